This is an optimization exercise on Yosys and OpenROAD, whose aim is small area, a short achievable clock period and few clock cycles, not a production implementation.
At most, simulation tests tie the RTL to the original design; equivalence was not proved.
Order is by start time. A run may have started before the one above it ended, and the first run may already hold edits.
The series may have gaps, and a smaller design here may also do less where the tests do not look.
The RTL of runs 2 to 10, 12 to 15, 21 to 23 and 26 was laid out without a check of its function.

`design/flow/run.sh`:
```
#!/bin/bash
# synth_recipe.tcl (not shown) runs the flow's synth.tcl, then flattens the netlist and writes it again
# the make line also repeats each setting of config.mk as NAME=value (left out here)
make -C /OpenROAD-flow-scripts/flow DESIGN_CONFIG=/design/flow/config.mk WORK_HOME=/design/flow/orfs CLKGATE_MAP_FILE= SYNTH_SCRIPT=/design/flow/synth_recipe.tcl finish
```
`design/flow/config.mk`:
```
export PLATFORM = sky130hd
export DESIGN_NAME = odp_writer
export DESIGN_NICKNAME = odp_writer
export VERILOG_FILES = /design/flow/design.v
export SDC_FILE = /design/flow/constraint.sdc
export NUM_CORES = 4
export LEC_CHECK = 0
export CAP_MARGIN = 20
export CORE_MARGIN = 2
export CORE_UTILIZATION = 40
export SLEW_MARGIN = 20
```
`design/flow/constraint.sdc`:
```
create_clock -name core_clock -period 12.0 [get_ports {clk}]
set_input_delay 2.4000 -clock core_clock [delete_from_list [all_inputs] [get_ports {clk}]]
set_output_delay 2.4000 -clock core_clock [all_outputs]
set_load 0.01 [all_outputs]
```
`design/flow/design.v`:
```
module odp_writer #(
    parameter int FIFO_DEPTH = 32,
    parameter int BURST_LEN  = 16
) (
    input  logic        clk,
    input  logic        rst_n,
    input  logic        px_in_vld,
    input  logic [15:0] px_in,
    output logic        px_in_rdy,
    output logic        MEM_REQ,
    output logic [31:0] MEM_ADDR,
    output logic [3:0]  MEM_CMD,
    output logic        MEM_WE,
    output logic [31:0] MEM_DOUT,
    output logic        MEM_WVLD,
    input  logic        MEM_WRDY,
    input  logic        MEM_ODP_SEL,
    input  logic        MEM_FIN,
    input  logic        ODP_START,
    output logic        ODP_STATUS,
    input  logic [31:0] CFG_WRITE_START_ADDR,
    input  logic [8:0]  CFG_WIDTH,
    input  logic [8:0]  CFG_HEIGHT,
    input  logic [9:0]  CFG_NUM_FMAP
);
    localparam int AW = $clog2(FIFO_DEPTH);
    localparam int CW = AW + 1;
    typedef enum logic [2:0] {
        S_IDLE, S_CALC, S_FILL, S_REQ, S_DATA, S_WAIT_FIN, S_DONE
    } state_t;
    state_t        state_q, state_d;
    logic          status_q, status_d;
    logic [31:0]   addr_q, addr_d;
    logic [27:0]   p_q, p_d;
    logic [26:0]   t_q, t_d;
    logic [26:0]   w_done_q, w_done_d;
    logic [27:0]   px_cnt_q, px_cnt_d;
    logic          half_q, half_d;
    logic [15:0]   hold_q, hold_d;
    logic [AW-1:0] wr_ptr_q, wr_ptr_d, rd_ptr_q, rd_ptr_d;
    logic [CW-1:0] count_q, count_d;
    logic [4:0]    pop_cnt_q, pop_cnt_d;
    logic [31:0]   mem_q [FIFO_DEPTH];
    logic          fifo_full, fifo_empty, px_xfer, push, pop, job_start, mem_req;
    logic [31:0]   push_data;
    logic [26:0]   words_left;
    logic [4:0]    burst_len;
    assign fifo_full  = (count_q == CW'(FIFO_DEPTH));
    assign fifo_empty = (count_q == '0);
    assign px_in_rdy  = status_q && !fifo_full && (px_cnt_q < p_q);
    assign px_xfer    = px_in_vld && px_in_rdy;
    assign job_start  = (state_q == S_IDLE) && ODP_START;
    assign words_left = t_q - w_done_q;
    assign burst_len  = (words_left < 27'(BURST_LEN)) ? words_left[4:0] : 5'(BURST_LEN);
    assign mem_req    = (state_q == S_REQ) || (state_q == S_DATA) || (state_q == S_WAIT_FIN);
    assign MEM_REQ    = mem_req;
    assign MEM_WE     = mem_req;
    assign MEM_ADDR   = mem_req ? (addr_q + {3'b000, w_done_q, 2'b00}) : 32'h0;
    assign MEM_CMD    = mem_req ? 4'(burst_len - 5'd1) : 4'h0;
    assign MEM_WVLD   = (state_q == S_DATA) && !fifo_empty;
    assign MEM_DOUT   = MEM_WVLD ? mem_q[rd_ptr_q] : 32'h0;
    assign ODP_STATUS = status_q;
    assign pop        = MEM_WVLD && MEM_WRDY;
    always_comb begin
        push      = 1'b0;
        push_data = '0;
        half_d    = half_q;
        hold_d    = hold_q;
        px_cnt_d  = px_cnt_q;
        if (job_start) begin
            px_cnt_d = '0;
            half_d   = 1'b0;
        end else if (px_xfer) begin
            px_cnt_d = px_cnt_q + 28'd1;
            if (half_q) begin
                push      = 1'b1;
                push_data = {px_in, hold_q};
                half_d    = 1'b0;
            end else if (px_cnt_q == p_q - 28'd1) begin
                push      = 1'b1;
                push_data = {16'h0000, px_in};
            end else begin
                hold_d = px_in;
                half_d = 1'b1;
            end
        end
    end
    always_comb begin
        wr_ptr_d = push ? wr_ptr_q + AW'(1) : wr_ptr_q;
        rd_ptr_d = pop ? rd_ptr_q + AW'(1) : rd_ptr_q;
        count_d  = count_q;
        case ({push, pop})
            2'b10:   count_d = count_q + CW'(1);
            2'b01:   count_d = count_q - CW'(1);
            default: count_d = count_q;
        endcase
    end
    always_comb begin
        state_d   = state_q;
        status_d  = status_q;
        addr_d    = addr_q;
        p_d       = p_q;
        t_d       = t_q;
        w_done_d  = w_done_q;
        pop_cnt_d = pop_cnt_q;
        case (state_q)
            S_IDLE: begin
                if (ODP_START) begin
                    p_d      = 28'(CFG_WIDTH) * 28'(CFG_HEIGHT) * 28'(CFG_NUM_FMAP);
                    addr_d   = CFG_WRITE_START_ADDR;
                    w_done_d = '0;
                    if (p_d != 28'd0) begin
                        state_d  = S_CALC;
                        status_d = 1'b1;
                    end
                end
            end
            S_CALC: begin
                t_d     = p_q[27:1] + 27'(p_q[0]);
                state_d = S_FILL;
            end
            S_FILL: begin
                if (count_q >= CW'(burst_len)) begin
                    pop_cnt_d = '0;
                    state_d   = S_REQ;
                end
            end
            S_REQ: begin
                if (MEM_ODP_SEL) state_d = S_DATA;
            end
            S_DATA: begin
                if (pop) begin
                    pop_cnt_d = pop_cnt_q + 5'd1;
                    if (pop_cnt_d == burst_len) state_d = S_WAIT_FIN;
                end
            end
            S_WAIT_FIN: begin
                if (MEM_FIN) begin
                    w_done_d = w_done_q + 27'(burst_len);
                    state_d  = (w_done_d < t_q) ? S_FILL : S_DONE;
                end
            end
            S_DONE: begin
                status_d = 1'b0;
                state_d  = S_IDLE;
            end
            default: state_d = S_IDLE;
        endcase
    end
    always_ff @(posedge clk or negedge rst_n) begin
        if (!rst_n) begin
            state_q   <= S_IDLE;
            status_q  <= 1'b0;
            addr_q    <= '0;
            p_q       <= '0;
            t_q       <= '0;
            w_done_q  <= '0;
            px_cnt_q  <= '0;
            half_q    <= 1'b0;
            hold_q    <= '0;
            wr_ptr_q  <= '0;
            rd_ptr_q  <= '0;
            count_q   <= '0;
            pop_cnt_q <= '0;
        end else begin
            state_q   <= state_d;
            status_q  <= status_d;
            addr_q    <= addr_d;
            p_q       <= p_d;
            t_q       <= t_d;
            w_done_q  <= w_done_d;
            px_cnt_q  <= px_cnt_d;
            half_q    <= half_d;
            hold_q    <= hold_d;
            wr_ptr_q  <= wr_ptr_d;
            rd_ptr_q  <= rd_ptr_d;
            count_q   <= count_d;
            pop_cnt_q <= pop_cnt_d;
        end
    end
    always_ff @(posedge clk) begin
        if (push) mem_q[wr_ptr_q] <= push_data;
    end
endmodule
```
==> results of run 1 <==
cell usage in the layout (no fill, tap or decap), drive strengths merged, types with 166 or more instances in the layout:
master / count
nand2: 379
edfxtp: 1024
dfrtp: 184
nor2: 231
inv: 328
buf: 199
fa: 180
ha: 233
mux4: 320
a21oi: 166
final cells by class:
| cell class | instances | area (um2) | share of cell area |
|---|---|---|---|
| Sequential cell | 1208 | 35400 | 0.493 |
| Multi-Input combinational cell | 2639 | 25400 | 0.354 |
| Inverter | 322 | 1210 | 0.0169 |
| Timing Repair Buffer | 354 | 3130 | 0.0437 |
| Clock inverter | 79 | 871 | 0.0121 |
| Tap cell | 2044 | 2560 | 0.0357 |
| Clock buffer | 147 | 3150 | 0.0440 |
flip-flops by register name, summed over array words and instances, names as in the netlist:
signal	count
rd_ptr_q	5
px_cnt_q	28
status_q	1
pop_cnt_q	5
addr_q	32
mem_q	1024
count_q	6
half_q	1
p_q	28
t_q	27
hold_q	16
wr_ptr_q	5
w_done_q	27
state_q	3
metrics by stage:
stage               setup TNS [ns]  cells  hold slack [ns]  area, um2  setup WS (ns)
global placement             -4.19   6560            0.451      67400         -0.926
global route               -0.0207   6793            0.506      71700        -0.0207
finish                           0   6793            0.473      71700          0.468
detailed placement           -5.05   6560            0.464      67400          -1.00
CTS                              0   6787            0.478      71400        0.00227
floorplan                        0   4379            0.438      62300        0.00964
cells in the mapped netlist (125+ instances only):
library cell	number	area, um2
edfxtp_1	1024	30700
nand2_1	379	1420
inv_1	321	1200
mux4_2	320	7210
ha_1	233	2920
nor2_1	230	863
dfrtp_1	184	4600
fa_1	180	3600
clkbuf_1	169	634
a21oi_1	166	831
and2_1	134	838
xnor2_1	125	1090
worst max-delay path, delay by kind of cell:
kind,cells,cell delay (ns)
adders and majority gates,11,5.09
AOI/OAI and AO/OA,11,1.70
buffers and inverters,12,1.39
and+or+nand+nor,7,1.20
xor gates and xnor gates,2,0.34
path summary, 6_finish.rpt:
| check | startpoint | depth (start not counted) | to | slack, ns |
|---|---|---|---|---|
| setup / recovery | CFG_HEIGHT[0] | 43 | state_q[2] | 0.47 |
| hold / removal | addr_q[1] | 2 | addr_q[1] | 0.47 |
| setup reg to reg | w_done_q[11] | 31 | state_q[2] | 3.43 |
| hold reg to reg | addr_q[1] | 2 | addr_q[1] | 0.47 |
| max in group asynchronous | rst_n | 2 | px_cnt_q[6] | 9.02 |
| min in group asynchronous | rst_n | 1 | rd_ptr_q[2] | 1.60 |
per-layer routing:
metal  track usage  share of wire  up-vias
li1              -              -    16800
met1         0.289           0.45    19300
met2         0.317           0.47     1115
met3        0.0268          0.060      175
met4        0.0484          0.020        0
met5             0              0        -
repair_timing:
item	in CTS	in global routing
setup buffers	1	3
resized for setup	5	35
pin swaps	0	18
gates cloned	0	0
endpoints found under the hold margin	0	0
endpoints found under the setup margin	4	7
cells by family (layout without fill, tap and decap cells):
kind of cell | count (synthesis) | after routing
adder cells (fa/ha/maj) | 413 | 413
buffers and inverters | 532 | 902
multiplexers | 389 | 389
AO/OA/AOI/OAI | 520 | 520
XOR/XNOR | 174 | 174
AND/OR/NAND/NOR | 1143 | 1143
flip-flops | 1208 | 1208
==> metrics.yaml, run 1 <==
layout:
  n_antenna_cell: 0
  final_util: 0.464
  drive_above_1_share: 0.176
  final_nets: 5140
  fill_cells: 13300
  synthToLayoutAreaGrowth_pct: 15.0
routing:
  firstDrtPassIters: 6
  vias: 37400
  viasPerCell: 5.51
  ant_nets: 0
  first_iter_violations: 3506
  drt-wirelength-per-cell_um: 23.3
  drcViolationCount: 0
  routed_wl_um: 158000
die:
  initial_utilization: 0.404
  core_mm2: 0.154
  rows: 144
  ios: 156
  die_h_um: 399
  die_area_mm2: 0.159
  die_w_um: 399
worst_setup_path:
  startpoint_type: "primary input"
  required_ns: 12.62
  critPathMaxStageDelay_ns: 0.57
  crit_top_cell: "fa_1"
  critPathSlowestCell: "fa_1"
  cp_data_arrival_time_ns: 12.15
  path_max_fanout: 12
  worstSetupPathType: "in2reg"
  crit_path_end_kind: "register"
timing:
  period_minus_slack_ns: 11.53
  skew_ns: 0.0795
  maxClockFrequency_mhz: 86.7
  slew_viol_final: 0
  slew_headroom: 0.266
  finalHoldViolCount: 0
  period_share: 0.961
  worst_pin_slew_ns: 1.09
  setup_viol: 0
global_routing:
  grt_usage: 0.199
  grt_pass1_wl_um: 239000
  grt_antenna_before_repair: 0
  grt_pass1_vias: 37600
  grt_max_degree: 148
  gr-total-overflow: 0
min_path:
  hold_path.class: "reg2reg"
yosys:
  synth-xor-area-share: 0.0244
  muxShareOfSynthArea: 0.128
  synth_comb_area_leader: "multiplexers"
  ys_seq_elements: 1208
  synth_nets: 4875
  synth-main-ff-cell: "edfxtp_1"
  synth_adder_area_share: 0.105
  ys_warn_count: 1
  syn_area_mm2: 0.0623
  synth-simple-area-share: 0.0903
  synth_area_per_cell_um2: 14.2
  ys_types: 86
  async_reset_ff_frac: 0.152
  synth_edf_count: 1024
  synth_cells: 4379
  ys_seq_area_frac: 0.567
  synth-compound-area-share: 0.0528
placed_design:
  io_buffers: 155
  place_hpwl_um: 102000
  gp_congestion: 0.851
clock_network:
  cts_hold_buf: 0
  numCtsBuffers: 119
  root_buffer: "clkbuf_16"
  clk_latency_ns: 0.77
  cts_tree: "built"
  cts_buffer_depth: 3
  h-tree-depth: 3
  clock_sinks: 1208
  clk_pin_slew_ns: 0.06
status:
  status: "finished clean"
run:
  max_cap_violations: 0
Testbench counts, summed over its fixed seeds: cycles 170,333.
Power of run 1 is left out: the tool's default activity adds up to more than one toggle a clock period on the data nets, which glitch-free logic cannot reach.
==> run 2: changes to the inputs <==
==> design/flow/design.v (replaced) <==
module odp_writer #(
    parameter int DEPTH = 20           
) (
    input  logic        clk,
    input  logic        rst_n,
    input  logic        px_in_vld,
    input  logic [15:0] px_in,
    output logic        px_in_rdy,
    output logic        MEM_REQ,
    output logic [31:0] MEM_ADDR,
    output logic [3:0]  MEM_CMD,
    output logic        MEM_WE,
    output logic [31:0] MEM_DOUT,
    output logic        MEM_WVLD,
    input  logic        MEM_WRDY,
    input  logic        MEM_ODP_SEL,
    input  logic        MEM_FIN,
    input  logic        ODP_START,
    output logic        ODP_STATUS,
    input  logic [31:0] CFG_WRITE_START_ADDR,
    input  logic [8:0]  CFG_WIDTH,
    input  logic [8:0]  CFG_HEIGHT,
    input  logic [9:0]  CFG_NUM_FMAP
);
    localparam int MD = DEPTH - 1;             
    localparam int PW = $clog2(MD);
    localparam int CW = $clog2(DEPTH + 1);
    typedef enum logic [1:0] {B_IDLE, B_REQ, B_DATA, B_FIN} bst_t;
    logic          status_q, rdy_q, in_done_q, half_q;
    logic [8:0]    wlen_q, hlen_q, wc_q, hc_q;
    logic [9:0]    nc_q;
    logic [31:0]   addr_q;
    logic [31:0]   mem_q [MD];
    logic [PW-1:0] wr_q, rd_q;
    logic [CW-1:0] mcnt_q;                     
    logic          hv_q;                       
    logic [31:0]   dout_q;
    bst_t          bst_q;
    logic          req_q, wvld_q;
    logic [3:0]    cmd_q, beat_q;
    logic          xfer, last_px, commit, pop, ld, start, empty_job;
    logic [CW-1:0] mcnt_d, tot_d;
    logic          hv_d, in_done_d, half_d, status_d;
    assign px_in_rdy  = rdy_q;
    assign ODP_STATUS = status_q;
    assign MEM_REQ    = req_q;
    assign MEM_WE     = req_q;
    assign MEM_ADDR   = addr_q;
    assign MEM_CMD    = cmd_q;
    assign MEM_WVLD   = wvld_q;
    assign MEM_DOUT   = dout_q;
    assign empty_job = (CFG_WIDTH == '0) || (CFG_HEIGHT == '0) || (CFG_NUM_FMAP == '0);
    assign start     = !status_q && ODP_START && !empty_job;
    assign xfer      = px_in_vld && rdy_q;
    assign last_px   = (wc_q == 9'd1) && (hc_q == 9'd1) && (nc_q == 10'd1);
    assign commit    = xfer && (half_q || last_px);
    assign pop       = wvld_q && MEM_WRDY;
    assign ld        = (pop || !hv_q) && (mcnt_q != '0);
    assign mcnt_d    = mcnt_q + CW'(commit) - CW'(ld);
    assign hv_d      = ld ? 1'b1 : (pop ? 1'b0 : hv_q);
    assign tot_d     = mcnt_d + CW'(hv_d);
    assign in_done_d = start ? 1'b0 : (in_done_q || (xfer && last_px));
    assign half_d    = start ? 1'b0 : (xfer ? !half_q : half_q);
    always_comb begin
        status_d = status_q;
        if (start) status_d = 1'b1;
        else if (bst_q == B_FIN && MEM_FIN && in_done_q && mcnt_q == '0 && !hv_q) status_d = 1'b0;
    end
    always_ff @(posedge clk or negedge rst_n) begin
        if (!rst_n) begin
            status_q  <= 1'b0;
            rdy_q     <= 1'b0;
            in_done_q <= 1'b0;
            half_q    <= 1'b0;
            wr_q      <= '0;
            rd_q      <= '0;
            mcnt_q    <= '0;
            hv_q      <= 1'b0;
            bst_q     <= B_IDLE;
            req_q     <= 1'b0;
            wvld_q    <= 1'b0;
        end else begin
            status_q  <= status_d;
            in_done_q <= in_done_d;
            half_q    <= half_d;
            rdy_q     <= status_d && !in_done_d && (half_d || mcnt_d != CW'(MD));
            mcnt_q    <= mcnt_d;
            hv_q      <= hv_d;
            if (commit) wr_q <= (wr_q == PW'(MD - 1)) ? '0 : wr_q + PW'(1);
            if (ld)     rd_q <= (rd_q == PW'(MD - 1)) ? '0 : rd_q + PW'(1);
            case (bst_q)
                B_IDLE: if (status_q && (tot_d >= CW'(16) || (in_done_d && tot_d != '0))) begin
                    req_q <= 1'b1;
                    bst_q <= B_REQ;
                end
                B_REQ: if (MEM_ODP_SEL) begin
                    wvld_q <= 1'b1;
                    bst_q  <= B_DATA;
                end
                B_DATA: if (pop && beat_q == 4'd0) begin
                    wvld_q <= 1'b0;
                    bst_q  <= B_FIN;
                end
                B_FIN: if (MEM_FIN) begin
                    req_q <= 1'b0;
                    bst_q <= B_IDLE;
                end
                default: bst_q <= B_IDLE;
            endcase
        end
    end
    always_ff @(posedge clk) begin
        if (start) begin
            wlen_q <= CFG_WIDTH;
            hlen_q <= CFG_HEIGHT;
            wc_q   <= CFG_WIDTH;
            hc_q   <= CFG_HEIGHT;
            nc_q   <= CFG_NUM_FMAP;
            addr_q <= CFG_WRITE_START_ADDR;
        end else begin
            if (xfer) begin
                if (wc_q == 9'd1) begin
                    wc_q <= wlen_q;
                    if (hc_q == 9'd1) begin
                        hc_q <= hlen_q;
                        nc_q <= nc_q - 10'd1;
                    end else begin
                        hc_q <= hc_q - 9'd1;
                    end
                end else begin
                    wc_q <= wc_q - 9'd1;
                end
            end
            if (bst_q == B_FIN && MEM_FIN) addr_q[31:6] <= addr_q[31:6] + 26'd1;
        end
        if (bst_q == B_IDLE) begin
            cmd_q  <= (tot_d >= CW'(16)) ? 4'd15 : 4'(tot_d - CW'(1));
            beat_q <= (tot_d >= CW'(16)) ? 4'd15 : 4'(tot_d - CW'(1));
        end else if (bst_q == B_DATA && pop) begin
            beat_q <= beat_q - 4'd1;
        end
        if (ld) dout_q <= mem_q[rd_q];
    end
    always_ff @(posedge clk) begin
        if (xfer && !half_q) mem_q[wr_q][15:0] <= px_in;
        if (commit) mem_q[wr_q][31:16] <= half_q ? px_in : 16'h0000;
    end
endmodule
==> run 2 against run 1 <==
  * Still clean on timing, DRC and antenna
  * Critical path depth fell by 27
  * Global-route usage shrank 2.2 points
  * Wire length is 57% lower
  * Flip-flop and latch count is 458 lower
  * Non-clock buffer count is 145 lower
  * Core utilization rose by 1.3 points
==> metrics.yaml, run 2 <==
routing:
  drcViolationCount: 0
  firstDrtPassIters: 5
  first_iter_violations: 1505
  vias: 15500
  viasPerCell: 5.34
  routed_wl_um: 68100
  ant_nets: 0
  drt-wirelength-per-cell_um: 23.4
timing:
  maxClockFrequency_mhz: 169
  slew_viol_final: 0
  fin_ws_ns: 6.10
  period_share: 0.492
  fin_setup_tns_ns: 0
  worst_pin_slew_ns: 1.02
  finalHoldViolCount: 0
  period_minus_slack_ns: 5.90
  whs_ns: 0.494
  rsz0062_at_grt: "no"
  setup_viol: 0
  slew_headroom: 0.317
  skew_ns: 0.0225
global_routing:
  grt_max_degree: 96
  grt_antenna_before_repair: 2
  grt_usage: 0.177
  grt_pass1_wl_um: 103000
  grt_pass1_vias: 16300
  gr-total-overflow: 0
clock_network:
  post_cts_resized: 0
  cts_setup_buffers: 0
  h-tree-depth: 3
  numCtsBuffers: 81
  cts_tree: "built"
  cts_buffer_depth: 3
  clock_sinks: 750
  clk_latency_ns: 0.63
  root_buffer: "clkbuf_16"
  clk_pin_slew_ns: 0.06
  cts_hold_buf: 0
layout:
  synthToLayoutAreaGrowth_pct: 18.4
  top_regs: "mem_q x608, addr_q x32, dout_q x32"
  drive_above_1_share: 0.224
  most-common-layout-cells: "edfxtp_1, mux4_2, clkdlybuf4s50_1"
  top_register: "mem_q"
  final_nets: 1980
  largest_reg_flops: 608
  design_area_mm2: 0.0362
  final_common_cell: "edfxtp_1"
  fill_cells: 6312
die:
  rows: 101
  die_area_mm2: 0.0786
  die_h_um: 280
  ios: 156
  core_mm2: 0.0758
  initial_utilization: 0.403
  die_w_um: 280
placed_design:
  place_hpwl_um: 39400
  gp_congestion: 0.799
  dp_slack_ns: 5.45
  io_buffers: 155
  postPlaceCellArea_mm2: 0.0335
worst_setup_path:
  startpoint_type: "primary input"
  path_max_fanout: 36
  crit_path_end_kind: "register"
  required_ns: 12.38
  worstSetupPathType: "in2reg"
  cp_data_arrival_time_ns: 6.28
yosys:
  synth_most_common_cell: "edfxtp_1"
  synth_nets: 1763
  synth_top_area_frac: 0.714
  async_reset_ff_frac: 0.0320
  ys_seq_area_frac: 0.734
  yosys-top-cells-area: "edfxtp_1, mux4_2, dfrtp_1"
  ys_types: 64
  synth_cells: 1649
  synth_edf_count: 726
  synth_common_cells: "edfxtp_1, mux4_2, nand2_1"
  synth-main-ff-cell: "edfxtp_1"
  ys_warn_count: 1
  synth_area_per_cell_um2: 18.5
  ys_seq_elements: 750
  yosysTopAreaCell: "edfxtp_1"
  syn_area_mm2: 0.0305
min_path:
  hold_path.class: "reg2reg"
status:
  status: "finished clean"
run:
  max_cap_violations: 0
## run 2: cell count changes after synthesis, sizes merged, moves of 146 or more
cell	change
edfxtp	-298
nor2	-146
dfrtp	-160
nand2	-251
ha	-203
mux4	-160
inv	-281
fa	-179
## run 2: per-stage QoR
step | cells | utilization
floorplan | 1649 | -
global placement | 2760 | 0.441
detailed placement | 2761 | 0.441
CTS | 2908 | 0.477
global route | 2908 | 0.477
finish | 2909 | 0.477
## run 2: cell families (layout without fill, tap and decap cells)
group / after synthesis / in the layout / share of synthesized area
AOI/OAI and AO/OA: 151 / 151 / 0.0289
DFF: 750 / 750 / 0.734
adders and majority gates: 31 / 31 / 0.0129
xor gates and xnor gates: 52 / 52 / 0.0152
and+or+nand+nor: 314 / 314 / 0.0482
muxes: 236 / 236 / 0.145
other: 0 / 1 / 0
buffers and inverters: 115 / 396 / 0.0166
## run 2: worst max-delay path: stages
cell	delay, ns
clkdlybuf4s50_1	0.48
nand2_1	0.07
nand2_1	0.09
nand2_1	0.14
inv_2	0.07
buf_4	0.53
ha_1	0.22
inv_1	0.04
ha_1	0.20
fa_1	0.44
xnor2_1	0.47
inv_1	0.20
o211ai_1	0.17
xnor2_1	0.30
nand2_1	0.15
mux2_2	0.28
## run 2: cell type report
type / count / area [um2] / share of cell area
Timing Repair Buffer: 209 / 1960 / 0.0543
Clock inverter: 50 / 541 / 0.0149
Sequential cell: 750 / 22400 / 0.620
Inverter: 40 / 151 / 0.00419
Clock buffer: 97 / 2150 / 0.0594
Multi-Input combinational cell: 784 / 7730 / 0.214
Antenna cell: 1 / 2.50 / 0.0000692
Tap cell: 978 / 1220 / 0.0338
## run 2: routing by layer
| layer | routed length, um | up-vias | GRT usage |
|---|---|---|---|
| met5 | 0 | - | 0 |
| li1 | - | 6967 | - |
| met2 | 33600 | 466 | 0.295 |
| met4 | 1250 | 0 | 0.0496 |
| met3 | 4630 | 85 | 0.0406 |
| met1 | 28600 | 8027 | 0.232 |
## run 2: worst paths after layout
check / start / to / cells past startpoint / slack [ns]
max: MEM_WRDY / beat_q[0] / 16 / 6.10
max reg2reg: hc_q[1] / beat_q[0] / 18 / 6.98
max in group asynchronous: rst_n / rd_q[1] / 2 / 9.56
min: rd_q[4] / rd_q[4] / 1 / 0.49
min in group asynchronous: rst_n / bst_q[0] / 2 / 2.15
min reg2reg: rd_q[4] / rd_q[4] / 1 / 0.49
Power of run 2 is not shown: the default activity estimate is doubtful for this run.
==> run 3: changes to the inputs <==
--- a/design/flow/design.v
+++ b/design/flow/design.v
@@ -1,5 +1,5 @@
 module odp_writer #(
-    parameter int DEPTH = 20           
+    parameter int DEPTH = 17           
 ) (
     input  logic        clk,
     input  logic        rst_n,
@@ -33,14 +33,17 @@
     logic [31:0]   mem_q [MD];
     logic [PW-1:0] wr_q, rd_q;
     logic [CW-1:0] mcnt_q;                     
+    logic [CW-1:0] tot_q;                      
     logic          hv_q;                       
     logic [31:0]   dout_q;
     bst_t          bst_q;
     logic          req_q, wvld_q;
     logic [3:0]    cmd_q, beat_q;
-    logic          xfer, last_px, commit, pop, ld, start, empty_job;
+    logic          empty_job, start, xfer, last_px, fin_px, commit, pop, ld, job_end;
+    logic          space0, space1, rdy_run, req_go;
     logic [CW-1:0] mcnt_d, tot_d;
-    logic          hv_d, in_done_d, half_d, status_d;
+    logic [3:0]    cmd_d;
+    logic [PW-1:0] wr_inc, rd_inc;
     assign px_in_rdy  = rdy_q;
     assign ODP_STATUS = status_q;
     assign MEM_REQ    = req_q;
@@ -53,19 +56,32 @@
     assign start     = !status_q && ODP_START && !empty_job;
     assign xfer      = px_in_vld && rdy_q;
     assign last_px   = (wc_q == 9'd1) && (hc_q == 9'd1) && (nc_q == 10'd1);
+    assign fin_px    = xfer && last_px;
     assign commit    = xfer && (half_q || last_px);
     assign pop       = wvld_q && MEM_WRDY;
     assign ld        = (pop || !hv_q) && (mcnt_q != '0);
-    assign mcnt_d    = mcnt_q + CW'(commit) - CW'(ld);
-    assign hv_d      = ld ? 1'b1 : (pop ? 1'b0 : hv_q);
-    assign tot_d     = mcnt_d + CW'(hv_d);
-    assign in_done_d = start ? 1'b0 : (in_done_q || (xfer && last_px));
-    assign half_d    = start ? 1'b0 : (xfer ? !half_q : half_q);
+    assign job_end   = (bst_q == B_FIN) && MEM_FIN && in_done_q && (tot_q == '0);
     always_comb begin
-        status_d = status_q;
-        if (start) status_d = 1'b1;
-        else if (bst_q == B_FIN && MEM_FIN && in_done_q && mcnt_q == '0 && !hv_q) status_d = 1'b0;
+        case ({commit, ld})
+            2'b10:   mcnt_d = mcnt_q + CW'(1);
+            2'b01:   mcnt_d = mcnt_q - CW'(1);
+            default: mcnt_d = mcnt_q;
+        endcase
+        case ({commit, pop})
+            2'b10:   tot_d = tot_q + CW'(1);
+            2'b01:   tot_d = tot_q - CW'(1);
+            default: tot_d = tot_q;
+        endcase
     end
+    assign space0  = ld || (mcnt_q < CW'(MD));                       
+    assign space1  = ld ? (mcnt_q < CW'(MD)) : (mcnt_q < CW'(MD - 1));  
+    assign rdy_run = xfer ? (!half_q || space1) : (half_q || space0);
+    assign req_go = status_q && ((tot_q >= CW'(16)) || (commit && tot_q == CW'(15)) ||
+                                 (in_done_q && tot_q != '0) || fin_px);
+    assign cmd_d  = commit ? ((tot_q >= CW'(15)) ? 4'd15 : tot_q[3:0])
+                           : ((tot_q >= CW'(16)) ? 4'd15 : 4'(tot_q - CW'(1)));
+    assign wr_inc = (wr_q == PW'(MD - 1)) ? '0 : wr_q + PW'(1);
+    assign rd_inc = (rd_q == PW'(MD - 1)) ? '0 : rd_q + PW'(1);
     always_ff @(posedge clk or negedge rst_n) begin
         if (!rst_n) begin
             status_q  <= 1'b0;
@@ -75,21 +91,30 @@
             wr_q      <= '0;
             rd_q      <= '0;
             mcnt_q    <= '0;
+            tot_q     <= '0;
             hv_q      <= 1'b0;
             bst_q     <= B_IDLE;
             req_q     <= 1'b0;
             wvld_q    <= 1'b0;
         end else begin
-            status_q  <= status_d;
-            in_done_q <= in_done_d;
-            half_q    <= half_d;
-            rdy_q     <= status_d && !in_done_d && (half_d || mcnt_d != CW'(MD));
-            mcnt_q    <= mcnt_d;
-            hv_q      <= hv_d;
-            if (commit) wr_q <= (wr_q == PW'(MD - 1)) ? '0 : wr_q + PW'(1);
-            if (ld)     rd_q <= (rd_q == PW'(MD - 1)) ? '0 : rd_q + PW'(1);
+            if (!status_q) begin
+                status_q  <= start;
+                rdy_q     <= start;
+                in_done_q <= 1'b0;
+                half_q    <= 1'b0;
+            end else begin
+                if (job_end) status_q <= 1'b0;
+                rdy_q     <= !in_done_q && !fin_px && rdy_run;
+                in_done_q <= in_done_q || fin_px;
+                half_q    <= half_q ^ xfer;
+            end
+            mcnt_q <= mcnt_d;
+            tot_q  <= tot_d;
+            hv_q   <= ld || (hv_q && !pop);
+            if (commit) wr_q <= wr_inc;
+            if (ld)     rd_q <= rd_inc;
             case (bst_q)
-                B_IDLE: if (status_q && (tot_d >= CW'(16) || (in_done_d && tot_d != '0))) begin
+                B_IDLE: if (req_go) begin
                     req_q <= 1'b1;
                     bst_q <= B_REQ;
                 end
@@ -110,7 +135,7 @@
         end
     end
     always_ff @(posedge clk) begin
-        if (start) begin
+        if (!status_q) begin
             wlen_q <= CFG_WIDTH;
             hlen_q <= CFG_HEIGHT;
             wc_q   <= CFG_WIDTH;
@@ -134,8 +159,8 @@
             if (bst_q == B_FIN && MEM_FIN) addr_q[31:6] <= addr_q[31:6] + 26'd1;
         end
         if (bst_q == B_IDLE) begin
-            cmd_q  <= (tot_d >= CW'(16)) ? 4'd15 : 4'(tot_d - CW'(1));
-            beat_q <= (tot_d >= CW'(16)) ? 4'd15 : 4'(tot_d - CW'(1));
+            cmd_q  <= cmd_d;
+            beat_q <= cmd_d;
         end else if (bst_q == B_DATA && pop) begin
             beat_q <= beat_q - 4'd1;
         end
==> run 3 against run 2 <==
  * Still clean
  * Clock-buffer cell count down 15
  * Critical path depth fell by 4
  * Die area is 12% lower
  * Synthesized area decreased by 13%
  * Setup slack better by 0.34 ns
  * Register-to-register slack gained 0.70 ns
  * Global-route usage grew 0.079 points
  * Non-clock buffer count down 35
  * Core utilization is 0.11 points higher
  * Critical path type unchanged
  * Highest routed layer is now met5
==> metrics.yaml, run 3 <==
worst_setup_path:
  crit_path_end_kind: "register"
  path_max_fanout: 16
  required_ns: 12.52
  worstPathCellList: "clkdlybuf4s50_1 > nand2_1 > or4_1 > o31ai_4 > inv_2 > ha_1 > ha_1 > nor2b_1 > o21ai_0 > a21oi_1 > nor3_1 > xor2_1"
  crit_top_cell: "ha_1"
  startpoint_type: "primary input"
  cpLargestDelayFamily: "simple AND/OR/NAND/NOR gates"
  path_buf_inv: 2
  critPathSlowestCell: "o31ai_4"
  cp_data_arrival_time_ns: 6.08
  critPathMaxStageDelay_ns: 0.74
  worstSetupPathType: "in2reg"
timing:
  finalHoldViolCount: 0
  rsz0062_at_grt: "no"
  fin_setup_tns_ns: 0
  worst_pin_slew_ns: 1.18
  skew_ns: 0.0323
  slew_headroom: 0.215
  maxClockFrequency_mhz: 180
  period_minus_slack_ns: 5.56
  whs_ns: 0.533
  slew_viol_final: 0
  period_share: 0.463
  setup_viol: 0
die:
  die_h_um: 262
  initial_utilization: 0.405
  die_area_mm2: 0.0688
  core_mm2: 0.0659
  die_w_um: 262
  ios: 156
  rows: 94
run:
  max_cap_violations: 0
global_routing:
  grt_pass1_wl_um: 91200
  grt_usage: 0.177
  grt_pass1_vias: 14200
  gr-total-overflow: 0
  use_met3: 0.0421
  grt_max_degree: 92
  grt_antenna_before_repair: 6
  gr-usage-met1: 0.243
  use_met2: 0.284
  top_usage_layer: "met2"
yosys:
  ys_types: 59
  yosys-top-cells-area: "edfxtp_1, mux4_2, dfrtp_1"
  ys_seq_area_frac: 0.735
  syn_area_mm2: 0.0267
  synth_nets: 1521
  synth_area_per_cell_um2: 18.9
  yosysTopAreaCell: "edfxtp_1"
  synth-main-ff-cell: "edfxtp_1"
  synth_top_area_frac: 0.709
  ys_seq_elements: 657
  synth_cells: 1409
  synth_edf_count: 630
  synth_common_cells: "edfxtp_1, mux4_2, nor2_1"
  synth_most_common_cell: "edfxtp_1"
  async_reset_ff_frac: 0.0411
  ys_warn_count: 1
layout:
  drive_above_1_share: 0.213
  synthToLayoutAreaGrowth_pct: 18.1
  largest_reg_flops: 512
  top_register: "mem_q"
  final_common_cell: "edfxtp_1"
  most-common-layout-cells: "edfxtp_1, mux4_2, clkdlybuf4s50_1"
  top_regs: "mem_q x512, addr_q x32, dout_q x32"
  final_nets: 1700
  n_antenna_cell: 0
  final_util: 0.478
placed_design:
  place_hpwl_um: 38100
  gp_congestion: 0.814
  io_buffers: 155
routing:
  routed_wl_um: 60400
  drcViolationCount: 0
  first_iter_violations: 1099
  vias: 13500
  ant_nets: 0
  drt-wirelength-per-cell_um: 24.1
  viasPerCell: 5.40
  firstDrtPassIters: 5
clock_network:
  post_cts_resized: 0
  clk_pin_slew_ns: 0.06
  cts_buffer_depth: 3
  cts_tree: "built"
  clock_sinks: 657
  cts_hold_buf: 0
  numCtsBuffers: 69
  root_buffer: "clkbuf_16"
  clk_latency_ns: 0.61
  cts_setup_buffers: 0
  h-tree-depth: 3
status:
  status: "finished clean"
min_path:
  hold_path.class: "reg2reg"
## run 3: changes by cell type after synthesis, moves of 24 or more
cell / delta
a21oi_1: +24
edfxtp_1: -96
mux2i_1: -34
nand2_1: -74
nor2_1: +25
o21ai_0: -69
## run 3: cell families after synthesis
kind of cell    after synthesis  share of synthesized area
simple gates                274                     0.0489
compound gates              111                     0.0258
fa+ha+maj                    29                     0.0139
flops                       657                      0.735
mux                         182                      0.144
xor+xnor                     53                     0.0174
buf+inv                     103                     0.0150
## run 3: worst register-to-register path, cell delays in order (launching register included)
cell and delay (ns):
edfxtp_1 0.41, inv_1 0.11, ha_1 0.13, or4b_2 0.62, or4_1 0.48, o31ai_4 0.74
inv_2 0.26, ha_1 0.34, ha_1 0.34, nor2b_1 0.14, o21ai_0 0.18, a21oi_1 0.10
nor3_1 0.24, xor2_1 0.17
## run 3: final timing paths
path                       startpoint         to  slack (ns)  cells past startpoint
setup / recovery            px_in_vld  mcnt_q[4]        6.44                     12
hold / removal                   hv_q       hv_q        0.53                      2
setup reg to reg              nc_q[1]  mcnt_q[4]        7.68                     13
hold reg to reg                  hv_q       hv_q        0.53                      2
max in group asynchronous       rst_n    rd_q[0]        9.43                      2
min in group asynchronous       rst_n      rdy_q        2.23                      2
## run 3: through the flow
step           setup WS, ns  instances  area [um2]
4_1_cts                6.47       2502       31500
2_1_floorplan          5.87       1409       26700
5_1_grt                6.19       2502       31500
3_5_place_dp           5.82       2381       29300
6_report               6.44       2502       31500
3_3_place_gp           5.92       2380       29300
## run 3: layout make-up
cell class / count / area [um2]
fillers: 5493 / 34400
flip-flops and latches: 657 / 19600
well taps: 864 / 1080
repair buffers: 174 / 1700
clock inverters: 39 / 362
clock buffers: 82 / 1830
multi-input cells: 649 / 6780
inverters: 37 / 139
## run 3: per-layer routing
| layer | part of all wire | up-vias |
|---|---|---|
| li1 | - | 6001 |
| met1 | 0.43 | 6956 |
| met2 | 0.48 | 455 |
| met3 | 0.073 | 88 |
| met4 | 0.019 | 8 |
| met5 | 0.00076 | - |
Power of run 3 is not shown: the default activity estimate is doubtful for this run.
==> run 4: changes to the inputs <==
--- a/design/flow/config.mk
+++ b/design/flow/config.mk
@@ -5,7 +5,8 @@
 export SDC_FILE = /design/flow/constraint.sdc
 export NUM_CORES = 4
 export LEC_CHECK = 0
+export ABC_CLOCK_PERIOD_IN_PS = 3000
 export CAP_MARGIN = 20
 export CORE_MARGIN = 2
-export CORE_UTILIZATION = 40
+export CORE_UTILIZATION = 55
 export SLEW_MARGIN = 20
==> run 4 against run 3 <==
  * Still clean on timing, DRC and antenna
  * Fmax rose by 1.9%
  * Clock-buffer cell count grew 9
  * Global-route usage rose by 6.3 points
  * Flip-flop and latch count is the same
  * Clock skew is 0.00066 ns higher
  * Wire length is 3.3% lower
  * Setup slack better by 0.11 ns
  * First-iteration DRC count up 29%
  * Register-to-register slack improved by 0.02 ns
==> metrics.yaml, run 4 <==
yosys:
  yosys-top-cells-area: "edfxtp_1, mux4_2, dfrtp_1"
  synth-main-ff-cell: "edfxtp_1"
  ys_seq_elements: 657
  synth_cells: 1409
  synth_common_cells: "edfxtp_1, mux4_2, nor2_1"
  ys_warn_count: 1
  synth_most_common_cell: "edfxtp_1"
  synth_area_per_cell_um2: 18.9
  synth_comb_area_leader: "multiplexers"
  synth_nets: 1521
  muxShareOfSynthArea: 0.144
  synth-compound-area-share: 0.0258
  syn_area_mm2: 0.0267
  synth_adder_area_share: 0.0139
  async_reset_ff_frac: 0.0411
  ys_types: 59
  ys_seq_area_frac: 0.735
  synth-simple-area-share: 0.0489
  synth-xor-area-share: 0.0174
  synth_edf_count: 630
  synth_top_area_frac: 0.709
  yosysTopAreaCell: "edfxtp_1"
clock_network:
  cts_buffer_depth: 3
  post_cts_resized: 0
  clk_pin_slew_ns: 0.06
  clock_sinks: 657
  cts_setup_buffers: 0
  clk_latency_ns: 0.61
  root_buffer: "clkbuf_16"
  cts_hold_buf: 0
  h-tree-depth: 3
  cts_tree: "built"
  numCtsBuffers: 68
layout:
  final_util: 0.650
  largest_reg_flops: 512
  layout.cells.non_filler: 2249
  final_common_cell: "edfxtp_1"
  most-common-layout-cells: "edfxtp_1, mux4_2, clkdlybuf4s50_1"
  drive_above_1_share: 0.204
  synthToLayoutAreaGrowth_pct: 16.7
  n_antenna_cell: 0
  fill_cells: 3335
  top_regs: "mem_q x512, addr_q x32, dout_q x32"
  final_nets: 1696
  regArea_mm2: 0.0196
  multi_input_area_mm2: 0.00676
  top_register: "mem_q"
routing:
  firstDrtPassIters: 5
  ant_nets: 0
  drt-wirelength-per-cell_um: 26.0
  routed_wl_um: 58400
  viasPerCell: 6.06
  first_iter_violations: 1418
  drcViolationCount: 0
  vias: 13600
worst_setup_path:
  crit_path_end_kind: "register"
  r2r_slack_ns: 7.70
  path_max_fanout: 16
  r2r_end: "mcnt_q[4]"
  worstSetupPathType: "in2reg"
  required_ns: 12.51
  rr_startpoint: "wc_q[2]"
  cp_data_arrival_time_ns: 5.96
  reg2reg_depth: 11
  setup.worst_path.start: "px_in_vld"
  startpoint_type: "primary input"
timing:
  slew_viol_final: 0
  rsz0062_at_grt: "no"
  period_minus_slack_ns: 5.45
  period_share: 0.454
  finalHoldViolCount: 0
  fin_setup_tns_ns: 0
  slew_headroom: 0.261
  worst_pin_slew_ns: 1.11
  maxClockFrequency_mhz: 183
  setup_viol: 0
  skew_ns: 0.0330
die:
  ios: 156
  core_mm2: 0.0478
  die_w_um: 224
  die_h_um: 224
  rows: 80
  die_area_mm2: 0.0503
  initial_utilization: 0.557
global_routing:
  grt_pass1_wl_um: 87500
  grt_usage: 0.241
  gr-total-overflow: 0
  use_met2: 0.368
  use_met3: 0.0492
  gr-usage-met1: 0.359
  grt_antenna_before_repair: 2
  grt_max_degree: 94
  grt_pass1_vias: 13800
  top_usage_layer: "met2"
min_path:
  min_from: "hv_q"
  hold_path.class: "reg2reg"
  holdPathStages: 2
  hold_end: "hv_q"
placed_design:
  place_hpwl_um: 37100
  place_inst: 2129
  io_buffers: 155
  gp_congestion: 0.773
status:
  status: "finished clean"
run:
  max_cap_violations: 0
run 4: cell counts after synthesis:
Identical to the previous run, type by type.
run 4: layer usage:
| layer | wire length [um] | vias to the layer above | part of all wire |
|---|---|---|---|
| li1 | - | 6007 | - |
| met1 | 25700 | 7104 | 0.44 |
| met2 | 27700 | 440 | 0.48 |
| met3 | 3960 | 71 | 0.068 |
| met4 | 1030 | 0 | 0.018 |
| met5 | 0 | - | 0 |
run 4: kinds of logic (layout without fill, tap and decap cells):
| group | Yosys count | in the layout |
|---|---|---|
| compound gates | 111 | 111 |
| xor+xnor | 53 | 53 |
| fa+ha+maj | 29 | 29 |
| buf+inv | 103 | 328 |
| flops | 657 | 657 |
| mux | 182 | 182 |
| simple gates | 274 | 274 |
run 4: critical path, stage by stage:
cell and delay (ns):
clkdlybuf4s50_1 0.50, nand2_1 0.11, or4_1 0.56, o31ai_4 0.66, inv_2 0.23, ha_1 0.33, ha_1 0.34, nor2b_1 0.14
o21ai_0 0.18, a21oi_1 0.09, nor3_1 0.23, xor2_1 0.18
run 4: worst max-delay path by stage:
stage | slack [ns] | cells after the start | to
final | 6.55 | 12 | mcnt_q[4]
after global routing | 6.22 | 12 | mcnt_q[4]
after CTS | 6.54 | 12 | mcnt_q[4]
after detailed placement | 5.89 | 12 | mcnt_q[4]
after global placement | 5.98 | 12 | mcnt_q[4]
after floorplan | 5.87 | 10 | mcnt_q[4]
run 4: area by class of cell:
class | instances | area share
Clock buffer | 91 | 0.0598
Clock inverter | 29 | 0.00957
Inverter | 37 | 0.00446
Multi-Input combinational cell | 649 | 0.217
Sequential cell | 657 | 0.630
Tap cell | 615 | 0.0247
Timing Repair Buffer | 171 | 0.0540
run 4: metrics by stage:
step / setup WS [ns] / hold WS, ns / cell area, um2
finish: 6.55 / 0.526 / 31100
global route: 6.22 / 0.552 / 31100
CTS: 6.54 / 0.529 / 31100
detailed placement: 5.89 / 0.520 / 29000
global placement: 5.98 / 0.508 / 28900
floorplan: 5.87 / 0.471 / 26700
Power of run 4 is not shown: the default activity estimate is doubtful for this run.
==> run 5: changes to the inputs <==
--- a/design/flow/design.v
+++ b/design/flow/design.v
@@ -24,7 +24,6 @@
 );
     localparam int MD = DEPTH - 1;             
     localparam int PW = $clog2(MD);
-    localparam int CW = $clog2(DEPTH + 1);
     typedef enum logic [1:0] {B_IDLE, B_REQ, B_DATA, B_FIN} bst_t;
     logic          status_q, rdy_q, in_done_q, half_q;
     logic [8:0]    wlen_q, hlen_q, wc_q, hc_q;
@@ -32,8 +31,7 @@
     logic [31:0]   addr_q;
     logic [31:0]   mem_q [MD];
     logic [PW-1:0] wr_q, rd_q;
-    logic [CW-1:0] mcnt_q;                     
-    logic [CW-1:0] tot_q;                      
+    logic [DEPTH-1:0] tot_q;                   
     logic          hv_q;                       
     logic [31:0]   dout_q;
     bst_t          bst_q;
@@ -41,7 +39,8 @@
     logic [3:0]    cmd_q, beat_q;
     logic          empty_job, start, xfer, last_px, fin_px, commit, pop, ld, job_end;
     logic          space0, space1, rdy_run, req_go;
-    logic [CW-1:0] mcnt_d, tot_d;
+    logic          mnz, m_lt_md, m_lt_md1, ge16, ge15, nz;
+    logic [3:0]    cnt4, cnt4m1;
     logic [3:0]    cmd_d;
     logic [PW-1:0] wr_inc, rd_inc;
     assign px_in_rdy  = rdy_q;
@@ -59,27 +58,25 @@
     assign fin_px    = xfer && last_px;
     assign commit    = xfer && (half_q || last_px);
     assign pop       = wvld_q && MEM_WRDY;
-    assign ld        = (pop || !hv_q) && (mcnt_q != '0);
-    assign job_end   = (bst_q == B_FIN) && MEM_FIN && in_done_q && (tot_q == '0);
+    assign ld        = (pop || !hv_q) && mnz;
+    assign job_end   = (bst_q == B_FIN) && MEM_FIN && in_done_q && !nz;
+    assign nz       = tot_q[0];
+    assign ge15     = tot_q[14];
+    assign ge16     = tot_q[15];
+    assign mnz      = hv_q ? tot_q[1] : tot_q[0];
+    assign m_lt_md  = hv_q ? !tot_q[MD] : !tot_q[MD-1];
+    assign m_lt_md1 = hv_q ? !tot_q[MD-1] : !tot_q[MD-2];
     always_comb begin
-        case ({commit, ld})
-            2'b10:   mcnt_d = mcnt_q + CW'(1);
-            2'b01:   mcnt_d = mcnt_q - CW'(1);
-            default: mcnt_d = mcnt_q;
-        endcase
-        case ({commit, pop})
-            2'b10:   tot_d = tot_q + CW'(1);
-            2'b01:   tot_d = tot_q - CW'(1);
-            default: tot_d = tot_q;
-        endcase
+        cnt4   = 4'd0;                       
+        cnt4m1 = 4'd0;                       
+        for (int k = 0; k < 15; k++) if (tot_q[k]) cnt4 = 4'(k + 1);
+        for (int k = 1; k < 16; k++) if (tot_q[k]) cnt4m1 = 4'(k);
     end
-    assign space0  = ld || (mcnt_q < CW'(MD));                       
-    assign space1  = ld ? (mcnt_q < CW'(MD)) : (mcnt_q < CW'(MD - 1));  
+    assign space0  = ld || m_lt_md;                  
+    assign space1  = ld ? m_lt_md : m_lt_md1;        
     assign rdy_run = xfer ? (!half_q || space1) : (half_q || space0);
-    assign req_go = status_q && ((tot_q >= CW'(16)) || (commit && tot_q == CW'(15)) ||
-                                 (in_done_q && tot_q != '0) || fin_px);
-    assign cmd_d  = commit ? ((tot_q >= CW'(15)) ? 4'd15 : tot_q[3:0])
-                           : ((tot_q >= CW'(16)) ? 4'd15 : 4'(tot_q - CW'(1)));
+    assign req_go = status_q && (ge16 || (commit && ge15) || (in_done_q && nz) || fin_px);
+    assign cmd_d  = commit ? cnt4 : cnt4m1;
     assign wr_inc = (wr_q == PW'(MD - 1)) ? '0 : wr_q + PW'(1);
     assign rd_inc = (rd_q == PW'(MD - 1)) ? '0 : rd_q + PW'(1);
     always_ff @(posedge clk or negedge rst_n) begin
@@ -90,7 +87,6 @@
             half_q    <= 1'b0;
             wr_q      <= '0;
             rd_q      <= '0;
-            mcnt_q    <= '0;
             tot_q     <= '0;
             hv_q      <= 1'b0;
             bst_q     <= B_IDLE;
@@ -108,8 +104,8 @@
                 in_done_q <= in_done_q || fin_px;
                 half_q    <= half_q ^ xfer;
             end
-            mcnt_q <= mcnt_d;
-            tot_q  <= tot_d;
+            if (commit && !pop)      tot_q <= {tot_q[DEPTH-2:0], 1'b1};
+            else if (pop && !commit) tot_q <= {1'b0, tot_q[DEPTH-1:1]};
             hv_q   <= ld || (hv_q && !pop);
             if (commit) wr_q <= wr_inc;
             if (ld)     rd_q <= rd_inc;
==> run 5 against run 4 <==
  * Core utilization is 0.22 points lower
  * Non-clock buffer count grew 2
  * Sequential share of layout area is 0.27 points lower
  * Global-route usage about the same
  * First-iteration DRC count shrank 8.8%
  * Largest cell class unchanged
  * Setup slack improved by 0.51 ns
  * Critical path depth down 5
  * Register-to-register slack improved by 0.66 ns
  * Worst hold slack gained 0.0018 ns
  * Via count grew 1.8%
==> metrics.yaml, run 5 <==
global_routing:
  grt_pass1_vias: 13800
  grt_pass1_wl_um: 87900
  grt_antenna_before_repair: 4
  grt_usage: 0.240
  grt_max_degree: 93
  gr-total-overflow: 0
die:
  initial_utilization: 0.555
  rows: 81
  die_h_um: 226
  die_w_um: 226
  die_area_mm2: 0.0509
  ios: 156
  core_mm2: 0.0486
timing:
  whs_ns: 0.528
  period_share: 0.412
  fin_setup_tns_ns: 0
  worst_pin_slew_ns: 1.07
  maxClockFrequency_mhz: 202
  period_minus_slack_ns: 4.94
  slew_viol_final: 0
  rsz0062_at_grt: "no"
  finalHoldViolCount: 0
  skew_ns: 0.0141
  slew_headroom: 0.285
  setup_viol: 0
yosys:
  yosysTopAreaCell: "edfxtp_1"
  synth-compound-area-share: 0.0304
  ys_types: 60
  synth_most_common_cell: "edfxtp_1"
  muxShareOfSynthArea: 0.146
  synth_comb_area_leader: "multiplexers"
  synth_edf_count: 630
  async_reset_ff_frac: 0.0512
  synth_adder_area_share: 0.00927
  ys_seq_area_frac: 0.733
  synth-main-ff-cell: "edfxtp_1"
  syn_area_mm2: 0.0270
  synth_common_cells: "edfxtp_1, mux4_2, nor2_1"
  yosys-top-cells-area: "edfxtp_1, mux4_2, dfrtp_1"
  ys_seq_elements: 664
  synth_top_area_frac: 0.701
  synth-simple-area-share: 0.0510
  synth_cells: 1442
  synth_nets: 1545
  ys_warn_count: 1
  synth_area_per_cell_um2: 18.7
  synth-xor-area-share: 0.0140
layout:
  design_area_mm2: 0.0315
  drive_above_1_share: 0.203
  most-common-layout-cells: "edfxtp_1, mux4_2, clkdlybuf4s50_1"
  final_common_cell: "edfxtp_1"
  n_antenna_cell: 0
  final_util: 0.648
  top_regs: "mem_q x512, addr_q x32, dout_q x32"
  top_register: "mem_q"
  largest_reg_flops: 512
  final_nets: 1717
  synthToLayoutAreaGrowth_pct: 16.8
clock_network:
  clk_pin_slew_ns: 0.06
  clk_latency_ns: 0.59
  h-tree-depth: 3
  cts_setup_buffers: 0
  root_buffer: "clkbuf_16"
  clock_sinks: 664
  cts_tree: "built"
  post_cts_resized: 0
  cts_buffer_depth: 3
  cts_hold_buf: 0
  numCtsBuffers: 70
min_path:
  hold_path.class: "reg2reg"
routing:
  drcViolationCount: 0
  ant_nets: 0
  firstDrtPassIters: 5
  vias: 13900
  drt-wirelength-per-cell_um: 26.0
  routed_wl_um: 59500
  viasPerCell: 6.06
  first_iter_violations: 1293
worst_setup_path:
  critPathMaxStageDelay_ns: 0.87
  worstPathCellList: "clkdlybuf4s50_1 > nand2_1 > inv_1 > nand4_1 > o21ai_4 > nand2_1 > nor2_2"
  path_max_fanout: 16
  startpoint_type: "primary input"
  worstSetupPathType: "in2reg"
  cp_data_arrival_time_ns: 5.15
  crit_top_cell: "nand2_1"
  crit_path_end_kind: "register"
  required_ns: 12.20
  critPathSlowestCell: "nor2_2"
run:
  max_cap_violations: 0
placed_design:
  io_buffers: 155
  place_hpwl_um: 36800
  postPlaceCellArea_mm2: 0.0292
  gp_congestion: 0.798
status:
  status: "finished clean"
-- run 5: cell types whose count changed after synthesis, moves of 8 or more --
cell     before  now
xnor2_1      35   17
mux2i_1       4   20
o21ai_0      20   35
nand2_1      53   66
inv_1        36   25
buf_6         1    9
ha_1         28   20
nand3_1      17   25
xor2_1       18   26
-- run 5: per-stage QoR --
| stage | setup slack (ns) | cells |
|---|---|---|
| floorplan | 6.91 | 1442 |
| global placement | 6.62 | 2163 |
| detailed placement | 6.53 | 2163 |
| CTS | 7.16 | 2287 |
| global route | 6.95 | 2288 |
| finish | 7.06 | 2288 |
-- run 5: cell families (layout without fill, tap and decap cells) --
logic type	Yosys count	after routing
AOI/OAI and AO/OA	135	135
xor gates and xnor gates	43	43
adders and majority gates	20	20
buffers and inverters	99	323
DFF	664	664
muxes	192	192
and+or+nand+nor	289	289
-- run 5: path summary, 6_finish.rpt --
path                           start             to  slack, ns  cells after the start
min in group asynchronous      rst_n       tot_q[9]       1.93                      1
max reg2reg                  hc_q[1]  mem_q[11][26]       8.36                      7
max in group asynchronous      rst_n        rd_q[1]       9.40                      1
min                        in_done_q          rdy_q       0.53                      1
min reg2reg                in_done_q          rdy_q       0.53                      1
max                        px_in_vld  mem_q[11][26]       7.06                      7
-- run 5: per-layer routing --
metal | vias to the layer above | part of all wire | global-route usage
met4 | 2 | 0.015 | 0.0620
met1 | 7206 | 0.44 | 0.353
met2 | 436 | 0.48 | 0.377
met5 | - | 0.00018 | 0
met3 | 71 | 0.064 | 0.0441
li1 | 6151 | - | -
-- run 5: cell type report --
type / instances / area [um2]
Sequential cell: 664 / 19800
Timing Repair Buffer: 173 / 1710
Inverter: 26 / 97.6
Multi-Input combinational cell: 679 / 6860
Tap cell: 622 / 778
Clock buffer: 92 / 1950
Fill cell: 3368 / 17100
Clock inverter: 32 / 363
-- run 5: worst max-delay path: cells and delay by family --
| family | cells | cell delay, ns |
|---|---|---|
| simple gates | 4 | 1.53 |
| compound gates | 1 | 0.56 |
| buf+inv | 2 | 0.63 |
Power of run 5 is not shown: the default activity estimate is doubtful for this run.
==> run 6: changes to the inputs <==
--- a/design/flow/design.v
+++ b/design/flow/design.v
@@ -1,5 +1,5 @@
 module odp_writer #(
-    parameter int DEPTH = 17           
+    parameter int DEPTH = 18           
 ) (
     input  logic        clk,
     input  logic        rst_n,
==> run 6 against run 5 <==
  * Global-route usage up 0.72 points
  * Still clean on timing, DRC and antenna
  * Via count up 14%
  * Clock skew grew 0.017 ns
==> metrics.yaml, run 6 <==
status:
  status: "finished clean"
routing:
  first_iter_violations: 1430
  drcViolationCount: 0
  firstDrtPassIters: 5
  drt-wirelength-per-cell_um: 24.1
  ant_nets: 0
  routed_wl_um: 64400
  vias: 15800
  viasPerCell: 5.88
run:
  max_cap_violations: 0
yosys:
  ys_types: 58
  synth_top_area_frac: 0.694
  ys_warn_count: 1
  yosysTopAreaCell: "edfxtp_1"
  synth_common_cells: "edfxtp_1, nor2_1, mux4_2"
  yosys-top-cells-area: "edfxtp_1, mux4_2, nor2_1"
  ys_seq_area_frac: 0.726
  synth_area_per_cell_um2: 16.1
  async_reset_ff_frac: 0.0529
  synth_edf_count: 662
  synth_cells: 1782
  syn_area_mm2: 0.0287
  ys_seq_elements: 699
  synth_nets: 1886
  synth-main-ff-cell: "edfxtp_1"
  synth_most_common_cell: "edfxtp_1"
global_routing:
  use_met2: 0.399
  gr-usage-met1: 0.354
  use_met3: 0.0414
  grt_pass1_wl_um: 97900
  grt_pass1_vias: 16000
  gr-total-overflow: 0
  grt_antenna_before_repair: 3
  grt_usage: 0.247
  grt_max_degree: 94
  top_usage_layer: "met2"
timing:
  worst_pin_slew_ns: 1.04
  slew_headroom: 0.307
  period_share: 0.404
  finalHoldViolCount: 0
  slew_viol_final: 0
  setup_viol: 0
  fin_ws_ns: 7.16
  fin_setup_tns_ns: 0
  period_minus_slack_ns: 4.84
  rsz0062_at_grt: "no"
  maxClockFrequency_mhz: 206
  skew_ns: 0.0316
die:
  rows: 83
  die_w_um: 232
  initial_utilization: 0.557
  die_area_mm2: 0.0539
  die_h_um: 232
  ios: 156
  core_mm2: 0.0514
layout:
  n_antenna_cell: 0
  final_common_cell: "edfxtp_1"
  top_register: "mem_q"
  most-common-layout-cells: "edfxtp_1, nor2_1, clkdlybuf4s50_1"
  top_regs: "mem_q x544, addr_q x32, dout_q x32"
  final_nets: 2047
  drive_above_1_share: 0.157
  largest_reg_flops: 544
  synthToLayoutAreaGrowth_pct: 16.1
placed_design:
  place_hpwl_um: 39200
  gp_congestion: 0.808
  io_buffers: 155
  dp_slack_ns: 6.51
worst_setup_path:
  worstPathCellList: "clkdlybuf4s50_1 > nand2_1 > inv_1 > nand4_1 > o31a_1 > inv_2 > nand2_1 > nor2_2"
  path_max_fanout: 16
  crit_path_end_kind: "register"
  cp_data_arrival_time_ns: 5.07
  cpLargestDelayFamily: "simple AND/OR/NAND/NOR gates"
  startpoint_type: "primary input"
  crit_top_cell: "nand2_1"
  required_ns: 12.23
  worstSetupPathType: "in2reg"
  critPathSlowestCell: "nor2_2"
  path_buf_inv: 3
  critPathMaxStageDelay_ns: 0.81
clock_network:
  numCtsBuffers: 72
  clock_sinks: 699
  root_buffer: "clkbuf_16"
  cts_tree: "built"
  post_cts_resized: 0
  clk_pin_slew_ns: 0.06
  cts_hold_buf: 0
  h-tree-depth: 3
  cts_setup_buffers: 0
  cts_buffer_depth: 3
  clk_latency_ns: 0.62
min_path:
  hold_path.class: "reg2reg"
[run 6: per-layer routing]
metal	up-vias	part of all wire
li1	7114	-
met1	8075	0.43
met2	469	0.49
met3	96	0.058
met4	0	0.023
met5	-	0
[run 6: cells by family after synthesis]
kind of cell,share of synthesized area
AO/OA/AOI/OAI,0.0410
multiplexers,0.112
buffers and inverters,0.0220
AND/OR/NAND/NOR,0.0768
XOR/XNOR,0.0134
adder cells (fa/ha/maj),0.00917
flip-flops,0.726
[run 6: final timing paths]
check,startpoint,to,slack [ns],depth (start not counted)
min in group asynchronous,rst_n,tot_q[6],1.92,1
hold / removal,tot_q[17],tot_q[17],0.55,2
max in group asynchronous,rst_n,rd_q[1],9.39,1
hold reg to reg,tot_q[17],tot_q[17],0.55,2
setup reg to reg,wc_q[1],mem_q[2][18],8.34,8
setup / recovery,px_in_vld,mem_q[2][18],7.16,8
[run 6: worst reg2reg max path: stages (launching register included)]
cell      delay, ns
edfxtp_1       0.43
inv_1          0.11
ha_1           0.13
or4b_4         0.47
nand2b_4       0.28
o31a_1         0.45
inv_2          0.33
nand2_1        0.27
nor2_2         0.81
[run 6: cell type report]
cell class	instances	area, um2
Sequential cell	699	20800
Fill cell	3681	18100
Multi-Input combinational cell	924	7300
Clock buffer	89	1930
Timing Repair Buffer	183	1760
Tap cell	680	851
Clock inverter	40	387
Inverter	63	236
[run 6: per-stage QoR]
step                cell area, um2  hold slack, ns  instances  utilization
floorplan                    28700           0.492       1782            -
global placement             30900           0.544       2548        0.602
detailed placement           30900           0.546       2548        0.602
CTS                          33300           0.564       2677        0.647
global route                 33300           0.596       2678        0.647
finish                       33300           0.554       2678        0.647
Power of run 6 is not shown: the default activity estimate is doubtful for this run.
==> run 7: changes to the inputs <==
--- a/design/flow/design.v
+++ b/design/flow/design.v
@@ -1,5 +1,5 @@
 module odp_writer #(
-    parameter int DEPTH = 18           
+    parameter int DEPTH = 17           
 ) (
     input  logic        clk,
     input  logic        rst_n,
==> design/flow/flow/run.sh (new file) <==
#!/bin/bash
# Own layout flow: the standard ORFS flow (standard.sh), with
#  - the port buffers made from buf_2 cells instead of the default delay-buffer cells,
set -euo pipefail
export BUFFER_PORTS_ARGS="-buffer_cell sky130_fd_sc_hd__buf_2"
bash standard.sh SETUP_SLACK_MARGIN=${MARGIN:-8} finish > flow_make.log 2>&1
==> design/flow/standard.sh (new file) <==
#!/bin/bash
# synth_recipe.tcl (not shown) runs the flow's synth.tcl, then flattens the netlist and writes it again
# the make line also repeats each setting of config.mk as NAME=value (left out here)
make -C /OpenROAD-flow-scripts/flow DESIGN_CONFIG=/design/flow/config.mk WORK_HOME=/design/flow/orfs CLKGATE_MAP_FILE= SYNTH_SCRIPT=/design/flow/synth_recipe.tcl "${@:-finish}"
removed: design/flow/run.sh
==> run 7 against run 6 <==
  * Synthesized area is 5.8% lower
  * Sequential share of layout area is 1.1 points higher
  * Cell count is 14% lower
  * Via count is 12% lower
  * Register-to-register slack better by 0.41 ns
  * Core utilization is 0.88 points lower
  * Die area is 5.7% lower
  * Clock-buffer cell count is 4 higher
  * Non-clock buffer count is 4 higher
  * Worst hold slack worse by 0.044 ns
  * Largest cell class unchanged
==> metrics.yaml, run 7 <==
status:
  status: "finished clean"
routing:
  vias: 13800
  drt-wirelength-per-cell_um: 25.9
  ant_nets: 0
  routed_wl_um: 59900
  drcViolationCount: 0
  firstDrtPassIters: 5
  first_iter_violations: 1142
  viasPerCell: 5.98
timing:
  finalHoldViolCount: 0
  slew_viol_final: 0
  period_share: 0.321
  fin_setup_tns_ns: 0
  maxClockFrequency_mhz: 260
  period_minus_slack_ns: 3.85
  setup_viol: 0
  worst_pin_slew_ns: 1.00
  skew_ns: 0.0220
  rsz0062_at_grt: "no"
  whs_ns: 0.510
  slew_headroom: 0.330
yosys:
  ys_seq_area_frac: 0.733
  synth_top_area_frac: 0.701
  synth_nets: 1545
  yosysTopAreaCell: "edfxtp_1"
  synth_edf_count: 630
  async_reset_ff_frac: 0.0512
  ys_seq_elements: 664
  ys_types: 60
  synth_common_cells: "edfxtp_1, mux4_2, nor2_1"
  synth_most_common_cell: "edfxtp_1"
  synth_area_per_cell_um2: 18.7
  synth_cells: 1442
  ys_warn_count: 1
  syn_area_mm2: 0.0270
  synth-main-ff-cell: "edfxtp_1"
  yosys-top-cells-area: "edfxtp_1, mux4_2, dfrtp_1"
placed_design:
  gp_congestion: 0.795
  io_buffers: 155
  postPlaceCellArea_mm2: 0.0284
  place_hpwl_um: 37100
global_routing:
  grt_antenna_before_repair: 5
  grt_usage: 0.245
  gr-total-overflow: 0
  grt_max_degree: 92
  grt_pass1_wl_um: 89400
  grt_pass1_vias: 14000
die:
  die_area_mm2: 0.0509
  die_h_um: 226
  rows: 81
  ios: 156
  core_mm2: 0.0486
  die_w_um: 226
  initial_utilization: 0.555
layout:
  design_area_mm2: 0.0311
  final_common_cell: "edfxtp_1"
  largest_reg_flops: 512
  top_register: "mem_q"
  most-common-layout-cells: "edfxtp_1, mux4_2, buf_2"
  fill_cells: 3445
  drive_above_1_share: 0.300
  synthToLayoutAreaGrowth_pct: 15.1
  top_regs: "mem_q x512, addr_q x32, dout_q x32"
  final_nets: 1731
  final_util: 0.639
clock_network:
  cts_tree: "built"
  numCtsBuffers: 70
  clk_pin_slew_ns: 0.06
  clk_latency_ns: 0.61
  clock_sinks: 664
  cts_buffer_depth: 3
  h-tree-depth: 3
  root_buffer: "clkbuf_16"
worst_setup_path:
  startpoint_type: "primary input"
  cp_data_arrival_time_ns: 4.06
  rr_startpoint: "rd_q[0]"
  setup.worst_path.start: "px_in_vld"
  path_max_fanout: 16
  required_ns: 12.21
  worstSetupPathType: "in2reg"
  crit_path_end_kind: "register"
run:
  max_cap_violations: 0
min_path:
  min_from: "rd_q[3]"
  hold_path.class: "reg2reg"
-- run 7: repair_timing --
item                                    4_1_cts  5_1_grt
resized for setup                             5        0
endpoints found under the setup margin      273      251
hold buffers                                  0        0
setup buffers                                19        2
pin swaps                                    15        1
-- run 7: cells by family (layout without fill, tap and decap cells) --
| kind of cell | count (synthesis) | count (layout) | share of synthesized area |
|---|---|---|---|
| AO/OA/AOI/OAI | 135 | 135 | 0.0304 |
| XOR/XNOR | 43 | 43 | 0.0140 |
| adder cells (fa/ha/maj) | 20 | 20 | 0.00927 |
| buffers and inverters | 99 | 341 | 0.0169 |
| flip-flops | 664 | 664 | 0.733 |
| multiplexers | 192 | 192 | 0.146 |
| other | 0 | 4 | 0 |
| AND/OR/NAND/NOR | 289 | 289 | 0.0510 |
-- run 7: worst paths after layout --
check	depth (start not counted)	slack (ns)	end
min in group asynchronous	1	1.93	tot_q[6]
worst min register to register	1	0.51	rd_q[3]
worst min-delay path	1	0.51	rd_q[3]
worst max-delay path	6	8.15	mem_q[0][13]
max in group asynchronous	1	9.43	rd_q[0]
worst max register to register	3	8.75	dout_q[5]
-- run 7: critical path, cell delays in order --
cell	delay, ns
buf_2	0.09
nand2_1	0.10
inv_2	0.11
ha_1	0.27
nand2_1	0.24
nor2_2	0.84
-- run 7: per-stage QoR --
| step | worst slack, ns | instances |
|---|---|---|
| after floorplan | 7.91 | 1442 |
| after global placement | 7.05 | 2157 |
| after detailed placement | 7.00 | 2157 |
| after CTS | 8.11 | 2304 |
| after global routing | 8.02 | 2306 |
| final | 8.15 | 2310 |
-- run 7: routing by layer --
metal	wire length [um]	global-route usage	part of all wire
met1	26700	0.365	0.44
met3	3530	0.0443	0.059
met5	27	0	0.00045
met2	28500	0.377	0.48
met4	1150	0.0692	0.019
-- run 7: final cells by class --
| type | instances | area [um2] | share of cell area |
|---|---|---|---|
| Antenna cell | 4 | 10.0 | 0.000322 |
| Clock buffer | 93 | 1940 | 0.0626 |
| Clock inverter | 35 | 310 | 0.00999 |
| Inverter | 26 | 97.6 | 0.00314 |
| Multi-Input combinational cell | 679 | 6940 | 0.223 |
| Sequential cell | 664 | 19800 | 0.637 |
| Tap cell | 622 | 778 | 0.0251 |
| Timing Repair Buffer | 187 | 1210 | 0.0389 |
Power of run 7 is not shown: the default activity estimate is doubtful for this run.
==> run 8: changes to the inputs <==
--- a/design/flow/design.v
+++ b/design/flow/design.v
@@ -1,5 +1,5 @@
 module odp_writer #(
-    parameter int DEPTH = 17           
+    parameter int DEPTH = 18           
 ) (
     input  logic        clk,
     input  logic        rst_n,
@@ -23,14 +23,16 @@
     input  logic [9:0]  CFG_NUM_FMAP
 );
     localparam int MD = DEPTH - 1;             
-    localparam int PW = $clog2(MD);
     typedef enum logic [1:0] {B_IDLE, B_REQ, B_DATA, B_FIN} bst_t;
     logic          status_q, rdy_q, in_done_q, half_q;
+    logic          last_q;                     
     logic [8:0]    wlen_q, hlen_q, wc_q, hc_q;
     logic [9:0]    nc_q;
     logic [31:0]   addr_q;
     logic [31:0]   mem_q [MD];
-    logic [PW-1:0] wr_q, rd_q;
+    logic [MD-1:0] wsel_q;                     
+    logic [MD-1:0] rsel_q;                     
+    logic [31:0]   rdata;
     logic [DEPTH-1:0] tot_q;                   
     logic          hv_q;                       
     logic [31:0]   dout_q;
@@ -42,7 +44,7 @@
     logic          mnz, m_lt_md, m_lt_md1, ge16, ge15, nz;
     logic [3:0]    cnt4, cnt4m1;
     logic [3:0]    cmd_d;
-    logic [PW-1:0] wr_inc, rd_inc;
+    logic          last_nx, lo_ok, hi_ok;
     assign px_in_rdy  = rdy_q;
     assign ODP_STATUS = status_q;
     assign MEM_REQ    = req_q;
@@ -54,7 +56,7 @@
     assign empty_job = (CFG_WIDTH == '0) || (CFG_HEIGHT == '0) || (CFG_NUM_FMAP == '0);
     assign start     = !status_q && ODP_START && !empty_job;
     assign xfer      = px_in_vld && rdy_q;
-    assign last_px   = (wc_q == 9'd1) && (hc_q == 9'd1) && (nc_q == 10'd1);
+    assign last_px   = last_q;
     assign fin_px    = xfer && last_px;
     assign commit    = xfer && (half_q || last_px);
     assign pop       = wvld_q && MEM_WRDY;
@@ -77,16 +79,23 @@
     assign rdy_run = xfer ? (!half_q || space1) : (half_q || space0);
     assign req_go = status_q && (ge16 || (commit && ge15) || (in_done_q && nz) || fin_px);
     assign cmd_d  = commit ? cnt4 : cnt4m1;
-    assign wr_inc = (wr_q == PW'(MD - 1)) ? '0 : wr_q + PW'(1);
-    assign rd_inc = (rd_q == PW'(MD - 1)) ? '0 : rd_q + PW'(1);
+    always_comb begin
+        if (wc_q != 9'd1)      last_nx = (wc_q == 9'd2) && (hc_q == 9'd1) && (nc_q == 10'd1);
+        else if (hc_q != 9'd1) last_nx = (wlen_q == 9'd1) && (hc_q == 9'd2) && (nc_q == 10'd1);
+        else                   last_nx = (wlen_q == 9'd1) && (hlen_q == 9'd1) && (nc_q == 10'd2);
+    end
+    always_comb begin
+        rdata = '0;
+        for (int i = 0; i < MD; i++) rdata = rdata | (mem_q[i] & {32{rsel_q[i]}});
+    end
     always_ff @(posedge clk or negedge rst_n) begin
         if (!rst_n) begin
             status_q  <= 1'b0;
             rdy_q     <= 1'b0;
             in_done_q <= 1'b0;
             half_q    <= 1'b0;
-            wr_q      <= '0;
-            rd_q      <= '0;
+            wsel_q    <= MD'(1);
+            rsel_q    <= MD'(1);
             tot_q     <= '0;
             hv_q      <= 1'b0;
             bst_q     <= B_IDLE;
@@ -107,8 +116,8 @@
             if (commit && !pop)      tot_q <= {tot_q[DEPTH-2:0], 1'b1};
             else if (pop && !commit) tot_q <= {1'b0, tot_q[DEPTH-1:1]};
             hv_q   <= ld || (hv_q && !pop);
-            if (commit) wr_q <= wr_inc;
-            if (ld)     rd_q <= rd_inc;
+            if (commit) wsel_q <= {wsel_q[MD-2:0], wsel_q[MD-1]};
+            if (ld)     rsel_q <= {rsel_q[MD-2:0], rsel_q[MD-1]};
             case (bst_q)
                 B_IDLE: if (req_go) begin
                     req_q <= 1'b1;
@@ -138,7 +147,9 @@
             hc_q   <= CFG_HEIGHT;
             nc_q   <= CFG_NUM_FMAP;
             addr_q <= CFG_WRITE_START_ADDR;
+            last_q <= (CFG_WIDTH == 9'd1) && (CFG_HEIGHT == 9'd1) && (CFG_NUM_FMAP == 10'd1);
         end else begin
+            if (xfer) last_q <= last_nx;
             if (xfer) begin
                 if (wc_q == 9'd1) begin
                     wc_q <= wlen_q;
@@ -160,10 +171,14 @@
         end else if (bst_q == B_DATA && pop) begin
             beat_q <= beat_q - 4'd1;
         end
-        if (ld) dout_q <= mem_q[rd_q];
+        if (ld) dout_q <= rdata;
     end
+    assign lo_ok = rdy_q && !half_q;
+    assign hi_ok = rdy_q && (half_q || last_q);
     always_ff @(posedge clk) begin
-        if (xfer && !half_q) mem_q[wr_q][15:0] <= px_in;
-        if (commit) mem_q[wr_q][31:16] <= half_q ? px_in : 16'h0000;
+        for (int i = 0; i < MD; i++) begin
+            if (px_in_vld && lo_ok && wsel_q[i]) mem_q[i][15:0]  <= px_in;
+            if (px_in_vld && hi_ok && wsel_q[i]) mem_q[i][31:16] <= half_q ? px_in : 16'h0000;
+        end
     end
 endmodule
==> design/flow/flow/run.sh (replaced) <==
#!/bin/bash
# Own layout flow: the standard ORFS flow (standard.sh), with
#  - the port buffers made from buf_2 cells instead of the default delay-buffer cells,
set -euo pipefail
export BUFFER_PORTS_ARGS="-buffer_cell sky130_fd_sc_hd__buf_2"
bash standard.sh SETUP_SLACK_MARGIN=9 finish > flow_make.log 2>&1
--- a/design/flow/config.mk
+++ b/design/flow/config.mk
@@ -9,4 +9,6 @@
 export CAP_MARGIN = 20
 export CORE_MARGIN = 2
 export CORE_UTILIZATION = 55
+export CTS_CLUSTER_DIAMETER = 150
+export CTS_CLUSTER_SIZE = 30
 export SLEW_MARGIN = 20
==> run 8 against run 7 <==
  * Die area increased by 3.8%
  * Synthesized area rose by 3.8%
  * Critical path depth down 5
  * First-iteration DRC count rose by 100%
  * Fmax increased by 5.5%
  * Cell count is 18% higher
  * Synthesized cell count up 24%
  * Clock-buffer cell count fell by 42
  * Design area grew 4.8%
  * Critical path type is now reg2out
  * Critical endpoint is now MEM_ADDR[19]
  * Largest cell class unchanged
==> metrics.yaml, run 8 <==
status:
  status: "finished clean"
min_path:
  hold_path.class: "reg2reg"
clock_network:
  cts_hold_buf: 0
  h-tree-depth: 1
  root_buffer: "clkbuf_16"
  cts_buffer_depth: 3
  numCtsBuffers: 28
  clk_pin_slew_ns: 0.12
  clock_sinks: 724
  clk_latency_ns: 0.63
  cts_tree: "built"
global_routing:
  grt_pass1_wl_um: 111000
  grt_usage: 0.289
  grt_antenna_before_repair: 4
  gr-total-overflow: 0
  grt_pass1_vias: 16700
  grt_max_degree: 96
routing:
  drcViolationCount: 0
  drt-wirelength-per-cell_um: 28.3
  first_iter_violations: 2283
  viasPerCell: 6.34
  ant_nets: 0
  firstDrtPassIters: 6
  vias: 17300
  routed_wl_um: 77300
layout:
  fill_cells: 3605
  final_nets: 2134
  multi_input_area_mm2: 0.00673
  final_common_cell: "edfxtp_1"
  top_register: "mem_q"
  drive_above_1_share: 0.231
  synthToLayoutAreaGrowth_pct: 16.2
  regArea_mm2: 0.0214
  largest_reg_flops: 544
  top_regs: "mem_q x544, addr_q x32, dout_q x32"
  most-common-layout-cells: "edfxtp_1, a22oi_1, buf_2"
timing:
  period_minus_slack_ns: 3.65
  rsz0062_at_grt: "yes"
  maxClockFrequency_mhz: 274
  finalHoldViolCount: 0
  fin_setup_tns_ns: 0
  worst_pin_slew_ns: 1.03
  skew_ns: 0.0452
  setup_viol: 0
  period_share: 0.304
  slew_headroom: 0.314
  slew_viol_final: 0
yosys:
  synth_top_area_frac: 0.710
  syn_area_mm2: 0.0280
  synth_common_cells: "edfxtp_1, a22oi_1, nand2_1"
  synth_cells: 1794
  ys_warn_count: 2
  synth_edf_count: 663
  synth_area_per_cell_um2: 15.6
  synth_nets: 1894
  synth_most_common_cell: "edfxtp_1"
  async_reset_ff_frac: 0.0843
  yosysTopAreaCell: "edfxtp_1"
  ys_seq_elements: 724
  ys_types: 58
  ys_seq_area_frac: 0.765
  synth-main-ff-cell: "edfxtp_1"
  yosys-top-cells-area: "edfxtp_1, a22oi_1, dfrtp_1"
worst_setup_path:
  reg2reg_depth: 8
  crit_end: "MEM_ADDR[19]"
  r2r_slack_ns: 9.46
  crit_path_end_kind: "primary output"
  cpLargestDelayFamily: "flip-flops"
  startpoint_type: "register"
  rr_startpoint: "half_q"
  path_max_fanout: 2
  worstSetupPathType: "reg2out"
  setup.worst_path.start: "addr_q[19]"
  path_buf_inv: 1
  required_ns: 9.60
  critPathMaxStageDelay_ns: 0.45
  cp_data_arrival_time_ns: 1.25
  critPathSlowestCell: "edfxtp_1"
  r2r_end: "mem_q[9][25]"
  worstPathCellList: "buf_2"
  critical_path_depth: 1
die:
  die_h_um: 230
  initial_utilization: 0.557
  ios: 156
  rows: 82
  die_area_mm2: 0.0528
  core_mm2: 0.0503
  die_w_um: 230
run:
  max_cap_violations: 0
placed_design:
  io_buffers: 155
  place_hpwl_um: 45600
  gp_congestion: 0.848
[run 8: how the worst min path moves through the flow]
| stage | cells past startpoint | to | slack (ns) | start |
|---|---|---|---|---|
| after floorplan | 1 | wsel_q[1] | 0.46 | wsel_q[1] |
| after global placement | 2 | rsel_q[2] | 0.48 | rsel_q[1] |
| after detailed placement | 2 | rsel_q[16] | 0.50 | rsel_q[15] |
| after CTS | 2 | rsel_q[16] | 0.52 | rsel_q[15] |
| after global routing | 2 | rsel_q[3] | 0.55 | rsel_q[3] |
| final | 2 | rsel_q[16] | 0.52 | rsel_q[15] |
[run 8: per-stage QoR]
stage | hold slack (ns) | instances | util | setup slack, ns | instance area (um2)
finish | 0.522 | 2729 | 0.648 | 8.35 | 32600
global route | 0.554 | 2729 | 0.648 | 8.32 | 32600
CTS | 0.524 | 2698 | 0.638 | 8.35 | 32100
detailed placement | 0.497 | 2528 | 0.587 | 7.61 | 29500
global placement | 0.480 | 2528 | 0.587 | 7.64 | 29500
floorplan | 0.464 | 1794 | - | 8.24 | 28400
[run 8: layout make-up]
class,instances,area share
antenna,1,0.0000768
clock buffer,51,0.0248
clock inverter,1,0.000922
inverter,24,0.00365
multi-input combinational,962,0.207
sequential,724,0.659
tap,672,0.0258
timing repair buffer,291,0.0782
timing repair inverter,3,0.00134
[run 8: logic make-up after synthesis]
logic type                 after synthesis  synth area share
AOI/OAI and AO/OA                      407             0.105
xor gates and xnor gates                45            0.0141
adders and majority gates               17           0.00759
buffers and inverters                  135            0.0206
DFF                                    724             0.765
muxes                                   29            0.0108
and+or+nand+nor                        437            0.0768
[run 8: routing by layer]
layer / wire length (um) / GRT usage / up-vias
met5: 30 / 0 / -
li1: - / - / 7535
met1: 32000 / 0.427 / 8801
met4: 997 / 0.0452 / 4
met3: 8010 / 0.0680 / 66
met2: 36200 / 0.451 / 901
[run 8: what timing repair did]
action	CTS	global route
hold endpoints to repair	0	0
endpoints found under the setup margin	992	592
setup buffers	90	20
pin swaps	17	22
cloned	28	10
resized for setup	120	64
[run 8: tightest hold or removal path, cell delays in order, from the launching register on]
cell and delay (ns):
dfrtp_1 0.39, nand2_1 0.06, nand2_1 0.05
Power of run 8 is not shown: the default activity estimate is doubtful for this run.
==> run 9: changes to the inputs <==
--- a/design/flow/design.v
+++ b/design/flow/design.v
@@ -1,5 +1,5 @@
 module odp_writer #(
-    parameter int DEPTH = 18           
+    parameter int DEPTH = 17           
 ) (
     input  logic        clk,
     input  logic        rst_n,
==> run 9 against run 8 <==
  * Still clean
  * Synthesized cell count shrank 9.4%
  * Via count down 8.8%
  * Die area decreased by 4.6%
  * Flip-flop and latch count down 35
  * Synthesized area decreased by 4.7%
  * Wire length fell by 11%
  * Critical path type unchanged
==> metrics.yaml, run 9 <==
run:
  max_cap_violations: 0
layout:
  top_regs: "mem_q x512, addr_q x32, dout_q x32"
  final_nets: 1934
  synthToLayoutAreaGrowth_pct: 14.6
  multi_input_area_mm2: 0.00620
  top_register: "mem_q"
  drive_above_1_share: 0.227
  most-common-layout-cells: "edfxtp_1, buf_2, a22o_1"
  regArea_mm2: 0.0204
  largest_reg_flops: 512
  final_common_cell: "edfxtp_1"
  final_util: 0.640
  fill_cells: 3457
  design_area_mm2: 0.0306
routing:
  ant_nets: 0
  vias: 15800
  firstDrtPassIters: 7
  routed_wl_um: 68500
  drcViolationCount: 0
  viasPerCell: 6.38
  first_iter_violations: 1481
  drt-wirelength-per-cell_um: 27.7
timing:
  maxClockFrequency_mhz: 274
  slew_headroom: 0.212
  fin_ws_ns: 8.35
  setup_viol: 0
  skew_ns: 0.0254
  finalHoldViolCount: 0
  worst_pin_slew_ns: 1.18
  slew_viol_final: 0
  period_share: 0.304
  rsz0062_at_grt: "yes"
  fin_setup_tns_ns: 0
  period_minus_slack_ns: 3.65
clock_network:
  cts_tree: "built"
  root_buffer: "clkbuf_16"
  clk_latency_ns: 0.62
  clock_sinks: 689
  clk_pin_slew_ns: 0.11
  cts_buffer_depth: 3
  numCtsBuffers: 26
  cts_hold_buf: 0
  h-tree-depth: 1
die:
  initial_utilization: 0.558
  die_area_mm2: 0.0504
  die_w_um: 224
  ios: 156
  die_h_um: 224
  rows: 80
  core_mm2: 0.0478
worst_setup_path:
  critPathMaxStageDelay_ns: 0.51
  worstSetupPathType: "reg2out"
  cpLargestDelayFamily: "flip-flops"
  startpoint_type: "register"
  required_ns: 9.60
  worstPathCellList: "buf_6"
  cp_data_arrival_time_ns: 1.25
  critPathSlowestCell: "dfrtp_4"
  path_buf_inv: 1
  crit_path_end_kind: "primary output"
  path_max_fanout: 2
yosys:
  syn_area_mm2: 0.0267
  synth_edf_count: 631
  ys_seq_area_frac: 0.764
  synth_nets: 1726
  yosysTopAreaCell: "edfxtp_1"
  ys_types: 53
  synth_common_cells: "edfxtp_1, a22o_1, a221oi_1"
  synth_top_area_frac: 0.709
  synth_most_common_cell: "edfxtp_1"
  ys_warn_count: 2
  synth_cells: 1626
  yosys-top-cells-area: "edfxtp_1, dfrtp_1, a22o_1"
  ys_seq_elements: 689
  async_reset_ff_frac: 0.0842
  synth_area_per_cell_um2: 16.4
  synth-main-ff-cell: "edfxtp_1"
min_path:
  hold_path.class: "reg2reg"
global_routing:
  grt_max_degree: 66
  grt_pass1_wl_um: 98900
  gr-total-overflow: 0
  grt_pass1_vias: 15200
  grt_antenna_before_repair: 2
  grt_usage: 0.268
placed_design:
  gp_congestion: 0.789
  io_buffers: 155
  place_hpwl_um: 35900
  dp_slack_ns: 6.76
  postPlaceCellArea_mm2: 0.0282
status:
  status: "finished clean"
run 9: changes by cell type after synthesis, sizes merged, moves of 39 or more:
| cell | delta |
|---|---|
| a221oi | +109 |
| nand2 | -77 |
| nand3 | -39 |
| a22o | +122 |
| a22oi | -195 |
run 9: through the flow:
stage / cells / hold WS [ns]
global route: 2470 / 0.542
finish: 2471 / 0.523
global placement: 2306 / 0.493
CTS: 2435 / 0.530
detailed placement: 2306 / 0.502
floorplan: 1626 / 0.469
run 9: layout make-up:
class                      instances  share of cell area
sequential                       689               0.667
multi-input combinational        812               0.202
timing repair buffer             277              0.0768
tap                              615              0.0251
clock buffer                      48              0.0246
inverter                          25             0.00343
timing repair inverter             3            0.000654
antenna                            2            0.000163
run 9: layer usage:
| layer | track usage | share of wire | vias to the layer above | routed length, um |
|---|---|---|---|---|
| met5 | 0 | 0.00016 | - | 11 |
| met4 | 0.0643 | 0.019 | 2 | 1320 |
| met3 | 0.0383 | 0.067 | 79 | 4570 |
| met2 | 0.442 | 0.49 | 572 | 33800 |
| met1 | 0.381 | 0.42 | 8171 | 28800 |
| li1 | - | - | 6952 | - |
run 9: timing repair:
action | 4_1_cts | 5_1_grt
pin swaps | 15 | 21
resized for setup | 32 | 18
endpoints found under the setup margin | 695 | 330
cloned | 4 | 1
setup buffers | 77 | 33
run 9: cell families (layout without fill, tap and decap cells):
family	after synthesis	after routing	synth area share
AOI/OAI and AO/OA	402	403	0.118
xor gates and xnor gates	44	44	0.0144
adders and majority gates	17	17	0.00796
buffers and inverters	127	353	0.0185
DFF	689	689	0.764
muxes	45	45	0.0180
other	0	2	0
and+or+nand+nor	302	303	0.0590
run 9: final timing paths:
check	from	to	slack (ns)	cells past startpoint
max	status_q	ODP_STATUS	8.35	1
min	wsel_q[9]	wsel_q[9]	0.52	1
max reg2reg	hc_q[4]	nc_q[4]	9.36	3
min reg2reg	wsel_q[9]	wsel_q[9]	0.52	1
max in group asynchronous	rst_n	status_q	9.49	2
min in group asynchronous	rst_n	tot_q[10]	1.90	2
Power of run 9 is not shown: the default activity estimate is doubtful for this run.
==> run 10: changes to the inputs <==
--- a/design/flow/design.v
+++ b/design/flow/design.v
@@ -23,6 +23,7 @@
     input  logic [9:0]  CFG_NUM_FMAP
 );
     localparam int MD = DEPTH - 1;             
+    localparam int PW = $clog2(MD);
     typedef enum logic [1:0] {B_IDLE, B_REQ, B_DATA, B_FIN} bst_t;
     logic          status_q, rdy_q, in_done_q, half_q;
     logic          last_q;                     
@@ -30,7 +31,8 @@
     logic [9:0]    nc_q;
     logic [31:0]   addr_q;
     logic [31:0]   mem_q [MD];
-    logic [MD-1:0] wsel_q;                     
+    logic [PW-1:0] wr_q;                       
+    logic [MD-1:0] wsel;                       
     logic [MD-1:0] rsel_q;                     
     logic [31:0]   rdata;
     logic [DEPTH-1:0] tot_q;                   
@@ -88,13 +90,14 @@
         rdata = '0;
         for (int i = 0; i < MD; i++) rdata = rdata | (mem_q[i] & {32{rsel_q[i]}});
     end
+    always_comb for (int i = 0; i < MD; i++) wsel[i] = (wr_q == PW'(i));
     always_ff @(posedge clk or negedge rst_n) begin
         if (!rst_n) begin
             status_q  <= 1'b0;
             rdy_q     <= 1'b0;
             in_done_q <= 1'b0;
             half_q    <= 1'b0;
-            wsel_q    <= MD'(1);
+            wr_q      <= '0;
             rsel_q    <= MD'(1);
             tot_q     <= '0;
             hv_q      <= 1'b0;
@@ -116,7 +119,7 @@
             if (commit && !pop)      tot_q <= {tot_q[DEPTH-2:0], 1'b1};
             else if (pop && !commit) tot_q <= {1'b0, tot_q[DEPTH-1:1]};
             hv_q   <= ld || (hv_q && !pop);
-            if (commit) wsel_q <= {wsel_q[MD-2:0], wsel_q[MD-1]};
+            if (commit) wr_q <= (wr_q == PW'(MD - 1)) ? '0 : wr_q + PW'(1);
             if (ld)     rsel_q <= {rsel_q[MD-2:0], rsel_q[MD-1]};
             case (bst_q)
                 B_IDLE: if (req_go) begin
@@ -177,8 +180,8 @@
     assign hi_ok = rdy_q && (half_q || last_q);
     always_ff @(posedge clk) begin
         for (int i = 0; i < MD; i++) begin
-            if (px_in_vld && lo_ok && wsel_q[i]) mem_q[i][15:0]  <= px_in;
-            if (px_in_vld && hi_ok && wsel_q[i]) mem_q[i][31:16] <= half_q ? px_in : 16'h0000;
+            if (px_in_vld && lo_ok && wsel[i]) mem_q[i][15:0]  <= px_in;
+            if (px_in_vld && hi_ok && wsel[i]) mem_q[i][31:16] <= half_q ? px_in : 16'h0000;
         end
     end
 endmodule
==> design/flow/flow/run.sh (replaced) <==
#!/bin/bash
# Own layout flow: the standard ORFS flow (standard.sh), with
#  - the port buffers made from buf_2 cells instead of the default delay-buffer cells,
set -euo pipefail
export BUFFER_PORTS_ARGS="-buffer_cell sky130_fd_sc_hd__buf_2"
bash standard.sh SETUP_SLACK_MARGIN=8.5 finish > flow_make.log 2>&1
--- a/design/flow/config.mk
+++ b/design/flow/config.mk
@@ -9,6 +9,6 @@
 export CAP_MARGIN = 20
 export CORE_MARGIN = 2
 export CORE_UTILIZATION = 55
-export CTS_CLUSTER_DIAMETER = 150
-export CTS_CLUSTER_SIZE = 30
+export CTS_CLUSTER_DIAMETER = 100
+export CTS_CLUSTER_SIZE = 20
 export SLEW_MARGIN = 20
==> run 10 against run 9 <==
  * Fmax increased by 1.9%
  * First-iteration DRC count is 25% higher
  * Non-clock buffer count shrank 23
  * Critical path depth unchanged
  * Cell count down 1.1%
  * Synthesized cell count fell by 0.31%
  * Via count shrank 1.2%
  * Register-to-register slack got worse by 0.43 ns
  * Global-route usage grew 0.094 points
  * Clock skew decreased by 0.0099 ns
  * Critical path type unchanged
  * Largest cell class unchanged
  * Highest routed layer is now met4
==> metrics.yaml, run 10 <==
status:
  status: "finished clean"
timing:
  skew_ns: 0.0155
  slew_headroom: 0.236
  maxClockFrequency_mhz: 279
  period_minus_slack_ns: 3.59
  period_share: 0.299
  finalHoldViolCount: 0
  rsz0062_at_grt: "yes"
  slew_viol_final: 0
  setup_viol: 0
  fin_setup_tns_ns: 0
  worst_pin_slew_ns: 1.15
yosys:
  ys_types: 60
  ys_warn_count: 2
  synth_common_cells: "edfxtp_1, a221oi_1, a22o_1"
  synth_nets: 1725
  synth_top_area_frac: 0.720
  synth_edf_count: 631
  synth-main-ff-cell: "edfxtp_1"
  synth_most_common_cell: "edfxtp_1"
  yosysTopAreaCell: "edfxtp_1"
  ys_seq_elements: 677
  async_reset_ff_frac: 0.0679
  syn_area_mm2: 0.0263
  yosys-top-cells-area: "edfxtp_1, a221oi_1, a22o_1"
  ys_seq_area_frac: 0.764
  synth_area_per_cell_um2: 16.2
  synth_cells: 1621
worst_setup_path:
  critPathSlowestCell: "edfxtp_1"
  worstSetupPathType: "reg2out"
  setup.worst_path.start: "addr_q[16]"
  cpLargestDelayFamily: "flip-flops"
  r2r_end: "nc_q[4]"
  worstPathCellList: "buf_2"
  critPathMaxStageDelay_ns: 0.44
  crit_path_end_kind: "primary output"
  crit_end: "MEM_ADDR[16]"
  reg2reg_depth: 3
  rr_startpoint: "hc_q[5]"
  path_max_fanout: 2
  path_buf_inv: 1
  startpoint_type: "register"
  cp_data_arrival_time_ns: 1.19
  required_ns: 9.60
  critical_path_depth: 1
  r2r_slack_ns: 8.93
layout:
  final_util: 0.636
  synthToLayoutAreaGrowth_pct: 14.7
  final_common_cell: "edfxtp_1"
  most-common-layout-cells: "edfxtp_1, buf_2, a22o_1, a221oi_1, nor2_1"
  top_register: "mem_q"
  drive_above_1_share: 0.214
  final_nets: 1917
  largest_reg_flops: 512
  top_regs: "mem_q x512, addr_q x32, dout_q x32"
  fill_cells: 3451
global_routing:
  grt_pass1_vias: 15200
  top_usage_layer: "met2"
  gr-total-overflow: 0
  grt_antenna_before_repair: 1
  use_met2: 0.443
  gr-usage-met1: 0.384
  grt_pass1_wl_um: 97900
  grt_max_degree: 99
  use_met3: 0.0401
  grt_usage: 0.269
clock_network:
  root_buffer: "clkbuf_16"
  h-tree-depth: 2
  clock_sinks: 677
  clk_pin_slew_ns: 0.09
  cts_buffer_depth: 3
  numCtsBuffers: 39
  cts_tree: "built"
  clk_latency_ns: 0.58
  cts_hold_buf: 0
placed_design:
  gp_congestion: 0.798
  io_buffers: 155
  place_hpwl_um: 36000
run:
  max_cap_violations: 0
die:
  rows: 80
  ios: 156
  die_h_um: 223
  initial_utilization: 0.555
  die_area_mm2: 0.0496
  die_w_um: 223
  core_mm2: 0.0474
routing:
  firstDrtPassIters: 5
  first_iter_violations: 1853
  viasPerCell: 6.38
  drcViolationCount: 0
  ant_nets: 0
  drt-wirelength-per-cell_um: 27.4
  routed_wl_um: 67000
  vias: 15600
min_path:
  hold_path.class: "reg2reg"
==> run 10: area by class of cell <==
cell class,instances,area [um2],share of cell area
Clock buffer,52,1050,0.0346
Antenna cell,1,2.50,0.0000829
Clock inverter,3,30.0,0.000995
Timing Repair inverter,1,7.51,0.000249
Multi-Input combinational cell,808,6090,0.202
Timing Repair Buffer,254,1990,0.0661
Inverter,32,138,0.00456
Sequential cell,677,20100,0.666
Tap cell,615,769,0.0255
==> run 10: stage by stage <==
stage / cell area (um2) / setup WS [ns] / instances / hold slack, ns
5_1_grt: 30200 / 8.37 / 2443 / 0.542
6_report: 30200 / 8.41 / 2443 / 0.537
3_3_place_gp: 28000 / 6.69 / 2301 / 0.514
4_1_cts: 29900 / 8.36 / 2417 / 0.537
2_1_floorplan: 26800 / 8.25 / 1621 / 0.469
3_5_place_dp: 28000 / 6.67 / 2301 / 0.518
==> run 10: worst min path at each step <==
stage	start	end	slack (ns)	cells past startpoint
after floorplan	tot_q[16]	tot_q[16]	0.47	2
after global placement	rsel_q[9]	rsel_q[10]	0.51	1
after detailed placement	rsel_q[9]	rsel_q[9]	0.52	1
after CTS	rsel_q[9]	rsel_q[9]	0.54	1
after global routing	rsel_q[11]	rsel_q[11]	0.54	1
final	rsel_q[11]	rsel_q[11]	0.54	1
==> run 10: per-layer routing <==
layer | vias to the layer above | wire, um
li1 | 6888 | -
met2 | 595 | 32700
met1 | 8019 | 28300
met4 | 0 | 1240
met5 | - | 0
met3 | 83 | 4660
==> run 10: what timing repair did <==
item                                   in CTS  in global routing
setup endpoints to repair                 445                351
endpoints found under the hold margin       0                  0
pin swaps                                  20                 10
gates cloned                                1                  0
gates resized for setup                    11                  4
setup buffers                              60                 25
==> run 10: worst register-to-register path: stages, from the launching register on <==
cell and delay [ns]:
edfxtp_1 0.47, nor4_1 0.61, nand3_1 0.68, o31ai_2 0.94
==> run 10: cell families (layout without fill, tap and decap cells) <==
family / count (synthesis) / count (layout) / share of synthesized area
compound gates: 404 / 404 / 0.119
xor+xnor: 44 / 44 / 0.0146
simple gates: 301 / 301 / 0.0572
flops: 677 / 677 / 0.764
other cells: 0 / 1 / 0
mux: 38 / 38 / 0.0154
fa+ha+maj: 21 / 21 / 0.00998
buf+inv: 136 / 342 / 0.0201
Power of run 10 is not shown: the default activity estimate is doubtful for this run.
==> run 11: changes to the inputs <==
--- a/design/flow/design.v
+++ b/design/flow/design.v
@@ -31,10 +31,8 @@
     logic [9:0]    nc_q;
     logic [31:0]   addr_q;
     logic [31:0]   mem_q [MD];
-    logic [PW-1:0] wr_q;                       
-    logic [MD-1:0] wsel;                       
-    logic [MD-1:0] rsel_q;                     
-    logic [31:0]   rdata;
+    logic [MD-1:0] wsel_q;                     
+    logic [PW-1:0] rd_q;
     logic [DEPTH-1:0] tot_q;                   
     logic          hv_q;                       
     logic [31:0]   dout_q;
@@ -46,6 +44,7 @@
     logic          mnz, m_lt_md, m_lt_md1, ge16, ge15, nz;
     logic [3:0]    cnt4, cnt4m1;
     logic [3:0]    cmd_d;
+    logic [PW-1:0] rd_inc;
     logic          last_nx, lo_ok, hi_ok;
     assign px_in_rdy  = rdy_q;
     assign ODP_STATUS = status_q;
@@ -86,19 +85,15 @@
         else if (hc_q != 9'd1) last_nx = (wlen_q == 9'd1) && (hc_q == 9'd2) && (nc_q == 10'd1);
         else                   last_nx = (wlen_q == 9'd1) && (hlen_q == 9'd1) && (nc_q == 10'd2);
     end
-    always_comb begin
-        rdata = '0;
-        for (int i = 0; i < MD; i++) rdata = rdata | (mem_q[i] & {32{rsel_q[i]}});
-    end
-    always_comb for (int i = 0; i < MD; i++) wsel[i] = (wr_q == PW'(i));
+    assign rd_inc = (rd_q == PW'(MD - 1)) ? '0 : rd_q + PW'(1);
     always_ff @(posedge clk or negedge rst_n) begin
         if (!rst_n) begin
             status_q  <= 1'b0;
             rdy_q     <= 1'b0;
             in_done_q <= 1'b0;
             half_q    <= 1'b0;
-            wr_q      <= '0;
-            rsel_q    <= MD'(1);
+            wsel_q    <= MD'(1);
+            rd_q      <= '0;
             tot_q     <= '0;
             hv_q      <= 1'b0;
             bst_q     <= B_IDLE;
@@ -119,8 +114,8 @@
             if (commit && !pop)      tot_q <= {tot_q[DEPTH-2:0], 1'b1};
             else if (pop && !commit) tot_q <= {1'b0, tot_q[DEPTH-1:1]};
             hv_q   <= ld || (hv_q && !pop);
-            if (commit) wr_q <= (wr_q == PW'(MD - 1)) ? '0 : wr_q + PW'(1);
-            if (ld)     rsel_q <= {rsel_q[MD-2:0], rsel_q[MD-1]};
+            if (commit) wsel_q <= {wsel_q[MD-2:0], wsel_q[MD-1]};
+            if (ld)     rd_q <= rd_inc;
             case (bst_q)
                 B_IDLE: if (req_go) begin
                     req_q <= 1'b1;
@@ -174,14 +169,14 @@
         end else if (bst_q == B_DATA && pop) begin
             beat_q <= beat_q - 4'd1;
         end
-        if (ld) dout_q <= rdata;
+        if (ld) dout_q <= mem_q[rd_q];
     end
     assign lo_ok = rdy_q && !half_q;
     assign hi_ok = rdy_q && (half_q || last_q);
     always_ff @(posedge clk) begin
         for (int i = 0; i < MD; i++) begin
-            if (px_in_vld && lo_ok && wsel[i]) mem_q[i][15:0]  <= px_in;
-            if (px_in_vld && hi_ok && wsel[i]) mem_q[i][31:16] <= half_q ? px_in : 16'h0000;
+            if (px_in_vld && lo_ok && wsel_q[i]) mem_q[i][15:0]  <= px_in;
+            if (px_in_vld && hi_ok && wsel_q[i]) mem_q[i][31:16] <= half_q ? px_in : 16'h0000;
         end
     end
 endmodule
--- a/design/flow/config.mk
+++ b/design/flow/config.mk
@@ -9,6 +9,4 @@
 export CAP_MARGIN = 20
 export CORE_MARGIN = 2
 export CORE_UTILIZATION = 55
-export CTS_CLUSTER_DIAMETER = 100
-export CTS_CLUSTER_SIZE = 20
 export SLEW_MARGIN = 20
==> run 11 against run 10 <==
  * Design area is 5.3% higher
  * Global-route usage is 0.36 points higher
  * First-iteration DRC count is 12% lower
  * Synthesized area is 5.5% higher
  * Via count is 9.2% higher
  * Clock skew is 0.00090 ns higher
  * Register-to-register slack worse by 0.37 ns
  * Wire length is 6.3% higher
  * Clock-buffer cell count is 40 higher
  * Cell count is 13% higher
  * Worst hold slack worse by 0.016 ns
  * Largest cell class unchanged
==> metrics.yaml, run 11 <==
yosys:
  syn_area_mm2: 0.0278
  synth_edf_count: 631
  ys_types: 80
  synth_area_per_cell_um2: 14.8
  ys_warn_count: 2
  yosys-top-cells-area: "edfxtp_1, dfrtp_1, a21oi_1"
  synth_nets: 1975
  synth_most_common_cell: "edfxtp_1"
  synth-main-ff-cell: "edfxtp_1"
  synth_common_cells: "edfxtp_1, nand2_1, nor2_1"
  yosysTopAreaCell: "edfxtp_1"
  ys_seq_elements: 677
  ys_seq_area_frac: 0.724
  synth_cells: 1871
  synth_top_area_frac: 0.683
  async_reset_ff_frac: 0.0679
timing:
  period_minus_slack_ns: 3.58
  fin_setup_tns_ns: 0
  setup_viol: 0
  period_share: 0.298
  whs_ns: 0.521
  worst_pin_slew_ns: 0.884
  slew_viol_final: 0
  slew_headroom: 0.410
  finalHoldViolCount: 0
  skew_ns: 0.0164
  rsz0062_at_grt: "yes"
  maxClockFrequency_mhz: 279
layout:
  top_regs: "mem_q x512, addr_q x32, dout_q x32"
  final_common_cell: "edfxtp_1"
  final_nets: 2133
  final_util: 0.636
  synthToLayoutAreaGrowth_pct: 14.5
  multi_input_area_mm2: 0.00717
  top_register: "mem_q"
  fill_cells: 3734
  regArea_mm2: 0.0201
  drive_above_1_share: 0.202
  most-common-layout-cells: "edfxtp_1, buf_2, nand2_1"
  largest_reg_flops: 512
routing:
  drcViolationCount: 0
  first_iter_violations: 1638
  firstDrtPassIters: 6
  vias: 17000
  ant_nets: 0
  viasPerCell: 6.17
  routed_wl_um: 71100
  drt-wirelength-per-cell_um: 25.8
worst_setup_path:
  reg2reg_depth: 7
  required_ns: 9.60
  path_buf_inv: 1
  crit_path_end_kind: "primary output"
  startpoint_type: "register"
  critPathSlowestCell: "edfxtp_1"
  critical_path_depth: 1
  cp_data_arrival_time_ns: 1.18
  critPathMaxStageDelay_ns: 0.42
  cpLargestDelayFamily: "flip-flops"
  worstPathCellList: "buf_2"
  worstSetupPathType: "reg2out"
  path_max_fanout: 2
global_routing:
  gr-total-overflow: 0
  grt_pass1_vias: 17000
  grt_antenna_before_repair: 3
  grt_pass1_wl_um: 107000
  grt_usage: 0.272
  grt_max_degree: 82
placed_design:
  io_buffers: 155
  place_hpwl_um: 40600
  gp_congestion: 0.799
clock_network:
  clock_sinks: 677
  cts_tree: "built"
  cts_buffer_depth: 3
  cts_hold_buf: 0
  root_buffer: "clkbuf_16"
  clk_latency_ns: 0.60
  clk_pin_slew_ns: 0.06
  h-tree-depth: 3
  numCtsBuffers: 71
run:
  max_cap_violations: 0
min_path:
  holdPathStages: 1
  hold_path.class: "reg2reg"
die:
  die_h_um: 229
  initial_utilization: 0.556
  rows: 82
  ios: 156
  die_area_mm2: 0.0523
  core_mm2: 0.0500
  die_w_um: 229
status:
  status: "finished clean"
==> run 11: cell count changes in the layout (fill, tap and decap cells not counted), moves of 27 or more <==
cell,change
nand2_1,+74
a222oi_1,+38
nor2_4,-33
a22oi_1,+51
a21oi_1,+48
a22o_1,-106
clkbuf_16,+34
o21ai_0,+31
nand4_1,-27
buf_12,-34
a221oi_1,-93
nor2_1,+44
==> run 11: layout make-up <==
class | instances | share of cell area
flip-flops and latches | 677 | 0.633
multi-input cells | 1043 | 0.226
clock buffers | 92 | 0.0617
well taps | 672 | 0.0265
clock inverters | 37 | 0.00913
diodes | 3 | 0.000236
repair inverters | 1 | 0.000236
inverters | 22 | 0.00272
repair buffers | 213 | 0.0410
==> run 11: metrics by stage <==
stage | setup slack, ns | instance area [um2] | cells
2_1_floorplan | 8.30 | 27900 | 1871
3_3_place_gp | 7.45 | 29100 | 2587
3_5_place_dp | 7.40 | 29100 | 2587
4_1_cts | 8.37 | 31600 | 2742
5_1_grt | 8.37 | 31800 | 2759
6_report | 8.42 | 31800 | 2760
==> run 11: timing repair <==
action / CTS / global route
cloned: 0 / 1
setup buffers: 26 / 14
resized for setup: 23 / 20
endpoints found under the setup margin: 589 / 412
pin swaps: 0 / 1
==> run 11: final timing paths <==
kind	start	to	slack, ns
worst max-delay path	addr_q[23]	MEM_ADDR[23]	8.42
max in group asynchronous	rst_n	rd_q[2]	9.64
worst min-delay path	wsel_q[3]	wsel_q[3]	0.52
worst max register to register	rd_q[3]	dout_q[29]	8.56
worst min register to register	wsel_q[3]	wsel_q[3]	0.52
min in group asynchronous	rst_n	tot_q[9]	1.89
==> run 11: cell families (layout without fill, tap and decap cells) <==
family	Yosys count	count (layout)	synth area share
buffers and inverters	151	365	0.0246
AO/OA/AOI/OAI	467	467	0.119
adder cells (fa/ha/maj)	21	21	0.00946
AND/OR/NAND/NOR	439	439	0.0787
other	0	3	0
flip-flops	677	677	0.724
XOR/XNOR	45	45	0.0142
multiplexers	71	71	0.0303
==> run 11: metal layers <==
metal  track usage  part of all wire  vias to the layer above  routed length, um
met3        0.0452             0.069                      100               4910
met2         0.443              0.49                      662              34500
met5             0                 0                        -                  0
li1              -                 -                     7683                  -
met1         0.385              0.43                     8574              30300
met4        0.0739             0.020                        0               1410
Testbench counts for the RTL of run 11, summed over its fixed seeds: cycles 181,168.
Power of run 11 is not shown: the default activity estimate is doubtful for this run.
==> run 12: changes to the inputs <==
--- a/design/flow/design.v
+++ b/design/flow/design.v
@@ -31,11 +31,15 @@
     logic [9:0]    nc_q;
     logic [31:0]   addr_q;
     logic [31:0]   mem_q [MD];
-    logic [MD-1:0] wsel_q;                     
-    logic [PW-1:0] rd_q;
+    logic [PW-1:0] wr_q;                       
+    logic [MD-1:0] wsel;                       
+    logic [MD-1:0] rsel_q;                     
+    logic [31:0]   rdata;
     logic [DEPTH-1:0] tot_q;                   
     logic          hv_q;                       
     logic [31:0]   dout_q;
+    logic [15:0]   px_q;
+    logic          wlo_q, whi_q, hz_q;
     bst_t          bst_q;
     logic          req_q, wvld_q;
     logic [3:0]    cmd_q, beat_q;
@@ -44,8 +48,7 @@
     logic          mnz, m_lt_md, m_lt_md1, ge16, ge15, nz;
     logic [3:0]    cnt4, cnt4m1;
     logic [3:0]    cmd_d;
-    logic [PW-1:0] rd_inc;
-    logic          last_nx, lo_ok, hi_ok;
+    logic          last_nx;
     assign px_in_rdy  = rdy_q;
     assign ODP_STATUS = status_q;
     assign MEM_REQ    = req_q;
@@ -66,7 +69,7 @@
     assign nz       = tot_q[0];
     assign ge15     = tot_q[14];
     assign ge16     = tot_q[15];
-    assign mnz      = hv_q ? tot_q[1] : tot_q[0];
+    assign mnz      = hv_q ? (whi_q ? tot_q[2] : tot_q[1]) : (whi_q ? tot_q[1] : tot_q[0]);
     assign m_lt_md  = hv_q ? !tot_q[MD] : !tot_q[MD-1];
     assign m_lt_md1 = hv_q ? !tot_q[MD-1] : !tot_q[MD-2];
     always_comb begin
@@ -78,24 +81,30 @@
     assign space0  = ld || m_lt_md;                  
     assign space1  = ld ? m_lt_md : m_lt_md1;        
     assign rdy_run = xfer ? (!half_q || space1) : (half_q || space0);
-    assign req_go = status_q && (ge16 || (commit && ge15) || (in_done_q && nz) || fin_px);
+    assign req_go = status_q && (ge16 || (commit && ge15) || (in_done_q && nz) || (fin_px && nz));
     assign cmd_d  = commit ? cnt4 : cnt4m1;
     always_comb begin
         if (wc_q != 9'd1)      last_nx = (wc_q == 9'd2) && (hc_q == 9'd1) && (nc_q == 10'd1);
         else if (hc_q != 9'd1) last_nx = (wlen_q == 9'd1) && (hc_q == 9'd2) && (nc_q == 10'd1);
         else                   last_nx = (wlen_q == 9'd1) && (hlen_q == 9'd1) && (nc_q == 10'd2);
     end
-    assign rd_inc = (rd_q == PW'(MD - 1)) ? '0 : rd_q + PW'(1);
+    always_comb begin
+        rdata = '0;
+        for (int i = 0; i < MD; i++) rdata = rdata | (mem_q[i] & {32{rsel_q[i]}});
+    end
+    always_comb for (int i = 0; i < MD; i++) wsel[i] = (wr_q == PW'(i));
     always_ff @(posedge clk or negedge rst_n) begin
         if (!rst_n) begin
             status_q  <= 1'b0;
             rdy_q     <= 1'b0;
             in_done_q <= 1'b0;
             half_q    <= 1'b0;
-            wsel_q    <= MD'(1);
-            rd_q      <= '0;
+            wr_q      <= '0;
+            rsel_q    <= MD'(1);
             tot_q     <= '0;
             hv_q      <= 1'b0;
+            wlo_q     <= 1'b0;
+            whi_q     <= 1'b0;
             bst_q     <= B_IDLE;
             req_q     <= 1'b0;
             wvld_q    <= 1'b0;
@@ -114,8 +123,10 @@
             if (commit && !pop)      tot_q <= {tot_q[DEPTH-2:0], 1'b1};
             else if (pop && !commit) tot_q <= {1'b0, tot_q[DEPTH-1:1]};
             hv_q   <= ld || (hv_q && !pop);
-            if (commit) wsel_q <= {wsel_q[MD-2:0], wsel_q[MD-1]};
-            if (ld)     rd_q <= rd_inc;
+            wlo_q  <= xfer && !half_q;
+            whi_q  <= commit;
+            if (whi_q) wr_q <= (wr_q == PW'(MD - 1)) ? '0 : wr_q + PW'(1);
+            if (ld)     rsel_q <= {rsel_q[MD-2:0], rsel_q[MD-1]};
             case (bst_q)
                 B_IDLE: if (req_go) begin
                     req_q <= 1'b1;
@@ -169,14 +180,14 @@
         end else if (bst_q == B_DATA && pop) begin
             beat_q <= beat_q - 4'd1;
         end
-        if (ld) dout_q <= mem_q[rd_q];
+        if (ld) dout_q <= rdata;
     end
-    assign lo_ok = rdy_q && !half_q;
-    assign hi_ok = rdy_q && (half_q || last_q);
     always_ff @(posedge clk) begin
+        px_q <= px_in;
+        hz_q <= !half_q;
         for (int i = 0; i < MD; i++) begin
-            if (px_in_vld && lo_ok && wsel_q[i]) mem_q[i][15:0]  <= px_in;
-            if (px_in_vld && hi_ok && wsel_q[i]) mem_q[i][31:16] <= half_q ? px_in : 16'h0000;
+            if (wlo_q && wsel[i]) mem_q[i][15:0]  <= px_q;
+            if (whi_q && wsel[i]) mem_q[i][31:16] <= hz_q ? 16'h0000 : px_q;
         end
     end
 endmodule
--- a/design/flow/config.mk
+++ b/design/flow/config.mk
@@ -9,4 +9,6 @@
 export CAP_MARGIN = 20
 export CORE_MARGIN = 2
 export CORE_UTILIZATION = 55
+export CTS_CLUSTER_DIAMETER = 100
+export CTS_CLUSTER_SIZE = 20
 export SLEW_MARGIN = 20
==> run 12 against run 11 <==
  * First-iteration DRC count shrank 0.67%
  * Clock-buffer cell count shrank 27
  * Cell count shrank 9.9%
  * Highest routed layer unchanged
  * Largest cell class unchanged
  * Critical path type unchanged
  * Flip-flop and latch count grew 19
  * Via count shrank 6.5%
  * Clock skew grew 0.0062 ns
  * Synthesized cell count shrank 11%
  * Fmax shrank 1.6%
  * Die area shrank 2.8%
  * Non-clock buffer count grew 31
  * Still clean
==> metrics.yaml, run 12 <==
die:
  die_area_mm2: 0.0508
  die_w_um: 225
  ios: 156
  core_mm2: 0.0486
  rows: 81
  initial_utilization: 0.554
  die_h_um: 225
worst_setup_path:
  r2r_slack_ns: 8.99
  path_buf_inv: 1
  crit_path_end_kind: "primary output"
  rr_startpoint: "wc_q[5]"
  critPathSlowestCell: "edfxtp_1"
  crit_end: "MEM_ADDR[15]"
  cp_data_arrival_time_ns: 1.24
  startpoint_type: "register"
  r2r_end: "nc_q[8]"
  cpLargestDelayFamily: "flip-flops"
  path_max_fanout: 5
  worstSetupPathType: "reg2out"
  critPathMaxStageDelay_ns: 0.48
  required_ns: 9.60
  setup.worst_path.start: "addr_q[15]"
  reg2reg_depth: 3
  critical_path_depth: 1
  worstPathCellList: "buf_6"
global_routing:
  gr-total-overflow: 0
  grt_pass1_vias: 15500
  grt_usage: 0.274
  grt_max_degree: 90
  grt_antenna_before_repair: 2
  grt_pass1_wl_um: 100000
routing:
  firstDrtPassIters: 5
  viasPerCell: 6.39
  routed_wl_um: 69000
  vias: 15900
  ant_nets: 0
  drcViolationCount: 0
  drt-wirelength-per-cell_um: 27.7
  first_iter_violations: 1627
yosys:
  syn_area_mm2: 0.0270
  ys_warn_count: 2
  synth_most_common_cell: "edfxtp_1"
  ys_seq_elements: 696
  yosysTopAreaCell: "edfxtp_1"
  synth_common_cells: "edfxtp_1, a221oi_1, a22o_1"
  async_reset_ff_frac: 0.0690
  synth_area_per_cell_um2: 16.2
  synth_top_area_frac: 0.703
  synth_nets: 1766
  synth-main-ff-cell: "edfxtp_1"
  synth_cells: 1661
  ys_types: 68
  yosys-top-cells-area: "edfxtp_1, dfrtp_1, a221oi_1"
  synth_edf_count: 631
  ys_seq_area_frac: 0.760
placed_design:
  place_hpwl_um: 38000
  io_buffers: 155
  place_inst: 2379
  gp_congestion: 0.804
layout:
  most-common-layout-cells: "edfxtp_1, buf_2, a22o_1"
  final_common_cell: "edfxtp_1"
  regArea_mm2: 0.0205
  largest_reg_flops: 512
  multi_input_area_mm2: 0.00612
  drive_above_1_share: 0.208
  layout.cells.non_filler: 2488
  synthToLayoutAreaGrowth_pct: 11.7
  fill_cells: 3618
  final_nets: 1945
  top_regs: "mem_q x512, addr_q x32, dout_q x32"
  top_register: "mem_q"
clock_network:
  clk_pin_slew_ns: 0.09
  cts_hold_buf: 0
  root_buffer: "clkbuf_16"
  clock_sinks: 696
  clk_latency_ns: 0.60
  cts_tree: "built"
  cts_buffer_depth: 3
  numCtsBuffers: 40
  h-tree-depth: 2
timing:
  rsz0062_at_grt: "yes"
  slew_headroom: 0.214
  setup_viol: 0
  finalHoldViolCount: 0
  fin_setup_tns_ns: 0
  slew_viol_final: 0
  skew_ns: 0.0226
  maxClockFrequency_mhz: 275
  period_share: 0.303
  period_minus_slack_ns: 3.64
  worst_pin_slew_ns: 1.18
min_path:
  hold_path.class: "reg2reg"
status:
  status: "finished clean"
run:
  max_cap_violations: 0
run 12: how the worst min path moves through the flow:
stage,slack (ns),start,cells after the start,to
after detailed placement,0.51,rsel_q[12],1,rsel_q[12]
after CTS,0.53,rsel_q[12],1,rsel_q[12]
after global routing,0.55,rsel_q[12],1,rsel_q[12]
final,0.53,rsel_q[12],1,rsel_q[12]
after floorplan,0.49,tot_q[16],2,tot_q[16]
after global placement,0.50,rsel_q[12],1,rsel_q[12]
run 12: metrics by stage:
step / hold WS (ns) / setup slack [ns] / utilization / cell area (um2)
2_1_floorplan: 0.493 / 8.46 / - / 27100
3_3_place_gp: 0.502 / 7.81 / 0.588 / 28600
3_5_place_dp: 0.508 / 7.76 / 0.588 / 28600
4_1_cts: 0.529 / 8.32 / 0.617 / 30000
5_1_grt: 0.548 / 8.33 / 0.619 / 30100
6_report: 0.527 / 8.36 / 0.619 / 30100
run 12: cell families after synthesis:
kind of cell             Yosys count  share of synthesized area
AO/OA/AOI/OAI                    395                      0.115
XOR/XNOR                          44                     0.0143
flip-flops                       696                      0.760
buffers and inverters            134                     0.0194
multiplexers                      43                     0.0171
adder cells (fa/ha/maj)           22                     0.0102
AND/OR/NAND/NOR                  327                     0.0638
run 12: layer usage:
layer / GRT usage / wire length (um)
met1: 0.413 / 30100
met4: 0.0667 / 1460
met5: 0 / 0
met3: 0.0442 / 5430
met2: 0.422 / 32000
run 12: area by class of cell:
class                      instances  share of cell area
antenna                            1           0.0000831
timing repair buffer             244              0.0492
clock inverter                     2            0.000831
tap                              622              0.0258
sequential                       696               0.680
inverter                          27             0.00336
multi-input combinational        831               0.203
clock buffer                      65              0.0370
run 12: timing repair:
| item | 4_1_cts | 5_1_grt |
|---|---|---|
| resized for setup | 6 | 2 |
| setup buffers | 29 | 11 |
| hold endpoints to repair | 0 | 0 |
| setup endpoints to repair | 89 | 73 |
| pin swaps | 0 | 0 |
Power of run 12 is not shown: the default activity estimate is doubtful for this run.
==> run 13: changes to the inputs <==
--- a/design/flow/design.v
+++ b/design/flow/design.v
@@ -42,7 +42,7 @@
     logic          wlo_q, whi_q, hz_q;
     bst_t          bst_q;
     logic          req_q, wvld_q;
-    logic [3:0]    cmd_q, beat_q;
+    logic [3:0]    beat_q;                     
     logic          empty_job, start, xfer, last_px, fin_px, commit, pop, ld, job_end;
     logic          space0, space1, rdy_run, req_go;
     logic          mnz, m_lt_md, m_lt_md1, ge16, ge15, nz;
@@ -54,7 +54,7 @@
     assign MEM_REQ    = req_q;
     assign MEM_WE     = req_q;
     assign MEM_ADDR   = addr_q;
-    assign MEM_CMD    = cmd_q;
+    assign MEM_CMD    = beat_q;                   
     assign MEM_WVLD   = wvld_q;
     assign MEM_DOUT   = dout_q;
     assign empty_job = (CFG_WIDTH == '0) || (CFG_HEIGHT == '0) || (CFG_NUM_FMAP == '0);
@@ -175,7 +175,6 @@
             if (bst_q == B_FIN && MEM_FIN) addr_q[31:6] <= addr_q[31:6] + 26'd1;
         end
         if (bst_q == B_IDLE) begin
-            cmd_q  <= cmd_d;
             beat_q <= cmd_d;
         end else if (bst_q == B_DATA && pop) begin
             beat_q <= beat_q - 4'd1;
--- a/design/flow/config.mk
+++ b/design/flow/config.mk
@@ -8,7 +8,7 @@
 export ABC_CLOCK_PERIOD_IN_PS = 3000
 export CAP_MARGIN = 20
 export CORE_MARGIN = 2
-export CORE_UTILIZATION = 55
+export CORE_UTILIZATION = 65
 export CTS_CLUSTER_DIAMETER = 100
 export CTS_CLUSTER_SIZE = 20
 export SLEW_MARGIN = 20
==> run 13 against run 12 <==
  * Still clean on timing, DRC and antenna
  * Via count shrank 0.35%
  * Critical path depth is the same
  * Critical endpoint is now MEM_DOUT[15]
  * Synthesized cell count shrank 1.4%
  * Cell count shrank 4.0%
  * Global-route usage grew 3.8 points
  * Design area shrank 0.62%
  * Synthesized area shrank 0.81%
==> metrics.yaml, run 13 <==
worst_setup_path:
  worstPathCellList: "buf_6"
  startpoint_type: "register"
  cpLargestDelayFamily: "flip-flops"
  worstSetupPathType: "reg2out"
  critPathSlowestCell: "edfxtp_1"
  path_buf_inv: 1
  cp_data_arrival_time_ns: 1.21
  required_ns: 9.60
  path_max_fanout: 1
  critPathMaxStageDelay_ns: 0.47
  crit_path_end_kind: "primary output"
clock_network:
  h-tree-depth: 2
  clock_sinks: 692
  root_buffer: "clkbuf_16"
  clk_pin_slew_ns: 0.08
  clk_latency_ns: 0.58
  cts_buffer_depth: 3
  cts_tree: "built"
  numCtsBuffers: 40
layout:
  largest_reg_flops: 512
  drive_above_1_share: 0.209
  final_util: 0.735
  multi_input_area_mm2: 0.00616
  top_register: "mem_q"
  synthToLayoutAreaGrowth_pct: 12.0
  most-common-layout-cells: "edfxtp_1, buf_2, a22o_1"
  regArea_mm2: 0.0204
  design_area_mm2: 0.0299
  final_common_cell: "edfxtp_1"
  layout.cells.non_filler: 2388
  final_nets: 1930
  fill_cells: 2558
  top_regs: "mem_q x512, addr_q x32, dout_q x32"
routing:
  viasPerCell: 6.64
  drt-wirelength-per-cell_um: 27.4
  ant_nets: 0
  vias: 15900
  drcViolationCount: 0
  first_iter_violations: 1663
  firstDrtPassIters: 5
  routed_wl_um: 65500
yosys:
  ys_warn_count: 2
  synth_nets: 1742
  synth_edf_count: 627
  async_reset_ff_frac: 0.0694
  ys_types: 67
  synth_area_per_cell_um2: 16.3
  ys_seq_area_frac: 0.762
  yosys-top-cells-area: "edfxtp_1, dfrtp_1, a221oi_1"
  synth-main-ff-cell: "edfxtp_1"
  yosysTopAreaCell: "edfxtp_1"
  synth_cells: 1637
  synth_top_area_frac: 0.704
  synth_common_cells: "edfxtp_1, a221oi_1, a22o_1"
  synth_most_common_cell: "edfxtp_1"
  syn_area_mm2: 0.0267
  ys_seq_elements: 692
timing:
  period_minus_slack_ns: 3.61
  skew_ns: 0.0153
  finalHoldViolCount: 0
  setup_viol: 0
  slew_headroom: 0.194
  rsz0062_at_grt: "yes"
  fin_setup_tns_ns: 0
  slew_viol_final: 0
  worst_pin_slew_ns: 1.21
  period_share: 0.300
  maxClockFrequency_mhz: 277
placed_design:
  gp_congestion: 0.846
  io_buffers: 155
  place_inst: 2270
  postPlaceCellArea_mm2: 0.0284
  place_hpwl_um: 36400
global_routing:
  grt_antenna_before_repair: 2
  gr-total-overflow: 0
  grt_max_degree: 78
  grt_pass1_wl_um: 96400
  grt_pass1_vias: 15400
  grt_usage: 0.312
die:
  die_w_um: 207
  die_h_um: 207
  core_mm2: 0.0407
  rows: 74
  initial_utilization: 0.656
  ios: 156
  die_area_mm2: 0.0428
run:
  max_cap_violations: 0
status:
  status: "finished clean"
min_path:
  hold_path.class: "reg2reg"
-- run 13: final timing paths --
check,cells after the start,startpoint,slack (ns),endpoint
max in group asynchronous,2,rst_n,9.61,rdy_q
worst min-delay path,2,tot_q[16],0.54,tot_q[16]
worst max register to register,3,wc_q[5],9.11,nc_q[3]
worst max-delay path,1,dout_q[15],8.39,MEM_DOUT[15]
worst min register to register,2,tot_q[16],0.54,tot_q[16]
min in group asynchronous,2,rst_n,1.92,bst_q[0]
-- run 13: area by class of cell --
cell class                      count  share of cell area
Timing Repair Buffer              246              0.0502
Antenna cell                        1           0.0000836
Tap cell                          532              0.0222
Clock inverter                      1            0.000292
Clock buffer                       71              0.0380
Sequential cell                   692               0.680
Multi-Input combinational cell    822               0.206
Inverter                           23             0.00305
-- run 13: cell families (layout without fill, tap and decap cells) --
logic type / count (synthesis) / count (layout) / synth area share
flip-flops: 692 / 692 / 0.762
AO/OA/AOI/OAI: 391 / 391 / 0.115
AND/OR/NAND/NOR: 318 / 321 / 0.0629
buffers and inverters: 126 / 341 / 0.0185
XOR/XNOR: 46 / 46 / 0.0151
multiplexers: 42 / 42 / 0.0169
adder cells (fa/ha/maj): 22 / 22 / 0.0103
other: 0 / 1 / 0
-- run 13: metrics by stage --
step	setup WS, ns	hold slack (ns)
after floorplan	8.45	0.465
after global placement	7.67	0.503
after detailed placement	7.58	0.520
after CTS	8.39	0.543
after global routing	8.38	0.569
final	8.39	0.538
-- run 13: layer usage --
layer  part of all wire  routed length [um]  GRT usage  vias up
li1                   -                   -          -     6933
met1               0.40               26200      0.454     8053
met2               0.49               31800      0.502      768
met3              0.090                5910     0.0444       95
met4              0.023                1500     0.0838        2
met5            0.00017                  11          0        -
-- run 13: repair_timing --
item / 4_1_cts / 5_1_grt
cloned: 3 / 0
pin swaps: 2 / 1
endpoints found under the hold margin: 0 / 0
setup buffers: 32 / 8
endpoints found under the setup margin: 128 / 76
hold buffers: 0 / 0
resized for setup: 8 / 6
Power of run 13 is not shown: the default activity estimate is doubtful for this run.
==> run 14: changes to the inputs <==
--- a/design/flow/design.v
+++ b/design/flow/design.v
@@ -23,7 +23,6 @@
     input  logic [9:0]  CFG_NUM_FMAP
 );
     localparam int MD = DEPTH - 1;             
-    localparam int PW = $clog2(MD);
     typedef enum logic [1:0] {B_IDLE, B_REQ, B_DATA, B_FIN} bst_t;
     logic          status_q, rdy_q, in_done_q, half_q;
     logic          last_q;                     
@@ -31,21 +30,20 @@
     logic [9:0]    nc_q;
     logic [31:0]   addr_q;
     logic [31:0]   mem_q [MD];
-    logic [PW-1:0] wr_q;                       
-    logic [MD-1:0] wsel;                       
-    logic [MD-1:0] rsel_q;                     
+    logic [MD-1:0] nw_q;                       
+    logic [MD-1:0] rsel;                       
     logic [31:0]   rdata;
-    logic [DEPTH-1:0] tot_q;                   
+    logic [DEPTH:0] tot_q;                     
     logic          hv_q;                       
     logic [31:0]   dout_q;
     logic [15:0]   px_q;
-    logic          wlo_q, whi_q, hz_q;
+    logic          slo_q, shi_q, hz_q;         
     bst_t          bst_q;
     logic          req_q, wvld_q;
     logic [3:0]    beat_q;                     
     logic          empty_job, start, xfer, last_px, fin_px, commit, pop, ld, job_end;
-    logic          space0, space1, rdy_run, req_go;
-    logic          mnz, m_lt_md, m_lt_md1, ge16, ge15, nz;
+    logic          can_lo, wr_lo, wr_hi, s_free, slo_d, nw_top_d, req_go;
+    logic          mnz, ge16, ge15, nz;
     logic [3:0]    cnt4, cnt4m1;
     logic [3:0]    cmd_d;
     logic          last_nx;
@@ -69,18 +67,19 @@
     assign nz       = tot_q[0];
     assign ge15     = tot_q[14];
     assign ge16     = tot_q[15];
-    assign mnz      = hv_q ? (whi_q ? tot_q[2] : tot_q[1]) : (whi_q ? tot_q[1] : tot_q[0]);
-    assign m_lt_md  = hv_q ? !tot_q[MD] : !tot_q[MD-1];
-    assign m_lt_md1 = hv_q ? !tot_q[MD-1] : !tot_q[MD-2];
+    assign mnz      = hv_q ? (shi_q ? tot_q[2] : tot_q[1]) : (shi_q ? tot_q[1] : tot_q[0]);
     always_comb begin
         cnt4   = 4'd0;                       
         cnt4m1 = 4'd0;                       
         for (int k = 0; k < 15; k++) if (tot_q[k]) cnt4 = 4'(k + 1);
         for (int k = 1; k < 16; k++) if (tot_q[k]) cnt4m1 = 4'(k);
     end
-    assign space0  = ld || m_lt_md;                  
-    assign space1  = ld ? m_lt_md : m_lt_md1;        
-    assign rdy_run = xfer ? (!half_q || space1) : (half_q || space0);
+    assign can_lo   = !nw_q[MD-1] || ld;
+    assign wr_lo    = slo_q && can_lo;
+    assign wr_hi    = shi_q && (!slo_q || can_lo);
+    assign s_free   = !slo_q || can_lo;
+    assign slo_d    = xfer ? !half_q : (s_free ? 1'b0 : slo_q);
+    assign nw_top_d = (wr_lo && !ld) ? nw_q[MD-2] : ((ld && !wr_lo) ? 1'b0 : nw_q[MD-1]);
     assign req_go = status_q && (ge16 || (commit && ge15) || (in_done_q && nz) || (fin_px && nz));
     assign cmd_d  = commit ? cnt4 : cnt4m1;
     always_comb begin
@@ -90,21 +89,20 @@
     end
     always_comb begin
         rdata = '0;
-        for (int i = 0; i < MD; i++) rdata = rdata | (mem_q[i] & {32{rsel_q[i]}});
+        for (int i = 0; i < MD; i++) rdata = rdata | (mem_q[i] & {32{rsel[i]}});
     end
-    always_comb for (int i = 0; i < MD; i++) wsel[i] = (wr_q == PW'(i));
+    assign rsel = nw_q & ~{1'b0, nw_q[MD-1:1]};
     always_ff @(posedge clk or negedge rst_n) begin
         if (!rst_n) begin
             status_q  <= 1'b0;
             rdy_q     <= 1'b0;
             in_done_q <= 1'b0;
             half_q    <= 1'b0;
-            wr_q      <= '0;
-            rsel_q    <= MD'(1);
+            nw_q      <= '0;
             tot_q     <= '0;
             hv_q      <= 1'b0;
-            wlo_q     <= 1'b0;
-            whi_q     <= 1'b0;
+            slo_q     <= 1'b0;
+            shi_q     <= 1'b0;
             bst_q     <= B_IDLE;
             req_q     <= 1'b0;
             wvld_q    <= 1'b0;
@@ -116,17 +114,17 @@
                 half_q    <= 1'b0;
             end else begin
                 if (job_end) status_q <= 1'b0;
-                rdy_q     <= !in_done_q && !fin_px && rdy_run;
+                rdy_q     <= !in_done_q && !fin_px && (!slo_d || !nw_top_d);
                 in_done_q <= in_done_q || fin_px;
                 half_q    <= half_q ^ xfer;
             end
-            if (commit && !pop)      tot_q <= {tot_q[DEPTH-2:0], 1'b1};
-            else if (pop && !commit) tot_q <= {1'b0, tot_q[DEPTH-1:1]};
+            if (commit && !pop)      tot_q <= {tot_q[DEPTH-1:0], 1'b1};
+            else if (pop && !commit) tot_q <= {1'b0, tot_q[DEPTH:1]};
             hv_q   <= ld || (hv_q && !pop);
-            wlo_q  <= xfer && !half_q;
-            whi_q  <= commit;
-            if (whi_q) wr_q <= (wr_q == PW'(MD - 1)) ? '0 : wr_q + PW'(1);
-            if (ld)     rsel_q <= {rsel_q[MD-2:0], rsel_q[MD-1]};
+            slo_q  <= slo_d;
+            shi_q  <= xfer ? commit : (s_free ? 1'b0 : shi_q);
+            if (wr_lo && !ld)      nw_q <= {nw_q[MD-2:0], 1'b1};
+            else if (ld && !wr_lo) nw_q <= {1'b0, nw_q[MD-1:1]};
             case (bst_q)
                 B_IDLE: if (req_go) begin
                     req_q <= 1'b1;
@@ -182,11 +180,14 @@
         if (ld) dout_q <= rdata;
     end
     always_ff @(posedge clk) begin
-        px_q <= px_in;
-        hz_q <= !half_q;
-        for (int i = 0; i < MD; i++) begin
-            if (wlo_q && wsel[i]) mem_q[i][15:0]  <= px_q;
-            if (whi_q && wsel[i]) mem_q[i][31:16] <= hz_q ? 16'h0000 : px_q;
+        if (xfer) begin
+            px_q <= px_in;
+            hz_q <= !half_q;
         end
+        if (wr_lo) begin
+            for (int i = 1; i < MD; i++) mem_q[i] <= mem_q[i-1];
+            mem_q[0][15:0] <= px_q;
+        end
+        if (wr_hi) mem_q[0][31:16] <= hz_q ? 16'h0000 : px_q;
     end
 endmodule
--- a/design/flow/config.mk
+++ b/design/flow/config.mk
@@ -9,6 +9,7 @@
 export CAP_MARGIN = 20
 export CORE_MARGIN = 2
 export CORE_UTILIZATION = 65
-export CTS_CLUSTER_DIAMETER = 100
-export CTS_CLUSTER_SIZE = 20
+export CTS_BUF_LIST = sky130_fd_sc_hd__clkbuf_8 sky130_fd_sc_hd__clkbuf_16
+export CTS_CLUSTER_DIAMETER = 80
+export CTS_CLUSTER_SIZE = 15
 export SLEW_MARGIN = 20
==> run 14 against run 13 <==
  * Still clean on timing, DRC and antenna
  * Global-route usage up 1.1 points
  * Clock-buffer cell count down 19
  * First-iteration DRC count is 9.3% higher
  * Synthesized area decreased by 0.50%
  * Clock skew rose by 0.0082 ns
  * Setup slack got worse by 0.43 ns
  * Worst hold slack worse by 0.099 ns
  * Wire length rose by 4.9%
  * Fmax down 11%
  * Non-clock buffer count up 117
  * Synthesized cell count decreased by 0.73%
  * Critical path type is now in2reg
  * Critical endpoint is now mem_q[1][23]
  * Highest routed layer is now met4
==> metrics.yaml, run 14 <==
status:
  status: "finished clean"
yosys:
  synth-simple-area-share: 0.0577
  synth_common_cells: "edfxtp_1, a221oi_1, a22o_1"
  synth_adder_area_share: 0.00893
  ys_types: 56
  syn_area_mm2: 0.0266
  muxShareOfSynthArea: 0.0155
  ys_seq_elements: 689
  synth_area_per_cell_um2: 16.4
  synth_top_area_frac: 0.727
  synth_cells: 1625
  yosys-top-cells-area: "edfxtp_1, a221oi_1, dfrtp_1"
  synth_nets: 1727
  synth-xor-area-share: 0.0142
  synth_comb_area_leader: "compound AO/OA/AOI/OAI gates"
  yosysTopAreaCell: "edfxtp_1"
  synth-compound-area-share: 0.116
  synth-main-ff-cell: "edfxtp_1"
  synth_edf_count: 644
  ys_seq_area_frac: 0.769
  async_reset_ff_frac: 0.0653
  ys_warn_count: 2
  synth_most_common_cell: "edfxtp_1"
layout:
  drive_above_1_share: 0.247
  n_antenna_cell: 0
  fill_cells: 2031
  design_area_mm2: 0.0328
  top_regs: "mem_q x512, addr_q x32, dout_q x32"
  most-common-layout-cells: "edfxtp_1, buf_2, a221oi_1"
  final_common_cell: "edfxtp_1"
  regArea_mm2: 0.0205
  top_register: "mem_q"
  synthToLayoutAreaGrowth_pct: 23.3
  largest_reg_flops: 512
  layout.cells.non_filler: 2484
  final_nets: 2044
  multi_input_area_mm2: 0.00594
global_routing:
  gr-total-overflow: 0
  grt_antenna_before_repair: 0
  grt_max_degree: 64
  grt_pass1_wl_um: 101000
  grt_usage: 0.322
  grt_pass1_vias: 16500
die:
  die_h_um: 206
  initial_utilization: 0.655
  rows: 74
  die_w_um: 206
  die_area_mm2: 0.0426
  ios: 156
  core_mm2: 0.0406
routing:
  ant_nets: 0
  first_iter_violations: 1817
  routed_wl_um: 68700
  drcViolationCount: 0
  drt-wirelength-per-cell_um: 27.6
  vias: 16700
  firstDrtPassIters: 5
  viasPerCell: 6.72
placed_design:
  io_buffers: 155
  place_hpwl_um: 32300
  postPlaceCellArea_mm2: 0.0281
  place_inst: 2239
  gp_congestion: 0.838
clock_network:
  root_buffer: "clkbuf_16"
  clk_latency_ns: 0.61
  cts_hold_buf: 0
  h-tree-depth: 2
  cts_buffer_depth: 3
  cts_tree: "built"
  numCtsBuffers: 51
  clk_pin_slew_ns: 0.07
  clock_sinks: 689
worst_setup_path:
  r2r_slack_ns: 8.75
  required_ns: 12.36
  rr_startpoint: "wc_q[5]"
  setup.worst_path.start: "MEM_WRDY"
  startpoint_type: "primary input"
  cp_data_arrival_time_ns: 4.39
  path_max_fanout: 14
  crit_path_end_kind: "register"
  worstSetupPathType: "in2reg"
timing:
  maxClockFrequency_mhz: 248
  slew_headroom: 0.365
  rsz0062_at_grt: "yes"
  period_minus_slack_ns: 4.03
  worst_pin_slew_ns: 0.952
  setup_viol: 0
  skew_ns: 0.0236
  whs_ns: 0.439
  period_share: 0.336
  fin_setup_tns_ns: 0
  finalHoldViolCount: 0
  slew_viol_final: 0
min_path:
  min_from: "mem_q[3][9]"
  hold_path.class: "reg2reg"
run:
  max_cap_violations: 0
## run 14: cell count changes after synthesis, sizes merged, moves of 8 or more
cell,previous run,this run
dfxtp,17,0
edfxtp,627,644
mux2,26,9
mux2i,16,31
nand2,59,69
nor2,111,87
nor2b,20,35
nor4,20,12
o21ai,38,53
## run 14: repair_timing
item                       in CTS  in global routing
cloned                         59                  2
pin swaps                      12                 10
setup buffers                 101                 20
hold endpoints to repair        0                  0
setup endpoints to repair     658                637
resized for setup             180                 28
## run 14: logic make-up after synthesis
| family | after synthesis |
|---|---|
| DFF | 689 |
| AOI/OAI and AO/OA | 399 |
| and+or+nand+nor | 306 |
| buffers and inverters | 129 |
| xor gates and xnor gates | 43 |
| muxes | 40 |
| adders and majority gates | 19 |
## run 14: stage by stage
step / worst slack (ns) / utilization
2_1_floorplan: 0.0613 / -
3_3_place_gp: 6.13 / 0.691
3_5_place_dp: 6.05 / 0.691
4_1_cts: 8.14 / 0.799
5_1_grt: 7.98 / 0.807
6_report: 7.97 / 0.807
## run 14: cell type report
cell class	instances	share of cell area
flip-flops and latches	689	0.624
multi-input cells	807	0.181
repair buffers	363	0.129
clock buffers	52	0.0397
well taps	532	0.0203
inverters	29	0.00370
clock inverters	11	0.00179
repair inverters	1	0.000229
## run 14: final timing paths
path | end | depth (start not counted)
min in group asynchronous | bst_q[0] | 1
max in group asynchronous | status_q | 1
worst min register to register | mem_q[4][9] | 0
worst min-delay path | mem_q[4][9] | 0
worst max register to register | nc_q[3] | 4
worst max-delay path | mem_q[1][23] | 12
## run 14: worst max-delay path, cell delays in order
cell and delay [ns]:
buf_8 0.10, nand4b_1 0.14, o21ai_2 0.10, a222oi_1 0.36, buf_4 0.20, nand2_4 0.06
nand2_4 0.12, clkinvlp_4 0.13, buf_12 0.17, buf_12 0.13, buf_16 0.15, bufbuf_16 0.30
## run 14: metal layers
layer | track usage | routed length, um | vias up
li1 | - | - | 7186
met1 | 0.457 | 26200 | 8351
met2 | 0.517 | 33500 | 1011
met3 | 0.0519 | 6850 | 153
met4 | 0.112 | 2130 | 0
met5 | 0 | 0 | -
Power of run 14 is not shown: the default activity estimate is doubtful for this run.
==> run 15: changes to the inputs <==
--- a/design/flow/config.mk
+++ b/design/flow/config.mk
@@ -9,7 +9,6 @@
 export CAP_MARGIN = 20
 export CORE_MARGIN = 2
 export CORE_UTILIZATION = 65
-export CTS_BUF_LIST = sky130_fd_sc_hd__clkbuf_8 sky130_fd_sc_hd__clkbuf_16
-export CTS_CLUSTER_DIAMETER = 80
-export CTS_CLUSTER_SIZE = 15
+export CTS_CLUSTER_DIAMETER = 100
+export CTS_CLUSTER_SIZE = 20
 export SLEW_MARGIN = 20
==> run 15 against run 14 <==
  * Register-to-register slack about the same
  * Flip-flop and latch count unchanged
  * Setup slack worse by 0.023 ns
  * Critical path depth is the same
  * Global-route usage shrank 0.34 points
  * Design area decreased by 0.23%
  * Non-clock buffer count grew 10
  * Sequential share of layout area grew 0.15 points
  * First-iteration DRC count is 0.44% lower
  * Critical path type unchanged
  * Die area unchanged
  * Worst hold slack lost 0.0034 ns
  * Cell count shrank 0.12%
==> metrics.yaml, run 15 <==
status:
  status: "finished clean"
die:
  die_w_um: 206
  ios: 156
  core_mm2: 0.0406
  initial_utilization: 0.655
  die_h_um: 206
  rows: 74
  die_area_mm2: 0.0426
timing:
  period_share: 0.338
  setup_viol: 0
  fin_setup_tns_ns: 0
  period_minus_slack_ns: 4.05
  skew_ns: 0.0268
  rsz0062_at_grt: "yes"
  whs_ns: 0.436
  maxClockFrequency_mhz: 247
  slew_viol_final: 0
  worst_pin_slew_ns: 0.859
  slew_headroom: 0.420
  finalHoldViolCount: 0
layout:
  final_nets: 2043
  largest_reg_flops: 512
  top_regs: "mem_q x512, addr_q x32, dout_q x32"
  layout.cells.non_filler: 2481
  n_antenna_cell: 0
  final_common_cell: "edfxtp_1"
  fill_cells: 2033
  final_util: 0.805
  synthToLayoutAreaGrowth_pct: 23.0
  most-common-layout-cells: "edfxtp_1, buf_2, a221oi_1"
  drive_above_1_share: 0.251
  top_register: "mem_q"
routing:
  first_iter_violations: 1809
  drcViolationCount: 0
  ant_nets: 0
  viasPerCell: 6.77
  routed_wl_um: 68400
  firstDrtPassIters: 8
  drt-wirelength-per-cell_um: 27.6
  vias: 16800
yosys:
  synth_comb_area_leader: "compound AO/OA/AOI/OAI gates"
  synth-compound-area-share: 0.116
  syn_area_mm2: 0.0266
  async_reset_ff_frac: 0.0653
  synth_nets: 1727
  ys_seq_elements: 689
  synth_edf_count: 644
  synth_adder_area_share: 0.00893
  synth-main-ff-cell: "edfxtp_1"
  synth-xor-area-share: 0.0142
  ys_warn_count: 2
  synth_area_per_cell_um2: 16.4
  synth_top_area_frac: 0.727
  synth_most_common_cell: "edfxtp_1"
  synth-simple-area-share: 0.0577
  yosys-top-cells-area: "edfxtp_1, a221oi_1, dfrtp_1"
  synth_common_cells: "edfxtp_1, a221oi_1, a22o_1"
  synth_cells: 1625
  yosysTopAreaCell: "edfxtp_1"
  muxShareOfSynthArea: 0.0155
  ys_seq_area_frac: 0.769
  ys_types: 56
placed_design:
  gp_congestion: 0.838
  place_inst: 2239
  place_hpwl_um: 32300
  io_buffers: 155
clock_network:
  clock_sinks: 689
  cts_tree: "built"
  clk_latency_ns: 0.60
  cts_hold_buf: 0
  cts_buffer_depth: 3
  numCtsBuffers: 40
  clk_pin_slew_ns: 0.09
  h-tree-depth: 2
  root_buffer: "clkbuf_16"
worst_setup_path:
  r2r_slack_ns: 8.75
  crit_path_end_kind: "register"
  required_ns: 12.35
  rr_startpoint: "wc_q[5]"
  cp_data_arrival_time_ns: 4.41
  reg2reg_depth: 4
  path_max_fanout: 9
  r2r_end: "nc_q[1]"
  worstSetupPathType: "in2reg"
  startpoint_type: "primary input"
global_routing:
  grt_pass1_vias: 16300
  gr-total-overflow: 0
  grt_pass1_wl_um: 99300
  grt_max_degree: 64
  grt_usage: 0.319
  grt_antenna_before_repair: 0
min_path:
  holdPathStages: 0
  hold_path.class: "reg2reg"
  min_from: "mem_q[3][9]"
  hold_end: "mem_q[4][9]"
run:
  max_cap_violations: 0
[run 15: cell counts after synthesis]
No cell type changed its count.
[run 15: cells by family after synthesis]
group	after synthesis
XOR/XNOR	43
buffers and inverters	129
AO/OA/AOI/OAI	399
adder cells (fa/ha/maj)	19
flip-flops	689
AND/OR/NAND/NOR	306
multiplexers	40
[run 15: through the flow]
step	setup slack [ns]	instance area (um2)
floorplan	0.0613	26800
global placement	6.13	28100
CTS	8.14	32200
global route	7.91	32700
finish	7.95	32700
detailed placement	6.05	28100
[run 15: timing repair]
item	4_1_cts	5_1_grt
setup buffers	105	19
endpoints found under the hold margin	0	0
gates cloned	61	7
pin swaps	3	8
endpoints found under the setup margin	656	636
resized for setup	168	63
[run 15: worst max-delay path by stage]
stage          startpoint             to  slack (ns)  cells after the start
2_1_floorplan    MEM_WRDY        nw_q[2]        0.06                     10
3_3_place_gp     MEM_WRDY    mem_q[7][0]        6.13                      9
3_5_place_dp     MEM_WRDY    mem_q[4][0]        6.05                      9
4_1_cts          MEM_WRDY  mem_q[15][16]        8.14                     11
5_1_grt          MEM_WRDY   mem_q[9][19]        7.91                     11
6_report         MEM_WRDY   mem_q[8][29]        7.95                     12
[run 15: layout make-up]
type	instances	area [um2]	share of cell area
Sequential cell	689	20500	0.625
Clock buffer	47	1050	0.0320
Multi-Input combinational cell	807	5930	0.181
Timing Repair inverter	1	7.51	0.000229
Inverter	29	124	0.00378
Timing Repair Buffer	373	4450	0.136
Tap cell	532	666	0.0203
Clock inverter	3	33.8	0.00103
[run 15: critical path: stages]
cell        delay (ns)
buf_8             0.10
nand4b_1          0.13
o21ai_2           0.08
a222oi_1          0.48
nand2_1           0.18
nand2_4           0.14
clkinvlp_4        0.12
buf_12            0.17
buf_16            0.16
buf_16            0.15
buf_12            0.12
buf_16            0.14
[run 15: routing by layer]
layer,wire length [um],global-route usage
met5,0,0
met4,2160,0.117
met3,6450,0.0555
met2,33600,0.512
met1,26200,0.445
Power of run 15 is not shown: the default activity estimate is doubtful for this run.
==> run 16: changes to the inputs <==
--- a/design/flow/design.v
+++ b/design/flow/design.v
@@ -74,7 +74,7 @@
         for (int k = 0; k < 15; k++) if (tot_q[k]) cnt4 = 4'(k + 1);
         for (int k = 1; k < 16; k++) if (tot_q[k]) cnt4m1 = 4'(k);
     end
-    assign can_lo   = !nw_q[MD-1] || ld;
+    assign can_lo   = !nw_q[MD-1];
     assign wr_lo    = slo_q && can_lo;
     assign wr_hi    = shi_q && (!slo_q || can_lo);
     assign s_free   = !slo_q || can_lo;
--- a/design/flow/config.mk
+++ b/design/flow/config.mk
@@ -8,7 +8,7 @@
 export ABC_CLOCK_PERIOD_IN_PS = 3000
 export CAP_MARGIN = 20
 export CORE_MARGIN = 2
-export CORE_UTILIZATION = 65
+export CORE_UTILIZATION = 55
 export CTS_CLUSTER_DIAMETER = 100
 export CTS_CLUSTER_SIZE = 20
 export SLEW_MARGIN = 20
==> run 16 against run 15 <==
  * Still clean on timing, DRC and antenna
  * Clock-buffer cell count is 1 lower
  * Via count shrank 8.6%
  * Sequential share of layout area up 5.8 points
  * Cell count down 2.5%
  * Core utilization decreased by 18 points
  * Critical path depth fell by 11
  * Fmax grew 12%
  * Die area rose by 18%
  * First-iteration DRC count decreased by 0.72%
  * Synthesized cell count grew 0.25%
  * Flip-flop and latch count stayed put
==> metrics.yaml, run 16 <==
status:
  status: "finished clean"
clock_network:
  cts_hold_buf: 0
  h-tree-depth: 2
  clk_latency_ns: 0.59
  cts_buffer_depth: 3
  clock_sinks: 689
  clk_pin_slew_ns: 0.08
  numCtsBuffers: 40
  cts_tree: "built"
  root_buffer: "clkbuf_16"
routing:
  viasPerCell: 6.35
  first_iter_violations: 1796
  ant_nets: 0
  firstDrtPassIters: 5
  drt-wirelength-per-cell_um: 25.7
  drcViolationCount: 0
  vias: 15400
  routed_wl_um: 62100
timing:
  finalHoldViolCount: 0
  skew_ns: 0.0255
  maxClockFrequency_mhz: 276
  setup_viol: 0
  slew_viol_final: 0
  period_share: 0.302
  period_minus_slack_ns: 3.63
  slew_headroom: 0.337
  worst_pin_slew_ns: 0.989
  rsz0062_at_grt: "yes"
  fin_setup_tns_ns: 0
worst_setup_path:
  critPathSlowestCell: "edfxtp_1"
  path_buf_inv: 1
  crit_path_end_kind: "primary output"
  required_ns: 9.60
  path_max_fanout: 1
  worstPathCellList: "buf_2"
  worstSetupPathType: "reg2out"
  cpLargestDelayFamily: "flip-flops"
  startpoint_type: "register"
  cp_data_arrival_time_ns: 1.23
  critPathMaxStageDelay_ns: 0.46
die:
  die_w_um: 225
  core_mm2: 0.0478
  ios: 156
  die_area_mm2: 0.0504
  initial_utilization: 0.559
  die_h_um: 225
  rows: 80
layout:
  drive_above_1_share: 0.183
  synthToLayoutAreaGrowth_pct: 12.1
  top_register: "mem_q"
  final_common_cell: "edfxtp_1"
  largest_reg_flops: 512
  most-common-layout-cells: "edfxtp_1, buf_2, a22o_1"
  final_nets: 1897
  fill_cells: 3542
  top_regs: "mem_q x512, addr_q x32, dout_q x32"
  layout.cells.non_filler: 2418
yosys:
  synth_edf_count: 644
  synth_nets: 1731
  synth-main-ff-cell: "edfxtp_1"
  synth_most_common_cell: "edfxtp_1"
  ys_seq_area_frac: 0.765
  yosys-top-cells-area: "edfxtp_1, a22o_1, dfrtp_1"
  synth_area_per_cell_um2: 16.4
  ys_seq_elements: 689
  ys_warn_count: 2
  async_reset_ff_frac: 0.0653
  synth_cells: 1629
  synth_top_area_frac: 0.723
  ys_types: 62
  synth_common_cells: "edfxtp_1, a22o_1, a221oi_1"
  yosysTopAreaCell: "edfxtp_1"
  syn_area_mm2: 0.0267
placed_design:
  gp_congestion: 0.789
  place_hpwl_um: 32800
  io_buffers: 155
  place_inst: 2320
global_routing:
  grt_pass1_wl_um: 92100
  grt_usage: 0.245
  gr-total-overflow: 0
  grt_pass1_vias: 14900
  grt_max_degree: 108
  grt_antenna_before_repair: 4
min_path:
  hold_path.class: "reg2reg"
run:
  max_cap_violations: 0
## run 16: worst paths after layout
kind                            from           end  slack (ns)  depth (start not counted)
setup / recovery           dout_q[2]   MEM_DOUT[2]        8.37                          1
hold / removal               px_q[1]   mem_q[0][1]        0.45                          0
setup reg to reg            nw_q[15]  mem_q[5][25]        8.76                          6
hold reg to reg              px_q[1]   mem_q[0][1]        0.45                          0
max in group asynchronous      rst_n      status_q        9.75                          1
min in group asynchronous      rst_n     tot_q[17]        1.82                          1
## run 16: routing by layer
| metal | global-route usage | wire, um |
|---|---|---|
| met5 | 0 | 40 |
| met4 | 0.0579 | 1080 |
| met3 | 0.0434 | 4560 |
| met2 | 0.379 | 29200 |
| met1 | 0.367 | 27200 |
## run 16: cell type report
type | count | area (um2) | area share
clock inverter | 3 | 36.3 | 0.00121
clock buffer | 46 | 1020 | 0.0342
antenna | 1 | 2.50 | 0.0000835
sequential | 689 | 20500 | 0.683
tap | 615 | 769 | 0.0257
inverter | 30 | 129 | 0.00430
multi-input combinational | 806 | 5960 | 0.199
timing repair buffer | 228 | 1580 | 0.0529
## run 16: what timing repair did
action	CTS	global route
resized for setup	21	20
setup buffers	31	14
setup endpoints to repair	179	102
pin swaps	1	4
gates cloned	3	0
## run 16: cell families after synthesis
family,share of synthesized area
flops,0.765
compound gates,0.117
simple gates,0.0596
buf+inv,0.0195
xor+xnor,0.0141
mux,0.0162
fa+ha+maj,0.00889
## run 16: per-stage QoR
step / cell area [um2] / hold WS, ns / util / worst slack, ns
6_report: 30000 / 0.446 / 0.626 / 8.37
5_1_grt: 30000 / 0.449 / 0.626 / 8.31
4_1_cts: 29800 / 0.438 / 0.622 / 8.32
3_5_place_dp: 28300 / 0.427 / 0.592 / 7.27
3_3_place_gp: 28300 / 0.425 / 0.591 / 7.33
2_1_floorplan: 26900 / 0.418 / - / 2.62
Testbench counts for the RTL of run 16, summed over its fixed seeds: cycles 176,730.
Power of run 16 is not shown: the default activity estimate is doubtful for this run.
==> run 17: changes to the inputs <==
--- a/design/flow/config.mk
+++ b/design/flow/config.mk
@@ -8,7 +8,7 @@
 export ABC_CLOCK_PERIOD_IN_PS = 3000
 export CAP_MARGIN = 20
 export CORE_MARGIN = 2
-export CORE_UTILIZATION = 55
+export CORE_UTILIZATION = 65
 export CTS_CLUSTER_DIAMETER = 100
 export CTS_CLUSTER_SIZE = 20
 export SLEW_MARGIN = 20
==> run 17 against run 16 <==
  * Global-route usage up 3.0 points
  * Critical path depth is the same
  * Via count is 0.37% higher
  * Register-to-register slack improved by 0.09 ns
  * Sequential share of layout area increased by 0.56 points
  * Flip-flop and latch count did not move
  * Largest cell class unchanged
  * Worst hold slack got worse by 0.0029 ns
==> metrics.yaml, run 17 <==
status:
  status: "finished clean"
timing:
  setup_viol: 0
  fin_setup_tns_ns: 0
  maxClockFrequency_mhz: 278
  finalHoldViolCount: 0
  fin_ws_ns: 8.40
  skew_ns: 0.0261
  slew_viol_final: 0
  period_minus_slack_ns: 3.60
  rsz0062_at_grt: "yes"
  period_share: 0.300
  slew_headroom: 0.266
  worst_pin_slew_ns: 1.10
clock_network:
  cts_buffer_depth: 3
  root_buffer: "clkbuf_16"
  clk_pin_slew_ns: 0.08
  cts_tree: "built"
  clock_sinks: 689
  numCtsBuffers: 40
  h-tree-depth: 2
  clk_latency_ns: 0.58
yosys:
  synth_area_per_cell_um2: 16.4
  synth-main-ff-cell: "edfxtp_1"
  yosys-top-cells-area: "edfxtp_1, a22o_1, dfrtp_1"
  synth_most_common_cell: "edfxtp_1"
  async_reset_ff_frac: 0.0653
  yosysTopAreaCell: "edfxtp_1"
  syn_area_mm2: 0.0267
  ys_warn_count: 2
  ys_types: 62
  ys_seq_area_frac: 0.765
  ys_seq_elements: 689
  synth_nets: 1731
  synth_common_cells: "edfxtp_1, a22o_1, a221oi_1"
  synth_top_area_frac: 0.723
  synth_edf_count: 644
  synth_cells: 1629
worst_setup_path:
  cpLargestDelayFamily: "flip-flops"
  crit_path_end_kind: "primary output"
  path_buf_inv: 1
  reg2reg_depth: 4
  cp_data_arrival_time_ns: 1.20
  setup.worst_path.start: "status_q"
  startpoint_type: "register"
  path_max_fanout: 2
  critPathMaxStageDelay_ns: 0.51
  critical_path_depth: 1
  required_ns: 9.60
  worstPathCellList: "buf_6"
  worstSetupPathType: "reg2out"
  rr_startpoint: "nw_q[15]"
  critPathSlowestCell: "dfrtp_4"
die:
  core_mm2: 0.0407
  rows: 74
  die_area_mm2: 0.0428
  initial_utilization: 0.656
  die_h_um: 207
  ios: 156
  die_w_um: 207
global_routing:
  grt_usage: 0.275
  gr-total-overflow: 0
  grt_antenna_before_repair: 4
  grt_pass1_wl_um: 87400
  grt_pass1_vias: 14900
  grt_max_degree: 89
routing:
  routed_wl_um: 59600
  drt-wirelength-per-cell_um: 25.5
  firstDrtPassIters: 5
  first_iter_violations: 1576
  drcViolationCount: 0
  viasPerCell: 6.60
  ant_nets: 0
  vias: 15400
layout:
  most-common-layout-cells: "edfxtp_1, buf_2, a22o_1"
  largest_reg_flops: 512
  regArea_mm2: 0.0205
  top_regs: "mem_q x512, addr_q x32, dout_q x32"
  final_common_cell: "edfxtp_1"
  final_nets: 1896
  drive_above_1_share: 0.183
  top_register: "mem_q"
  multi_input_area_mm2: 0.00597
  synthToLayoutAreaGrowth_pct: 11.2
  fill_cells: 2574
placed_design:
  dp_slack_ns: 7.28
  gp_congestion: 0.819
  io_buffers: 155
  place_hpwl_um: 33000
min_path:
  hold_path.class: "reg2reg"
  min_from: "mem_q[1][16]"
  holdPathStages: 0
run:
  max_cap_violations: 0
==> run 17: cell counts after synthesis <==
Identical to the previous run, type by type.
==> run 17: cell families (layout without fill, tap and decap cells) <==
kind of cell | Yosys count | after routing | share of synthesized area
AOI/OAI and AO/OA | 404 | 404 | 0.117
xor gates and xnor gates | 43 | 43 | 0.0141
adders and majority gates | 19 | 19 | 0.00889
buffers and inverters | 134 | 305 | 0.0195
DFF | 689 | 689 | 0.765
muxes | 42 | 42 | 0.0162
other | 0 | 5 | 0
and+or+nand+nor | 298 | 298 | 0.0596
==> run 17: area by class of cell <==
type | count | area share
Sequential cell | 689 | 0.689
Multi-Input combinational cell | 806 | 0.201
Timing Repair Buffer | 227 | 0.0479
Clock buffer | 45 | 0.0343
Tap cell | 532 | 0.0224
Inverter | 30 | 0.00434
Clock inverter | 3 | 0.00139
Antenna cell | 5 | 0.000421
==> run 17: what timing repair did <==
item,4_1_cts,5_1_grt
setup buffers,30,16
gates cloned,0,2
resized for setup,9,9
hold buffers,0,0
endpoints found under the setup margin,85,83
pin swaps,1,1
==> run 17: path summary, 6_finish.rpt <==
kind                                      to  slack [ns]
worst max-delay path              ODP_STATUS        8.40
worst min-delay path            mem_q[2][16]        0.44
worst max register to register  mem_q[9][12]        8.85
worst min register to register  mem_q[2][16]        0.44
max in group asynchronous           status_q        9.71
min in group asynchronous          tot_q[13]        1.82
==> run 17: routing by layer <==
| layer | track usage | vias to the layer above | share of wire |
|---|---|---|---|
| li1 | - | 6863 | - |
| met1 | 0.406 | 7774 | 0.42 |
| met2 | 0.437 | 689 | 0.48 |
| met3 | 0.0477 | 93 | 0.082 |
| met4 | 0.0646 | 0 | 0.020 |
| met5 | 0 | - | 0 |
==> run 17: metrics by stage <==
stage / instance area (um2) / hold slack [ns] / cells / utilization
2_1_floorplan: 26900 / 0.418 / 1629 / -
5_1_grt: 29700 / 0.445 / 2333 / 0.729
3_5_place_dp: 28200 / 0.427 / 2236 / 0.691
4_1_cts: 29500 / 0.444 / 2314 / 0.724
3_3_place_gp: 28200 / 0.423 / 2236 / 0.691
6_report: 29700 / 0.443 / 2337 / 0.730
Power of run 17 is not shown: the default activity estimate is doubtful for this run.
==> run 18: changes to the inputs <==
--- a/design/flow/config.mk
+++ b/design/flow/config.mk
@@ -5,7 +5,7 @@
 export SDC_FILE = /design/flow/constraint.sdc
 export NUM_CORES = 4
 export LEC_CHECK = 0
-export ABC_CLOCK_PERIOD_IN_PS = 3000
+export ABC_AREA = 1
 export CAP_MARGIN = 20
 export CORE_MARGIN = 2
 export CORE_UTILIZATION = 65
==> run 18 against run 17 <==
  * Critical path type unchanged
  * Via count rose by 15%
  * Setup slack got worse by 0.035 ns
  * Register-to-register slack got worse by 0.13 ns
  * Worst hold slack barely moved
  * Die area is 3.2% higher
  * Global-route usage up 1.2 points
  * Fmax is 0.98% lower
  * Cell count rose by 24%
  * Largest cell class unchanged
==> metrics.yaml, run 18 <==
layout:
  regArea_mm2: 0.0205
  largest_reg_flops: 512
  top_register: "mem_q"
  drive_above_1_share: 0.147
  most-common-layout-cells: "edfxtp_1, nand2_1, inv_1"
  fill_cells: 2825
  final_nets: 2443
  final_common_cell: "edfxtp_1"
  synthToLayoutAreaGrowth_pct: 11.1
  multi_input_area_mm2: 0.00610
  top_regs: "mem_q x512, addr_q x32, dout_q x32"
worst_setup_path:
  cp_data_arrival_time_ns: 1.24
  r2r_slack_ns: 8.72
  path_max_fanout: 4
  reg2reg_depth: 7
  r2r_end: "mem_q[8][0]"
  required_ns: 9.60
  cpLargestDelayFamily: "flip-flops"
  path_buf_inv: 1
  rr_startpoint: "nw_q[15]"
  startpoint_type: "register"
  crit_path_end_kind: "primary output"
  critPathSlowestCell: "edfxtp_1"
  worstSetupPathType: "reg2out"
  critPathMaxStageDelay_ns: 0.47
  worstPathCellList: "buf_2"
yosys:
  ys_warn_count: 2
  synth_nets: 2254
  ys_seq_area_frac: 0.741
  ys_seq_elements: 689
  async_reset_ff_frac: 0.0653
  syn_area_mm2: 0.0276
  synth_top_area_frac: 0.700
  yosysTopAreaCell: "edfxtp_1"
  ys_types: 45
  synth_edf_count: 644
  yosys-top-cells-area: "edfxtp_1, nand2_1, dfrtp_1"
  synth-main-ff-cell: "edfxtp_1"
  synth_common_cells: "edfxtp_1, nand2_1, inv_1"
  synth_area_per_cell_um2: 12.8
  synth_cells: 2152
  synth_most_common_cell: "edfxtp_1"
global_routing:
  grt_antenna_before_repair: 4
  grt_max_degree: 102
  gr-total-overflow: 0
  grt_usage: 0.288
  grt_pass1_wl_um: 96100
  grt_pass1_vias: 16900
placed_design:
  io_buffers: 155
  dp_slack_ns: 7.25
  gp_congestion: 0.892
  place_hpwl_um: 36000
die:
  core_mm2: 0.0419
  die_h_um: 210
  die_w_um: 210
  initial_utilization: 0.659
  rows: 75
  ios: 156
  die_area_mm2: 0.0442
timing:
  maxClockFrequency_mhz: 275
  skew_ns: 0.0263
  finalHoldViolCount: 0
  fin_ws_ns: 8.36
  period_share: 0.303
  period_minus_slack_ns: 3.64
  fin_setup_tns_ns: 0
  worst_pin_slew_ns: 0.992
  slew_viol_final: 0
  slew_headroom: 0.321
  rsz0062_at_grt: "yes"
  setup_viol: 0
clock_network:
  numCtsBuffers: 40
  clk_latency_ns: 0.59
  clk_pin_slew_ns: 0.09
  clock_sinks: 689
  cts_buffer_depth: 3
  root_buffer: "clkbuf_16"
  cts_tree: "built"
  h-tree-depth: 2
min_path:
  holdPathStages: 0
  min_from: "mem_q[2][6]"
  hold_path.class: "reg2reg"
  hold_end: "mem_q[3][6]"
status:
  status: "finished clean"
routing:
  routed_wl_um: 63600
  viasPerCell: 6.10
  ant_nets: 0
  firstDrtPassIters: 5
  drcViolationCount: 0
  vias: 17700
  drt-wirelength-per-cell_um: 22.0
  first_iter_violations: 1989
run:
  max_cap_violations: 0
==> run 18: how the worst max path moves through the flow <==
stage	startpoint	end	slack [ns]	depth (start not counted)
finish	addr_q[19]	MEM_ADDR[19]	8.36	1
global route	addr_q[19]	MEM_ADDR[19]	8.31	1
CTS	addr_q[10]	MEM_ADDR[10]	8.28	1
detailed placement	MEM_WRDY	rdy_q	7.25	12
global placement	MEM_WRDY	rdy_q	7.34	12
floorplan	nw_q[15]	rdy_q	2.79	12
==> run 18: metal layers <==
metal,part of all wire,vias to the layer above,global-route usage
met3,0.094,102,0.0599
met5,0.00080,-,0
li1,-,8064,-
met1,0.42,8656,0.429
met4,0.022,8,0.0778
met2,0.46,847,0.439
==> run 18: area by class of cell <==
class	count	area share
clock buffer	55	0.0358
timing repair inverter	2	0.000489
clock inverter	2	0.00106
inverter	229	0.0286
antenna	1	0.0000815
tap	539	0.0220
sequential	689	0.666
timing repair buffer	227	0.0469
multi-input combinational	1152	0.199
==> run 18: stage by stage <==
stage	std cells	util	hold WS, ns	instance area [um2]
floorplan	2152	-	0.422	27700
global placement	2786	0.692	0.429	29000
detailed placement	2786	0.692	0.432	29000
CTS	2875	0.727	0.445	30500
global route	2895	0.732	0.456	30700
finish	2896	0.732	0.444	30700
==> run 18: cell families (layout without fill, tap and decap cells) <==
| logic type | count (synthesis) | after routing | share of synthesized area |
|---|---|---|---|
| simple gates | 759 | 759 | 0.119 |
| flops | 689 | 689 | 0.741 |
| compound gates | 342 | 342 | 0.0786 |
| buf+inv | 311 | 515 | 0.0427 |
| xor+xnor | 32 | 32 | 0.0101 |
| fa+ha+maj | 19 | 19 | 0.00860 |
| other cells | 0 | 1 | 0 |
==> run 18: what timing repair did <==
item	4_1_cts	5_1_grt
hold buffers	0	0
pin swaps	1	0
setup endpoints to repair	226	165
cloned	3	1
resized for setup	13	8
setup buffers	29	19
Power of run 18 is not shown: the default activity estimate is doubtful for this run.
==> run 19: changes to the inputs <==
==> design/flow/config.mk (replaced) <==
export PLATFORM = sky130hd
export DESIGN_NAME = odp_writer
export DESIGN_NICKNAME = odp_writer
export VERILOG_FILES = /design/flow/design.v
export SDC_FILE = /design/flow/constraint.sdc
export NUM_CORES = 4
export LEC_CHECK = 0
export ABC_CLOCK_PERIOD_IN_PS = 3000
export CAP_MARGIN = 20
export CORE_MARGIN = 2
export CORE_UTILIZATION = 65
export CTS_CLUSTER_DIAMETER = 120
export CTS_CLUSTER_SIZE = 28
export SLEW_MARGIN = 20
==> run 19 against run 18 <==
  * First-iteration DRC count shrank 25%
  * Still clean on timing, DRC and antenna
  * Synthesized cell count shrank 24%
  * Worst hold slack gained 0.0026 ns
  * Global-route usage shrank 1.7 points
  * Die area shrank 3.1%
  * Non-clock buffer count shrank 2
  * Critical path type unchanged
  * Wire length shrank 8.3%
==> metrics.yaml, run 19 <==
routing:
  first_iter_violations: 1496
  drcViolationCount: 0
  viasPerCell: 6.56
  ant_nets: 0
  drt-wirelength-per-cell_um: 25.1
  routed_wl_um: 58300
  vias: 15300
  firstDrtPassIters: 5
global_routing:
  grt_antenna_before_repair: 5
  grt_pass1_vias: 14800
  grt_max_degree: 89
  gr-total-overflow: 0
  grt_pass1_wl_um: 86400
  grt_usage: 0.270
worst_setup_path:
  r2r_slack_ns: 9.23
  worstSetupPathType: "reg2out"
  r2r_end: "mem_q[6][21]"
  required_ns: 9.60
  path_max_fanout: 2
  worstPathCellList: "buf_6"
  path_buf_inv: 1
  cp_data_arrival_time_ns: 1.25
  crit_end: "ODP_STATUS"
  critical_path_depth: 1
  reg2reg_depth: 5
  setup.worst_path.start: "status_q"
  crit_path_end_kind: "primary output"
  critPathMaxStageDelay_ns: 0.52
  cpLargestDelayFamily: "flip-flops"
  critPathSlowestCell: "dfrtp_4"
  rr_startpoint: "nw_q[15]"
  startpoint_type: "register"
timing:
  period_share: 0.304
  skew_ns: 0.0158
  finalHoldViolCount: 0
  rsz0062_at_grt: "yes"
  maxClockFrequency_mhz: 274
  fin_setup_tns_ns: 0
  period_minus_slack_ns: 3.65
  worst_pin_slew_ns: 1.09
  slew_headroom: 0.273
  setup_viol: 0
  slew_viol_final: 0
min_path:
  min_from: "px_q[12]"
  holdPathStages: 0
  hold_path.class: "reg2reg"
yosys:
  synth_area_per_cell_um2: 16.4
  ys_seq_area_frac: 0.765
  yosys-top-cells-area: "edfxtp_1, a22o_1, dfrtp_1"
  ys_warn_count: 2
  ys_types: 62
  synth_cells: 1629
  ys_seq_elements: 689
  synth_top_area_frac: 0.723
  async_reset_ff_frac: 0.0653
  yosysTopAreaCell: "edfxtp_1"
  synth_most_common_cell: "edfxtp_1"
  syn_area_mm2: 0.0267
  synth_edf_count: 644
  synth-main-ff-cell: "edfxtp_1"
  synth_common_cells: "edfxtp_1, a22o_1, a221oi_1"
  synth_nets: 1731
die:
  die_w_um: 207
  die_area_mm2: 0.0428
  initial_utilization: 0.656
  rows: 74
  core_mm2: 0.0407
  die_h_um: 207
  ios: 156
clock_network:
  cts_hold_buf: 0
  h-tree-depth: 1
  clk_pin_slew_ns: 0.10
  numCtsBuffers: 28
  clock_sinks: 689
  root_buffer: "clkbuf_16"
  clk_latency_ns: 0.61
  cts_buffer_depth: 3
  cts_tree: "built"
layout:
  fill_cells: 2584
  drive_above_1_share: 0.174
  regArea_mm2: 0.0205
  final_common_cell: "edfxtp_1"
  largest_reg_flops: 512
  final_nets: 1882
  top_regs: "mem_q x512, addr_q x32, dout_q x32"
  synthToLayoutAreaGrowth_pct: 10.0
  most-common-layout-cells: "edfxtp_1, buf_2, a22o_1"
  top_register: "mem_q"
  multi_input_area_mm2: 0.00595
placed_design:
  io_buffers: 155
  place_hpwl_um: 33000
  gp_congestion: 0.819
run:
  max_cap_violations: 0
status:
  status: "finished clean"
-- run 19: how the worst min path moves through the flow --
stage | slack (ns) | endpoint
floorplan | 0.42 | mem_q[0][0]
global placement | 0.42 | mem_q[0][0]
detailed placement | 0.43 | mem_q[0][15]
CTS | 0.45 | mem_q[0][12]
global route | 0.46 | mem_q[7][28]
finish | 0.45 | mem_q[0][12]
-- run 19: area by class of cell --
class | count | share of cell area
flip-flops and latches | 689 | 0.696
inverters | 30 | 0.00438
multi-input cells | 806 | 0.202
repair buffers | 225 | 0.0479
diodes | 6 | 0.000510
clock inverters | 1 | 0.000553
clock buffers | 39 | 0.0259
well taps | 532 | 0.0226
-- run 19: what timing repair did --
item | 4_1_cts | 5_1_grt
setup buffers | 31 | 13
gates resized for setup | 7 | 8
pin swaps | 1 | 0
setup endpoints to repair | 90 | 74
-- run 19: layer usage --
metal / routed length (um) / track usage / vias up
li1: - / - / 6844
met1: 24100 / 0.402 / 7668
met2: 28100 / 0.433 / 682
met3: 5000 / 0.0392 / 81
met4: 1140 / 0.0618 / 0
met5: 0 / 0 / -
-- run 19: logic make-up (layout without fill, tap and decap cells) --
family | count (synthesis) | count (layout) | share of synthesized area
compound gates | 404 | 404 | 0.117
other cells | 0 | 6 | 0
fa+ha+maj | 19 | 19 | 0.00889
buf+inv | 134 | 295 | 0.0195
simple gates | 298 | 298 | 0.0596
mux | 42 | 42 | 0.0162
xor+xnor | 43 | 43 | 0.0141
flops | 689 | 689 | 0.765
-- run 19: through the flow --
step	std cells	hold slack, ns	instance area (um2)	worst slack [ns]	util
2_1_floorplan	1629	0.418	26900	2.62	-
3_3_place_gp	2236	0.423	28200	7.39	0.691
3_5_place_dp	2236	0.427	28200	7.28	0.691
4_1_cts	2307	0.451	29200	8.32	0.717
5_1_grt	2324	0.460	29400	8.31	0.722
6_report	2328	0.446	29400	8.35	0.722
Power of run 19 is not shown: the default activity estimate is doubtful for this run.
==> run 20: changes to the inputs <==
==> design/flow/flow/run.sh (replaced) <==
#!/bin/bash
# Own layout flow: the standard ORFS flow (standard.sh), with
#  - the port buffers made from buf_2 cells instead of the default delay-buffer cells,
set -euo pipefail
export BUFFER_PORTS_ARGS="-buffer_cell sky130_fd_sc_hd__buf_2"
bash standard.sh SETUP_SLACK_MARGIN=8.8 finish > flow_make.log 2>&1
--- a/design/flow/config.mk
+++ b/design/flow/config.mk
@@ -9,6 +9,6 @@
 export CAP_MARGIN = 20
 export CORE_MARGIN = 2
 export CORE_UTILIZATION = 65
-export CTS_CLUSTER_DIAMETER = 120
-export CTS_CLUSTER_SIZE = 28
+export CTS_CLUSTER_DIAMETER = 100
+export CTS_CLUSTER_SIZE = 20
 export SLEW_MARGIN = 20
==> run 20 against run 19 <==
  * Still clean on timing, DRC and antenna
  * Setup slack better by 0.024 ns
  * Non-clock buffer count is 41 higher
  * Worst hold slack hardly changed
  * Via count increased by 2.6%
  * Register-to-register slack worse by 0.05 ns
  * Flip-flop and latch count did not move
  * Design area increased by 3.1%
  * Synthesized area stayed put
  * Sequential share of layout area fell by 2.1 points
  * Global-route usage is 0.83 points higher
  * Largest cell class unchanged
  * Highest routed layer is now met5
==> metrics.yaml, run 20 <==
yosys:
  async_reset_ff_frac: 0.0653
  synth_nets: 1731
  synth_most_common_cell: "edfxtp_1"
  ys_warn_count: 2
  synth_top_area_frac: 0.723
  synth_cells: 1629
  synth_edf_count: 644
  ys_seq_area_frac: 0.765
  yosys-top-cells-area: "edfxtp_1, a22o_1, dfrtp_1"
  yosysTopAreaCell: "edfxtp_1"
  ys_types: 62
  synth_common_cells: "edfxtp_1, a22o_1, a221oi_1"
  ys_seq_elements: 689
  syn_area_mm2: 0.0267
  synth-main-ff-cell: "edfxtp_1"
  synth_area_per_cell_um2: 16.4
routing:
  ant_nets: 0
  drt-wirelength-per-cell_um: 25.6
  drcViolationCount: 0
  firstDrtPassIters: 5
  vias: 15700
  routed_wl_um: 60800
  viasPerCell: 6.60
  first_iter_violations: 1548
timing:
  slew_headroom: 0.297
  fin_setup_tns_ns: 0
  slew_viol_final: 0
  finalHoldViolCount: 0
  period_minus_slack_ns: 3.62
  setup_viol: 0
  worst_pin_slew_ns: 1.06
  skew_ns: 0.0169
  rsz0062_at_grt: "yes"
  maxClockFrequency_mhz: 276
  period_share: 0.302
  fin_ws_ns: 8.38
clock_network:
  clk_latency_ns: 0.57
  h-tree-depth: 2
  cts_tree: "built"
  root_buffer: "clkbuf_16"
  cts_buffer_depth: 3
  clk_pin_slew_ns: 0.09
  numCtsBuffers: 40
  clock_sinks: 689
global_routing:
  grt_usage: 0.279
  grt_pass1_vias: 15100
  grt_max_degree: 199
  grt_pass1_wl_um: 88700
  grt_antenna_before_repair: 1
  gr-total-overflow: 0
die:
  ios: 156
  die_area_mm2: 0.0428
  core_mm2: 0.0407
  rows: 74
  die_h_um: 207
  die_w_um: 207
  initial_utilization: 0.656
status:
  status: "finished clean"
layout:
  drive_above_1_share: 0.209
  top_regs: "mem_q x512, addr_q x32, dout_q x32"
  final_nets: 1936
  largest_reg_flops: 512
  synthToLayoutAreaGrowth_pct: 13.4
  top_register: "mem_q"
  most-common-layout-cells: "edfxtp_1, buf_2, a22o_1"
  final_common_cell: "edfxtp_1"
placed_design:
  gp_congestion: 0.827
  io_buffers: 155
  dp_slack_ns: 7.24
  place_hpwl_um: 33200
min_path:
  hold_path.class: "reg2reg"
worst_setup_path:
  startpoint_type: "register"
  crit_path_end_kind: "primary output"
  worstPathCellList: "buf_6"
  cp_data_arrival_time_ns: 1.22
  worstSetupPathType: "reg2out"
  required_ns: 9.60
  cpLargestDelayFamily: "flip-flops"
  critPathSlowestCell: "dfrtp_4"
  critPathMaxStageDelay_ns: 0.52
  path_max_fanout: 2
  path_buf_inv: 1
run:
  max_cap_violations: 0
-- run 20: cell families after synthesis --
kind of cell | Yosys count | synth area share
DFF | 689 | 0.765
AOI/OAI and AO/OA | 404 | 0.117
and+or+nand+nor | 298 | 0.0596
buffers and inverters | 134 | 0.0195
xor gates and xnor gates | 43 | 0.0141
muxes | 42 | 0.0162
adders and majority gates | 19 | 0.00889
-- run 20: worst paths after layout --
| path | startpoint | end | depth (start not counted) | slack (ns) |
|---|---|---|---|---|
| setup / recovery | status_q | ODP_STATUS | 1 | 8.38 |
| hold / removal | px_q[6] | mem_q[0][6] | 0 | 0.45 |
| setup reg to reg | nw_q[15] | mem_q[15][3] | 5 | 9.18 |
| hold reg to reg | px_q[6] | mem_q[0][6] | 0 | 0.45 |
| max in group asynchronous | rst_n | status_q | 1 | 9.74 |
| min in group asynchronous | rst_n | req_q | 1 | 1.82 |
-- run 20: through the flow --
stage                     hold slack [ns]  std cells  cell area (um2)   util
after global routing                0.459       2372            30300  0.744
after floorplan                     0.418       1629            27000      -
final                               0.446       2373            30300  0.744
after global placement              0.425       2234            28200  0.693
after detailed placement            0.426       2234            28200  0.693
after CTS                           0.446       2327            29700  0.730
-- run 20: metal layers --
metal | up-vias | track usage | share of wire
li1 | 6949 | - | -
met1 | 7857 | 0.410 | 0.41
met2 | 765 | 0.442 | 0.48
met3 | 98 | 0.0454 | 0.092
met4 | 2 | 0.0760 | 0.021
met5 | - | 0 | 0.00021
-- run 20: timing repair --
action | CTS | global route
setup buffers | 45 | 41
resized for setup | 20 | 48
hold endpoints to repair | 0 | 0
gates cloned | 0 | 3
hold buffers | 0 | 0
pin swaps | 3 | 12
endpoints found under the setup margin | 206 | 207
-- run 20: final cells by class --
cell class                      count  area [um2]
Sequential cell                   689       20500
Inverter                           30         171
Fill cell                        2536       10400
Clock buffer                       45        1020
Timing Repair Buffer              266        1870
Clock inverter                      3        41.3
Timing Repair inverter              1        20.0
Multi-Input combinational cell    806        6060
Tap cell                          532         666
Antenna cell                        1        2.50
Power of run 20 is not shown: the default activity estimate is doubtful for this run.
==> run 21: changes to the inputs <==
--- a/design/flow/design.v
+++ b/design/flow/design.v
@@ -25,6 +25,7 @@
     localparam int MD = DEPTH - 1;             
     typedef enum logic [1:0] {B_IDLE, B_REQ, B_DATA, B_FIN} bst_t;
     logic          status_q, rdy_q, in_done_q, half_q;
+    logic          idle_q, nrdy_q;             
     logic          last_q;                     
     logic [8:0]    wlen_q, hlen_q, wc_q, hc_q;
     logic [9:0]    nc_q;
@@ -32,7 +33,8 @@
     logic [31:0]   mem_q [MD];
     logic [MD-1:0] nw_q;                       
     logic [MD-1:0] rsel;                       
-    logic [31:0]   rdata;
+    logic [31:0]   dout_d, addr_d;
+    logic          fin_b;
     logic [DEPTH:0] tot_q;                     
     logic          hv_q;                       
     logic [31:0]   dout_q;
@@ -56,12 +58,12 @@
     assign MEM_WVLD   = wvld_q;
     assign MEM_DOUT   = dout_q;
     assign empty_job = (CFG_WIDTH == '0) || (CFG_HEIGHT == '0) || (CFG_NUM_FMAP == '0);
-    assign start     = !status_q && ODP_START && !empty_job;
-    assign xfer      = px_in_vld && rdy_q;
+    assign start     = idle_q && ODP_START && !empty_job;
+    assign xfer      = px_in_vld && !nrdy_q;
     assign last_px   = last_q;
     assign fin_px    = xfer && last_px;
     assign commit    = xfer && (half_q || last_px);
-    assign pop       = wvld_q && MEM_WRDY;
+    assign pop       = (bst_q == B_DATA) && MEM_WRDY;      
     assign ld        = (pop || !hv_q) && mnz;
     assign job_end   = (bst_q == B_FIN) && MEM_FIN && in_done_q && !nz;
     assign nz       = tot_q[0];
@@ -80,7 +82,7 @@
     assign s_free   = !slo_q || can_lo;
     assign slo_d    = xfer ? !half_q : (s_free ? 1'b0 : slo_q);
     assign nw_top_d = (wr_lo && !ld) ? nw_q[MD-2] : ((ld && !wr_lo) ? 1'b0 : nw_q[MD-1]);
-    assign req_go = status_q && (ge16 || (commit && ge15) || (in_done_q && nz) || (fin_px && nz));
+    assign req_go = !idle_q && (ge16 || (commit && ge15) || (in_done_q && nz) || (fin_px && nz));
     assign cmd_d  = commit ? cnt4 : cnt4m1;
     always_comb begin
         if (wc_q != 9'd1)      last_nx = (wc_q == 9'd2) && (hc_q == 9'd1) && (nc_q == 10'd1);
@@ -88,14 +90,20 @@
         else                   last_nx = (wlen_q == 9'd1) && (hlen_q == 9'd1) && (nc_q == 10'd2);
     end
     always_comb begin
-        rdata = '0;
-        for (int i = 0; i < MD; i++) rdata = rdata | (mem_q[i] & {32{rsel[i]}});
-    end
+        dout_d = dout_q & {32{!ld}};
+        for (int i = 0; i < MD; i++) dout_d = dout_d | (mem_q[i] & {32{ld && rsel[i]}});
+    end
+    assign fin_b  = (bst_q == B_FIN) && MEM_FIN;
+    assign addr_d = (CFG_WRITE_START_ADDR & {32{idle_q}}) |
+                    ({addr_q[31:6] + 26'd1, addr_q[5:0]} & {32{!idle_q && fin_b}}) |
+                    (addr_q & {32{!idle_q && !fin_b}});
     assign rsel = nw_q & ~{1'b0, nw_q[MD-1:1]};
     always_ff @(posedge clk or negedge rst_n) begin
         if (!rst_n) begin
             status_q  <= 1'b0;
+            idle_q    <= 1'b1;
             rdy_q     <= 1'b0;
+            nrdy_q    <= 1'b1;
             in_done_q <= 1'b0;
             half_q    <= 1'b0;
             nw_q      <= '0;
@@ -107,14 +115,20 @@
             req_q     <= 1'b0;
             wvld_q    <= 1'b0;
         end else begin
-            if (!status_q) begin
+            if (idle_q) begin
                 status_q  <= start;
+                idle_q    <= !start;
                 rdy_q     <= start;
+                nrdy_q    <= !start;
                 in_done_q <= 1'b0;
                 half_q    <= 1'b0;
             end else begin
-                if (job_end) status_q <= 1'b0;
+                if (job_end) begin
+                    status_q <= 1'b0;
+                    idle_q   <= 1'b1;
+                end
                 rdy_q     <= !in_done_q && !fin_px && (!slo_d || !nw_top_d);
+                nrdy_q    <= !(!in_done_q && !fin_px && (!slo_d || !nw_top_d));
                 in_done_q <= in_done_q || fin_px;
                 half_q    <= half_q ^ xfer;
             end
@@ -147,13 +161,12 @@
         end
     end
     always_ff @(posedge clk) begin
-        if (!status_q) begin
+        if (idle_q) begin
             wlen_q <= CFG_WIDTH;
             hlen_q <= CFG_HEIGHT;
             wc_q   <= CFG_WIDTH;
             hc_q   <= CFG_HEIGHT;
             nc_q   <= CFG_NUM_FMAP;
-            addr_q <= CFG_WRITE_START_ADDR;
             last_q <= (CFG_WIDTH == 9'd1) && (CFG_HEIGHT == 9'd1) && (CFG_NUM_FMAP == 10'd1);
         end else begin
             if (xfer) last_q <= last_nx;
@@ -170,14 +183,14 @@
                     wc_q <= wc_q - 9'd1;
                 end
             end
-            if (bst_q == B_FIN && MEM_FIN) addr_q[31:6] <= addr_q[31:6] + 26'd1;
         end
         if (bst_q == B_IDLE) begin
             beat_q <= cmd_d;
         end else if (bst_q == B_DATA && pop) begin
             beat_q <= beat_q - 4'd1;
         end
-        if (ld) dout_q <= rdata;
+        dout_q <= dout_d;
+        addr_q <= addr_d;
     end
     always_ff @(posedge clk) begin
         if (xfer) begin
==> design/flow/flow/run.sh (replaced) <==
#!/bin/bash
# Own layout flow: the standard ORFS flow (standard.sh), with
#  - the port buffers made from buf_2 cells instead of the default delay-buffer cells,
set -euo pipefail
export BUFFER_PORTS_ARGS="-buffer_cell sky130_fd_sc_hd__buf_2"
bash standard.sh SETUP_SLACK_MARGIN=8.5 finish > flow_make.log 2>&1
==> run 21 against run 20 <==
  * Still clean on timing, DRC and antenna
  * Flip-flop and latch count up 2
  * Wire length decreased by 1.3%
  * Synthesized area is 1.1% lower
  * Global-route usage rose by 1.0 points
  * Synthesized cell count rose by 4.4%
  * Clock skew is 0.0034 ns higher
  * Highest routed layer is now met4
==> metrics.yaml, run 21 <==
yosys:
  synth_edf_count: 586
  synth-main-ff-cell: "edfxtp_1"
  yosys-top-cells-area: "edfxtp_1, a22oi_1, dfxtp_1"
  ys_seq_elements: 691
  async_reset_ff_frac: 0.0680
  synth_area_per_cell_um2: 15.5
  syn_area_mm2: 0.0264
  yosysTopAreaCell: "edfxtp_1"
  synth_common_cells: "edfxtp_1, a22oi_1, nand2_1"
  ys_warn_count: 2
  ys_seq_area_frac: 0.754
  ys_types: 67
  synth_most_common_cell: "edfxtp_1"
  synth_nets: 1804
  synth_cells: 1701
  synth_top_area_frac: 0.666
global_routing:
  grt_pass1_wl_um: 91500
  grt_usage: 0.289
  grt_max_degree: 95
  gr-total-overflow: 0
  grt_pass1_vias: 15800
  grt_antenna_before_repair: 1
die:
  rows: 73
  ios: 156
  die_h_um: 206
  die_area_mm2: 0.0423
  initial_utilization: 0.662
  die_w_um: 206
  core_mm2: 0.0399
routing:
  drt-wirelength-per-cell_um: 24.7
  firstDrtPassIters: 6
  vias: 15900
  drcViolationCount: 0
  first_iter_violations: 1597
  viasPerCell: 6.54
  ant_nets: 0
  routed_wl_um: 60000
timing:
  finalHoldViolCount: 0
  setup_viol: 0
  rsz0062_at_grt: "yes"
  period_minus_slack_ns: 3.57
  slew_viol_final: 0
  maxClockFrequency_mhz: 280
  worst_pin_slew_ns: 1.06
  period_share: 0.297
  skew_ns: 0.0204
  fin_setup_tns_ns: 0
  slew_headroom: 0.292
layout:
  final_common_cell: "edfxtp_1"
  final_nets: 1974
  drive_above_1_share: 0.199
  synthToLayoutAreaGrowth_pct: 13.2
  largest_reg_flops: 512
  design_area_mm2: 0.0299
  top_register: "mem_q"
  most-common-layout-cells: "edfxtp_1, a22oi_1, buf_2"
  top_regs: "mem_q x512, dout_q x32, addr_q x26"
  final_util: 0.750
clock_network:
  cts_tree: "built"
  clk_pin_slew_ns: 0.09
  h-tree-depth: 2
  root_buffer: "clkbuf_16"
  clock_sinks: 691
  clk_latency_ns: 0.59
  cts_buffer_depth: 3
  numCtsBuffers: 40
  cts_hold_buf: 0
status:
  status: "finished clean"
worst_setup_path:
  required_ns: 9.60
  critPathSlowestCell: "edfxtp_1"
  worstPathCellList: "buf_2"
  path_buf_inv: 1
  startpoint_type: "register"
  worstSetupPathType: "reg2out"
  path_max_fanout: 3
  crit_path_end_kind: "primary output"
  cp_data_arrival_time_ns: 1.17
  critPathMaxStageDelay_ns: 0.42
  cpLargestDelayFamily: "flip-flops"
placed_design:
  postPlaceCellArea_mm2: 0.0279
  gp_congestion: 0.798
  place_hpwl_um: 32200
  io_buffers: 155
min_path:
  hold_path.class: "reg2reg"
run:
  max_cap_violations: 0
[run 21: metal layers]
| layer | vias to the layer above | share of wire | track usage |
|---|---|---|---|
| li1 | 7098 | - | - |
| met1 | 7941 | 0.41 | 0.416 |
| met2 | 756 | 0.48 | 0.460 |
| met3 | 89 | 0.094 | 0.0589 |
| met4 | 0 | 0.020 | 0.0707 |
| met5 | - | 0 | 0 |
[run 21: worst paths after layout]
check                      slack, ns         start      endpoint  cells past startpoint
max                             8.43     beat_q[1]    MEM_CMD[1]                      1
min                             0.44  mem_q[2][23]  mem_q[3][23]                      0
max reg2reg                     8.69      nw_q[15]   mem_q[4][0]                      5
min reg2reg                     0.44  mem_q[2][23]  mem_q[3][23]                      0
max in group asynchronous       9.64         rst_n      nw_q[15]                      2
min in group asynchronous       1.89         rst_n        wvld_q                      2
[run 21: final cells by class]
class / count / area (um2)
clock inverters: 2 / 27.5
repair buffers: 219 / 1630
repair inverters: 2 / 16.3
inverters: 32 / 149
multi-input cells: 885 / 6230
flip-flops and latches: 691 / 20100
clock buffers: 72 / 1160
well taps: 525 / 657
fillers: 2385 / 9990
diodes: 2 / 5.00
[run 21: kinds of logic after synthesis]
group / after synthesis / share of synthesized area
buf+inv: 125 / 0.0191
simple gates: 340 / 0.0671
xor+xnor: 44 / 0.0146
mux: 38 / 0.0147
fa+ha+maj: 20 / 0.00946
flops: 691 / 0.754
compound gates: 443 / 0.121
[run 21: worst reg2reg max path: stages, from the launching register on]
cell	delay, ns
dfrtp_2	0.41
nand2b_4	0.20
clkinvlp_4	0.49
buf_6	0.66
buf_16	0.45
buf_6	0.67
[run 21: metrics by stage]
stage | worst slack [ns] | hold WS [ns] | cells
3_3_place_gp | 6.87 | 0.426 | 2311
5_1_grt | 8.38 | 0.453 | 2428
6_report | 8.43 | 0.442 | 2430
2_1_floorplan | 2.58 | 0.418 | 1701
3_5_place_dp | 6.78 | 0.431 | 2311
4_1_cts | 8.41 | 0.439 | 2415
[run 21: timing repair]
item	4_1_cts	5_1_grt
gates resized for setup	95	47
setup buffers	26	12
pin swaps	5	5
gates cloned	4	1
endpoints found under the setup margin	326	76
Power of run 21 is not shown: the default activity estimate is doubtful for this run.
==> run 22: changes to the inputs <==
--- a/design/flow/design.v
+++ b/design/flow/design.v
@@ -25,7 +25,6 @@
     localparam int MD = DEPTH - 1;             
     typedef enum logic [1:0] {B_IDLE, B_REQ, B_DATA, B_FIN} bst_t;
     logic          status_q, rdy_q, in_done_q, half_q;
-    logic          idle_q, nrdy_q;             
     logic          last_q;                     
     logic [8:0]    wlen_q, hlen_q, wc_q, hc_q;
     logic [9:0]    nc_q;
@@ -35,6 +34,7 @@
     logic [MD-1:0] rsel;                       
     logic [31:0]   dout_d, addr_d;
     logic          fin_b;
+    logic [3:0]    beat_d;
     logic [DEPTH:0] tot_q;                     
     logic          hv_q;                       
     logic [31:0]   dout_q;
@@ -58,12 +58,12 @@
     assign MEM_WVLD   = wvld_q;
     assign MEM_DOUT   = dout_q;
     assign empty_job = (CFG_WIDTH == '0) || (CFG_HEIGHT == '0) || (CFG_NUM_FMAP == '0);
-    assign start     = idle_q && ODP_START && !empty_job;
-    assign xfer      = px_in_vld && !nrdy_q;
+    assign start     = !status_q && ODP_START && !empty_job;
+    assign xfer      = px_in_vld && rdy_q;
     assign last_px   = last_q;
     assign fin_px    = xfer && last_px;
     assign commit    = xfer && (half_q || last_px);
-    assign pop       = (bst_q == B_DATA) && MEM_WRDY;      
+    assign pop       = wvld_q && MEM_WRDY;
     assign ld        = (pop || !hv_q) && mnz;
     assign job_end   = (bst_q == B_FIN) && MEM_FIN && in_done_q && !nz;
     assign nz       = tot_q[0];
@@ -82,7 +82,7 @@
     assign s_free   = !slo_q || can_lo;
     assign slo_d    = xfer ? !half_q : (s_free ? 1'b0 : slo_q);
     assign nw_top_d = (wr_lo && !ld) ? nw_q[MD-2] : ((ld && !wr_lo) ? 1'b0 : nw_q[MD-1]);
-    assign req_go = !idle_q && (ge16 || (commit && ge15) || (in_done_q && nz) || (fin_px && nz));
+    assign req_go = status_q && (ge16 || (commit && ge15) || (in_done_q && nz) || (fin_px && nz));
     assign cmd_d  = commit ? cnt4 : cnt4m1;
     always_comb begin
         if (wc_q != 9'd1)      last_nx = (wc_q == 9'd2) && (hc_q == 9'd1) && (nc_q == 10'd1);
@@ -93,17 +93,18 @@
         dout_d = dout_q & {32{!ld}};
         for (int i = 0; i < MD; i++) dout_d = dout_d | (mem_q[i] & {32{ld && rsel[i]}});
     end
+    assign beat_d = (cmd_d & {4{bst_q == B_IDLE}}) |
+                    ((beat_q - 4'd1) & {4{bst_q == B_DATA && pop}}) |
+                    (beat_q & {4{bst_q != B_IDLE && !(bst_q == B_DATA && pop)}});
     assign fin_b  = (bst_q == B_FIN) && MEM_FIN;
-    assign addr_d = (CFG_WRITE_START_ADDR & {32{idle_q}}) |
-                    ({addr_q[31:6] + 26'd1, addr_q[5:0]} & {32{!idle_q && fin_b}}) |
-                    (addr_q & {32{!idle_q && !fin_b}});
+    assign addr_d = (CFG_WRITE_START_ADDR & {32{!status_q}}) |
+                    ({addr_q[31:6] + 26'd1, addr_q[5:0]} & {32{status_q && fin_b}}) |
+                    (addr_q & {32{status_q && !fin_b}});
     assign rsel = nw_q & ~{1'b0, nw_q[MD-1:1]};
     always_ff @(posedge clk or negedge rst_n) begin
         if (!rst_n) begin
             status_q  <= 1'b0;
-            idle_q    <= 1'b1;
             rdy_q     <= 1'b0;
-            nrdy_q    <= 1'b1;
             in_done_q <= 1'b0;
             half_q    <= 1'b0;
             nw_q      <= '0;
@@ -115,20 +116,14 @@
             req_q     <= 1'b0;
             wvld_q    <= 1'b0;
         end else begin
-            if (idle_q) begin
+            if (!status_q) begin
                 status_q  <= start;
-                idle_q    <= !start;
                 rdy_q     <= start;
-                nrdy_q    <= !start;
                 in_done_q <= 1'b0;
                 half_q    <= 1'b0;
             end else begin
-                if (job_end) begin
-                    status_q <= 1'b0;
-                    idle_q   <= 1'b1;
-                end
+                if (job_end) status_q <= 1'b0;
                 rdy_q     <= !in_done_q && !fin_px && (!slo_d || !nw_top_d);
-                nrdy_q    <= !(!in_done_q && !fin_px && (!slo_d || !nw_top_d));
                 in_done_q <= in_done_q || fin_px;
                 half_q    <= half_q ^ xfer;
             end
@@ -161,7 +156,7 @@
         end
     end
     always_ff @(posedge clk) begin
-        if (idle_q) begin
+        if (!status_q) begin
             wlen_q <= CFG_WIDTH;
             hlen_q <= CFG_HEIGHT;
             wc_q   <= CFG_WIDTH;
@@ -184,11 +179,7 @@
                 end
             end
         end
-        if (bst_q == B_IDLE) begin
-            beat_q <= cmd_d;
-        end else if (bst_q == B_DATA && pop) begin
-            beat_q <= beat_q - 4'd1;
-        end
+        beat_q <= beat_d;
         dout_q <= dout_d;
         addr_q <= addr_d;
     end
==> run 22 against run 21 <==
  * First-iteration DRC count is 7.3% higher
  * Register-to-register slack better by 0.10 ns
  * Wire length is 0.79% higher
  * Via count is 0.94% higher
  * Non-clock buffer count is 6 higher
  * Global-route usage is 0.39 points lower
  * Worst hold slack worse by 0.0029 ns
  * Core utilization is 0.21 points lower
  * Fmax is 0.38% higher
  * Sequential share of layout area is 0.17 points lower
  * Clock skew is 0.0066 ns higher
  * Synthesized cell count is 0.71% higher
  * Highest routed layer is now met5
==> metrics.yaml, run 22 <==
global_routing:
  gr-total-overflow: 0
  grt_usage: 0.285
  top_usage_layer: "met2"
  use_met2: 0.457
  grt_pass1_wl_um: 90100
  use_met3: 0.0529
  grt_pass1_vias: 15500
  grt_max_degree: 207
  gr-usage-met1: 0.406
  grt_antenna_before_repair: 1
layout:
  most-common-layout-cells: "edfxtp_1, a22oi_1, buf_2"
  final_nets: 1984
  top_regs: "mem_q x512, dout_q x32, addr_q x26"
  final_common_cell: "edfxtp_1"
  largest_reg_flops: 512
  synthToLayoutAreaGrowth_pct: 13.0
  top_register: "mem_q"
  drive_above_1_share: 0.198
  design_area_mm2: 0.0298
worst_setup_path:
  path_buf_inv: 1
  critPathSlowestCell: "dfrtp_1"
  startpoint_type: "register"
  cp_data_arrival_time_ns: 1.15
  path_max_fanout: 4
  worstPathCellList: "buf_2"
  rr_startpoint: "nw_q[15]"
  setup.worst_path.start: "req_q"
  required_ns: 9.60
  worstSetupPathType: "reg2out"
  crit_path_end_kind: "primary output"
  critPathMaxStageDelay_ns: 0.42
  cpLargestDelayFamily: "flip-flops"
die:
  initial_utilization: 0.662
  die_w_um: 206
  core_mm2: 0.0399
  die_area_mm2: 0.0423
  die_h_um: 206
  ios: 156
  rows: 73
timing:
  skew_ns: 0.0270
  finalHoldViolCount: 0
  worst_pin_slew_ns: 1.16
  period_share: 0.296
  rsz0062_at_grt: "yes"
  maxClockFrequency_mhz: 282
  period_minus_slack_ns: 3.55
  slew_viol_final: 0
  fin_setup_tns_ns: 0
  setup_viol: 0
  slew_headroom: 0.230
yosys:
  synth_most_common_cell: "edfxtp_1"
  yosys-top-cells-area: "edfxtp_1, a22oi_1, dfxtp_1"
  synth_common_cells: "edfxtp_1, a22oi_1, nor2_1"
  synth_top_area_frac: 0.662
  syn_area_mm2: 0.0264
  ys_seq_area_frac: 0.752
  synth_edf_count: 582
  yosysTopAreaCell: "edfxtp_1"
  synth_area_per_cell_um2: 15.4
  synth_cells: 1713
  ys_seq_elements: 689
  synth_nets: 1815
  ys_types: 59
  ys_warn_count: 2
  synth-main-ff-cell: "edfxtp_1"
  async_reset_ff_frac: 0.0653
clock_network:
  clock_sinks: 689
  clk_latency_ns: 0.59
  cts_buffer_depth: 3
  numCtsBuffers: 40
  root_buffer: "clkbuf_16"
  h-tree-depth: 2
  cts_tree: "built"
  clk_pin_slew_ns: 0.09
  cts_hold_buf: 0
placed_design:
  gp_congestion: 0.824
  io_buffers: 155
  postPlaceCellArea_mm2: 0.0279
  place_hpwl_um: 32400
routing:
  routed_wl_um: 60500
  ant_nets: 0
  drt-wirelength-per-cell_um: 24.8
  vias: 16000
  drcViolationCount: 0
  firstDrtPassIters: 5
  viasPerCell: 6.58
  first_iter_violations: 1714
min_path:
  hold_path.class: "reg2reg"
  min_from: "mem_q[2][15]"
run:
  max_cap_violations: 0
status:
  status: "finished clean"
[run 22: what timing repair did]
action,in CTS,in global routing
setup endpoints to repair,116,40
hold endpoints to repair,0,0
cloned,2,2
gates resized for setup,90,35
setup buffers,36,5
pin swaps,2,5
[run 22: final timing paths]
| kind | cells after the start | slack [ns] | to |
|---|---|---|---|
| max in group asynchronous | 1 | 9.72 | nw_q[15] |
| setup reg to reg | 5 | 8.79 | mem_q[6][11] |
| min in group asynchronous | 1 | 1.80 | req_q |
| hold / removal | 0 | 0.44 | mem_q[3][15] |
| hold reg to reg | 0 | 0.44 | mem_q[3][15] |
| setup / recovery | 1 | 8.45 | MEM_REQ |
[run 22: kinds of logic after synthesis]
| kind of cell | after synthesis | synth area share |
|---|---|---|
| compound gates | 449 | 0.123 |
| xor+xnor | 44 | 0.0146 |
| fa+ha+maj | 19 | 0.00900 |
| buf+inv | 126 | 0.0183 |
| flops | 689 | 0.752 |
| mux | 37 | 0.0143 |
| simple gates | 349 | 0.0694 |
[run 22: stage by stage]
stage               setup slack, ns  instances  hold slack, ns  utilization
finish                         8.45       2436           0.440        0.748
global route                   8.41       2435           0.459        0.748
CTS                            8.41       2428           0.437        0.743
detailed placement             6.83       2320           0.433        0.699
global placement               6.91       2320           0.424        0.699
floorplan                      2.62       1713           0.418            -
[run 22: area by class of cell]
cell class / count / area (um2)
fillers: 2428 / 10100
multi-input cells: 898 / 6360
repair buffers: 225 / 1620
well taps: 525 / 657
flip-flops and latches: 689 / 19900
inverters: 28 / 118
clock buffers: 67 / 1100
clock inverters: 3 / 41.3
diodes: 1 / 2.50
[run 22: layer usage]
layer	vias to the layer above	part of all wire
li1	7181	-
met1	7993	0.41
met2	749	0.48
met3	109	0.090
met4	2	0.026
met5	-	0.00030
Power of run 22 is not shown: the default activity estimate is doubtful for this run.
==> run 23: changes to the inputs <==
--- a/design/flow/config.mk
+++ b/design/flow/config.mk
@@ -5,7 +5,7 @@
 export SDC_FILE = /design/flow/constraint.sdc
 export NUM_CORES = 4
 export LEC_CHECK = 0
-export ABC_CLOCK_PERIOD_IN_PS = 3000
+export ABC_CLOCK_PERIOD_IN_PS = 2000
 export CAP_MARGIN = 20
 export CORE_MARGIN = 2
 export CORE_UTILIZATION = 65
==> run 23 against run 22 <==
  * Global-route usage is the same
  * Die area is the same
  * Still clean on timing, DRC and antenna
  * Critical path type unchanged
  * Critical path depth is the same
  * Flip-flop and latch count is the same
  * Synthesized area is the same
  * Via count is the same
  * Fmax is the same
  * Worst hold slack is the same
  * Synthesized cell count is the same
  * Clock skew is the same
==> metrics.yaml, run 23 <==
layout:
  top_regs: "mem_q x512, dout_q x32, addr_q x26"
  design_area_mm2: 0.0298
  largest_reg_flops: 512
  top_register: "mem_q"
  final_nets: 1984
  drive_above_1_share: 0.198
  synthToLayoutAreaGrowth_pct: 13.0
  final_common_cell: "edfxtp_1"
  most-common-layout-cells: "edfxtp_1, a22oi_1, buf_2"
timing:
  skew_ns: 0.0270
  worst_pin_slew_ns: 1.16
  slew_viol_final: 0
  period_minus_slack_ns: 3.55
  period_share: 0.296
  maxClockFrequency_mhz: 282
  rsz0062_at_grt: "yes"
  finalHoldViolCount: 0
  whs_ns: 0.440
  fin_setup_tns_ns: 0
  slew_headroom: 0.230
  fin_ws_ns: 8.45
  setup_viol: 0
yosys:
  ys_seq_elements: 689
  yosys-top-cells-area: "edfxtp_1, a22oi_1, dfxtp_1"
  yosysTopAreaCell: "edfxtp_1"
  ys_types: 59
  synth-main-ff-cell: "edfxtp_1"
  synth_cells: 1713
  ys_seq_area_frac: 0.752
  ys_warn_count: 2
  synth_common_cells: "edfxtp_1, a22oi_1, nor2_1"
  synth_top_area_frac: 0.662
  synth_most_common_cell: "edfxtp_1"
  async_reset_ff_frac: 0.0653
  syn_area_mm2: 0.0264
  synth_nets: 1815
  synth_area_per_cell_um2: 15.4
  synth_edf_count: 582
worst_setup_path:
  rr_startpoint: "nw_q[15]"
  critPathMaxStageDelay_ns: 0.42
  worstPathCellList: "buf_2"
  setup.worst_path.start: "req_q"
  worstSetupPathType: "reg2out"
  path_max_fanout: 4
  path_buf_inv: 1
  cpLargestDelayFamily: "flip-flops"
  crit_path_end_kind: "primary output"
  cp_data_arrival_time_ns: 1.15
  required_ns: 9.60
  critPathSlowestCell: "dfrtp_1"
  startpoint_type: "register"
run:
  max_cap_violations: 0
routing:
  drcViolationCount: 0
  viasPerCell: 6.58
  vias: 16000
  drt-wirelength-per-cell_um: 24.8
  routed_wl_um: 60500
  firstDrtPassIters: 5
  ant_nets: 0
  first_iter_violations: 1714
status:
  status: "finished clean"
die:
  ios: 156
  die_w_um: 206
  rows: 73
  core_mm2: 0.0399
  initial_utilization: 0.662
  die_h_um: 206
  die_area_mm2: 0.0423
placed_design:
  place_hpwl_um: 32400
  gp_congestion: 0.824
  postPlaceCellArea_mm2: 0.0279
  io_buffers: 155
  dp_slack_ns: 6.83
global_routing:
  grt_pass1_vias: 15500
  grt_usage: 0.285
  grt_antenna_before_repair: 1
  gr-total-overflow: 0
  grt_pass1_wl_um: 90100
  grt_max_degree: 207
clock_network:
  cts_tree: "built"
  numCtsBuffers: 40
  clk_pin_slew_ns: 0.09
  clock_sinks: 689
  cts_buffer_depth: 3
  clk_latency_ns: 0.59
  h-tree-depth: 2
  root_buffer: "clkbuf_16"
min_path:
  min_from: "mem_q[2][15]"
  hold_path.class: "reg2reg"
-- run 23: cell counts in the layout (fill, tap and decap cells not counted) --
Identical to the previous run, type by type.
-- run 23: layout make-up --
cell class / count / area, um2
clock buffer: 67 / 1100
sequential: 689 / 19900
clock inverter: 3 / 41.3
tap: 525 / 657
inverter: 28 / 118
multi-input combinational: 898 / 6360
fill: 2428 / 10100
antenna: 1 / 2.50
timing repair buffer: 225 / 1620
-- run 23: path summary, 6_finish.rpt --
| check | to | cells past startpoint | slack [ns] |
|---|---|---|---|
| setup / recovery | MEM_REQ | 1 | 8.45 |
| hold / removal | mem_q[3][15] | 0 | 0.44 |
| setup reg to reg | mem_q[6][11] | 5 | 8.79 |
| hold reg to reg | mem_q[3][15] | 0 | 0.44 |
| max in group asynchronous | nw_q[15] | 1 | 9.72 |
| min in group asynchronous | req_q | 1 | 1.80 |
-- run 23: kinds of logic (layout without fill, tap and decap cells) --
kind of cell	count (synthesis)	count (layout)	share of synthesized area
muxes	37	37	0.0143
xor gates and xnor gates	44	44	0.0146
DFF	689	689	0.752
buffers and inverters	126	323	0.0183
other	0	1	0
and+or+nand+nor	349	349	0.0694
AOI/OAI and AO/OA	449	449	0.123
adders and majority gates	19	19	0.00900
-- run 23: what timing repair did --
item / in CTS / in global routing
hold buffers: 0 / 0
pin swaps: 2 / 5
setup endpoints to repair: 116 / 40
setup buffers: 36 / 5
hold endpoints to repair: 0 / 0
cloned: 2 / 2
resized for setup: 90 / 35
-- run 23: metal layers --
layer  track usage  part of all wire
met2         0.457              0.48
met1         0.406              0.41
met4        0.0830             0.026
met5             0           0.00030
met3        0.0529             0.090
-- run 23: stage by stage --
step,util,instances
6_report,0.748,2436
4_1_cts,0.743,2428
3_3_place_gp,0.699,2320
5_1_grt,0.748,2435
2_1_floorplan,-,1713
3_5_place_dp,0.699,2320
Power of run 23 is not shown: the default activity estimate is doubtful for this run.
==> run 24: changes to the inputs <==
--- a/design/flow/design.v
+++ b/design/flow/design.v
@@ -34,7 +34,6 @@
     logic [MD-1:0] rsel;                       
     logic [31:0]   dout_d, addr_d;
     logic          fin_b;
-    logic [3:0]    beat_d;
     logic [DEPTH:0] tot_q;                     
     logic          hv_q;                       
     logic [31:0]   dout_q;
@@ -93,9 +92,6 @@
         dout_d = dout_q & {32{!ld}};
         for (int i = 0; i < MD; i++) dout_d = dout_d | (mem_q[i] & {32{ld && rsel[i]}});
     end
-    assign beat_d = (cmd_d & {4{bst_q == B_IDLE}}) |
-                    ((beat_q - 4'd1) & {4{bst_q == B_DATA && pop}}) |
-                    (beat_q & {4{bst_q != B_IDLE && !(bst_q == B_DATA && pop)}});
     assign fin_b  = (bst_q == B_FIN) && MEM_FIN;
     assign addr_d = (CFG_WRITE_START_ADDR & {32{!status_q}}) |
                     ({addr_q[31:6] + 26'd1, addr_q[5:0]} & {32{status_q && fin_b}}) |
@@ -179,7 +175,11 @@
                 end
             end
         end
-        beat_q <= beat_d;
+        if (bst_q == B_IDLE) begin
+            beat_q <= cmd_d;
+        end else if (bst_q == B_DATA && pop) begin
+            beat_q <= beat_q - 4'd1;
+        end
         dout_q <= dout_d;
         addr_q <= addr_d;
     end
--- a/design/flow/config.mk
+++ b/design/flow/config.mk
@@ -5,7 +5,7 @@
 export SDC_FILE = /design/flow/constraint.sdc
 export NUM_CORES = 4
 export LEC_CHECK = 0
-export ABC_CLOCK_PERIOD_IN_PS = 2000
+export ABC_CLOCK_PERIOD_IN_PS = 3000
 export CAP_MARGIN = 20
 export CORE_MARGIN = 2
 export CORE_UTILIZATION = 65
==> run 24 against run 23 <==
  * Still clean on timing, DRC and antenna
  * Setup slack got worse by 0.029 ns
  * Clock-buffer cell count unchanged
  * Worst hold slack about the same
  * Global-route usage increased by 0.32 points
  * First-iteration DRC count increased by 13%
  * Clock skew increased by 0.0029 ns
  * Wire length increased by 0.28%
  * Die area about the same
  * Synthesized area about the same
  * Cell count decreased by 0.74%
  * Critical path type unchanged
  * Critical endpoint is now MEM_CMD[2]
==> metrics.yaml, run 24 <==
status:
  status: "finished clean"
yosys:
  synth-main-ff-cell: "edfxtp_1"
  yosys-top-cells-area: "edfxtp_1, a22oi_1, dfxtp_1"
  synth_edf_count: 586
  synth_area_per_cell_um2: 15.6
  ys_types: 62
  ys_warn_count: 2
  ys_seq_elements: 689
  synth_nets: 1794
  synth_cells: 1692
  async_reset_ff_frac: 0.0653
  synth_top_area_frac: 0.667
  yosysTopAreaCell: "edfxtp_1"
  syn_area_mm2: 0.0264
  synth_common_cells: "edfxtp_1, a22oi_1, nor2_1"
  synth_most_common_cell: "edfxtp_1"
  ys_seq_area_frac: 0.753
timing:
  period_minus_slack_ns: 3.58
  slew_viol_final: 0
  worst_pin_slew_ns: 0.932
  skew_ns: 0.0299
  period_share: 0.298
  finalHoldViolCount: 0
  slew_headroom: 0.379
  rsz0062_at_grt: "yes"
  setup_viol: 0
  fin_setup_tns_ns: 0
  maxClockFrequency_mhz: 279
routing:
  viasPerCell: 6.58
  firstDrtPassIters: 8
  first_iter_violations: 1929
  drt-wirelength-per-cell_um: 25.1
  ant_nets: 0
  vias: 15900
  drcViolationCount: 0
  routed_wl_um: 60600
worst_setup_path:
  cpLargestDelayFamily: "flip-flops"
  worstPathCellList: "buf_2"
  worstSetupPathType: "reg2out"
  cp_data_arrival_time_ns: 1.18
  startpoint_type: "register"
  critPathSlowestCell: "edfxtp_1"
  crit_path_end_kind: "primary output"
  path_buf_inv: 1
  critPathMaxStageDelay_ns: 0.43
  path_max_fanout: 2
  required_ns: 9.60
min_path:
  hold_path.class: "reg2reg"
global_routing:
  grt_max_degree: 192
  use_met3: 0.0570
  top_usage_layer: "met2"
  grt_antenna_before_repair: 1
  grt_pass1_wl_um: 91000
  gr-total-overflow: 0
  grt_usage: 0.288
  gr-usage-met1: 0.422
  grt_pass1_vias: 15800
  use_met2: 0.446
layout:
  largest_reg_flops: 512
  drive_above_1_share: 0.196
  top_regs: "mem_q x512, dout_q x32, addr_q x26"
  top_register: "mem_q"
  final_nets: 1964
  synthToLayoutAreaGrowth_pct: 12.1
  most-common-layout-cells: "edfxtp_1, a22oi_1, buf_2"
  final_common_cell: "edfxtp_1"
die:
  core_mm2: 0.0399
  die_h_um: 205
  initial_utilization: 0.661
  die_w_um: 205
  rows: 73
  ios: 156
  die_area_mm2: 0.0422
clock_network:
  clk_pin_slew_ns: 0.09
  numCtsBuffers: 40
  h-tree-depth: 2
  clock_sinks: 689
  cts_tree: "built"
  root_buffer: "clkbuf_16"
  clk_latency_ns: 0.58
  cts_buffer_depth: 3
  cts_hold_buf: 0
run:
  max_cap_violations: 0
placed_design:
  io_buffers: 155
  place_hpwl_um: 32500
  gp_congestion: 0.825
run 24: changes by cell type in the layout (fill, tap and decap cells not counted), sizes merged, moves of 6 or more:
cell	delta
nor2	+11
a21oi	-9
nand4	-9
a211oi	+8
o21ai	-8
nand2	+7
a221oi	+6
a22oi	-6
nor3	-6
nor4	-6
run 24: area by class of cell:
type                    count  area [um2]
multi-input cells         881        6230
well taps                 525         657
flip-flops and latches    689       20000
clock buffers              67        1100
diodes                      3        7.51
inverters                  28         113
repair buffers            222        1470
clock inverters             3        41.3
fillers                  2450       10300
run 24: repair_timing:
action / 4_1_cts / 5_1_grt
resized for setup: 71 / 21
setup buffers: 29 / 10
gates cloned: 2 / 1
hold endpoints to repair: 0 / 0
endpoints found under the setup margin: 220 / 237
pin swaps: 2 / 2
run 24: layer usage:
| metal | vias up | share of wire | wire length (um) |
|---|---|---|---|
| met1 | 7931 | 0.40 | 24300 |
| met5 | - | 0 | 0 |
| met2 | 811 | 0.47 | 28500 |
| li1 | 7049 | - | - |
| met3 | 115 | 0.10 | 6310 |
| met4 | 0 | 0.026 | 1560 |
run 24: path summary, 6_finish.rpt:
check	from	endpoint	slack, ns	cells after the start
min in group asynchronous	rst_n	wvld_q	1.80	1
worst min register to register	mem_q[13][30]	mem_q[14][30]	0.44	0
worst max register to register	nw_q[15]	mem_q[10][12]	8.84	5
worst min-delay path	mem_q[13][30]	mem_q[14][30]	0.44	0
max in group asynchronous	rst_n	status_q	9.74	1
worst max-delay path	beat_q[2]	MEM_CMD[2]	8.42	1
run 24: logic make-up after synthesis:
kind of cell    count (synthesis)  share of synthesized area
simple gates                  342                     0.0676
buf+inv                       122                     0.0185
compound gates                436                      0.121
fa+ha+maj                      19                    0.00901
flops                         689                      0.753
mux                            39                     0.0153
xor+xnor                       45                     0.0149
run 24: per-stage QoR:
step / hold WS (ns) / instance area, um2 / setup WS, ns / std cells / util
2_1_floorplan: 0.418 / 26600 / 2.62 / 1692 / -
3_3_place_gp: 0.427 / 27800 / 6.91 / 2303 / 0.697
3_5_place_dp: 0.432 / 27800 / 6.86 / 2303 / 0.697
4_1_cts: 0.440 / 29400 / 8.40 / 2404 / 0.737
5_1_grt: 0.447 / 29600 / 8.38 / 2415 / 0.741
6_report: 0.439 / 29600 / 8.42 / 2418 / 0.741
Testbench counts for the RTL of run 24, summed over its fixed seeds: cycles 176,730.
Power of run 24 is not shown: the default activity estimate is doubtful for this run.
==> run 25: changes to the inputs <==
--- a/design/flow/config.mk
+++ b/design/flow/config.mk
@@ -9,6 +9,6 @@
 export CAP_MARGIN = 20
 export CORE_MARGIN = 2
 export CORE_UTILIZATION = 65
-export CTS_CLUSTER_DIAMETER = 100
-export CTS_CLUSTER_SIZE = 20
+export CTS_CLUSTER_DIAMETER = 110
+export CTS_CLUSTER_SIZE = 24
 export SLEW_MARGIN = 20
==> run 25 against run 24 <==
  * Still clean on timing, DRC and antenna
  * Die area did not move
  * Global-route usage about the same
  * Sequential share of layout area is 0.27 points higher
  * Clock skew fell by 0.0079 ns
  * Critical path type unchanged
==> metrics.yaml, run 25 <==
yosys:
  yosysTopAreaCell: "edfxtp_1"
  async_reset_ff_frac: 0.0653
  synth_cells: 1692
  ys_warn_count: 2
  synth-main-ff-cell: "edfxtp_1"
  synth_edf_count: 586
  synth_common_cells: "edfxtp_1, a22oi_1, nor2_1"
  ys_types: 62
  synth_most_common_cell: "edfxtp_1"
  ys_seq_elements: 689
  synth_nets: 1794
  syn_area_mm2: 0.0264
  ys_seq_area_frac: 0.753
  synth_top_area_frac: 0.667
  yosys-top-cells-area: "edfxtp_1, a22oi_1, dfxtp_1"
  synth_area_per_cell_um2: 15.6
timing:
  fin_setup_tns_ns: 0
  period_minus_slack_ns: 3.56
  slew_headroom: 0.333
  maxClockFrequency_mhz: 281
  setup_viol: 0
  skew_ns: 0.0219
  rsz0062_at_grt: "yes"
  period_share: 0.297
  finalHoldViolCount: 0
  slew_viol_final: 0
  worst_pin_slew_ns: 1.00
layout:
  top_register: "mem_q"
  final_util: 0.738
  final_common_cell: "edfxtp_1"
  most-common-layout-cells: "edfxtp_1, a22oi_1, buf_2"
  drive_above_1_share: 0.196
  synthToLayoutAreaGrowth_pct: 11.7
  largest_reg_flops: 512
  layout.cells.non_filler: 2414
  fill_cells: 2466
  top_regs: "mem_q x512, dout_q x32, addr_q x26"
  final_nets: 1961
worst_setup_path:
  rr_startpoint: "nw_q[15]"
  required_ns: 9.60
  cp_data_arrival_time_ns: 1.16
  startpoint_type: "register"
  critPathMaxStageDelay_ns: 0.43
  cpLargestDelayFamily: "flip-flops"
  critPathSlowestCell: "edfxtp_1"
  r2r_slack_ns: 8.85
  path_buf_inv: 1
  reg2reg_depth: 5
  path_max_fanout: 2
  r2r_end: "mem_q[15][17]"
  worstSetupPathType: "reg2out"
  worstPathCellList: "buf_2"
  crit_path_end_kind: "primary output"
die:
  die_area_mm2: 0.0422
  die_w_um: 205
  initial_utilization: 0.661
  die_h_um: 205
  ios: 156
  rows: 73
  core_mm2: 0.0399
routing:
  vias: 15800
  ant_nets: 0
  routed_wl_um: 60400
  drt-wirelength-per-cell_um: 25.0
  drcViolationCount: 0
  firstDrtPassIters: 5
  first_iter_violations: 1857
  viasPerCell: 6.53
clock_network:
  clk_latency_ns: 0.58
  clock_sinks: 689
  h-tree-depth: 2
  cts_buffer_depth: 3
  root_buffer: "clkbuf_16"
  cts_hold_buf: 0
  numCtsBuffers: 34
  cts_tree: "built"
  clk_pin_slew_ns: 0.10
min_path:
  min_from: "mem_q[9][24]"
  holdPathStages: 0
  hold_path.class: "reg2reg"
  hold_end: "mem_q[10][24]"
status:
  status: "finished clean"
global_routing:
  grt_usage: 0.289
  gr-total-overflow: 0
  grt_pass1_wl_um: 90900
  grt_pass1_vias: 15700
  grt_max_degree: 192
  grt_antenna_before_repair: 1
run:
  max_cap_violations: 0
placed_design:
  place_inst: 2303
  place_hpwl_um: 32500
  gp_congestion: 0.825
  io_buffers: 155
run 25: cell counts after synthesis:
No cell type changed its count.
run 25: cell type report:
cell class                      count  area (um2)  share of cell area
Sequential cell                   689       20000               0.678
Multi-Input combinational cell    881        6230               0.211
Timing Repair Buffer              225        1480              0.0503
Clock buffer                       59         966              0.0328
Tap cell                          525         657              0.0223
Inverter                           28         113             0.00382
Clock inverter                      3        41.3             0.00140
Antenna cell                        4        10.0            0.000340
run 25: cells by family after synthesis:
family / Yosys count / synth area share
simple gates: 342 / 0.0676
fa+ha+maj: 19 / 0.00901
flops: 689 / 0.753
buf+inv: 122 / 0.0185
compound gates: 436 / 0.121
mux: 39 / 0.0153
xor+xnor: 45 / 0.0149
run 25: how the worst max path moves through the flow:
| stage | slack (ns) | cells past startpoint | to | startpoint |
|---|---|---|---|---|
| 6_report | 8.44 | 1 | MEM_CMD[2] | beat_q[2] |
| 5_1_grt | 8.38 | 11 | rdy_q | MEM_WRDY |
| 4_1_cts | 8.41 | 1 | MEM_CMD[2] | beat_q[2] |
| 3_5_place_dp | 6.86 | 11 | rdy_q | MEM_WRDY |
| 3_3_place_gp | 6.91 | 11 | rdy_q | MEM_WRDY |
| 2_1_floorplan | 2.62 | 10 | rdy_q | nw_q[15] |
run 25: metal layers:
layer | part of all wire | global-route usage
met2 | 0.47 | 0.450
met5 | 0 | 0
met3 | 0.096 | 0.0527
met1 | 0.41 | 0.423
met4 | 0.023 | 0.0825
run 25: timing repair:
item,CTS,global route
setup buffers,28,15
pin swaps,2,3
cloned,2,0
resized for setup,73,18
endpoints found under the setup margin,225,235
run 25: per-stage QoR:
stage          area [um2]  hold slack, ns  setup WS, ns
2_1_floorplan       26600           0.418          2.62
3_3_place_gp        27800           0.427          6.91
3_5_place_dp        27800           0.432          6.86
4_1_cts             29300           0.442          8.41
5_1_grt             29500           0.460          8.38
6_report            29500           0.446          8.44
Power of run 25 is not shown: the default activity estimate is doubtful for this run.
==> run 26: changes to the inputs <==
--- a/design/flow/design.v
+++ b/design/flow/design.v
@@ -34,6 +34,7 @@
     logic [MD-1:0] rsel;                       
     logic [31:0]   dout_d, addr_d;
     logic          fin_b;
+    logic [3:0]    beat_d;
     logic [DEPTH:0] tot_q;                     
     logic          hv_q;                       
     logic [31:0]   dout_q;
@@ -92,6 +93,9 @@
         dout_d = dout_q & {32{!ld}};
         for (int i = 0; i < MD; i++) dout_d = dout_d | (mem_q[i] & {32{ld && rsel[i]}});
     end
+    assign beat_d = (cmd_d & {4{bst_q == B_IDLE}}) |
+                    ((beat_q - 4'd1) & {4{bst_q == B_DATA && pop}}) |
+                    (beat_q & {4{bst_q != B_IDLE && !(bst_q == B_DATA && pop)}});
     assign fin_b  = (bst_q == B_FIN) && MEM_FIN;
     assign addr_d = (CFG_WRITE_START_ADDR & {32{!status_q}}) |
                     ({addr_q[31:6] + 26'd1, addr_q[5:0]} & {32{status_q && fin_b}}) |
@@ -175,11 +179,7 @@
                 end
             end
         end
-        if (bst_q == B_IDLE) begin
-            beat_q <= cmd_d;
-        end else if (bst_q == B_DATA && pop) begin
-            beat_q <= beat_q - 4'd1;
-        end
+        beat_q <= beat_d;
         dout_q <= dout_d;
         addr_q <= addr_d;
     end
==> run 26 against run 25 <==
  * Still clean on timing, DRC and antenna
  * Synthesized area about the same
  * Worst hold slack worse by 0.0056 ns
  * Cell count rose by 0.41%
  * Non-clock buffer count fell by 1
  * Register-to-register slack better by 0.04 ns
  * Wire length decreased by 0.42%
==> metrics.yaml, run 26 <==
die:
  die_w_um: 206
  die_area_mm2: 0.0423
  ios: 156
  die_h_um: 206
  core_mm2: 0.0399
  initial_utilization: 0.662
  rows: 73
yosys:
  yosys-top-cells-area: "edfxtp_1, a22oi_1, dfxtp_1"
  ys_seq_area_frac: 0.752
  ys_seq_elements: 689
  ys_warn_count: 2
  synth-main-ff-cell: "edfxtp_1"
  synth_cells: 1713
  synth_nets: 1815
  syn_area_mm2: 0.0264
  synth_area_per_cell_um2: 15.4
  ys_types: 59
  synth_edf_count: 582
  synth_top_area_frac: 0.662
  synth_most_common_cell: "edfxtp_1"
  synth_common_cells: "edfxtp_1, a22oi_1, nor2_1"
  async_reset_ff_frac: 0.0653
  yosysTopAreaCell: "edfxtp_1"
layout:
  top_register: "mem_q"
  fill_cells: 2428
  most-common-layout-cells: "edfxtp_1, a22oi_1, buf_2"
  final_nets: 1977
  synthToLayoutAreaGrowth_pct: 12.2
  top_regs: "mem_q x512, dout_q x32, addr_q x26"
  largest_reg_flops: 512
  drive_above_1_share: 0.197
  final_common_cell: "edfxtp_1"
clock_network:
  h-tree-depth: 2
  cts_buffer_depth: 3
  cts_hold_buf: 0
  cts_tree: "built"
  clk_latency_ns: 0.59
  numCtsBuffers: 34
  root_buffer: "clkbuf_16"
  clock_sinks: 689
  clk_pin_slew_ns: 0.10
routing:
  viasPerCell: 6.64
  vias: 16100
  wl_met1_um: 24000
  firstDrtPassIters: 6
  drt-wirelength-per-cell_um: 24.8
  wl_met3_um: 5940
  highest_layer: "met5"
  ant_nets: 0
  routed_wl_um: 60100
  first_iter_violations: 1761
  drcViolationCount: 0
  met2WireLength_um: 28600
worst_setup_path:
  critical_path_depth: 10
  critPathMaxStageDelay_ns: 0.41
  path_max_fanout: 5
  cp_data_arrival_time_ns: 4.02
  worstPathCellList: "buf_8 > nand4b_1 > o21ai_2 > a221o_2 > clkbuf_16 > buf_6 > ha_4 > o21ai_4 > nand2_1 > a31o_2"
  path_buf_inv: 3
  worstSetupPathType: "in2reg"
  crit_path_end_kind: "register"
  startpoint_type: "primary input"
  reg2reg_depth: 5
  cpLargestDelayFamily: "compound AO/OA/AOI/OAI gates"
  required_ns: 12.46
  critPathSlowestCell: "a221o_2"
timing:
  slew_viol_final: 0
  skew_ns: 0.0312
  fin_setup_tns_ns: 0
  slew_headroom: 0.249
  maxClockFrequency_mhz: 281
  finalHoldViolCount: 0
  rsz0062_at_grt: "yes"
  period_share: 0.297
  period_minus_slack_ns: 3.56
  worst_pin_slew_ns: 1.13
  setup_viol: 0
placed_design:
  place_hpwl_um: 32400
  io_buffers: 155
  gp_congestion: 0.824
run:
  max_cap_violations: 0
global_routing:
  grt_pass1_wl_um: 90000
  gr-total-overflow: 0
  grt_usage: 0.285
  grt_pass1_vias: 15400
  grt_max_degree: 207
  grt_antenna_before_repair: 1
status:
  status: "finished clean"
min_path:
  holdPathStages: 0
  hold_path.class: "reg2reg"
-- run 26: what timing repair did --
action                     CTS  global route
setup buffers               35             7
gates resized for setup     79            49
pin swaps                    2             5
gates cloned                 2             0
setup endpoints to repair  118            46
-- run 26: layout make-up --
| class | instances | area, um2 | share of cell area |
|---|---|---|---|
| Antenna cell | 1 | 2.50 | 0.0000845 |
| Clock buffer | 56 | 955 | 0.0322 |
| Clock inverter | 3 | 41.3 | 0.00139 |
| Inverter | 28 | 125 | 0.00422 |
| Multi-Input combinational cell | 898 | 6370 | 0.215 |
| Sequential cell | 689 | 19900 | 0.673 |
| Tap cell | 525 | 657 | 0.0222 |
| Timing Repair Buffer | 224 | 1540 | 0.0520 |
-- run 26: cell families (layout without fill, tap and decap cells) --
family / count (synthesis) / in the layout / synth area share
buffers and inverters: 126 / 311 / 0.0183
flip-flops: 689 / 689 / 0.752
XOR/XNOR: 44 / 44 / 0.0146
AND/OR/NAND/NOR: 349 / 349 / 0.0694
AO/OA/AOI/OAI: 449 / 449 / 0.123
other: 0 / 1 / 0
multiplexers: 37 / 37 / 0.0143
adder cells (fa/ha/maj): 19 / 19 / 0.00900
-- run 26: final timing paths --
kind                              startpoint  slack (ns)      endpoint
max in group asynchronous              rst_n        9.74      nw_q[15]
min in group asynchronous              rst_n        1.82        wvld_q
worst min register to register  mem_q[2][15]        0.44  mem_q[3][15]
worst max-delay path                MEM_WRDY        8.44         rdy_q
worst max register to register      nw_q[15]        8.89  mem_q[4][18]
worst min-delay path            mem_q[2][15]        0.44  mem_q[3][15]
-- run 26: layer usage --
layer / track usage / vias to the layer above
met2: 0.455 / 798
met4: 0.0822 / 2
met5: 0 / -
met1: 0.408 / 8015
li1: - / 7145
met3: 0.0524 / 125
-- run 26: through the flow --
step | cells | worst slack (ns) | instance area [um2] | util | hold WS (ns)
6_report | 2424 | 8.44 | 29600 | 0.742 | 0.440
5_1_grt | 2423 | 8.42 | 29600 | 0.742 | 0.457
3_3_place_gp | 2320 | 6.91 | 27900 | 0.699 | 0.424
2_1_floorplan | 1713 | 2.62 | 26600 | - | 0.418
4_1_cts | 2416 | 8.43 | 29400 | 0.737 | 0.443
3_5_place_dp | 2320 | 6.83 | 27900 | 0.699 | 0.433
Power of run 26 is not shown: the default activity estimate is doubtful for this run.
==> run 27: changes to the inputs <==
--- a/design/flow/design.v
+++ b/design/flow/design.v
@@ -34,7 +34,6 @@
     logic [MD-1:0] rsel;                       
     logic [31:0]   dout_d, addr_d;
     logic          fin_b;
-    logic [3:0]    beat_d;
     logic [DEPTH:0] tot_q;                     
     logic          hv_q;                       
     logic [31:0]   dout_q;
@@ -93,9 +92,6 @@
         dout_d = dout_q & {32{!ld}};
         for (int i = 0; i < MD; i++) dout_d = dout_d | (mem_q[i] & {32{ld && rsel[i]}});
     end
-    assign beat_d = (cmd_d & {4{bst_q == B_IDLE}}) |
-                    ((beat_q - 4'd1) & {4{bst_q == B_DATA && pop}}) |
-                    (beat_q & {4{bst_q != B_IDLE && !(bst_q == B_DATA && pop)}});
     assign fin_b  = (bst_q == B_FIN) && MEM_FIN;
     assign addr_d = (CFG_WRITE_START_ADDR & {32{!status_q}}) |
                     ({addr_q[31:6] + 26'd1, addr_q[5:0]} & {32{status_q && fin_b}}) |
@@ -179,7 +175,11 @@
                 end
             end
         end
-        beat_q <= beat_d;
+        if (bst_q == B_IDLE) begin
+            beat_q <= cmd_d;
+        end else if (bst_q == B_DATA && pop) begin
+            beat_q <= beat_q - 4'd1;
+        end
         dout_q <= dout_d;
         addr_q <= addr_d;
     end
--- a/design/flow/config.mk
+++ b/design/flow/config.mk
@@ -8,7 +8,7 @@
 export ABC_CLOCK_PERIOD_IN_PS = 3000
 export CAP_MARGIN = 20
 export CORE_MARGIN = 2
-export CORE_UTILIZATION = 65
+export CORE_UTILIZATION = 70
 export CTS_CLUSTER_DIAMETER = 110
 export CTS_CLUSTER_SIZE = 24
 export SLEW_MARGIN = 20
==> run 27 against run 26 <==
  * Fmax about the same
  * Worst hold slack better by 0.0017 ns
  * Die area down 7.1%
  * Register-to-register slack worse by 0.18 ns
==> metrics.yaml, run 27 <==
die:
  ios: 156
  die_w_um: 198
  initial_utilization: 0.706
  die_h_um: 198
  rows: 71
  die_area_mm2: 0.0393
  core_mm2: 0.0374
layout:
  drive_above_1_share: 0.197
  synthToLayoutAreaGrowth_pct: 12.0
  top_regs: "mem_q x512, dout_q x32, addr_q x26"
  final_common_cell: "edfxtp_1"
  top_register: "mem_q"
  fill_cells: 2153
  largest_reg_flops: 512
  most-common-layout-cells: "edfxtp_1, a22oi_1, buf_2"
  final_nets: 1958
worst_setup_path:
  required_ns: 9.60
  critPathSlowestCell: "edfxtp_1"
  worstPathCellList: "buf_2"
  path_max_fanout: 3
  path_buf_inv: 1
  startpoint_type: "register"
  r2r_slack_ns: 8.71
  cpLargestDelayFamily: "flip-flops"
  worstSetupPathType: "reg2out"
  crit_path_end_kind: "primary output"
  critPathMaxStageDelay_ns: 0.43
  cp_data_arrival_time_ns: 1.16
yosys:
  ys_seq_elements: 689
  synth_common_cells: "edfxtp_1, a22oi_1, nor2_1"
  syn_area_mm2: 0.0264
  synth_most_common_cell: "edfxtp_1"
  yosys-top-cells-area: "edfxtp_1, a22oi_1, dfxtp_1"
  synth-main-ff-cell: "edfxtp_1"
  ys_seq_area_frac: 0.753
  ys_warn_count: 2
  synth_edf_count: 586
  synth_top_area_frac: 0.667
  ys_types: 62
  synth_cells: 1692
  yosysTopAreaCell: "edfxtp_1"
  async_reset_ff_frac: 0.0653
  synth_nets: 1794
  synth_area_per_cell_um2: 15.6
placed_design:
  dp_slack_ns: 6.85
  place_hpwl_um: 32300
  io_buffers: 155
  gp_congestion: 0.847
timing:
  skew_ns: 0.0278
  finalHoldViolCount: 0
  rsz0062_at_grt: "yes"
  worst_pin_slew_ns: 1.07
  maxClockFrequency_mhz: 281
  period_minus_slack_ns: 3.56
  slew_headroom: 0.287
  fin_ws_ns: 8.44
  fin_setup_tns_ns: 0
  period_share: 0.297
  slew_viol_final: 0
  setup_viol: 0
clock_network:
  clk_pin_slew_ns: 0.09
  cts_tree: "built"
  clock_sinks: 689
  clk_latency_ns: 0.59
  h-tree-depth: 2
  cts_buffer_depth: 3
  numCtsBuffers: 34
  root_buffer: "clkbuf_16"
routing:
  viasPerCell: 6.68
  first_iter_violations: 1680
  drcViolationCount: 0
  ant_nets: 0
  drt-wirelength-per-cell_um: 25.1
  firstDrtPassIters: 6
  vias: 16000
  routed_wl_um: 60100
global_routing:
  grt_max_degree: 216
  grt_pass1_vias: 15500
  grt_pass1_wl_um: 90000
  grt_antenna_before_repair: 0
  grt_usage: 0.307
  gr-total-overflow: 0
run:
  max_cap_violations: 0
min_path:
  hold_path.class: "reg2reg"
status:
  status: "finished clean"
-- run 27: cell types whose count changed in the layout (fill, tap and decap cells not counted), moves of 5 or more --
cell and change:
a21oi_1 -8, nor2_1 +15, a211oi_1 +8, nor4_1 -7, o21ai_1 +22, o21ai_0 -29
a22oi_1 -6, nand4_1 -10, nand2_1 +5, a221oi_1 +5
-- run 27: metal layers --
metal	GRT usage	up-vias	routed length (um)
met5	0	-	0
met4	0.0874	0	1580
met1	0.444	7953	23700
met2	0.489	868	28900
li1	-	7026	-
met3	0.0547	122	5940
-- run 27: final timing paths --
path	from	endpoint	cells past startpoint
worst max register to register	nw_q[15]	mem_q[10][31]	5
worst max-delay path	beat_q[1]	MEM_CMD[1]	1
min in group asynchronous	rst_n	tot_q[6]	2
max in group asynchronous	rst_n	status_q	2
worst min-delay path	mem_q[10][8]	mem_q[11][8]	0
worst min register to register	mem_q[10][8]	mem_q[11][8]	0
-- run 27: logic make-up (layout without fill, tap and decap cells) --
| group | after synthesis | count (layout) | synth area share |
|---|---|---|---|
| DFF | 689 | 689 | 0.753 |
| AOI/OAI and AO/OA | 436 | 436 | 0.121 |
| and+or+nand+nor | 342 | 342 | 0.0676 |
| buffers and inverters | 122 | 309 | 0.0185 |
| xor gates and xnor gates | 45 | 45 | 0.0149 |
| muxes | 39 | 39 | 0.0153 |
| adders and majority gates | 19 | 19 | 0.00901 |
| other | 0 | 1 | 0 |
-- run 27: what timing repair did --
| item | in CTS | in global routing |
|---|---|---|
| gates cloned | 3 | 1 |
| setup buffers | 26 | 13 |
| hold buffers | 0 | 0 |
| resized for setup | 78 | 39 |
| pin swaps | 2 | 4 |
| hold endpoints to repair | 0 | 0 |
| endpoints found under the setup margin | 339 | 275 |
-- run 27: cell type report --
| class | instances | area (um2) | area share |
|---|---|---|---|
| multi-input combinational | 881 | 6260 | 0.212 |
| tap | 511 | 639 | 0.0216 |
| inverter | 28 | 125 | 0.00423 |
| sequential | 689 | 20000 | 0.676 |
| clock buffer | 56 | 955 | 0.0323 |
| clock inverter | 3 | 41.3 | 0.00140 |
| antenna | 1 | 2.50 | 0.0000847 |
| timing repair buffer | 222 | 1560 | 0.0529 |
-- run 27: metrics by stage --
stage / hold WS (ns) / util / cell area [um2] / std cells
2_1_floorplan: 0.418 / - / 26600 / 1692
3_3_place_gp: 0.429 / 0.744 / 27800 / 2288
3_5_place_dp: 0.430 / 0.744 / 27800 / 2288
4_1_cts: 0.443 / 0.784 / 29300 / 2376
5_1_grt: 0.438 / 0.790 / 29600 / 2390
6_report: 0.442 / 0.790 / 29600 / 2391
Testbench counts for the RTL of run 27, summed over its fixed seeds: cycles 176,730.
Power of run 27 is not shown: the default activity estimate is doubtful for this run.

re-timing with driven ports:
The results above use ideal ports. As a check the final layouts listed here were re-extracted and re-timed, cells and wires unchanged.
Step 1, drivers: a clkbuf_16 drives clk and a buf_2 each remaining input, both assumed.
Step 2 also shifts input and output timing later by t, the mid clock arrival at the registers, as if the neighbouring blocks saw the same clock.
Slacks: no drivers / after step 1 / after step 2; pairs: no drivers / after step 1.
run | shift t [ns] | setup slack, ns | latest minus earliest clock arrival (ns) | worst slew at a driven data input, ns | pins driven straight from the clock port
run 1 | 0.810 | 0.468 / 0.523 / -0.287 | 0.082 / 0.081 | 0.06 | 1
run 2 | 0.678 | 6.098 / 6.108 / 5.429 | 0.025 / 0.025 | 0.09 | 1
run 3 | 0.651 | 6.441 / 6.437 / 5.787 | 0.035 / 0.035 | 0.06 | 1
run 4 | 0.653 | 6.546 / 6.560 / 5.907 | 0.035 / 0.035 | 0.05 | 1
run 5 | 0.644 | 7.056 / 7.079 / 6.435 | 0.014 / 0.014 | 0.07 | 1
run 6 | 0.662 | 7.155 / 7.193 / 6.531 | 0.033 / 0.034 | 0.06 | 1
run 7 | 0.653 | 8.149 / 8.188 / 7.535 | 0.025 / 0.025 | 0.06 | 1
run 8 | 0.673 | 8.349 / 8.287 / 7.970 | 0.046 / 0.046 | 0.08 | 1
run 9 | 0.666 | 8.346 / 8.286 / 8.281 | 0.028 / 0.028 | 0.08 | 1
run 10 | 0.638 | 8.414 / 8.354 / 7.914 | 0.020 / 0.020 | 0.08 | 1
run 11 | 0.658 | 8.418 / 8.355 / 7.904 | 0.019 / 0.018 | 0.08 | 1
run 12 | 0.643 | 8.360 / 8.302 / 7.966 | 0.023 / 0.022 | 0.07 | 1
run 13 | 0.631 | 8.395 / 8.336 / 7.921 | 0.017 / 0.017 | 0.07 | 1
run 14 | 0.665 | 7.969 / 7.986 / 7.321 | 0.024 / 0.025 | 0.06 | 1
run 15 | 0.642 | 7.946 / 7.960 / 7.318 | 0.031 / 0.030 | 0.06 | 1
run 16 | 0.640 | 8.371 / 8.307 / 7.851 | 0.028 / 0.028 | 0.07 | 1
run 17 | 0.624 | 8.397 / 8.342 / 7.864 | 0.028 / 0.028 | 0.06 | 1
run 18 | 0.637 | 8.362 / 8.305 / 8.057 | 0.030 / 0.029 | 0.09 | 1
run 19 | 0.654 | 8.351 / 8.296 / 7.776 | 0.016 / 0.016 | 0.07 | 1
run 20 | 0.623 | 8.376 / 8.320 / 7.786 | 0.020 / 0.020 | 0.07 | 1
run 21 | 0.637 | 8.434 / 8.375 / 7.908 | 0.023 / 0.023 | 0.07 | 1
run 22 | 0.631 | 8.448 / 8.391 / 7.876 | 0.034 / 0.035 | 0.09 | 1
run 23 | 0.631 | 8.448 / 8.391 / 7.876 | 0.034 / 0.035 | 0.09 | 1
run 24 | 0.617 | 8.419 / 8.366 / 7.927 | 0.038 / 0.037 | 0.09 | 1
run 25 | 0.621 | 8.435 / 8.379 / 7.909 | 0.032 / 0.032 | 0.10 | 1
run 26 | 0.631 | 8.440 / 8.397 / 7.827 | 0.038 / 0.037 | 0.09 | 1
run 27 | 0.631 | 8.440 / 8.383 / 7.830 | 0.039 / 0.039 | 0.05 | 1
With both steps, setup timing fails in run 1, where it was met with ideal ports. The setup slack of run 1, which loses most, moves by +0.055 ns with the drivers and by -0.755 ns with both steps.
